This is an optimization exercise on Yosys and OpenROAD, whose aim is a short achievable clock period and few clock cycles, not a production implementation.
Only simulation tests tie the RTL to the original design; equivalence was not proved.
The runs stand in the order in which they began. Some may have run side by side, so a run need not build on the results above it, and the first need not be the original design.
Some runs may be left out. An edit can pass the tests and still lose a function that they never use.
In runs 6 to 21 the design's own scripts or RTL, not TritonCTS, make the clock network.
No driver is modelled on the clock port, so clock power and skew are understated where the tree is cut down; a real chip needs a root buffer or a tree.
Power is estimated from default activity; no workload was simulated.

===== flow/run.sh =====
#!/bin/bash
# synth_recipe.tcl (not shown) runs the flow's synth.tcl, then flattens the netlist and writes it again
# the make line also repeats each setting of config.mk as NAME=value (left out here)
make -C /OpenROAD-flow-scripts/flow DESIGN_CONFIG=/design/flow/config.mk WORK_HOME=/design/flow/orfs CLKGATE_MAP_FILE= SYNTH_SCRIPT=/design/flow/synth_recipe.tcl finish

===== flow/config.mk =====
export PLATFORM = sky130hd
export DESIGN_NAME = console_buffer
export DESIGN_NICKNAME = console_buffer
export VERILOG_FILES = /design/flow/design.v
export SDC_FILE = /design/flow/constraint.sdc
export NUM_CORES = 4
export LEC_CHECK = 0
export CAP_MARGIN = 20
export CORE_MARGIN = 2
export CORE_UTILIZATION = 40
export SLEW_MARGIN = 20
export SYNTH_MEMORY_MAX_BITS = 4096

===== flow/constraint.sdc =====
create_clock -name core_clock -period 5.0 [get_ports {clk}]
set_input_delay 1.0000 -clock core_clock [delete_from_list [all_inputs] [get_ports {clk}]]
set_output_delay 1.0000 -clock core_clock [all_outputs]
set_load 0.01 [all_outputs]

===== flow/design.v =====
package console_geom_pkg;
  localparam int LINE_WIDTH   = 16;   
  localparam int SCREEN_LINES = 4;    
  localparam int FONT_ROWS    = 2;    
  localparam int BUF_LINES    = 16;
  localparam int COL_BITS     = 4;
  localparam int LINE_BITS    = 4;
  localparam int ADDR_BITS    = 8;    
  localparam int MAX_TAB      = 7;    
  localparam int SLOTS        = SCREEN_LINES;
  typedef logic [LINE_BITS-1:0] line_idx_t;   
  typedef logic [COL_BITS-1:0]  col_idx_t;    
  typedef struct packed {
    line_idx_t line;
    col_idx_t  col;
  } line_col_t;
  typedef union packed {
    logic [ADDR_BITS-1:0] flat;
    line_col_t            lc;
  } buf_addr_u;
endpackage
package console_code_pkg;
  localparam logic [7:0] BS_CODE    = 8'h08;   
  localparam logic [7:0] HT_CODE    = 8'h09;   
  localparam logic [7:0] LF_CODE    = 8'h0A;   
  localparam logic [7:0] CR_CODE    = 8'h0D;   
  localparam logic [7:0] DEL_CODE   = 8'h7F;   
  localparam logic [7:0] CTRL_LIMIT = 8'd32;   
  localparam logic [7:0] BLANK_CHAR = 8'h00;   
  typedef enum logic [2:0] {
    op_print,
    op_backspace,
    op_newline,     
    op_tab
  } write_op_e;
  typedef struct packed {
    write_op_e  op;
    logic [7:0] ch;
  } write_cmd_t;
endpackage
`timescale 1ns/1ns
module char_decoder (
  input  logic       clk,
  input  logic       rst,
  input  logic       i_char_stb,
  input  logic [7:0] i_char,
  input  logic       i_alt_func_en,   
  input  logic [2:0] i_tab_count,
  input  logic       i_clear_screen_stb,
  output logic       o_wr_char_rdy,
  output logic       o_print,         
  output logic       o_bs,
  output logic       o_tab,
  output logic       o_nl,
  output logic [7:0] o_ch,
  output logic [7:0] o_tab_oh,        
  output logic [6:0] o_tab_th,        
  output logic       o_clr            
);
  logic take;
  logic is_bs, is_ht, is_nl, is_ctrl;
  assign o_wr_char_rdy = 1'b1;
  assign take          = i_char_stb && !rst;
  assign is_bs   = (i_char == console_code_pkg::BS_CODE);
  assign is_ht   = (i_char == console_code_pkg::HT_CODE);
  assign is_nl   = (i_char == console_code_pkg::LF_CODE) || (i_char == console_code_pkg::CR_CODE);
  assign is_ctrl = (i_char < console_code_pkg::CTRL_LIMIT) || (i_char == console_code_pkg::DEL_CODE);
  always_ff @(posedge clk) begin
    o_print <= take && (i_alt_func_en || !is_ctrl);
    o_bs    <= take && !i_alt_func_en && is_bs;
    o_tab   <= take && !i_alt_func_en && is_ht;
    o_nl    <= take && !i_alt_func_en && is_nl;
    o_clr   <= rst || i_clear_screen_stb;
    o_ch    <= i_char;
    for (int k = 0; k < 8; k++) begin
      o_tab_oh[k] <= (i_tab_count == 3'(k));
    end
    for (int k = 0; k < 7; k++) begin
      o_tab_th[k] <= (i_tab_count > 3'(k));
    end
  end
endmodule
`timescale 1ns/1ns
module cursor_writer (
  input  logic        clk,
  input  logic        i_print,
  input  logic        i_bs,
  input  logic        i_tab,
  input  logic        i_nl,
  input  logic [7:0]  i_tab_oh,
  input  logic [6:0]  i_tab_th,
  input  logic        i_clr,
  output logic [3:0]  o_line_oh,    
  output logic [3:0]  o_wrap_oh,    
  output logic [15:0] o_print_col,  
  output logic [15:0] o_blank_col,  
  output logic [3:0]  o_top_oh      
);
  localparam int W = console_geom_pkg::LINE_WIDTH;
  localparam int S = console_geom_pkg::SLOTS;
  logic [S-1:0] line_oh;
  logic [W-1:0] col_oh;    
  logic [W-1:0] col_ge;    
  logic [S-1:0] top_oh;
  logic [1:0]   moves;     
  logic [W-1:0] tab_mask;
  logic [W-1:0] bs_col;
  logic [W-1:0] tab_col;   
  logic [W-1:0] bs_ge;
  logic [W-1:0] tab_ge;
  logic [S-1:0] nxt_oh;
  logic         wrap;
  always_comb begin
    for (int c = 0; c < W; c++) begin
      tab_mask[c] = 1'b0;
      tab_col[c]  = 1'b0;
      tab_ge[c]   = 1'b0;
      for (int k = 0; k < 7; k++) begin
        if (c - k >= 0) tab_mask[c] = tab_mask[c] | (col_oh[c-k] & i_tab_th[k]);
      end
      for (int k = 0; k < 8; k++) begin
        if (c - k >= 0) begin
          tab_col[c] = tab_col[c] | (col_oh[c-k] & i_tab_oh[k]);
          tab_ge[c]  = tab_ge[c]  | (col_ge[c-k] & i_tab_oh[k]);
        end
      end
      bs_col[c] = (c == W - 1) ? 1'b0 : col_oh[c+1];
      bs_ge[c]  = (c == W - 1) ? 1'b1 : col_ge[c+1];
    end
    bs_col[0] = col_oh[1] | col_oh[0];
  end
  assign wrap   = (i_print && col_oh[W-1]) || (i_tab && tab_mask[W-1]) || i_nl;
  assign nxt_oh = {line_oh[S-2:0], line_oh[S-1]};
  assign o_line_oh   = line_oh;
  assign o_wrap_oh   = wrap ? nxt_oh : '0;
  assign o_print_col = i_print ? col_oh : '0;
  assign o_blank_col = (i_bs  ? bs_col   : '0) |
                       (i_tab ? tab_mask : '0) |
                       (i_nl  ? col_ge   : '0);
  assign o_top_oh    = top_oh;
  always_ff @(posedge clk) begin
    if (i_clr) begin
      line_oh <= S'(1);
      col_oh  <= W'(1);
      col_ge  <= '1;
      top_oh  <= S'(1);
      moves   <= '0;
    end else begin
      if (wrap) begin
        line_oh <= nxt_oh;
        col_oh  <= W'(1);
        col_ge  <= '1;
        if (moves == 2'd3) begin
          top_oh <= {top_oh[S-2:0], top_oh[S-1]};
        end else begin
          moves <= moves + 2'd1;
        end
      end else if (i_print) begin
        col_oh <= {col_oh[W-2:0], 1'b0};
        col_ge <= {col_ge[W-2:0], 1'b0};
      end else if (i_bs) begin
        col_oh <= bs_col;
        col_ge <= bs_ge;
      end else if (i_tab) begin
        col_oh <= tab_col;
        col_ge <= tab_ge;
      end
    end
  end
endmodule
`timescale 1ns/1ns
module char_ram (
  input  logic         clk,
  input  logic         i_clr,         
  input  logic [3:0]   i_line_oh,
  input  logic [3:0]   i_wrap_oh,     
  input  logic [15:0]  i_print_col,
  input  logic [15:0]  i_blank_col,
  input  logic [7:0]   i_ch,
  input  logic [3:0]   i_rd_oh,
  output logic [127:0] o_rd           
);
  localparam int W = console_geom_pkg::LINE_WIDTH;
  localparam int S = console_geom_pkg::SLOTS;
  logic [127:0] mem [S];
  always_ff @(posedge clk) begin
    for (int l = 0; l < S; l++) begin
      for (int c = 0; c < W; c++) begin
        if (i_clr || i_wrap_oh[l] || (i_line_oh[l] && i_blank_col[c])) begin
          mem[l][8*c +: 8] <= console_code_pkg::BLANK_CHAR;
        end else if (i_line_oh[l] && i_print_col[c]) begin
          mem[l][8*c +: 8] <= i_ch;
        end
      end
    end
  end
  always_comb begin
    o_rd = '0;
    for (int l = 0; l < S; l++) begin
      o_rd = o_rd | (i_rd_oh[l] ? mem[l] : '0);
    end
  end
endmodule
`timescale 1ns/1ns
module frame_reader (
  input  logic         clk,
  input  logic         rst,
  input  logic         i_read_frame_stb,
  input  logic         i_char_req_en,
  input  logic [3:0]   i_top_oh,
  input  logic [127:0] i_rd_line,    
  output logic [3:0]   o_rd_oh,
  output logic         o_char_rdy,
  output logic [7:0]   o_char
);
  localparam int S = console_geom_pkg::SLOTS;
  logic         act;       
  logic         first;     
  logic         req_q;     
  logic [7:0]   p;         
  logic         b_end;     
  logic         load;      
  logic [127:0] sr;        
  logic [S-1:0] nxt_oh;    
  assign o_rd_oh = first ? i_top_oh : nxt_oh;
  assign load    = first || (req_q && b_end);
  always_ff @(posedge clk) begin
    if (rst) begin
      act        <= 1'b0;
      first      <= 1'b0;
      o_char_rdy <= 1'b0;
    end else begin
      o_char_rdy <= act && i_char_req_en;
      first      <= i_read_frame_stb;
      if (i_read_frame_stb) begin
        act <= 1'b1;
      end else if (act && i_char_req_en && (p == 8'd127)) begin
        act <= 1'b0;
      end
    end
  end
  always_ff @(posedge clk) begin
    req_q <= i_char_req_en;
    if (i_read_frame_stb) begin
      p <= '0;
    end else if (i_char_req_en) begin
      p <= p + 8'd1;
    end
    b_end <= !first && (p[4:0] == 5'd31);
    if (load) begin
      o_char <= i_rd_line[7:0];
    end else if (req_q) begin
      o_char <= sr[15:8];
    end else begin
      o_char <= sr[7:0];
    end
    if (load) begin
      sr <= i_rd_line;
    end else if (req_q) begin
      sr <= {sr[7:0], sr[127:8]};
    end
    if (first || !act) begin
      nxt_oh <= {i_top_oh[S-2:0], i_top_oh[S-1]};
    end else if (load) begin
      nxt_oh <= {nxt_oh[S-2:0], nxt_oh[S-1]};
    end
  end
endmodule
`timescale 1ns/1ns
module console_buffer (
  input  logic       clk,
  input  logic       rst,
  input  logic       i_char_stb,
  input  logic [7:0] i_char,
  input  logic       i_alt_func_en,
  input  logic [2:0] i_tab_count,
  input  logic       i_clear_screen_stb,
  output logic       o_wr_char_rdy,
  input  logic       i_read_frame_stb,
  input  logic       i_char_req_en,
  output logic       o_char_rdy,
  output logic [7:0] o_char
);
  logic         print, bs, tab, nl, clr;
  logic [7:0]   ch;
  logic [7:0]   tab_oh;
  logic [6:0]   tab_th;
  logic [15:0]  print_col, blank_col;
  logic [3:0]   line_oh, wrap_oh, top_oh, rd_oh;
  logic [127:0] rd_line;
  char_decoder u_char_decoder (
    .clk(clk), .rst(rst),
    .i_char_stb(i_char_stb), .i_char(i_char), .i_alt_func_en(i_alt_func_en),
    .i_tab_count(i_tab_count), .i_clear_screen_stb(i_clear_screen_stb),
    .o_wr_char_rdy(o_wr_char_rdy),
    .o_print(print), .o_bs(bs), .o_tab(tab), .o_nl(nl), .o_ch(ch),
    .o_tab_oh(tab_oh), .o_tab_th(tab_th), .o_clr(clr)
  );
  cursor_writer u_cursor_writer (
    .clk(clk),
    .i_print(print), .i_bs(bs), .i_tab(tab), .i_nl(nl),
    .i_tab_oh(tab_oh), .i_tab_th(tab_th), .i_clr(clr),
    .o_line_oh(line_oh), .o_wrap_oh(wrap_oh), .o_print_col(print_col),
    .o_blank_col(blank_col), .o_top_oh(top_oh)
  );
  char_ram u_char_ram (
    .clk(clk), .i_clr(clr),
    .i_line_oh(line_oh), .i_wrap_oh(wrap_oh), .i_print_col(print_col),
    .i_blank_col(blank_col), .i_ch(ch),
    .i_rd_oh(rd_oh), .o_rd(rd_line)
  );
  frame_reader u_frame_reader (
    .clk(clk), .rst(rst),
    .i_read_frame_stb(i_read_frame_stb), .i_char_req_en(i_char_req_en),
    .i_top_oh(top_oh), .i_rd_line(rd_line),
    .o_rd_oh(rd_oh), .o_char_rdy(o_char_rdy), .o_char(o_char)
  );
endmodule

==> results of run 1 <==
per-stage QoR:
step	hold slack (ps)	total power [mW]	setup slack (ps)	area (µm²)	utilization, %
6_report	452	13.3	2320	35200	44.8
5_1_grt	468	13.7	2200	35200	44.8
4_1_cts	454	13.4	2340	35200	44.8
3_5_place_dp	446	7.35	2170	32500	41.4
3_3_place_gp	441	7.34	2020	32500	41.3
2_1_floorplan	436	6.96	2170	31600	-
cells by family (layout without fill, tap and decap cells):
| kind of cell | count (synthesis) | count (layout) |
|---|---|---|
| and+or+nand+nor | 1362 | 1362 |
| AOI/OAI and AO/OA | 1239 | 1239 |
| DFF | 735 | 735 |
| buffers and inverters | 395 | 260 |
| muxes | 23 | 23 |
| xor gates and xnor gates | 7 | 7 |
| adders and majority gates | 3 | 3 |
| other | 1 | 1 |
worst max-delay path: cells and delay by family (launching register included):
family	cells	cell delay [ps]
compound gates	2	400
buf+inv	1	570
flops	1	580
mux	1	850
synthesized netlist by cell type (2+ instances only):
| cell type | count | area [µm²] |
|---|---|---|
| sky130_fd_sc_hd__o21ai_1 | 7 | 35.0 |
| sky130_fd_sc_hd__nor3_1 | 5 | 25.0 |
| sky130_fd_sc_hd__o21ai_0 | 19 | 95.1 |
| sky130_fd_sc_hd__a221oi_1 | 21 | 184 |
| sky130_fd_sc_hd__mux2_2 | 7 | 78.8 |
| sky130_fd_sc_hd__nand3b_1 | 3 | 22.5 |
| sky130_fd_sc_hd__a31o_2 | 9 | 78.8 |
| sky130_fd_sc_hd__o211ai_1 | 4 | 30.0 |
| sky130_fd_sc_hd__xnor2_1 | 4 | 35.0 |
| sky130_fd_sc_hd__o22ai_1 | 2 | 12.5 |
| sky130_fd_sc_hd__inv_1 | 18 | 67.6 |
| sky130_fd_sc_hd__nor2b_1 | 4 | 25.0 |
| sky130_fd_sc_hd__a21o_1 | 62 | 465 |
| sky130_fd_sc_hd__nand2_1 | 612 | 2300 |
| sky130_fd_sc_hd__ha_1 | 3 | 37.5 |
| sky130_fd_sc_hd__a22o_1 | 6 | 52.6 |
| sky130_fd_sc_hd__a32oi_1 | 11 | 96.3 |
| sky130_fd_sc_hd__a22oi_1 | 340 | 2550 |
| sky130_fd_sc_hd__xor2_1 | 3 | 26.3 |
| sky130_fd_sc_hd__buf_2 | 10 | 50.1 |
| sky130_fd_sc_hd__or3_1 | 2 | 12.5 |
| sky130_fd_sc_hd__o21a_1 | 2 | 15.0 |
| sky130_fd_sc_hd__nand2b_1 | 5 | 31.3 |
| sky130_fd_sc_hd__nand3_1 | 530 | 2650 |
| sky130_fd_sc_hd__a31oi_1 | 139 | 870 |
| sky130_fd_sc_hd__a21oi_1 | 556 | 2780 |
| sky130_fd_sc_hd__or2_2 | 5 | 31.3 |
| sky130_fd_sc_hd__dfxtp_1 | 603 | 12100 |
| sky130_fd_sc_hd__mux2i_1 | 16 | 160 |
| sky130_fd_sc_hd__edfxtp_1 | 132 | 3960 |
| sky130_fd_sc_hd__and2_1 | 8 | 50.1 |
| sky130_fd_sc_hd__a221o_1 | 12 | 120 |
| sky130_fd_sc_hd__clkbuf_1 | 329 | 1230 |
| sky130_fd_sc_hd__and3_1 | 3 | 18.8 |
| sky130_fd_sc_hd__a211oi_1 | 15 | 113 |
| sky130_fd_sc_hd__buf_1 | 35 | 131 |
| sky130_fd_sc_hd__a222oi_1 | 27 | 270 |
| sky130_fd_sc_hd__nand4_1 | 12 | 75.1 |
| sky130_fd_sc_hd__nor3b_1 | 4 | 30.0 |
| sky130_fd_sc_hd__nor2_1 | 166 | 623 |
| sky130_fd_sc_hd__a311oi_1 | 3 | 26.3 |
worst max path at each step:
stage	from	end	slack (ps)	cells past startpoint
finish	u_frame_reader.first	u_frame_reader.sr[77]	2320	4
CTS	u_frame_reader.first	u_frame_reader.sr[83]	2340	4
global placement	u_cursor_writer.col_oh[15]	u_char_ram.mem[3][33]	2020	6
global route	u_frame_reader.first	u_frame_reader.sr[86]	2200	4
detailed placement	rst	u_char_decoder.o_tab	2170	4
floorplan	u_frame_reader.req_q	u_frame_reader.sr[0]	2170	2
per-layer routing:
| layer | wire, µm | global-route usage (%) | vias up |
|---|---|---|---|
| met5 | 0 | 0 | - |
| met4 | 2680 | 8.09 | 0 |
| met3 | 8320 | 3.39 | 171 |
| met2 | 48800 | 39.4 | 1253 |
| met1 | 45800 | 35.5 | 14149 |
| li1 | - | - | 13334 |
flip-flops by register name, summed over array words and instances (netlist names), 2 cells and up:
register,flops
u_char_ram.mem,512
u_frame_reader.sr,128
u_cursor_writer.col_ge,16
u_cursor_writer.col_oh,16
u_char_decoder.o_ch,8
u_char_decoder.o_tab_oh,8
u_frame_reader.o_char,8
u_frame_reader.p,8
u_char_decoder.o_tab_th,7
u_cursor_writer.line_oh,4
u_cursor_writer.top_oh,4
u_frame_reader.nxt_oh,4
u_cursor_writer.moves,2
final cells by class:
class / instances / area share, %
Clock buffer: 125 / 6.81
Clock inverter: 22 / 0.824
Inverter: 19 / 0.203
Multi-Input combinational cell: 2635 / 40.2
Sequential cell: 735 / 45.7
Tap cell: 1050 / 3.73
Timing Repair Buffer: 94 / 2.57
report_power, final:
group          switching, mW  internal (mW)  leakage [nW]
registers              0.191           6.21          6.21
clock network           2.49           3.61          1.31
logic                  0.616          0.225          2.96
total                   3.30           10.0          10.5
==> impl_metrics.xml, run 1 <==
<?xml version="1.0" encoding="UTF-8"?>
<metrics>
  <group name="floorplanning">
    <metric name="design.portCount" unit="">28</metric>
    <metric name="die_w" unit="µm">285</metric>
    <metric name="fp.dieH" unit="µm">285</metric>
    <metric name="core" unit="µm²">78600</metric>
    <metric name="die_area" unit="µm²">81300</metric>
    <metric name="rows" unit="">103</metric>
    <metric name="initial_core_util" unit="%">40.2</metric>
  </group>
  <group name="pwr">
    <metric name="power_leakage" unit="nW">10.5</metric>
    <metric name="power.ir.vdd_worst" unit="mV">0.225</metric>
    <metric name="p_per_area" unit="nW/µm²">379</metric>
  </group>
  <group name="layout">
    <metric name="final_layout_size_suffix_gt1_share" unit="%">6.64</metric>
    <metric name="mostFrequentLayoutCell" unit="">sky130_fd_sc_hd__nand2_1</metric>
    <metric name="num_antenna_cells" unit="">0</metric>
    <metric name="nNetsFinal" unit="">3585</metric>
    <metric name="syn2layout_area_growth" unit="%">11.3</metric>
    <metric name="multi_input_area" unit="µm²">14200</metric>
    <metric name="stdcell_count" unit="">4680</metric>
    <metric name="total_of_fill_cells_in_the_finished_design" unit="">7763</metric>
    <metric name="layout.area.seq" unit="µm²">16100</metric>
    <metric name="layout_common_cells" unit="">sky130_fd_sc_hd__nand2_1, sky130_fd_sc_hd__dfxtp_1, sky130_fd_sc_hd__a21oi_1, sky130_fd_sc_hd__nand3_1, sky130_fd_sc_hd__a22oi_1</metric>
  </group>
  <group name="timing">
    <metric name="final.setup_skew" unit="ps">24.5</metric>
    <metric name="finalMaxSlewViolations" unit="">0</metric>
    <metric name="timing.final.crit_share" unit="%">53.7</metric>
    <metric name="finalHoldViolations" unit="">0</metric>
    <metric name="max_freq" unit="GHz">0.373</metric>
    <metric name="worst_slew_margin_rel" unit="%">22.6</metric>
    <metric name="tightestPinTransition" unit="ps">1160</metric>
    <metric name="min_period" unit="ps">2680</metric>
    <metric name="grt_setup_unrepaired" unit="">false</metric>
    <metric name="finalSetupViolations" unit="">0</metric>
    <metric name="fin_setup_tns" unit="ps">0</metric>
  </group>
  <group name="drt">
    <metric name="detail_route.vias_per_cell" unit="">6.18</metric>
    <metric name="detail_route.first_pass.iterations" unit="">7</metric>
    <metric name="drt-wirelength-per-cell" unit="µm">22.6</metric>
    <metric name="total_number_of_vias" unit="">28907</metric>
    <metric name="final_routed_drc_violation_total" unit="">0</metric>
    <metric name="antenna_left" unit="">0</metric>
    <metric name="drt_first_iter_violations" unit="">3680</metric>
    <metric name="routed_wirelength" unit="µm">106000</metric>
  </group>
  <group name="synthesis">
    <metric name="synthMuxAreaShare" unit="%">0.756</metric>
    <metric name="synth_enable_flop_cells" unit="">132</metric>
    <metric name="post_synth_inst_count" unit="">3765</metric>
    <metric name="synth-adder-area-share" unit="%">0.119</metric>
    <metric name="cell_area_after_technology_mapping" unit="µm²">31600</metric>
    <metric name="yosys_register_bits" unit="">735</metric>
    <metric name="synth.avg_cell_area" unit="µm²">8.40</metric>
    <metric name="ys_dominant_reg_cell" unit="">sky130_fd_sc_hd__dfxtp_1</metric>
    <metric name="synth.yosys.seq_area_share" unit="%">50.7</metric>
    <metric name="synth_fp_nets" unit="">3786</metric>
    <metric name="postSynth.asyncResetShare" unit="%">0</metric>
    <metric name="synth_cell_type_count" unit="">52</metric>
    <metric name="synth_compound_gate_area_share" unit="%">24.8</metric>
    <metric name="yosys_warnings" unit="">5</metric>
    <metric name="synthXorXnorAreaFrac" unit="%">0.194</metric>
    <metric name="synth-simple-area-share" unit="%">18.7</metric>
    <metric name="dominant_combinational_cell_family_by_area_after_synthesis" unit="">compound AO/OA/AOI/OAI gates</metric>
  </group>
  <group name="worst_setup_path">
    <metric name="crit_path_top_delay_cell" unit="">sky130_fd_sc_hd__mux2_4</metric>
    <metric name="worst_ep_required_time" unit="ps">5460</metric>
    <metric name="reg2reg_from" unit="">u_frame_reader.first</metric>
    <metric name="r2r_slack" unit="ps">2320</metric>
    <metric name="timing.critical_path.fanout_max" unit="">67</metric>
    <metric name="cp-end-kind" unit="">flop</metric>
    <metric name="crit_path_max_incr_delay" unit="ps">850</metric>
    <metric name="cp_cell_sequence" unit="">mux2_4 -&gt; buf_4 -&gt; a22oi_1 -&gt; a31oi_1</metric>
    <metric name="rr_worst_depth" unit="">4</metric>
    <metric name="timing.critical_path.from_type" unit="">flop</metric>
    <metric name="r2r-end" unit="">u_frame_reader.sr[77]</metric>
    <metric name="data_arrival_at_the_endpoint_of_the_critical_path" unit="ps">3140</metric>
    <metric name="criticalPathCategory" unit="">flop to flop</metric>
  </group>
  <group name="clock_tree">
    <metric name="numClockSinks" unit="">735</metric>
    <metric name="worst_skew_pair.late_latency" unit="ps">640</metric>
    <metric name="post-cts-setup-buffers" unit="">0</metric>
    <metric name="root_buffer" unit="">sky130_fd_sc_hd__clkbuf_16</metric>
    <metric name="postCtsResizedCells" unit="">0</metric>
    <metric name="clock_tree_from_tritoncts" unit="">built</metric>
    <metric name="h-tree-depth" unit="">3</metric>
    <metric name="clk_pin_slew_worst_paths" unit="ps">60</metric>
    <metric name="cts-hold-fix-buffers" unit="">0</metric>
    <metric name="tritoncts.num_buffers" unit="">79</metric>
    <metric name="deepest_clock_path_buffer_count" unit="">3</metric>
  </group>
  <group name="job">
    <metric name="cap_viol_max_count" unit="">0</metric>
  </group>
  <group name="hold_path">
    <metric name="hold_class" unit="">flop to flop</metric>
    <metric name="hp-start" unit="">u_char_ram.mem[1][24]</metric>
    <metric name="hold_end" unit="">u_char_ram.mem[1][24]</metric>
    <metric name="hold_path_depth" unit="">2</metric>
  </group>
  <group name="global_routing">
    <metric name="grt_pass1_wl" unit="µm">162000</metric>
    <metric name="via_count_of_the_first_global_routing_pass" unit="">26542</metric>
    <metric name="grt_max_degree" unit="">86</metric>
    <metric name="grt.overflow.total" unit="">0</metric>
    <metric name="grt.total_usage" unit="%">25.0</metric>
    <metric name="grt_antenna_before_repair" unit="">0</metric>
  </group>
  <group name="outcome">
    <metric name="run_status" unit="">timing/DRC/antenna clean</metric>
  </group>
  <group name="placed_design">
    <metric name="io_buffer_count" unit="">26</metric>
    <metric name="gp_congestion" unit="">0.813</metric>
    <metric name="place.detailed.instances" unit="">4533</metric>
    <metric name="place.detailed.hpwl" unit="µm">59600</metric>
  </group>
</metrics>
Testbench counts, summed over its fixed seeds: cycles 30,826.
==> run 2: changes to the inputs <==
--- a/flow/config.mk
+++ b/flow/config.mk
@@ -7,2 +7,3 @@
 export LEC_CHECK = 0
+export ABC_CLOCK_PERIOD_IN_PS = 1500
 export CAP_MARGIN = 20
@@ -10,3 +11,5 @@
 export CORE_UTILIZATION = 40
+export SETUP_SLACK_MARGIN = 3.3
 export SLEW_MARGIN = 20
 export SYNTH_MEMORY_MAX_BITS = 4096
+export TNS_END_PERCENT = 100
==> run 2 against run 1 <==
Effect of this change:
- total power is 7.2% higher
- largest power group unchanged
- highest routed layer is now met5
- fmax up 27%
- critical path type unchanged
- core utilization up 12 points
- die area did not move
==> impl_metrics.xml, run 2 <==
<?xml version="1.0" encoding="UTF-8"?>
<metrics>
  <group name="outcome">
    <metric name="run_status" unit="">timing/DRC/antenna clean</metric>
  </group>
  <group name="timing">
    <metric name="finalHoldViolations" unit="">0</metric>
    <metric name="timing.final.crit_share" unit="%">42.3</metric>
    <metric name="finalSetupViolations" unit="">0</metric>
    <metric name="min_period" unit="ps">2110</metric>
    <metric name="finalMaxSlewViolations" unit="">0</metric>
    <metric name="timing.final.ws_setup" unit="ps">2890</metric>
    <metric name="final.setup_skew" unit="ps">27.1</metric>
    <metric name="worst_slew_margin_rel" unit="%">18.0</metric>
    <metric name="grt_setup_unrepaired" unit="">true</metric>
    <metric name="tightestPinTransition" unit="ps">1230</metric>
    <metric name="fin_setup_tns" unit="ps">0</metric>
    <metric name="max_freq" unit="GHz">0.473</metric>
  </group>
  <group name="layout">
    <metric name="syn2layout_area_growth" unit="%">40.1</metric>
    <metric name="final_layout_size_suffix_gt1_share" unit="%">37.5</metric>
    <metric name="nNetsFinal" unit="">3859</metric>
    <metric name="regMostFlops" unit="">u_char_ram.mem</metric>
    <metric name="stdcell_count" unit="">4954</metric>
    <metric name="finish.instance_area" unit="µm²">44300</metric>
    <metric name="largest_register_ffs" unit="">512</metric>
    <metric name="biggestRegsByFlops" unit="">u_char_ram.mem: 512 flops, u_frame_reader.sr: 128 flops</metric>
    <metric name="layout_common_cells" unit="">sky130_fd_sc_hd__nand2_1, sky130_fd_sc_hd__dfxtp_1, sky130_fd_sc_hd__nand3_1, sky130_fd_sc_hd__a21oi_2, sky130_fd_sc_hd__a22oi_2</metric>
    <metric name="mostFrequentLayoutCell" unit="">sky130_fd_sc_hd__nand2_1</metric>
  </group>
  <group name="synthesis">
    <metric name="post_synth_inst_count" unit="">3765</metric>
    <metric name="yosys_register_bits" unit="">735</metric>
    <metric name="synth_fp_nets" unit="">3786</metric>
    <metric name="synthDominantAreaCellType" unit="">sky130_fd_sc_hd__dfxtp_1</metric>
    <metric name="postSynth.asyncResetShare" unit="%">0</metric>
    <metric name="cell_area_after_technology_mapping" unit="µm²">31600</metric>
    <metric name="synth.yosys.seq_area_share" unit="%">50.7</metric>
    <metric name="most_instantiated_library_cell_after_synthesis" unit="">sky130_fd_sc_hd__nand2_1</metric>
    <metric name="ys_top_cells_by_count" unit="">sky130_fd_sc_hd__nand2_1, sky130_fd_sc_hd__dfxtp_1, sky130_fd_sc_hd__a21oi_1</metric>
    <metric name="synth_enable_flop_cells" unit="">132</metric>
    <metric name="yosysTopAreaCellShare" unit="%">38.2</metric>
    <metric name="yosys_warnings" unit="">5</metric>
    <metric name="synth_cell_type_count" unit="">52</metric>
    <metric name="ys_dominant_reg_cell" unit="">sky130_fd_sc_hd__dfxtp_1</metric>
    <metric name="synthTopCellsByArea" unit="">sky130_fd_sc_hd__dfxtp_1, sky130_fd_sc_hd__edfxtp_1, sky130_fd_sc_hd__a21oi_1</metric>
    <metric name="synth.avg_cell_area" unit="µm²">8.40</metric>
  </group>
  <group name="pwr">
    <metric name="cell_internal_pwr" unit="mW">10.4</metric>
    <metric name="comb_power_share" unit="%">12.8</metric>
    <metric name="switching_share" unit="%">27.1</metric>
    <metric name="power_leakage" unit="nW">13.0</metric>
    <metric name="sequential_share_of_power" unit="%">44.4</metric>
    <metric name="power.ir.vdd_worst" unit="mV">0.226</metric>
    <metric name="p_per_area" unit="nW/µm²">323</metric>
    <metric name="clock_power_share" unit="%">42.7</metric>
    <metric name="power.net_switching" unit="mW">3.88</metric>
  </group>
  <group name="placed_design">
    <metric name="detailed_place.area" unit="µm²">32600</metric>
    <metric name="io_buffer_count" unit="">26</metric>
    <metric name="place.detailed.instances" unit="">4530</metric>
    <metric name="preCtsSetupSlack" unit="ps">2390</metric>
    <metric name="gp_congestion" unit="">0.806</metric>
    <metric name="place.detailed.hpwl" unit="µm">59300</metric>
  </group>
  <group name="global_routing">
    <metric name="via_count_of_the_first_global_routing_pass" unit="">31303</metric>
    <metric name="grt_antenna_before_repair" unit="">3</metric>
    <metric name="grt.overflow.total" unit="">0</metric>
    <metric name="grt.total_usage" unit="%">34.1</metric>
    <metric name="grt_pass1_wl" unit="µm">210000</metric>
    <metric name="grt_max_degree" unit="">65</metric>
  </group>
  <group name="clock_tree">
    <metric name="root_buffer" unit="">sky130_fd_sc_hd__clkbuf_16</metric>
    <metric name="worst_skew_pair.late_latency" unit="ps">640</metric>
    <metric name="tritoncts.num_buffers" unit="">79</metric>
    <metric name="clock_tree_from_tritoncts" unit="">built</metric>
    <metric name="numClockSinks" unit="">735</metric>
    <metric name="clk_pin_slew_worst_paths" unit="ps">70</metric>
    <metric name="deepest_clock_path_buffer_count" unit="">3</metric>
    <metric name="cts-hold-fix-buffers" unit="">0</metric>
    <metric name="h-tree-depth" unit="">3</metric>
  </group>
  <group name="drt">
    <metric name="antenna_left" unit="">0</metric>
    <metric name="final_routed_drc_violation_total" unit="">0</metric>
    <metric name="total_number_of_vias" unit="">33458</metric>
    <metric name="routed_wirelength" unit="µm">146000</metric>
    <metric name="detail_route.vias_per_cell" unit="">6.75</metric>
    <metric name="drt-wirelength-per-cell" unit="µm">29.5</metric>
    <metric name="detail_route.first_pass.iterations" unit="">9</metric>
    <metric name="drt_first_iter_violations" unit="">4891</metric>
  </group>
  <group name="floorplanning">
    <metric name="core" unit="µm²">78600</metric>
    <metric name="initial_core_util" unit="%">40.2</metric>
    <metric name="design.portCount" unit="">28</metric>
    <metric name="die_area" unit="µm²">81300</metric>
    <metric name="fp.dieH" unit="µm">285</metric>
    <metric name="rows" unit="">103</metric>
    <metric name="die_w" unit="µm">285</metric>
  </group>
  <group name="worst_setup_path">
    <metric name="cp-end-kind" unit="">flop</metric>
    <metric name="data_arrival_at_the_endpoint_of_the_critical_path" unit="ps">2680</metric>
    <metric name="worst_ep_required_time" unit="ps">5560</metric>
    <metric name="criticalPathCategory" unit="">flop to flop</metric>
    <metric name="timing.critical_path.from_type" unit="">flop</metric>
    <metric name="timing.critical_path.fanout_max" unit="">8</metric>
  </group>
  <group name="job">
    <metric name="cap_viol_max_count" unit="">0</metric>
  </group>
  <group name="hold_path">
    <metric name="hold_class" unit="">flop to flop</metric>
  </group>
</metrics>
## run 2: worst paths after layout
check,cells after the start,start,endpoint,slack [ps]
hold / removal,2,u_frame_reader.act,u_frame_reader.o_char_rdy,460
hold reg to reg,2,u_frame_reader.act,u_frame_reader.o_char_rdy,460
setup reg to reg,9,u_char_decoder.o_tab_th[1],u_char_ram.mem[3][38],2890
setup / recovery,9,u_char_decoder.o_tab_th[1],u_char_ram.mem[3][38],2890
## run 2: cell type report
class	instances	area (µm²)
Antenna cell	2	5.00
Clock buffer	107	2170
Clock inverter	38	447
Fill cell	6580	34300
Inverter	19	73.8
Multi-Input combinational cell	2671	19000
Sequential cell	735	16200
Tap cell	1050	1310
Timing Repair Buffer	332	5130
## run 2: logic make-up (layout without fill, tap and decap cells)
| kind of cell | count (synthesis) | in the layout | share of synthesized area (%) |
|---|---|---|---|
| AO/OA/AOI/OAI | 1239 | 1242 | 24.8 |
| XOR/XNOR | 7 | 7 | 0.194 |
| adder cells (fa/ha/maj) | 3 | 3 | 0.119 |
| multiplexers | 23 | 48 | 0.756 |
| buffers and inverters | 395 | 496 | 4.74 |
| AND/OR/NAND/NOR | 1362 | 1370 | 18.7 |
| other | 1 | 3 | 0.0119 |
| flip-flops | 735 | 735 | 50.7 |
## run 2: through the flow
step	total power, mW	hold WS (ps)	util [%]
2_1_floorplan	6.98	436	-
3_3_place_gp	7.36	441	41.5
3_5_place_dp	7.35	446	41.5
4_1_cts	14.1	455	54.2
5_1_grt	14.6	487	56.3
6_report	14.3	462	56.3
## run 2: worst max-delay path, stage by stage (launching register included)
cell and delay [ps]:
sky130_fd_sc_hd__dfxtp_4 340, sky130_fd_sc_hd__a222oi_1 380, sky130_fd_sc_hd__buf_4 210, sky130_fd_sc_hd__a31o_4 170, sky130_fd_sc_hd__buf_6 120, sky130_fd_sc_hd__o21ai_4 80
sky130_fd_sc_hd__buf_12 150, sky130_fd_sc_hd__buf_12 160, sky130_fd_sc_hd__a31o_4 280, sky130_fd_sc_hd__a21oi_2 130
## run 2: routing by layer
metal  wire length (µm)  up-vias  track usage [%]
li1                   -    14011                -
met2              60500     2474             49.0
met4              12200        4             23.8
met1              54600    16267             44.2
met5                 18        -                0
met3              18900      702             9.29
## run 2: timing repair
item,in CTS,in global routing
pin swaps,258,119
setup buffers,147,28
endpoints found under the setup margin,795,812
cloned,94,8
gates resized for setup,1001,302
## run 2: power groups by stage
stage	Sequential, mW	Combinational (mW)	Clock (mW)
2_1_floorplan	6.38	0.606	0
3_3_place_gp	6.48	0.880	0
3_5_place_dp	6.48	0.876	0
4_1_cts	6.34	1.64	6.09
5_1_grt	6.36	1.84	6.35
6_report	6.35	1.83	6.11
==> run 3: changes to the inputs <==
--- a/flow/design.v
+++ b/flow/design.v
@@ -96,3 +96,7 @@
   output logic [15:0] o_blank_col,  
-  output logic [3:0]  o_top_oh      
+  output logic        o_clr,        
+  output logic [7:0]  o_ch,
+  output logic [3:0]  o_top_oh,     
+  output logic [3:0]  o_top_nxt,    
+  input  logic [7:0]  i_ch
 );
@@ -133,10 +137,17 @@
   assign nxt_oh = {line_oh[S-2:0], line_oh[S-1]};
-  assign o_line_oh   = line_oh;
-  assign o_wrap_oh   = wrap ? nxt_oh : '0;
-  assign o_print_col = i_print ? col_oh : '0;
-  assign o_blank_col = (i_bs  ? bs_col   : '0) |
-                       (i_tab ? tab_mask : '0) |
-                       (i_nl  ? col_ge   : '0);
-  assign o_top_oh    = top_oh;
+  assign o_top_oh  = top_oh;
+  assign o_top_nxt = i_clr ? S'(1) :
+                     (wrap && (moves == 2'd3)) ? {top_oh[S-2:0], top_oh[S-1]} : top_oh;
   always_ff @(posedge clk) begin
+    o_clr       <= i_clr;
+    o_ch        <= i_ch;
+    o_line_oh   <= line_oh;
+    o_wrap_oh   <= wrap ? nxt_oh : '0;
+    o_print_col <= i_print ? col_oh : '0;
+    o_blank_col <= (i_bs  ? bs_col   : '0) |
+                   (i_tab ? tab_mask : '0) |
+                   (i_nl  ? col_ge   : '0);
+  end
+  always_ff @(posedge clk) begin
+    top_oh <= o_top_nxt;
     if (i_clr) begin
@@ -145,3 +156,2 @@
       col_ge  <= '1;
-      top_oh  <= S'(1);
       moves   <= '0;
@@ -152,5 +162,3 @@
         col_ge  <= '1;
-        if (moves == 2'd3) begin
-          top_oh <= {top_oh[S-2:0], top_oh[S-1]};
-        end else begin
+        if (moves != 2'd3) begin
           moves <= moves + 2'd1;
@@ -180,3 +188,5 @@
   input  logic [3:0]   i_rd_oh,
-  output logic [127:0] o_rd           
+  output logic [127:0] o_rd,          
+  input  logic [3:0]   i_byp_oh,
+  output logic [7:0]   o_byp          
 );
@@ -184,4 +194,5 @@
   localparam int S = console_geom_pkg::SLOTS;
-  logic [127:0] mem [S];
-  always_ff @(posedge clk) begin
+  logic [127:0] mem   [S];
+  logic [127:0] mem_d [S];
+  always_comb begin
     for (int l = 0; l < S; l++) begin
@@ -189,5 +200,7 @@
         if (i_clr || i_wrap_oh[l] || (i_line_oh[l] && i_blank_col[c])) begin
-          mem[l][8*c +: 8] <= console_code_pkg::BLANK_CHAR;
+          mem_d[l][8*c +: 8] = console_code_pkg::BLANK_CHAR;
         end else if (i_line_oh[l] && i_print_col[c]) begin
-          mem[l][8*c +: 8] <= i_ch;
+          mem_d[l][8*c +: 8] = i_ch;
+        end else begin
+          mem_d[l][8*c +: 8] = mem[l][8*c +: 8];
         end
@@ -196,6 +209,13 @@
   end
+  always_ff @(posedge clk) begin
+    for (int l = 0; l < S; l++) begin
+      mem[l] <= mem_d[l];
+    end
+  end
   always_comb begin
-    o_rd = '0;
+    o_rd  = '0;
+    o_byp = '0;
     for (int l = 0; l < S; l++) begin
-      o_rd = o_rd | (i_rd_oh[l] ? mem[l] : '0);
+      o_rd  = o_rd  | (i_rd_oh[l]  ? mem[l]        : '0);
+      o_byp = o_byp | (i_byp_oh[l] ? mem_d[l][7:0] : '0);
     end
@@ -209,4 +229,5 @@
   input  logic         i_char_req_en,
-  input  logic [3:0]   i_top_oh,
+  input  logic [3:0]   i_top_nxt,    
   input  logic [127:0] i_rd_line,    
+  input  logic [7:0]   i_byp,        
   output logic [3:0]   o_rd_oh,
@@ -218,2 +239,3 @@
   logic         first;     
+  logic         second;    
   logic         req_q;     
@@ -221,7 +243,5 @@
   logic         b_end;     
-  logic         load;      
   logic [127:0] sr;        
-  logic [S-1:0] nxt_oh;    
-  assign o_rd_oh = first ? i_top_oh : nxt_oh;
-  assign load    = first || (req_q && b_end);
+  logic [S-1:0] rd_oh;     
+  assign o_rd_oh = rd_oh;
   always_ff @(posedge clk) begin
@@ -230,2 +250,3 @@
       first      <= 1'b0;
+      second     <= 1'b0;
       o_char_rdy <= 1'b0;
@@ -234,2 +255,3 @@
       first      <= i_read_frame_stb;
+      second     <= first;
       if (i_read_frame_stb) begin
@@ -248,7 +270,9 @@
     end
-    b_end <= !first && (p[4:0] == 5'd31);
-    if (load) begin
-      o_char <= i_rd_line[7:0];
+    b_end <= !i_read_frame_stb && !first && (p[4:0] == 5'd31);
+    if (first) begin
+      o_char <= i_byp;
+    end else if (second) begin
+      o_char <= req_q ? i_rd_line[15:8] : i_rd_line[7:0];
     end else if (req_q) begin
-      o_char <= sr[15:8];
+      o_char <= b_end ? i_rd_line[7:0] : sr[15:8];
     end else begin
@@ -256,11 +280,11 @@
     end
-    if (load) begin
-      sr <= i_rd_line;
+    if (second) begin
+      sr <= req_q ? {i_rd_line[7:0], i_rd_line[127:8]} : i_rd_line;
     end else if (req_q) begin
-      sr <= {sr[7:0], sr[127:8]};
+      sr <= b_end ? i_rd_line : {sr[7:0], sr[127:8]};
     end
-    if (first || !act) begin
-      nxt_oh <= {i_top_oh[S-2:0], i_top_oh[S-1]};
-    end else if (load) begin
-      nxt_oh <= {nxt_oh[S-2:0], nxt_oh[S-1]};
+    if (i_read_frame_stb || !act) begin
+      rd_oh <= i_top_nxt;
+    end else if (second || (req_q && b_end)) begin
+      rd_oh <= {rd_oh[S-2:0], rd_oh[S-1]};
     end
@@ -283,4 +307,4 @@
 );
-  logic         print, bs, tab, nl, clr;
-  logic [7:0]   ch;
+  logic         print, bs, tab, nl, clr, clr_w;
+  logic [7:0]   ch, ch_w, byp;
   logic [7:0]   tab_oh;
@@ -288,3 +312,3 @@
   logic [15:0]  print_col, blank_col;
-  logic [3:0]   line_oh, wrap_oh, top_oh, rd_oh;
+  logic [3:0]   line_oh, wrap_oh, top_oh, top_nxt, rd_oh;
   logic [127:0] rd_line;
@@ -303,9 +327,10 @@
     .o_line_oh(line_oh), .o_wrap_oh(wrap_oh), .o_print_col(print_col),
-    .o_blank_col(blank_col), .o_top_oh(top_oh)
+    .o_blank_col(blank_col), .o_clr(clr_w), .o_ch(ch_w),
+    .o_top_oh(top_oh), .o_top_nxt(top_nxt), .i_ch(ch)
   );
   char_ram u_char_ram (
-    .clk(clk), .i_clr(clr),
+    .clk(clk), .i_clr(clr_w),
     .i_line_oh(line_oh), .i_wrap_oh(wrap_oh), .i_print_col(print_col),
-    .i_blank_col(blank_col), .i_ch(ch),
-    .i_rd_oh(rd_oh), .o_rd(rd_line)
+    .i_blank_col(blank_col), .i_ch(ch_w),
+    .i_rd_oh(rd_oh), .o_rd(rd_line), .i_byp_oh(top_oh), .o_byp(byp)
   );
@@ -314,3 +339,3 @@
     .i_read_frame_stb(i_read_frame_stb), .i_char_req_en(i_char_req_en),
-    .i_top_oh(top_oh), .i_rd_line(rd_line),
+    .i_top_nxt(top_nxt), .i_rd_line(rd_line), .i_byp(byp),
     .o_rd_oh(rd_oh), .o_char_rdy(o_char_rdy), .o_char(o_char)
==> run 3 against run 2 <==
Effect of this change:
- area after synthesis rose by 15%
- wire length fell by 11%
- sequential cell count rose by 50
- die area rose by 14%
- sequential share of layout area rose by 1.5 points
- combinational power fell by 37%
- total power fell by 0.21%
- via count fell by 0.23%
- first-iteration DRC count fell by 10%
- critical path depth fell by 2
- final cell count rose by 8.9%
==> impl_metrics.xml, run 3 <==
<?xml version="1.0" encoding="UTF-8"?>
<metrics>
  <group name="placed_design">
    <metric name="gp_congestion" unit="">0.822</metric>
    <metric name="io_buffer_count" unit="">26</metric>
    <metric name="place.detailed.hpwl" unit="µm">70200</metric>
    <metric name="preCtsSetupSlack" unit="ps">1860</metric>
  </group>
  <group name="synthesis">
    <metric name="synthTopCellsByArea" unit="">sky130_fd_sc_hd__dfxtp_1, sky130_fd_sc_hd__edfxtp_1, sky130_fd_sc_hd__nand2_1</metric>
    <metric name="synth_cell_type_count" unit="">54</metric>
    <metric name="most_instantiated_library_cell_after_synthesis" unit="">sky130_fd_sc_hd__nand2_1</metric>
    <metric name="ys_dominant_reg_cell" unit="">sky130_fd_sc_hd__dfxtp_1</metric>
    <metric name="yosysTopAreaCellShare" unit="%">36.1</metric>
    <metric name="synthDominantAreaCellType" unit="">sky130_fd_sc_hd__dfxtp_1</metric>
    <metric name="synth_fp_nets" unit="">4291</metric>
    <metric name="synth.avg_cell_area" unit="µm²">8.49</metric>
    <metric name="postSynth.asyncResetShare" unit="%">0</metric>
    <metric name="post_synth_inst_count" unit="">4270</metric>
    <metric name="cell_area_after_technology_mapping" unit="µm²">36200</metric>
    <metric name="synth_enable_flop_cells" unit="">132</metric>
    <metric name="yosys_warnings" unit="">6</metric>
    <metric name="yosys_register_bits" unit="">785</metric>
    <metric name="ys_top_cells_by_count" unit="">sky130_fd_sc_hd__nand2_1, sky130_fd_sc_hd__dfxtp_1, sky130_fd_sc_hd__nand3_1</metric>
    <metric name="synth.yosys.seq_area_share" unit="%">47.0</metric>
  </group>
  <group name="floorplanning">
    <metric name="design.portCount" unit="">28</metric>
    <metric name="rows" unit="">110</metric>
    <metric name="core" unit="µm²">89900</metric>
    <metric name="die_area" unit="µm²">93000</metric>
    <metric name="die_w" unit="µm">305</metric>
    <metric name="initial_core_util" unit="%">40.3</metric>
    <metric name="fp.dieH" unit="µm">305</metric>
  </group>
  <group name="drt">
    <metric name="drt_first_iter_violations" unit="">4388</metric>
    <metric name="detail_route.vias_per_cell" unit="">6.19</metric>
    <metric name="routed_wirelength" unit="µm">131000</metric>
    <metric name="antenna_left" unit="">0</metric>
    <metric name="total_number_of_vias" unit="">33380</metric>
    <metric name="final_routed_drc_violation_total" unit="">0</metric>
    <metric name="detail_route.first_pass.iterations" unit="">10</metric>
    <metric name="drt-wirelength-per-cell" unit="µm">24.2</metric>
  </group>
  <group name="layout">
    <metric name="final_layout_size_suffix_gt1_share" unit="%">16.7</metric>
    <metric name="largest_register_ffs" unit="">512</metric>
    <metric name="nNetsFinal" unit="">4171</metric>
    <metric name="mostFrequentLayoutCell" unit="">sky130_fd_sc_hd__nand2_1</metric>
    <metric name="biggestRegsByFlops" unit="">u_char_ram.mem: 512 flops, u_frame_reader.sr: 128 flops</metric>
    <metric name="total_of_fill_cells_in_the_finished_design" unit="">8157</metric>
    <metric name="syn2layout_area_growth" unit="%">24.5</metric>
    <metric name="multi_input_area" unit="µm²">20500</metric>
    <metric name="regMostFlops" unit="">u_char_ram.mem</metric>
    <metric name="num_antenna_cells" unit="">0</metric>
    <metric name="layout.area.seq" unit="µm²">17200</metric>
    <metric name="layout_common_cells" unit="">sky130_fd_sc_hd__nand2_1, sky130_fd_sc_hd__dfxtp_1, sky130_fd_sc_hd__nand3_1, sky130_fd_sc_hd__a21oi_1, sky130_fd_sc_hd__nor2_1</metric>
  </group>
  <group name="clock_tree">
    <metric name="tritoncts.num_buffers" unit="">85</metric>
    <metric name="h-tree-depth" unit="">3</metric>
    <metric name="clock_tree_from_tritoncts" unit="">built</metric>
    <metric name="clk_pin_slew_worst_paths" unit="ps">60</metric>
    <metric name="numClockSinks" unit="">785</metric>
    <metric name="root_buffer" unit="">sky130_fd_sc_hd__clkbuf_16</metric>
    <metric name="worst_skew_pair.late_latency" unit="ps">640</metric>
    <metric name="deepest_clock_path_buffer_count" unit="">3</metric>
    <metric name="cts-hold-fix-buffers" unit="">0</metric>
  </group>
  <group name="worst_setup_path">
    <metric name="crit_path_top_delay_cell" unit="">sky130_fd_sc_hd__edfxtp_1</metric>
    <metric name="cp_cell_sequence" unit="">buf_12 -&gt; buf_16 -&gt; buf_12 -&gt; a22o_1 -&gt; a221oi_4 -&gt; mux2i_1 -&gt; a21o_1</metric>
    <metric name="data_arrival_at_the_endpoint_of_the_critical_path" unit="ps">2540</metric>
    <metric name="cp-end-kind" unit="">flop</metric>
    <metric name="path_common_cell" unit="">sky130_fd_sc_hd__buf_12</metric>
    <metric name="cp_num_buf_inv" unit="">3</metric>
    <metric name="timing.critical_path.from_type" unit="">flop</metric>
    <metric name="reg2reg_from" unit="">u_frame_reader.rd_oh[0]</metric>
    <metric name="crit_path_max_incr_delay" unit="ps">450</metric>
    <metric name="criticalPathCategory" unit="">flop to flop</metric>
    <metric name="r2r-end" unit="">u_frame_reader.sr[19]</metric>
    <metric name="worst_path_dominant_cell_family" unit="">compound AO/OA/AOI/OAI gates</metric>
    <metric name="r2r_slack" unit="ps">2850</metric>
    <metric name="timing.critical_path.fanout_max" unit="">9</metric>
    <metric name="rr_worst_depth" unit="">7</metric>
    <metric name="worst_ep_required_time" unit="ps">5390</metric>
  </group>
  <group name="timing">
    <metric name="grt_setup_unrepaired" unit="">true</metric>
    <metric name="final.setup_skew" unit="ps">21.9</metric>
    <metric name="worst_slew_margin_rel" unit="%">20.9</metric>
    <metric name="timing.final.ws_setup" unit="ps">2850</metric>
    <metric name="timing.final.crit_share" unit="%">43.0</metric>
    <metric name="fin_setup_tns" unit="ps">0</metric>
    <metric name="finalMaxSlewViolations" unit="">0</metric>
    <metric name="max_freq" unit="GHz">0.465</metric>
    <metric name="finalHoldViolations" unit="">0</metric>
    <metric name="tightestPinTransition" unit="ps">1190</metric>
    <metric name="min_period" unit="ps">2150</metric>
    <metric name="finalSetupViolations" unit="">0</metric>
  </group>
  <group name="hold_path">
    <metric name="hold_class" unit="">flop to flop</metric>
    <metric name="hold_end" unit="">u_cursor_writer.o_ch[2]</metric>
    <metric name="hp-start" unit="">u_char_decoder.o_ch[2]</metric>
    <metric name="hold_path_depth" unit="">0</metric>
  </group>
  <group name="job">
    <metric name="cap_viol_max_count" unit="">0</metric>
  </group>
  <group name="pwr">
    <metric name="p_per_area" unit="nW/µm²">316</metric>
    <metric name="power_leakage" unit="nW">15.4</metric>
    <metric name="power.ir.vdd_worst" unit="mV">0.260</metric>
  </group>
  <group name="global_routing">
    <metric name="grt.total_usage" unit="%">26.9</metric>
    <metric name="grt.overflow.total" unit="">0</metric>
    <metric name="grt_antenna_before_repair" unit="">5</metric>
    <metric name="top_usage_layer" unit="">met2</metric>
    <metric name="met2_usage" unit="%">41.7</metric>
    <metric name="grt_pass1_wl" unit="µm">196000</metric>
    <metric name="use_met3" unit="%">3.80</metric>
    <metric name="via_count_of_the_first_global_routing_pass" unit="">30860</metric>
    <metric name="global_route.usage.met1" unit="%">38.1</metric>
    <metric name="grt_max_degree" unit="">99</metric>
  </group>
  <group name="outcome">
    <metric name="run_status" unit="">timing/DRC/antenna clean</metric>
  </group>
</metrics>
-- run 3: changes by cell type after synthesis, moves of 28 or more --
cell,previous run,this run
sky130_fd_sc_hd__dfxtp_1,603,653
sky130_fd_sc_hd__and3_1,3,31
sky130_fd_sc_hd__a22oi_1,340,117
sky130_fd_sc_hd__mux2i_1,16,123
sky130_fd_sc_hd__a21oi_1,556,516
sky130_fd_sc_hd__clkbuf_1,329,377
sky130_fd_sc_hd__o211ai_1,4,38
sky130_fd_sc_hd__a221oi_1,21,119
sky130_fd_sc_hd__a211oi_1,15,136
sky130_fd_sc_hd__nand2_1,612,716
sky130_fd_sc_hd__a31oi_1,139,17
sky130_fd_sc_hd__a21o_1,62,122
sky130_fd_sc_hd__a22o_1,6,114
-- run 3: worst register-to-register path, stage by stage, from the launching register on --
cell	delay, ps
sky130_fd_sc_hd__edfxtp_1	450
sky130_fd_sc_hd__buf_12	200
sky130_fd_sc_hd__buf_16	170
sky130_fd_sc_hd__buf_12	140
sky130_fd_sc_hd__a22o_1	260
sky130_fd_sc_hd__a221oi_4	360
sky130_fd_sc_hd__mux2i_1	150
sky130_fd_sc_hd__a21o_1	190
-- run 3: worst max-delay path by stage --
| stage | endpoint | start | cells after the start |
|---|---|---|---|
| after floorplan | u_frame_reader.sr[0] | u_frame_reader.second | 5 |
| after global placement | u_frame_reader.rd_oh[2] | i_read_frame_stb | 5 |
| after detailed placement | u_frame_reader.rd_oh[2] | i_read_frame_stb | 5 |
| after CTS | o_char[2] | u_frame_reader.o_char[2] | 1 |
| after global routing | u_frame_reader.o_char[1] | u_frame_reader.rd_oh[0] | 6 |
| final | u_frame_reader.sr[19] | u_frame_reader.rd_oh[0] | 7 |
-- run 3: cell type report --
cell class / instances / share of cell area (%)
inverter: 32 / 0.291
multi-input combinational: 3023 / 45.4
clock buffer: 136 / 5.84
timing repair buffer: 222 / 6.78
sequential: 785 / 38.0
tap: 1176 / 3.26
timing repair inverter: 1 / 0.0111
clock inverter: 20 / 0.352
-- run 3: report_power, final --
part | internal [mW] | total [mW] | leakage, nW | switching [mW]
Combinational | 0.427 | 1.15 | 7.34 | 0.726
Sequential | 6.58 | 6.73 | 6.63 | 0.154
Clock | 3.71 | 6.38 | 1.38 | 2.67
Total | 10.7 | 14.3 | 15.4 | 3.55
-- run 3: cells by family (layout without fill, tap and decap cells) --
kind of cell,Yosys count,count (layout),share of synthesized area [%]
other cells,1,1,0.0103
mux,140,140,4.17
fa+ha+maj,3,3,0.104
simple gates,1524,1527,18.4
flops,785,785,47.0
compound gates,1346,1346,25.3
xor+xnor,6,6,0.145
buf+inv,465,411,4.86
-- run 3: stage by stage --
stage          cells  hold slack, ps  utilization [%]  power [mW]  cell area, µm²
2_1_floorplan   4270             310                -        7.47           38500
3_3_place_gp    5104             311             43.1        7.74           38700
3_5_place_dp    5104             312             43.1        7.75           38700
4_1_cts         5362             322             49.2        14.2           44200
5_1_grt         5395             324             50.2        14.6           45100
6_report        5395             318             50.2        14.3           45100
-- run 3: metal layers --
layer / routed length [µm] / vias to the layer above
li1: - / 15456
met1: 57000 / 16163
met2: 58900 / 1459
met3: 9780 / 298
met4: 5000 / 4
met5: 27 / -
-- run 3: what timing repair did --
action | in CTS | in global routing
gates resized for setup | 308 | 129
setup endpoints to repair | 846 | 363
cloned | 23 | 6
setup buffers | 79 | 27
pin swaps | 58 | 58
endpoints found under the hold margin | 0 | 0
Testbench counts for the RTL of run 3, summed over its fixed seeds: cycles 30,826.
==> run 4: changes to the inputs <==
==> flow/flow/run.sh (new file) <==
#!/bin/bash
# The standard layout, with the top of the clock tree rebuilt after CTS (flow/post_cts.tcl).
# make's output goes to standard.log; each ORFS step keeps its own log under orfs/logs.
set -euo pipefail
here=$(pwd)
export POST_CTS_TCL="$here/flow/post_cts.tcl"
bash standard.sh > "$here/standard.log" 2>&1
==> flow/flow/post_cts.tcl (new file) <==
# Rebuild the top of the clock tree that CTS made: the clock port drives NROOT root
# buffers directly, each placed at the centre of a group of CTS's leaf buffers and
# driving that group. Every register still sees two buffers (root, leaf) from the port.
set blk    [ord::get_db_block]
set db     [ord::get_db]
set nroot  4
set master [$db findMaster sky130_fd_sc_hd__clkbuf_16]
set port_net [[$blk findBTerm clk] getNet]

# Leaf buffers: clock buffers that drive something other than a clock buffer
proc is_cbuf {inst} { return [string match "clkbuf_*" [$inst getName]] }
set leaves {}
set upper  {}
foreach inst [$blk getInsts] {
  if {![is_cbuf $inst]} { continue }
  if {[string match "clkbuf_leaf_*" [$inst getName]]} { lappend leaves $inst } else { lappend upper $inst }
}
puts "post_cts: [llength $leaves] leaf buffers, [llength $upper] upper buffers"

# Dummy loads CTS hung on the upper nets go with them
set upper_nets {}
foreach inst $upper {
  set out [[$inst findITerm X] getNet]
  if {$out ne "NULL"} { lappend upper_nets $out }
}
foreach net $upper_nets {
  foreach it [$net getITerms] {
    set i [$it getInst]
    if {[string match "clkload*" [$i getName]]} { odb::dbInst_destroy $i }
  }
}
foreach inst $upper {
  [$inst findITerm A] disconnect
  [$inst findITerm X] disconnect
  odb::dbInst_destroy $inst
}
foreach net $upper_nets { if {$net ne $port_net} { odb::dbNet_destroy $net } }

# Split the leaves into nroot groups: halves by x, then each half by y
proc lx {i} { return [lindex [$i getLocation] 0] }
proc ly {i} { return [lindex [$i getLocation] 1] }
set byx [lsort -command {apply {{a b} {expr {[lx $a] - [lx $b]}}}} $leaves]
set h   [expr {[llength $byx] / 2}]
set groups {}
foreach half [list [lrange $byx 0 [expr {$h - 1}]] [lrange $byx $h end]] {
  set byy [lsort -command {apply {{a b} {expr {[ly $a] - [ly $b]}}}} $half]
  set q [expr {[llength $byy] / 2}]
  lappend groups [lrange $byy 0 [expr {$q - 1}]] [lrange $byy $q end]
}

set k 0
foreach g $groups {
  set sx 0; set sy 0
  foreach i $g { set sx [expr {$sx + [lx $i]}]; set sy [expr {$sy + [ly $i]}] }
  set n [llength $g]
  set root [odb::dbInst_create $blk $master "clkbuf_root_$k"]
  $root setLocation [expr {$sx / $n}] [expr {$sy / $n}]
  $root setPlacementStatus PLACED
  set net [odb::dbNet_create $blk "clknet_root_$k"]
  $net setSigType CLOCK
  [$root findITerm A] connect $port_net
  [$root findITerm X] connect $net
  foreach i $g {
    [$i findITerm A] disconnect
    [$i findITerm A] connect $net
  }
  incr k
}
$port_net setSigType CLOCK

# Legalise the new buffers, then repair timing on the new tree as CTS did on its own
detailed_placement
estimate_parasitics -placement
repair_timing_helper
detailed_placement
check_placement -verbose
==> flow/standard.sh (new file) <==
#!/bin/bash
# synth_recipe.tcl (not shown) runs the flow's synth.tcl, then flattens the netlist and writes it again
# the make line also repeats each setting of config.mk as NAME=value (left out here)
make -C /OpenROAD-flow-scripts/flow DESIGN_CONFIG=/design/flow/config.mk WORK_HOME=/design/flow/orfs CLKGATE_MAP_FILE= SYNTH_SCRIPT=/design/flow/synth_recipe.tcl "${@:-finish}"
removed: flow/run.sh
==> run 4 against run 3 <==
Effect of this change:
- hold slack improved by 2.3 ps
- synthesized cell count did not move
- die area did not move
- area after synthesis did not move
- core utilization rose by 0.81 points
- combinational power rose by 7%
- critical endpoint is now u_frame_reader.sr[34]
- largest cell class unchanged
- highest routed layer unchanged
==> impl_metrics.xml, run 4 <==
<?xml version="1.0" encoding="UTF-8"?>
<metrics>
  <group name="floorplanning">
    <metric name="die_w" unit="µm">305</metric>
    <metric name="fp.dieH" unit="µm">305</metric>
    <metric name="initial_core_util" unit="%">40.3</metric>
    <metric name="rows" unit="">110</metric>
    <metric name="design.portCount" unit="">28</metric>
    <metric name="core" unit="µm²">89900</metric>
    <metric name="die_area" unit="µm²">93000</metric>
  </group>
  <group name="placed_design">
    <metric name="preCtsSetupSlack" unit="ps">1860</metric>
    <metric name="gp_congestion" unit="">0.822</metric>
    <metric name="io_buffer_count" unit="">26</metric>
    <metric name="place.detailed.hpwl" unit="µm">70200</metric>
  </group>
  <group name="worst_setup_path">
    <metric name="worst_ep_required_time" unit="ps">5250</metric>
    <metric name="timing.critical_path.from_type" unit="">flop</metric>
    <metric name="criticalPathCategory" unit="">flop to flop</metric>
    <metric name="cp_cell_sequence" unit="">buf_12 -&gt; buf_16 -&gt; clkbuf_16 -&gt; a22o_4 -&gt; a221oi_4 -&gt; a211oi_1 -&gt; a21o_1</metric>
    <metric name="crit_path_top_delay_cell" unit="">sky130_fd_sc_hd__edfxtp_1</metric>
    <metric name="timing.critical_path.fanout_max" unit="">7</metric>
    <metric name="crit_path_max_incr_delay" unit="ps">450</metric>
    <metric name="cp-end-kind" unit="">flop</metric>
    <metric name="data_arrival_at_the_endpoint_of_the_critical_path" unit="ps">2430</metric>
  </group>
  <group name="layout">
    <metric name="nNetsFinal" unit="">4190</metric>
    <metric name="largest_register_ffs" unit="">512</metric>
    <metric name="num_antenna_cells" unit="">0</metric>
    <metric name="syn2layout_area_growth" unit="%">26.5</metric>
    <metric name="finalCoreUtilization" unit="%">51.0</metric>
    <metric name="layout_common_cells" unit="">sky130_fd_sc_hd__nand2_1, sky130_fd_sc_hd__dfxtp_1, sky130_fd_sc_hd__nand3_1, sky130_fd_sc_hd__a21oi_1, sky130_fd_sc_hd__nor2_1</metric>
    <metric name="regMostFlops" unit="">u_char_ram.mem</metric>
    <metric name="multi_input_area" unit="µm²">21000</metric>
    <metric name="mostFrequentLayoutCell" unit="">sky130_fd_sc_hd__nand2_1</metric>
    <metric name="total_of_fill_cells_in_the_finished_design" unit="">8049</metric>
    <metric name="biggestRegsByFlops" unit="">u_char_ram.mem: 512 flops, u_frame_reader.sr: 128 flops</metric>
    <metric name="final_layout_size_suffix_gt1_share" unit="%">18.6</metric>
    <metric name="layout.area.seq" unit="µm²">17200</metric>
  </group>
  <group name="timing">
    <metric name="timing.final.crit_share" unit="%">43.6</metric>
    <metric name="min_period" unit="ps">2180</metric>
    <metric name="final.setup_skew" unit="ps">18.5</metric>
    <metric name="tightestPinTransition" unit="ps">1140</metric>
    <metric name="max_freq" unit="GHz">0.459</metric>
    <metric name="grt_setup_unrepaired" unit="">true</metric>
    <metric name="fin_setup_tns" unit="ps">0</metric>
    <metric name="finalMaxSlewViolations" unit="">0</metric>
    <metric name="finalHoldViolations" unit="">0</metric>
    <metric name="timing.final.ws_setup" unit="ps">2820</metric>
    <metric name="worst_slew_margin_rel" unit="%">23.7</metric>
    <metric name="finalSetupViolations" unit="">0</metric>
  </group>
  <group name="pwr">
    <metric name="p_per_area" unit="nW/µm²">304</metric>
    <metric name="power_leakage" unit="nW">15.7</metric>
    <metric name="power" unit="mW">13.9</metric>
    <metric name="power.ir.vdd_worst" unit="mV">0.267</metric>
  </group>
  <group name="drt">
    <metric name="drt-wirelength-per-cell" unit="µm">24.7</metric>
    <metric name="detail_route.first_pass.iterations" unit="">12</metric>
    <metric name="total_number_of_vias" unit="">33726</metric>
    <metric name="detail_route.vias_per_cell" unit="">6.23</metric>
    <metric name="antenna_left" unit="">0</metric>
    <metric name="routed_wirelength" unit="µm">134000</metric>
    <metric name="final_routed_drc_violation_total" unit="">0</metric>
    <metric name="drt_first_iter_violations" unit="">4133</metric>
  </group>
  <group name="global_routing">
    <metric name="grt.overflow.total" unit="">0</metric>
    <metric name="grt_pass1_wl" unit="µm">200000</metric>
    <metric name="grt.total_usage" unit="%">27.4</metric>
    <metric name="via_count_of_the_first_global_routing_pass" unit="">31195</metric>
    <metric name="grt_antenna_before_repair" unit="">8</metric>
    <metric name="grt_max_degree" unit="">99</metric>
  </group>
  <group name="synthesis">
    <metric name="post_synth_inst_count" unit="">4270</metric>
    <metric name="most_instantiated_library_cell_after_synthesis" unit="">sky130_fd_sc_hd__nand2_1</metric>
    <metric name="postSynth.asyncResetShare" unit="%">0</metric>
    <metric name="ys_top_cells_by_count" unit="">sky130_fd_sc_hd__nand2_1, sky130_fd_sc_hd__dfxtp_1, sky130_fd_sc_hd__nand3_1</metric>
    <metric name="synth.yosys.seq_area_share" unit="%">47.0</metric>
    <metric name="synthDominantAreaCellType" unit="">sky130_fd_sc_hd__dfxtp_1</metric>
    <metric name="yosys_register_bits" unit="">785</metric>
    <metric name="synth_enable_flop_cells" unit="">132</metric>
    <metric name="ys_dominant_reg_cell" unit="">sky130_fd_sc_hd__dfxtp_1</metric>
    <metric name="yosys_warnings" unit="">6</metric>
    <metric name="synth.avg_cell_area" unit="µm²">8.49</metric>
    <metric name="synth_cell_type_count" unit="">54</metric>
    <metric name="cell_area_after_technology_mapping" unit="µm²">36200</metric>
    <metric name="synthTopCellsByArea" unit="">sky130_fd_sc_hd__dfxtp_1, sky130_fd_sc_hd__edfxtp_1, sky130_fd_sc_hd__nand2_1</metric>
    <metric name="yosysTopAreaCellShare" unit="%">36.1</metric>
    <metric name="synth_fp_nets" unit="">4291</metric>
  </group>
  <group name="clock_tree">
    <metric name="numClockSinks" unit="">785</metric>
    <metric name="worst_skew_pair.late_latency" unit="ps">500</metric>
    <metric name="clock_tree_from_tritoncts" unit="">built</metric>
    <metric name="clk_pin_slew_worst_paths" unit="ps">60</metric>
  </group>
  <group name="job">
    <metric name="cap_viol_max_count" unit="">0</metric>
  </group>
  <group name="outcome">
    <metric name="run_status" unit="">timing/DRC/antenna clean</metric>
  </group>
  <group name="hold_path">
    <metric name="hold_class" unit="">flop to flop</metric>
  </group>
</metrics>
[run 4: kinds of logic (layout without fill, tap and decap cells)]
group           Yosys count  in the layout  synth area share (%)
fa+ha+maj                 3              3                 0.104
buf+inv                 465            427                  4.86
compound gates         1346           1346                  25.3
simple gates           1524           1527                  18.4
mux                     140            140                  4.17
xor+xnor                  6              6                 0.145
other cells               1              1                0.0103
flops                   785            785                  47.0
[run 4: metal layers]
metal / up-vias / routed length, µm / share of wire, % / GRT usage [%]
met2: 1515 / 60900 / 46 / 43.0
met3: 262 / 10300 / 7.7 / 3.59
met1: 16460 / 58200 / 44 / 38.9
li1: 15487 / - / - / -
met5: - / 13 / 0.0097 / 0
met4: 2 / 4200 / 3.1 / 8.99
[run 4: final timing paths]
check	startpoint	end	slack, ps	depth (start not counted)
min reg2reg	u_char_decoder.o_ch[2]	u_cursor_writer.o_ch[2]	320	0
max reg2reg	u_frame_reader.rd_oh[0]	u_frame_reader.sr[34]	2820	7
max	u_frame_reader.rd_oh[0]	u_frame_reader.sr[34]	2820	7
min	u_char_decoder.o_ch[2]	u_cursor_writer.o_ch[2]	320	0
[run 4: power breakdown]
group / switching [mW] / leakage [nW] / total (mW) / internal [mW]
sequential: 0.156 / 6.63 / 6.73 / 6.58
clock: 2.56 / 1.29 / 5.98 / 3.42
combinational: 0.758 / 7.79 / 1.23 / 0.470
[run 4: per-stage QoR]
| step | hold WS, ps | cell area (µm²) | std cells |
|---|---|---|---|
| 6_report | 320 | 45900 | 5411 |
| 5_1_grt | 325 | 45900 | 5411 |
| 3_5_place_dp | 312 | 38700 | 5104 |
| 3_3_place_gp | 311 | 38700 | 5104 |
| 2_1_floorplan | 310 | 38500 | 4270 |
[run 4: cell type report, without the clock buffers]
cell class | instances | share of cell area (%)
tap | 1176 | 3.21
timing repair buffer | 246 | 7.64
timing repair inverter | 1 | 0.0109
inverter | 32 | 0.286
buffer | 4 | 0.218
clock inverter | 19 | 0.327
sequential | 785 | 37.4
multi-input combinational | 3023 | 45.7
[run 4: worst max-delay path: cells and delay by family, from the launching register on]
family | cells | cell delay (ps)
compound gates | 4 | 900
buf+inv | 3 | 540
flops | 1 | 450
==> run 5: changes to the inputs <==
--- a/flow/design.v
+++ b/flow/design.v
@@ -187,4 +187,5 @@
   input  logic [7:0]   i_ch,
-  input  logic [3:0]   i_rd_oh,
-  output logic [127:0] o_rd,          
+  input  logic [3:0]   i_rot_oh,      
+  output logic [31:0]  o_col0,        
+  output logic [31:0]  o_col1,        
   input  logic [3:0]   i_byp_oh,
@@ -203,2 +204,4 @@
           mem_d[l][8*c +: 8] = i_ch;
+        end else if (i_rot_oh[l]) begin
+          mem_d[l][8*c +: 8] = mem[l][8*((c+1)%W) +: 8];
         end else begin
@@ -215,6 +218,6 @@
   always_comb begin
-    o_rd  = '0;
     o_byp = '0;
     for (int l = 0; l < S; l++) begin
-      o_rd  = o_rd  | (i_rd_oh[l]  ? mem[l]        : '0);
+      o_col0[8*l +: 8] = mem[l][7:0];
+      o_col1[8*l +: 8] = mem[l][15:8];
       o_byp = o_byp | (i_byp_oh[l] ? mem_d[l][7:0] : '0);
@@ -229,6 +232,8 @@
   input  logic         i_char_req_en,
+  input  logic [3:0]   i_top_oh,     
   input  logic [3:0]   i_top_nxt,    
-  input  logic [127:0] i_rd_line,    
+  input  logic [31:0]  i_col0,
+  input  logic [31:0]  i_col1,
   input  logic [7:0]   i_byp,        
-  output logic [3:0]   o_rd_oh,
+  output logic [3:0]   o_rot_oh,
   output logic         o_char_rdy,
@@ -239,3 +244,2 @@
   logic         first;     
-  logic         second;    
   logic         req_q;     
@@ -243,5 +247,17 @@
   logic         b_end;     
-  logic [127:0] sr;        
-  logic [S-1:0] rd_oh;     
-  assign o_rd_oh = rd_oh;
+  logic [S-1:0] cur_oh;    
+  logic [S-1:0] nxt_oh;
+  logic [7:0]   cur0, cur1, nxt0;
+  assign nxt_oh   = {cur_oh[S-2:0], cur_oh[S-1]};
+  assign o_rot_oh = o_char_rdy ? cur_oh : '0;
+  always_comb begin
+    cur0 = '0;
+    cur1 = '0;
+    nxt0 = '0;
+    for (int l = 0; l < S; l++) begin
+      cur0 = cur0 | (cur_oh[l] ? i_col0[8*l +: 8] : '0);
+      cur1 = cur1 | (cur_oh[l] ? i_col1[8*l +: 8] : '0);
+      nxt0 = nxt0 | (nxt_oh[l] ? i_col0[8*l +: 8] : '0);
+    end
+  end
   always_ff @(posedge clk) begin
@@ -250,3 +266,2 @@
       first      <= 1'b0;
-      second     <= 1'b0;
       o_char_rdy <= 1'b0;
@@ -255,3 +270,2 @@
       first      <= i_read_frame_stb;
-      second     <= first;
       if (i_read_frame_stb) begin
@@ -270,21 +284,14 @@
     end
-    b_end <= !i_read_frame_stb && !first && (p[4:0] == 5'd31);
+    b_end <= !i_read_frame_stb && (p[4:0] == 5'd31);
     if (first) begin
       o_char <= i_byp;
-    end else if (second) begin
-      o_char <= req_q ? i_rd_line[15:8] : i_rd_line[7:0];
     end else if (req_q) begin
-      o_char <= b_end ? i_rd_line[7:0] : sr[15:8];
+      o_char <= b_end ? nxt0 : cur1;
     end else begin
-      o_char <= sr[7:0];
-    end
-    if (second) begin
-      sr <= req_q ? {i_rd_line[7:0], i_rd_line[127:8]} : i_rd_line;
-    end else if (req_q) begin
-      sr <= b_end ? i_rd_line : {sr[7:0], sr[127:8]};
+      o_char <= cur0;
     end
     if (i_read_frame_stb || !act) begin
-      rd_oh <= i_top_nxt;
-    end else if (second || (req_q && b_end)) begin
-      rd_oh <= {rd_oh[S-2:0], rd_oh[S-1]};
+      cur_oh <= i_top_nxt;
+    end else if (o_char_rdy && b_end) begin
+      cur_oh <= nxt_oh;
     end
@@ -312,4 +319,4 @@
   logic [15:0]  print_col, blank_col;
-  logic [3:0]   line_oh, wrap_oh, top_oh, top_nxt, rd_oh;
-  logic [127:0] rd_line;
+  logic [3:0]   line_oh, wrap_oh, top_oh, top_nxt, rot_oh;
+  logic [31:0]  col0, col1;
   char_decoder u_char_decoder (
@@ -334,3 +341,3 @@
     .i_blank_col(blank_col), .i_ch(ch_w),
-    .i_rd_oh(rd_oh), .o_rd(rd_line), .i_byp_oh(top_oh), .o_byp(byp)
+    .i_rot_oh(rot_oh), .o_col0(col0), .o_col1(col1), .i_byp_oh(top_oh), .o_byp(byp)
   );
@@ -339,4 +346,4 @@
     .i_read_frame_stb(i_read_frame_stb), .i_char_req_en(i_char_req_en),
-    .i_top_nxt(top_nxt), .i_rd_line(rd_line), .i_byp(byp),
-    .o_rd_oh(rd_oh), .o_char_rdy(o_char_rdy), .o_char(o_char)
+    .i_top_oh(top_oh), .i_top_nxt(top_nxt), .i_col0(col0), .i_col1(col1), .i_byp(byp),
+    .o_rot_oh(rot_oh), .o_char_rdy(o_char_rdy), .o_char(o_char)
   );
==> run 5 against run 4 <==
Effect of this change:
- register-to-register slack better by 270 ps
- still clean on timing, DRC and antenna
- via count shrank 9.3%
- first-iteration DRC count is 13% lower
- sequential cell count decreased by 129
==> impl_metrics.xml, run 5 <==
<?xml version="1.0" encoding="UTF-8"?>
<metrics>
  <group name="worst_setup_path">
    <metric name="crit_path_max_incr_delay" unit="ps">400</metric>
    <metric name="r2r_slack" unit="ps">3090</metric>
    <metric name="r2r-end" unit="">u_char_ram.mem[1][122]</metric>
    <metric name="cp-end-kind" unit="">output pin</metric>
    <metric name="timing.critical_path.from_type" unit="">flop</metric>
    <metric name="rr_worst_depth" unit="">12</metric>
    <metric name="cp_cell_sequence" unit="">buf_6</metric>
    <metric name="data_arrival_at_the_endpoint_of_the_critical_path" unit="ps">980</metric>
    <metric name="reg2reg_from" unit="">u_frame_reader.o_char_rdy</metric>
    <metric name="timing.critical_path.fanout_max" unit="">1</metric>
    <metric name="crit_path_top_delay_cell" unit="">sky130_fd_sc_hd__dfxtp_4</metric>
    <metric name="cp_num_buf_inv" unit="">1</metric>
    <metric name="criticalPathCategory" unit="">flop to output pin</metric>
    <metric name="worst_path_dominant_cell_family" unit="">flip-flops</metric>
    <metric name="worst_ep_required_time" unit="ps">4000</metric>
  </group>
  <group name="placed_design">
    <metric name="preCtsSetupSlack" unit="ps">2000</metric>
    <metric name="place.detailed.hpwl" unit="µm">56200</metric>
    <metric name="gp_congestion" unit="">0.947</metric>
    <metric name="io_buffer_count" unit="">26</metric>
    <metric name="detailed_place.area" unit="µm²">30500</metric>
  </group>
  <group name="layout">
    <metric name="mostFrequentLayoutCell" unit="">sky130_fd_sc_hd__nand2_1</metric>
    <metric name="largest_register_ffs" unit="">512</metric>
    <metric name="layout_common_cells" unit="">sky130_fd_sc_hd__nand2_1, sky130_fd_sc_hd__dfxtp_1, sky130_fd_sc_hd__nor2_1, sky130_fd_sc_hd__nand3_2, sky130_fd_sc_hd__nand2_4</metric>
    <metric name="num_antenna_cells" unit="">0</metric>
    <metric name="syn2layout_area_growth" unit="%">34.2</metric>
    <metric name="nNetsFinal" unit="">4097</metric>
    <metric name="finish.instance_area" unit="µm²">40500</metric>
    <metric name="finalCoreUtilization" unit="%">54.3</metric>
    <metric name="final_layout_size_suffix_gt1_share" unit="%">28.5</metric>
    <metric name="regMostFlops" unit="">u_char_ram.mem</metric>
    <metric name="total_of_fill_cells_in_the_finished_design" unit="">6646</metric>
  </group>
  <group name="floorplanning">
    <metric name="initial_core_util" unit="%">40.5</metric>
    <metric name="design.portCount" unit="">28</metric>
    <metric name="die_area" unit="µm²">77600</metric>
    <metric name="rows" unit="">100</metric>
    <metric name="core" unit="µm²">74600</metric>
    <metric name="die_w" unit="µm">279</metric>
    <metric name="fp.dieH" unit="µm">279</metric>
  </group>
  <group name="synthesis">
    <metric name="synth_cell_type_count" unit="">60</metric>
    <metric name="synth.avg_cell_area" unit="µm²">7.42</metric>
    <metric name="synth_fp_nets" unit="">4086</metric>
    <metric name="synth_enable_flop_cells" unit="">4</metric>
    <metric name="post_synth_inst_count" unit="">4065</metric>
    <metric name="synthTopCellsByArea" unit="">sky130_fd_sc_hd__dfxtp_1, sky130_fd_sc_hd__nand2_1, sky130_fd_sc_hd__nor2_1</metric>
    <metric name="most_instantiated_library_cell_after_synthesis" unit="">sky130_fd_sc_hd__nand2_1</metric>
    <metric name="ys_dominant_reg_cell" unit="">sky130_fd_sc_hd__dfxtp_1</metric>
    <metric name="yosys_register_bits" unit="">656</metric>
    <metric name="yosys_warnings" unit="">6</metric>
    <metric name="synthDominantAreaCellType" unit="">sky130_fd_sc_hd__dfxtp_1</metric>
    <metric name="yosysTopAreaCellShare" unit="%">43.3</metric>
    <metric name="cell_area_after_technology_mapping" unit="µm²">30200</metric>
    <metric name="ys_top_cells_by_count" unit="">sky130_fd_sc_hd__nand2_1, sky130_fd_sc_hd__dfxtp_1, sky130_fd_sc_hd__nor2_1</metric>
    <metric name="postSynth.asyncResetShare" unit="%">0</metric>
    <metric name="synth.yosys.seq_area_share" unit="%">43.7</metric>
  </group>
  <group name="pwr">
    <metric name="power.net_switching" unit="mW">2.68</metric>
    <metric name="comb_power_share" unit="%">6.3</metric>
    <metric name="power" unit="mW">11.0</metric>
    <metric name="switching_share" unit="%">24.3</metric>
    <metric name="p_per_area" unit="nW/µm²">272</metric>
    <metric name="power.ir.vdd_worst" unit="mV">0.297</metric>
    <metric name="cell_internal_pwr" unit="mW">8.35</metric>
    <metric name="sequential_share_of_power" unit="%">48.8</metric>
    <metric name="clock_power_share" unit="%">45.0</metric>
    <metric name="power_leakage" unit="nW">18.8</metric>
  </group>
  <group name="timing">
    <metric name="grt_setup_unrepaired" unit="">true</metric>
    <metric name="final.setup_skew" unit="ps">33.8</metric>
    <metric name="worst_slew_margin_rel" unit="%">34.4</metric>
    <metric name="finalSetupViolations" unit="">0</metric>
    <metric name="fin_setup_tns" unit="ps">0</metric>
    <metric name="timing.final.ws_setup" unit="ps">3020</metric>
    <metric name="tightestPinTransition" unit="ps">982</metric>
    <metric name="finalHoldViolations" unit="">0</metric>
    <metric name="min_period" unit="ps">1980</metric>
    <metric name="timing.final.crit_share" unit="%">39.6</metric>
    <metric name="finalMaxSlewViolations" unit="">0</metric>
    <metric name="max_freq" unit="GHz">0.505</metric>
  </group>
  <group name="hold_path">
    <metric name="hold_end" unit="">u_cursor_writer.o_ch[2]</metric>
    <metric name="hold_path_depth" unit="">0</metric>
    <metric name="hp-start" unit="">u_char_decoder.o_ch[2]</metric>
    <metric name="hold_class" unit="">flop to flop</metric>
  </group>
  <group name="job">
    <metric name="cap_viol_max_count" unit="">0</metric>
  </group>
  <group name="drt">
    <metric name="drt_first_iter_violations" unit="">3612</metric>
    <metric name="total_number_of_vias" unit="">30603</metric>
    <metric name="routed_wirelength" unit="µm">118000</metric>
    <metric name="drt-wirelength-per-cell" unit="µm">23.2</metric>
    <metric name="final_routed_drc_violation_total" unit="">0</metric>
    <metric name="detail_route.first_pass.iterations" unit="">14</metric>
    <metric name="detail_route.vias_per_cell" unit="">6.01</metric>
    <metric name="antenna_left" unit="">0</metric>
  </group>
  <group name="clock_tree">
    <metric name="clock_tree_from_tritoncts" unit="">built</metric>
    <metric name="clk_pin_slew_worst_paths" unit="ps">70</metric>
    <metric name="worst_skew_pair.late_latency" unit="ps">470</metric>
    <metric name="numClockSinks" unit="">656</metric>
  </group>
  <group name="global_routing">
    <metric name="grt.total_usage" unit="%">27.1</metric>
    <metric name="grt_pass1_wl" unit="µm">166000</metric>
    <metric name="grt_max_degree" unit="">61</metric>
    <metric name="grt.overflow.total" unit="">0</metric>
    <metric name="grt_antenna_before_repair" unit="">2</metric>
    <metric name="via_count_of_the_first_global_routing_pass" unit="">26871</metric>
  </group>
  <group name="outcome">
    <metric name="run_status" unit="">timing/DRC/antenna clean</metric>
  </group>
</metrics>
[run 5: cell count changes in the layout (fill, tap and decap cells not counted), sizes merged, moves of 128 or more]
cell,previous run,this run
a21oi,516,68
nand2,716,1006
nor2,176,543
nand3,529,388
o21ai,29,370
edfxtp,132,4
[run 5: cells by family after synthesis]
family	synth area share [%]
and+or+nand+nor	27.4
other	0.0124
buffers and inverters	5.25
adders and majority gates	0.124
AOI/OAI and AO/OA	18.6
DFF	43.7
xor gates and xnor gates	0.203
muxes	4.75
[run 5: metal layers]
layer  wire [µm]  GRT usage, %
met1       49200          38.5
met2       51000          39.7
met3       12400          5.63
met4        5720          11.6
met5          17             0
[run 5: power by group through the flow]
stage                     sequential (mW)  clock [mW]  combinational [mW]
final                                5.38        4.96               0.692
after global routing                 5.38        5.21               0.717
after detailed placement             5.54           0               0.338
after global placement               5.54           0               0.338
after floorplan                      5.40           0               0.312
[run 5: cell type report, without the clock buffers]
| cell class | instances | area (µm²) | share of cell area (%) |
|---|---|---|---|
| Buffer | 4 | 100 | 0.247 |
| Clock inverter | 12 | 191 | 0.473 |
| Inverter | 36 | 140 | 0.346 |
| Multi-Input combinational cell | 3058 | 19800 | 48.9 |
| Sequential cell | 656 | 13300 | 32.9 |
| Tap cell | 969 | 1210 | 2.99 |
| Timing Repair Buffer | 257 | 3920 | 9.67 |
[run 5: through the flow]
step,hold slack (ps),std cells
after global placement,309,4726
after global routing,326,5092
final,324,5092
after detailed placement,312,4726
after floorplan,310,4065
[run 5: how the worst max path moves through the flow]
stage / startpoint / to / slack [ps] / cells past startpoint
finish: u_frame_reader.o_char[0] / o_char[0] / 3020 / 1
detailed placement: u_frame_reader.cur_oh[1] / u_frame_reader.o_char[3] / 2000 / 5
global placement: u_frame_reader.cur_oh[1] / u_frame_reader.o_char[3] / 1990 / 5
global route: u_frame_reader.o_char_rdy / u_char_ram.mem[1][121] / 3010 / 12
floorplan: i_char_req_en / u_frame_reader.act / 3140 / 5
Testbench counts for the RTL of run 5, summed over its fixed seeds: cycles 30,826.
==> run 6: changes to the inputs <==
--- a/flow/design.v
+++ b/flow/design.v
@@ -249,5 +249,7 @@
   logic [S-1:0] nxt_oh;
+  logic [S-1:0] cur_nxt;
   logic [7:0]   cur0, cur1, nxt0;
   assign nxt_oh   = {cur_oh[S-2:0], cur_oh[S-1]};
-  assign o_rot_oh = o_char_rdy ? cur_oh : '0;
+  assign cur_nxt  = (i_read_frame_stb || !act) ? i_top_nxt :
+                    (o_char_rdy && b_end) ? nxt_oh : cur_oh;
   always_comb begin
@@ -267,4 +269,6 @@
       o_char_rdy <= 1'b0;
+      o_rot_oh   <= '0;
     end else begin
       o_char_rdy <= act && i_char_req_en;
+      o_rot_oh   <= (act && i_char_req_en) ? cur_nxt : '0;
       first      <= i_read_frame_stb;
@@ -292,7 +296,3 @@
     end
-    if (i_read_frame_stb || !act) begin
-      cur_oh <= i_top_nxt;
-    end else if (o_char_rdy && b_end) begin
-      cur_oh <= nxt_oh;
-    end
+    cur_oh <= cur_nxt;
   end
==> flow/flow/run.sh (replaced) <==
#!/bin/bash
# The standard layout, with the clock tree replaced after CTS by a two-level one (flow/post_cts.tcl).
# make's output goes to standard.log; each ORFS step keeps its own log under orfs/logs.
set -euo pipefail
here=$(pwd)
export POST_CTS_TCL="$here/flow/post_cts.tcl"
bash standard.sh > "$here/standard.log" 2>&1
==> flow/flow/post_cts.tcl (replaced) <==
# Replace the clock tree that CTS made with a two-level tree: the clock port drives
# NROOT root buffers, each at the centre of a group of leaf buffers; each leaf buffer
# sits at the centre of a compact group of at most LEAF_MAX clock sinks. Groups come from
# recursive halving along x and y, so every sink sees the same two buffers from the port.
set blk      [ord::get_db_block]
set db       [ord::get_db]
set nroot 4
set leaf_max 24
set leaf_cell sky130_fd_sc_hd__clkbuf_16
set root_cell sky130_fd_sc_hd__clkbuf_16
set port_net [[$blk findBTerm clk] getNet]

proc is_clk_cell {inst} {
  set n [$inst getName]
  return [expr {[string match "clkbuf_*" $n] || [string match "clkload*" $n]}]
}

# Walk the tree from the port: clock buffers and dummy loads go, everything else is a sink
set sinks {}
set dead_insts {}
set dead_nets {}
set todo [list $port_net]
while {[llength $todo]} {
  set net [lindex $todo 0]
  set todo [lrange $todo 1 end]
  foreach it [$net getITerms] {
    if {[$it isOutputSignal]} { continue }
    set inst [$it getInst]
    if {[is_clk_cell $inst]} {
      lappend dead_insts $inst
      foreach ot [$inst getITerms] {
        if {[$ot isOutputSignal] && [$ot getNet] ne "NULL"} {
          lappend todo [$ot getNet]
          lappend dead_nets [$ot getNet]
        }
      }
    } else {
      lappend sinks $it
    }
  }
}
puts "post_cts: [llength $sinks] sinks, removing [llength $dead_insts] clock cells"
foreach it $sinks { $it disconnect }
foreach inst $dead_insts {
  foreach it [$inst getITerms] { if {[$it getNet] ne "NULL"} { $it disconnect } }
  odb::dbInst_destroy $inst
}
foreach net [lsort -unique $dead_nets] { odb::dbNet_destroy $net }

proc item_xy {it} {
  if {[catch {set xy [$it getAvgXY]}] || [lindex $xy 0] == 0} {
    set b [[$it getInst] getBBox]
    return [list [expr {([$b xMin] + [$b xMax]) / 2}] [expr {([$b yMin] + [$b yMax]) / 2}]]
  }
  return [lrange $xy 1 2]
}

# Split items (each {x y obj}) into 2^k groups of at most max items, halving along the longer side
proc split_groups {items max} {
  if {[llength $items] <= $max} { return [list $items] }
  set xs {}; set ys {}
  foreach i $items { lappend xs [lindex $i 0]; lappend ys [lindex $i 1] }
  set xs [lsort -integer $xs]; set ys [lsort -integer $ys]
  set axis [expr {([lindex $xs end] - [lindex $xs 0]) >= ([lindex $ys end] - [lindex $ys 0]) ? 0 : 1}]
  set sorted [lsort -integer -index $axis $items]
  set h [expr {[llength $sorted] / 2}]
  return [concat [split_groups [lrange $sorted 0 [expr {$h - 1}]] $max] \
                 [split_groups [lrange $sorted $h end] $max]]
}

proc centre {items} {
  set sx 0; set sy 0
  foreach i $items { set sx [expr {$sx + [lindex $i 0]}]; set sy [expr {$sy + [lindex $i 1]}] }
  set n [llength $items]
  return [list [expr {$sx / $n}] [expr {$sy / $n}]]
}

proc add_buf {blk master name xy in_net} {
  set inst [odb::dbInst_create $blk $master $name]
  $inst setLocation [lindex $xy 0] [lindex $xy 1]
  $inst setPlacementStatus PLACED
  set net [odb::dbNet_create $blk "${name}_net"]
  $net setSigType CLOCK
  [$inst findITerm A] connect $in_net
  [$inst findITerm X] connect $net
  return [list $inst $net]
}

set items {}
foreach it $sinks { lappend items [concat [item_xy $it] [list $it]] }
set leaf_groups [split_groups $items $leaf_max]
set leaf_items {}
set k 0
foreach g $leaf_groups { lappend leaf_items [concat [centre $g] [list $g]] }
set root_groups [split_groups $leaf_items [expr {int(ceil([llength $leaf_items] / double($nroot)))}]]
puts "post_cts: [llength $leaf_groups] leaf buffers in [llength $root_groups] root groups"

set lm [$db findMaster $leaf_cell]
set rm [$db findMaster $root_cell]
set r 0
set l 0
foreach rg $root_groups {
  lassign [add_buf $blk $rm "clkbuf_root_$r" [centre $rg] $port_net] rinst rnet
  foreach li $rg {
    lassign [add_buf $blk $lm "clkbuf_leaf_$l" [lrange $li 0 1] $rnet] linst lnet
    foreach s [lindex $li 2] { [lindex $s 2] connect $lnet }
    incr l
  }
  incr r
}
$port_net setSigType CLOCK

# Legalise the new buffers, then repair timing on the new tree as CTS did on its own
detailed_placement
estimate_parasitics -placement
repair_timing_helper
detailed_placement
check_placement -verbose
==> run 6 against run 5 <==
Effect of this change:
- sequential cell count grew 4
- largest cell class unchanged
- final cell count fell by 19%
- core utilization fell by 9.3 points
- sequential share of layout area rose by 7.0 points
- total power down 20%
- area after synthesis grew 0.42%
==> impl_metrics.xml, run 6 <==
<?xml version="1.0" encoding="UTF-8"?>
<metrics>
  <group name="synthesis">
    <metric name="cell_area_after_technology_mapping" unit="µm²">30300</metric>
    <metric name="synth-adder-area-share" unit="%">0.124</metric>
    <metric name="yosysTopAreaCellShare" unit="%">43.6</metric>
    <metric name="yosys_register_bits" unit="">660</metric>
    <metric name="ys_dominant_reg_cell" unit="">sky130_fd_sc_hd__dfxtp_1</metric>
    <metric name="synth.yosys.seq_area_share" unit="%">43.6</metric>
    <metric name="ys_top_cells_by_count" unit="">sky130_fd_sc_hd__dfxtp_1, sky130_fd_sc_hd__nor2_1, sky130_fd_sc_hd__mux2i_1</metric>
    <metric name="synthMuxAreaShare" unit="%">17.1</metric>
    <metric name="post_synth_inst_count" unit="">3311</metric>
    <metric name="synthTopCellsByArea" unit="">sky130_fd_sc_hd__dfxtp_1, sky130_fd_sc_hd__mux2i_1, sky130_fd_sc_hd__a211oi_1</metric>
    <metric name="synthXorXnorAreaFrac" unit="%">0.173</metric>
    <metric name="synth-simple-area-share" unit="%">12.2</metric>
    <metric name="synthDominantAreaCellType" unit="">sky130_fd_sc_hd__dfxtp_1</metric>
    <metric name="synth_fp_nets" unit="">3332</metric>
    <metric name="most_instantiated_library_cell_after_synthesis" unit="">sky130_fd_sc_hd__dfxtp_1</metric>
    <metric name="synth_compound_gate_area_share" unit="%">22.3</metric>
    <metric name="synth_enable_flop_cells" unit="">0</metric>
    <metric name="postSynth.asyncResetShare" unit="%">0</metric>
    <metric name="synth.avg_cell_area" unit="µm²">9.15</metric>
    <metric name="dominant_combinational_cell_family_by_area_after_synthesis" unit="">compound AO/OA/AOI/OAI gates</metric>
    <metric name="yosys_warnings" unit="">6</metric>
    <metric name="synth_cell_type_count" unit="">65</metric>
  </group>
  <group name="drt">
    <metric name="drt-wirelength-per-cell" unit="µm">24.9</metric>
    <metric name="drt_first_iter_violations" unit="">3188</metric>
    <metric name="final_routed_drc_violation_total" unit="">0</metric>
    <metric name="antenna_left" unit="">0</metric>
    <metric name="total_number_of_vias" unit="">25534</metric>
    <metric name="detail_route.vias_per_cell" unit="">6.18</metric>
    <metric name="routed_wirelength" unit="µm">103000</metric>
    <metric name="detail_route.first_pass.iterations" unit="">14</metric>
  </group>
  <group name="pwr">
    <metric name="cell_internal_pwr" unit="mW">6.74</metric>
    <metric name="p_per_area" unit="nW/µm²">264</metric>
    <metric name="switching_share" unit="%">24.0</metric>
    <metric name="power_leakage" unit="nW">10.2</metric>
    <metric name="power.net_switching" unit="mW">2.13</metric>
    <metric name="power.ir.vdd_worst" unit="mV">0.219</metric>
    <metric name="clock_power_share" unit="%">33.5</metric>
    <metric name="sequential_share_of_power" unit="%">60.9</metric>
    <metric name="comb_power_share" unit="%">5.6</metric>
  </group>
  <group name="global_routing">
    <metric name="met2_usage" unit="%">37.1</metric>
    <metric name="top_usage_layer" unit="">met2</metric>
    <metric name="grt.overflow.total" unit="">0</metric>
    <metric name="use_met3" unit="%">3.68</metric>
    <metric name="grt_max_degree" unit="">76</metric>
    <metric name="grt.total_usage" unit="%">25.2</metric>
    <metric name="grt_pass1_wl" unit="µm">153000</metric>
    <metric name="global_route.usage.met1" unit="%">37.1</metric>
    <metric name="grt_antenna_before_repair" unit="">5</metric>
    <metric name="via_count_of_the_first_global_routing_pass" unit="">23519</metric>
  </group>
  <group name="worst_setup_path">
    <metric name="cp-end-kind" unit="">output pin</metric>
    <metric name="crit_path_top_delay_cell" unit="">sky130_fd_sc_hd__dfxtp_4</metric>
    <metric name="cp_num_buf_inv" unit="">1</metric>
    <metric name="cp_cell_sequence" unit="">buf_6</metric>
    <metric name="worst_path_dominant_cell_family" unit="">flip-flops</metric>
    <metric name="worst_ep_required_time" unit="ps">4000</metric>
    <metric name="timing.critical_path.fanout_max" unit="">1</metric>
    <metric name="data_arrival_at_the_endpoint_of_the_critical_path" unit="ps">890</metric>
    <metric name="timing.critical_path.from_type" unit="">flop</metric>
    <metric name="crit_path_max_incr_delay" unit="ps">400</metric>
    <metric name="criticalPathCategory" unit="">flop to output pin</metric>
  </group>
  <group name="layout">
    <metric name="nNetsFinal" unit="">3182</metric>
    <metric name="total_of_fill_cells_in_the_finished_design" unit="">7037</metric>
    <metric name="syn2layout_area_growth" unit="%">10.9</metric>
    <metric name="layout.area.seq" unit="µm²">13400</metric>
    <metric name="mostFrequentLayoutCell" unit="">sky130_fd_sc_hd__dfxtp_1</metric>
    <metric name="regMostFlops" unit="">u_char_ram.mem</metric>
    <metric name="final_layout_size_suffix_gt1_share" unit="%">10.6</metric>
    <metric name="layout_common_cells" unit="">sky130_fd_sc_hd__dfxtp_1, sky130_fd_sc_hd__mux2i_1, sky130_fd_sc_hd__nor2_1, sky130_fd_sc_hd__a211oi_1, sky130_fd_sc_hd__nand2_1</metric>
    <metric name="multi_input_area" unit="µm²">16300</metric>
    <metric name="finish.instance_area" unit="µm²">33600</metric>
    <metric name="largest_register_ffs" unit="">512</metric>
  </group>
  <group name="floorplanning">
    <metric name="core" unit="µm²">74700</metric>
    <metric name="rows" unit="">100</metric>
    <metric name="design.portCount" unit="">28</metric>
    <metric name="die_w" unit="µm">279</metric>
    <metric name="initial_core_util" unit="%">40.6</metric>
    <metric name="die_area" unit="µm²">78000</metric>
    <metric name="fp.dieH" unit="µm">279</metric>
  </group>
  <group name="timing">
    <metric name="min_period" unit="ps">1890</metric>
    <metric name="fin_setup_tns" unit="ps">0</metric>
    <metric name="finalHoldViolations" unit="">0</metric>
    <metric name="final.setup_skew" unit="ps">22.0</metric>
    <metric name="tightestPinTransition" unit="ps">832</metric>
    <metric name="finalMaxSlewViolations" unit="">0</metric>
    <metric name="worst_slew_margin_rel" unit="%">44.5</metric>
    <metric name="max_freq" unit="GHz">0.529</metric>
    <metric name="grt_setup_unrepaired" unit="">true</metric>
    <metric name="timing.final.crit_share" unit="%">37.8</metric>
    <metric name="finalSetupViolations" unit="">0</metric>
  </group>
  <group name="placed_design">
    <metric name="place.detailed.hpwl" unit="µm">58300</metric>
    <metric name="io_buffer_count" unit="">26</metric>
    <metric name="detailed_place.area" unit="µm²">30800</metric>
    <metric name="gp_congestion" unit="">0.930</metric>
  </group>
  <group name="job">
    <metric name="cap_viol_max_count" unit="">0</metric>
  </group>
  <group name="clock_tree">
    <metric name="numClockSinks" unit="">660</metric>
    <metric name="clk_pin_slew_worst_paths" unit="ps">90</metric>
    <metric name="worst_skew_pair.late_latency" unit="ps">390</metric>
  </group>
  <group name="hold_path">
    <metric name="hold_class" unit="">flop to flop</metric>
  </group>
  <group name="outcome">
    <metric name="run_status" unit="">timing/DRC/antenna clean</metric>
  </group>
</metrics>
## run 6: path summary, 6_finish.rpt
check | from | endpoint | slack, ps | cells past startpoint
max reg2reg | u_char_decoder.o_nl | u_cursor_writer.col_ge[4] | 3280 | 3
min | u_char_decoder.o_ch[2] | u_cursor_writer.o_ch[2] | 330 | 0
min reg2reg | u_char_decoder.o_ch[2] | u_cursor_writer.o_ch[2] | 330 | 0
max | u_frame_reader.o_char[6] | o_char[6] | 3110 | 1
## run 6: per-stage QoR
step / setup WS [ps] / util, % / cells / power [mW] / hold slack [ps]
final: 3110 / 45.0 / 4129 / 8.87 / 326
after global placement: 2230 / 41.2 / 4013 / 5.90 / 310
after global routing: 3100 / 45.0 / 4128 / 9.13 / 337
after detailed placement: 2180 / 41.2 / 4013 / 5.90 / 312
after floorplan: 3140 / - / 3311 / 5.73 / 310
## run 6: logic make-up (layout without fill, tap and decap cells)
group	count (synthesis)	in the layout
AND/OR/NAND/NOR	888	889
AO/OA/AOI/OAI	891	891
other	1	2
flip-flops	660	660
XOR/XNOR	6	6
adder cells (fa/ha/maj)	3	3
buffers and inverters	343	190
multiplexers	519	519
## run 6: power groups by stage
| stage | Sequential, mW | Combinational (mW) | Clock, mW |
|---|---|---|---|
| 2_1_floorplan | 5.43 | 0.308 | 0 |
| 3_3_place_gp | 5.56 | 0.340 | 0 |
| 3_5_place_dp | 5.56 | 0.340 | 0 |
| 5_1_grt | 5.41 | 0.522 | 3.20 |
| 6_report | 5.40 | 0.493 | 2.97 |
## run 6: metal layers
metal,share of wire [%],up-vias
met5,0.026,-
met4,3.9,4
met3,8.8,200
met2,42,1162
met1,45,12229
li1,-,11939
## run 6: final cells by class
| cell class | count | area share (%) |
|---|---|---|
| buffer | 36 | 2.68 |
| inverter | 28 | 0.346 |
| tap | 969 | 3.61 |
| antenna | 1 | 0.00745 |
| timing repair buffer | 126 | 5.00 |
| sequential | 660 | 39.9 |
| multi-input combinational | 2309 | 48.5 |
Testbench counts for the RTL of run 6, summed over its fixed seeds: cycles 30,826.
==> run 7: changes to the inputs <==
--- a/flow/flow/post_cts.tcl
+++ b/flow/flow/post_cts.tcl
@@ -11,2 +11,18 @@
 set port_net [[$blk findBTerm clk] getNet]
+
+# Registers that drive an output port through its port buffer go next to that buffer,
+# so the register-to-port path has no long wire (detailed placement legalises them)
+foreach bt [$blk getBTerms] {
+  if {[$bt getIoType] ne "OUTPUT"} { continue }
+  set pbuf ""
+  foreach it [[$bt getNet] getITerms] { if {[$it isOutputSignal]} { set pbuf [$it getInst] } }
+  if {$pbuf eq "" || [$pbuf findITerm A] eq "NULL" || [[$pbuf findITerm A] getNet] eq "NULL"} { continue }
+  foreach it [[[$pbuf findITerm A] getNet] getITerms] {
+    if {[$it isOutputSignal] && [[[$it getInst] getMaster] isSequential]} {
+      lassign [$pbuf getLocation] bx by
+      [$it getInst] setLocation $bx $by
+      puts "post_cts: [[$it getInst] getName] moved next to [$pbuf getName]"
+    }
+  }
+}
 
==> run 7 against run 6 <==
Effect of this change:
- wire length up 1.5%
- sequential cell count did not move
- highest routed layer unchanged
- critical path depth up 5
==> impl_metrics.xml, run 7 <==
<?xml version="1.0" encoding="UTF-8"?>
<metrics>
  <group name="outcome">
    <metric name="run_status" unit="">timing/DRC/antenna clean</metric>
  </group>
  <group name="worst_setup_path">
    <metric name="timing.critical_path.from_type" unit="">flop</metric>
    <metric name="capturing_element_of_the_worst_setup_path" unit="">u_frame_reader.o_char[0]</metric>
    <metric name="reg2reg_from" unit="">u_cursor_writer.o_line_oh[1]</metric>
    <metric name="criticalPathCategory" unit="">flop to flop</metric>
    <metric name="worstSetupStartpoint" unit="">u_cursor_writer.o_line_oh[1]</metric>
    <metric name="cp-end-kind" unit="">flop</metric>
    <metric name="crit_path_top_delay_cell" unit="">sky130_fd_sc_hd__a211o_4</metric>
    <metric name="crit_path_max_incr_delay" unit="ps">430</metric>
    <metric name="rr_worst_depth" unit="">6</metric>
    <metric name="worst_ep_required_time" unit="ps">5260</metric>
    <metric name="worst_path_dominant_cell_family" unit="">compound AO/OA/AOI/OAI gates</metric>
    <metric name="r2r_slack" unit="ps">3130</metric>
    <metric name="cp_cell_sequence" unit="">buf_12 -&gt; a211o_4 -&gt; buf_4 -&gt; a211oi_4 -&gt; a32oi_2 -&gt; a41oi_4</metric>
    <metric name="r2r-end" unit="">u_frame_reader.o_char[0]</metric>
    <metric name="worst-path-stages" unit="">6</metric>
    <metric name="data_arrival_at_the_endpoint_of_the_critical_path" unit="ps">2130</metric>
    <metric name="timing.critical_path.fanout_max" unit="">7</metric>
    <metric name="cp_num_buf_inv" unit="">2</metric>
  </group>
  <group name="drt">
    <metric name="routed_wirelength" unit="µm">104000</metric>
    <metric name="drt-wirelength-per-cell" unit="µm">25.0</metric>
    <metric name="final_routed_drc_violation_total" unit="">0</metric>
    <metric name="detail_route.vias_per_cell" unit="">6.17</metric>
    <metric name="drt_first_iter_violations" unit="">3472</metric>
    <metric name="detail_route.first_pass.iterations" unit="">9</metric>
    <metric name="total_number_of_vias" unit="">25747</metric>
    <metric name="antenna_left" unit="">0</metric>
  </group>
  <group name="synthesis">
    <metric name="dominant_combinational_cell_family_by_area_after_synthesis" unit="">compound AO/OA/AOI/OAI gates</metric>
    <metric name="synth_compound_gate_area_share" unit="%">22.3</metric>
    <metric name="postSynth.asyncResetShare" unit="%">0</metric>
    <metric name="synthMuxAreaShare" unit="%">17.1</metric>
    <metric name="post_synth_inst_count" unit="">3311</metric>
    <metric name="ys_top_cells_by_count" unit="">sky130_fd_sc_hd__dfxtp_1, sky130_fd_sc_hd__nor2_1, sky130_fd_sc_hd__mux2i_1</metric>
    <metric name="synthXorXnorAreaFrac" unit="%">0.173</metric>
    <metric name="synthDominantAreaCellType" unit="">sky130_fd_sc_hd__dfxtp_1</metric>
    <metric name="cell_area_after_technology_mapping" unit="µm²">30300</metric>
    <metric name="synth_enable_flop_cells" unit="">0</metric>
    <metric name="synth_cell_type_count" unit="">65</metric>
    <metric name="most_instantiated_library_cell_after_synthesis" unit="">sky130_fd_sc_hd__dfxtp_1</metric>
    <metric name="synth_fp_nets" unit="">3332</metric>
    <metric name="synth-simple-area-share" unit="%">12.2</metric>
    <metric name="yosys_warnings" unit="">6</metric>
    <metric name="synthTopCellsByArea" unit="">sky130_fd_sc_hd__dfxtp_1, sky130_fd_sc_hd__mux2i_1, sky130_fd_sc_hd__a211oi_1</metric>
    <metric name="synth.yosys.seq_area_share" unit="%">43.6</metric>
    <metric name="ys_dominant_reg_cell" unit="">sky130_fd_sc_hd__dfxtp_1</metric>
    <metric name="yosysTopAreaCellShare" unit="%">43.6</metric>
    <metric name="synth.avg_cell_area" unit="µm²">9.15</metric>
    <metric name="synth-adder-area-share" unit="%">0.124</metric>
    <metric name="yosys_register_bits" unit="">660</metric>
  </group>
  <group name="layout">
    <metric name="largest_register_ffs" unit="">512</metric>
    <metric name="regMostFlops" unit="">u_char_ram.mem</metric>
    <metric name="finish.instance_area" unit="µm²">34400</metric>
    <metric name="final_layout_size_suffix_gt1_share" unit="%">13.1</metric>
    <metric name="nNetsFinal" unit="">3225</metric>
    <metric name="syn2layout_area_growth" unit="%">13.4</metric>
    <metric name="mostFrequentLayoutCell" unit="">sky130_fd_sc_hd__dfxtp_1</metric>
    <metric name="layout_common_cells" unit="">sky130_fd_sc_hd__dfxtp_1, sky130_fd_sc_hd__mux2i_1, sky130_fd_sc_hd__nor2_1, sky130_fd_sc_hd__a211oi_1, sky130_fd_sc_hd__nand2_1</metric>
  </group>
  <group name="timing">
    <metric name="final.setup_skew" unit="ps">22.8</metric>
    <metric name="tightestPinTransition" unit="ps">1150</metric>
    <metric name="worst_slew_margin_rel" unit="%">22.9</metric>
    <metric name="finalHoldViolations" unit="">0</metric>
    <metric name="fin_setup_tns" unit="ps">0</metric>
    <metric name="fin_worst_hold_slack" unit="ps">326</metric>
    <metric name="max_freq" unit="GHz">0.535</metric>
    <metric name="min_period" unit="ps">1870</metric>
    <metric name="finalMaxSlewViolations" unit="">0</metric>
    <metric name="grt_setup_unrepaired" unit="">true</metric>
    <metric name="finalSetupViolations" unit="">0</metric>
    <metric name="timing.final.ws_setup" unit="ps">3130</metric>
    <metric name="timing.final.crit_share" unit="%">37.4</metric>
  </group>
  <group name="global_routing">
    <metric name="grt_max_degree" unit="">76</metric>
    <metric name="grt_pass1_wl" unit="µm">155000</metric>
    <metric name="grt_antenna_before_repair" unit="">5</metric>
    <metric name="grt.total_usage" unit="%">25.6</metric>
    <metric name="grt.overflow.total" unit="">0</metric>
    <metric name="via_count_of_the_first_global_routing_pass" unit="">23752</metric>
  </group>
  <group name="placed_design">
    <metric name="preCtsSetupSlack" unit="ps">2180</metric>
    <metric name="place.detailed.hpwl" unit="µm">58300</metric>
    <metric name="io_buffer_count" unit="">26</metric>
    <metric name="detailed_place.area" unit="µm²">30800</metric>
    <metric name="gp_congestion" unit="">0.930</metric>
  </group>
  <group name="floorplanning">
    <metric name="die_w" unit="µm">279</metric>
    <metric name="design.portCount" unit="">28</metric>
    <metric name="fp.dieH" unit="µm">279</metric>
    <metric name="core" unit="µm²">74700</metric>
    <metric name="die_area" unit="µm²">78000</metric>
    <metric name="initial_core_util" unit="%">40.6</metric>
    <metric name="rows" unit="">100</metric>
  </group>
  <group name="pwr">
    <metric name="switching_share" unit="%">24.1</metric>
    <metric name="power_leakage" unit="nW">10.6</metric>
    <metric name="sequential_share_of_power" unit="%">60.3</metric>
    <metric name="power" unit="mW">8.91</metric>
    <metric name="power.net_switching" unit="mW">2.15</metric>
    <metric name="power.ir.vdd_worst" unit="mV">0.217</metric>
    <metric name="p_per_area" unit="nW/µm²">259</metric>
    <metric name="clock_power_share" unit="%">33.4</metric>
    <metric name="comb_power_share" unit="%">6.3</metric>
    <metric name="cell_internal_pwr" unit="mW">6.76</metric>
  </group>
  <group name="job">
    <metric name="cap_viol_max_count" unit="">0</metric>
  </group>
  <group name="clock_tree">
    <metric name="worst_skew_pair.late_latency" unit="ps">390</metric>
    <metric name="clk_pin_slew_worst_paths" unit="ps">80</metric>
    <metric name="numClockSinks" unit="">660</metric>
  </group>
  <group name="hold_path">
    <metric name="hold_class" unit="">flop to flop</metric>
  </group>
</metrics>
## run 7: through the flow
| stage | utilization, % | instances |
|---|---|---|
| 2_1_floorplan | - | 3311 |
| 3_3_place_gp | 41.2 | 4013 |
| 3_5_place_dp | 41.2 | 4013 |
| 5_1_grt | 46.0 | 4171 |
| 6_report | 46.0 | 4173 |
## run 7: layer usage
layer  vias up  track usage (%)  share of wire [%]
met5         -                0              0.036
met3       224             4.47                9.1
met1     12326             37.3                 44
met2      1182             37.8                 42
met4         6             9.29                3.9
li1      12009                -                  -
## run 7: cell type report
cell class	instances	area, µm²
repair buffers	169	2120
fillers	6985	40300
flip-flops and latches	660	13400
plain buffers	36	901
multi-input cells	2309	16600
well taps	969	1210
diodes	2	5.00
inverters	28	116
## run 7: kinds of logic (layout without fill, tap and decap cells)
kind of cell	after synthesis	in the layout
AOI/OAI and AO/OA	891	891
xor gates and xnor gates	6	6
adders and majority gates	3	3
buffers and inverters	343	233
DFF	660	660
muxes	519	519
other	1	3
and+or+nand+nor	888	889
## run 7: worst min path at each step
stage	slack, ps	start	end	cells past startpoint
after floorplan	310	u_char_decoder.o_ch[0]	u_cursor_writer.o_ch[0]	0
after global placement	310	u_char_decoder.o_ch[2]	u_cursor_writer.o_ch[2]	0
after detailed placement	310	u_char_decoder.o_ch[5]	u_cursor_writer.o_ch[5]	0
after global routing	340	u_char_decoder.o_ch[2]	u_cursor_writer.o_ch[2]	0
final	330	u_char_decoder.o_ch[2]	u_cursor_writer.o_ch[2]	0
## run 7: worst register-to-register path: cells and delay by family, from the launching register on
family / cells / cell delay, ps
compound gates: 4 / 1080
flops: 1 / 360
buf+inv: 2 / 310
## run 7: power by group through the flow
stage                     clock (mW)  combinational, mW  sequential, mW
after floorplan                    0              0.308            5.43
after global placement             0              0.340            5.56
after detailed placement           0              0.340            5.56
after global routing            3.21              0.589            5.38
final                           2.97              0.562            5.37
==> run 8: changes to the inputs <==
--- a/flow/config.mk
+++ b/flow/config.mk
@@ -10,3 +10,3 @@
 export CORE_MARGIN = 2
-export CORE_UTILIZATION = 40
+export CORE_UTILIZATION = 55
 export SETUP_SLACK_MARGIN = 3.3
==> run 8 against run 7 <==
Effect of this change:
- sequential cell count is the same
- still clean
- hold slack worse by 2.1 ps
- largest power group unchanged
- wire length decreased by 2.1%
- critical path depth decreased by 5
- setup slack better by 31 ps
- die area decreased by 27%
- core utilization grew 16 points
- clock skew is 1.5 ps higher
- combinational power down 6.6%
- sequential share of layout area is 0.39 points higher
==> impl_metrics.xml, run 8 <==
<?xml version="1.0" encoding="UTF-8"?>
<metrics>
  <group name="outcome">
    <metric name="run_status" unit="">timing/DRC/antenna clean</metric>
  </group>
  <group name="drt">
    <metric name="detail_route.vias_per_cell" unit="">6.65</metric>
    <metric name="antenna_left" unit="">0</metric>
    <metric name="detail_route.first_pass.iterations" unit="">14</metric>
    <metric name="drt-wirelength-per-cell" unit="µm">26.1</metric>
    <metric name="final_routed_drc_violation_total" unit="">0</metric>
    <metric name="drt_first_iter_violations" unit="">2712</metric>
    <metric name="total_number_of_vias" unit="">25987</metric>
    <metric name="routed_wirelength" unit="µm">102000</metric>
  </group>
  <group name="layout">
    <metric name="mostFrequentLayoutCell" unit="">sky130_fd_sc_hd__dfxtp_1</metric>
    <metric name="final_layout_size_suffix_gt1_share" unit="%">13.0</metric>
    <metric name="nNetsFinal" unit="">3225</metric>
    <metric name="regMostFlops" unit="">u_char_ram.mem</metric>
    <metric name="stdcell_count" unit="">3908</metric>
    <metric name="total_of_fill_cells_in_the_finished_design" unit="">4605</metric>
    <metric name="layout_common_cells" unit="">sky130_fd_sc_hd__dfxtp_1, sky130_fd_sc_hd__mux2i_1, sky130_fd_sc_hd__nor2_1, sky130_fd_sc_hd__a211oi_1, sky130_fd_sc_hd__nand2_1</metric>
    <metric name="largest_register_ffs" unit="">512</metric>
    <metric name="syn2layout_area_growth" unit="%">12.0</metric>
  </group>
  <group name="placed_design">
    <metric name="place.detailed.hpwl" unit="µm">58500</metric>
    <metric name="place.detailed.instances" unit="">3752</metric>
    <metric name="preCtsSetupSlack" unit="ps">2100</metric>
    <metric name="gp_congestion" unit="">0.954</metric>
    <metric name="io_buffer_count" unit="">26</metric>
  </group>
  <group name="floorplanning">
    <metric name="initial_core_util" unit="%">55.3</metric>
    <metric name="rows" unit="">86</metric>
    <metric name="die_w" unit="µm">239</metric>
    <metric name="die_area" unit="µm²">57000</metric>
    <metric name="core" unit="µm²">54800</metric>
    <metric name="fp.dieH" unit="µm">239</metric>
    <metric name="design.portCount" unit="">28</metric>
  </group>
  <group name="timing">
    <metric name="grt_setup_unrepaired" unit="">true</metric>
    <metric name="fin_setup_tns" unit="ps">0</metric>
    <metric name="finalMaxSlewViolations" unit="">0</metric>
    <metric name="tightestPinTransition" unit="ps">971</metric>
    <metric name="finalSetupViolations" unit="">0</metric>
    <metric name="min_period" unit="ps">1840</metric>
    <metric name="fin_worst_hold_slack" unit="ps">324</metric>
    <metric name="max_freq" unit="GHz">0.544</metric>
    <metric name="timing.final.crit_share" unit="%">36.8</metric>
    <metric name="worst_slew_margin_rel" unit="%">35.2</metric>
    <metric name="final.setup_skew" unit="ps">24.3</metric>
    <metric name="timing.final.ws_setup" unit="ps">3160</metric>
    <metric name="finalHoldViolations" unit="">0</metric>
  </group>
  <group name="hold_path">
    <metric name="hold_class" unit="">flop to flop</metric>
    <metric name="hp-start" unit="">u_char_decoder.o_ch[3]</metric>
    <metric name="hold_end" unit="">u_cursor_writer.o_ch[3]</metric>
    <metric name="hold_path_depth" unit="">0</metric>
  </group>
  <group name="pwr">
    <metric name="power.ir.vdd_worst" unit="mV">0.278</metric>
    <metric name="switching_share" unit="%">24.0</metric>
    <metric name="p_per_area" unit="nW/µm²">262</metric>
    <metric name="cell_internal_pwr" unit="mW">6.75</metric>
    <metric name="power" unit="mW">8.89</metric>
    <metric name="power.net_switching" unit="mW">2.13</metric>
    <metric name="clock_power_share" unit="%">33.5</metric>
    <metric name="comb_power_share" unit="%">5.9</metric>
    <metric name="sequential_share_of_power" unit="%">60.6</metric>
    <metric name="power_leakage" unit="nW">10.6</metric>
  </group>
  <group name="global_routing">
    <metric name="grt.overflow.total" unit="">0</metric>
    <metric name="grt_pass1_wl" unit="µm">153000</metric>
    <metric name="grt_antenna_before_repair" unit="">1</metric>
    <metric name="grt.total_usage" unit="%">34.9</metric>
    <metric name="via_count_of_the_first_global_routing_pass" unit="">24523</metric>
    <metric name="grt_max_degree" unit="">73</metric>
  </group>
  <group name="worst_setup_path">
    <metric name="r2r-end" unit="">u_cursor_writer.col_ge[4]</metric>
    <metric name="criticalPathCategory" unit="">flop to output pin</metric>
    <metric name="worst_ep_required_time" unit="ps">4000</metric>
    <metric name="cp-end-kind" unit="">output pin</metric>
    <metric name="data_arrival_at_the_endpoint_of_the_critical_path" unit="ps">840</metric>
    <metric name="worst_path_dominant_cell_family" unit="">flip-flops</metric>
    <metric name="timing.critical_path.from_type" unit="">flop</metric>
    <metric name="rr_worst_depth" unit="">6</metric>
    <metric name="crit_path_max_incr_delay" unit="ps">350</metric>
    <metric name="reg2reg_from" unit="">u_cursor_writer.col_oh[10]</metric>
    <metric name="crit_path_top_delay_cell" unit="">sky130_fd_sc_hd__dfxtp_4</metric>
    <metric name="cp_num_buf_inv" unit="">1</metric>
    <metric name="r2r_slack" unit="ps">3190</metric>
    <metric name="cp_cell_sequence" unit="">buf_6</metric>
    <metric name="timing.critical_path.fanout_max" unit="">1</metric>
  </group>
  <group name="synthesis">
    <metric name="cell_area_after_technology_mapping" unit="µm²">30300</metric>
    <metric name="synth_fp_nets" unit="">3332</metric>
    <metric name="yosys_register_bits" unit="">660</metric>
    <metric name="synth_enable_flop_cells" unit="">0</metric>
    <metric name="yosysTopAreaCellShare" unit="%">43.6</metric>
    <metric name="yosys_warnings" unit="">6</metric>
    <metric name="synth_cell_type_count" unit="">65</metric>
    <metric name="post_synth_inst_count" unit="">3311</metric>
    <metric name="synthDominantAreaCellType" unit="">sky130_fd_sc_hd__dfxtp_1</metric>
    <metric name="ys_dominant_reg_cell" unit="">sky130_fd_sc_hd__dfxtp_1</metric>
    <metric name="postSynth.asyncResetShare" unit="%">0</metric>
    <metric name="ys_top_cells_by_count" unit="">sky130_fd_sc_hd__dfxtp_1, sky130_fd_sc_hd__nor2_1, sky130_fd_sc_hd__mux2i_1</metric>
    <metric name="synth.yosys.seq_area_share" unit="%">43.6</metric>
    <metric name="synthTopCellsByArea" unit="">sky130_fd_sc_hd__dfxtp_1, sky130_fd_sc_hd__mux2i_1, sky130_fd_sc_hd__a211oi_1</metric>
    <metric name="synth.avg_cell_area" unit="µm²">9.15</metric>
    <metric name="most_instantiated_library_cell_after_synthesis" unit="">sky130_fd_sc_hd__dfxtp_1</metric>
  </group>
  <group name="clock_tree">
    <metric name="clk_pin_slew_worst_paths" unit="ps">80</metric>
    <metric name="worst_skew_pair.late_latency" unit="ps">390</metric>
    <metric name="numClockSinks" unit="">660</metric>
  </group>
  <group name="job">
    <metric name="cap_viol_max_count" unit="">0</metric>
  </group>
</metrics>
run 8: cell counts after synthesis:
Identical to the previous run, type by type.
run 8: cell families (layout without fill, tap and decap cells):
family	Yosys count	in the layout	share of synthesized area [%]
compound gates	891	891	22.3
xor+xnor	6	6	0.173
fa+ha+maj	3	3	0.124
buf+inv	343	233	4.41
flops	660	660	43.6
mux	519	519	17.1
other cells	1	3	0.0124
simple gates	888	889	12.2
run 8: metrics by stage:
stage               cell area, µm²  util [%]
floorplan                    30300         -
global placement             30500      55.7
detailed placement           30500      55.7
global route                 33900      61.9
finish                       33900      61.9
run 8: final cells by class:
type | count | area (µm²) | area share [%]
Inverter | 28 | 116 | 0.343
Buffer | 36 | 901 | 2.66
Antenna cell | 2 | 5.00 | 0.0148
Tap cell | 704 | 881 | 2.60
Multi-Input combinational cell | 2309 | 16500 | 48.7
Sequential cell | 660 | 13400 | 39.4
Timing Repair Buffer | 169 | 2140 | 6.31
run 8: power groups by stage:
stage	Clock (mW)	Sequential (mW)	Combinational (mW)
finish	2.98	5.38	0.525
global route	3.19	5.38	0.551
detailed placement	0	5.53	0.362
global placement	0	5.53	0.353
floorplan	0	5.43	0.308
run 8: worst max-delay path by stage:
stage | from | to | slack [ps] | cells past startpoint
final | u_frame_reader.o_char[6] | o_char[6] | 3160 | 1
after global routing | u_cursor_writer.col_oh[10] | u_frame_reader.cur_oh[3] | 3120 | 8
after detailed placement | u_char_decoder.o_tab_th[1] | u_cursor_writer.col_ge[15] | 2100 | 4
after global placement | u_char_decoder.o_tab_th[1] | u_cursor_writer.col_ge[15] | 2250 | 4
after floorplan | u_cursor_writer.col_oh[13] | u_cursor_writer.col_ge[7] | 3140 | 6
run 8: routing by layer:
layer  global-route usage (%)  routed length (µm)  share of wire (%)
met3                     5.23                7650                7.5
met2                     54.3               45300                 44
met1                     48.2               43900                 43
met4                     15.3                5060                5.0
met5                        0                  17              0.017
==> run 9: changes to the inputs <==
--- a/flow/design.v
+++ b/flow/design.v
@@ -99,3 +99,2 @@
   output logic [3:0]  o_top_oh,     
-  output logic [3:0]  o_top_nxt,    
   input  logic [7:0]  i_ch
@@ -106,5 +105,5 @@
   logic [W-1:0] col_oh;    
-  logic [W-1:0] col_ge;    
   logic [S-1:0] top_oh;
   logic [1:0]   moves;     
+  logic [W-1:0] col_ge;    
   logic [W-1:0] tab_mask;
@@ -112,4 +111,2 @@
   logic [W-1:0] tab_col;   
-  logic [W-1:0] bs_ge;
-  logic [W-1:0] tab_ge;
   logic [S-1:0] nxt_oh;
@@ -118,5 +115,5 @@
     for (int c = 0; c < W; c++) begin
+      col_ge[c]   = (c == 0) ? col_oh[0] : (col_ge[c-1] | col_oh[c]);
       tab_mask[c] = 1'b0;
       tab_col[c]  = 1'b0;
-      tab_ge[c]   = 1'b0;
       for (int k = 0; k < 7; k++) begin
@@ -125,9 +122,5 @@
       for (int k = 0; k < 8; k++) begin
-        if (c - k >= 0) begin
-          tab_col[c] = tab_col[c] | (col_oh[c-k] & i_tab_oh[k]);
-          tab_ge[c]  = tab_ge[c]  | (col_ge[c-k] & i_tab_oh[k]);
-        end
+        if (c - k >= 0) tab_col[c] = tab_col[c] | (col_oh[c-k] & i_tab_oh[k]);
       end
       bs_col[c] = (c == W - 1) ? 1'b0 : col_oh[c+1];
-      bs_ge[c]  = (c == W - 1) ? 1'b1 : col_ge[c+1];
     end
@@ -137,5 +130,3 @@
   assign nxt_oh = {line_oh[S-2:0], line_oh[S-1]};
-  assign o_top_oh  = top_oh;
-  assign o_top_nxt = i_clr ? S'(1) :
-                     (wrap && (moves == 2'd3)) ? {top_oh[S-2:0], top_oh[S-1]} : top_oh;
+  assign o_top_oh = top_oh;
   always_ff @(posedge clk) begin
@@ -151,3 +142,2 @@
   always_ff @(posedge clk) begin
-    top_oh <= o_top_nxt;
     if (i_clr) begin
@@ -155,3 +145,3 @@
       col_oh  <= W'(1);
-      col_ge  <= '1;
+      top_oh  <= S'(1);
       moves   <= '0;
@@ -161,4 +151,5 @@
         col_oh  <= W'(1);
-        col_ge  <= '1;
-        if (moves != 2'd3) begin
+        if (moves == 2'd3) begin
+          top_oh <= {top_oh[S-2:0], top_oh[S-1]};
+        end else begin
           moves <= moves + 2'd1;
@@ -167,9 +158,6 @@
         col_oh <= {col_oh[W-2:0], 1'b0};
-        col_ge <= {col_ge[W-2:0], 1'b0};
       end else if (i_bs) begin
         col_oh <= bs_col;
-        col_ge <= bs_ge;
       end else if (i_tab) begin
         col_oh <= tab_col;
-        col_ge <= tab_ge;
       end
@@ -233,3 +221,2 @@
   input  logic [3:0]   i_top_oh,     
-  input  logic [3:0]   i_top_nxt,    
   input  logic [31:0]  i_col0,
@@ -252,4 +239,3 @@
   assign nxt_oh   = {cur_oh[S-2:0], cur_oh[S-1]};
-  assign cur_nxt  = (i_read_frame_stb || !act) ? i_top_nxt :
-                    (o_char_rdy && b_end) ? nxt_oh : cur_oh;
+  assign cur_nxt  = first ? i_top_oh : (o_char_rdy && b_end) ? nxt_oh : cur_oh;
   always_comb begin
@@ -319,3 +305,3 @@
   logic [15:0]  print_col, blank_col;
-  logic [3:0]   line_oh, wrap_oh, top_oh, top_nxt, rot_oh;
+  logic [3:0]   line_oh, wrap_oh, top_oh, rot_oh;
   logic [31:0]  col0, col1;
@@ -335,3 +321,3 @@
     .o_blank_col(blank_col), .o_clr(clr_w), .o_ch(ch_w),
-    .o_top_oh(top_oh), .o_top_nxt(top_nxt), .i_ch(ch)
+    .o_top_oh(top_oh), .i_ch(ch)
   );
@@ -346,3 +332,3 @@
     .i_read_frame_stb(i_read_frame_stb), .i_char_req_en(i_char_req_en),
-    .i_top_oh(top_oh), .i_top_nxt(top_nxt), .i_col0(col0), .i_col1(col1), .i_byp(byp),
+    .i_top_oh(top_oh), .i_col0(col0), .i_col1(col1), .i_byp(byp),
     .o_rot_oh(rot_oh), .o_char_rdy(o_char_rdy), .o_char(o_char)
==> flow/flow/run.sh (replaced) <==
#!/bin/bash
# The standard layout, with the clock tree replaced after CTS by a two-level inverter tree (flow/post_cts.tcl).
# make's output goes to standard.log; each ORFS step keeps its own log under orfs/logs.
set -euo pipefail
here=$(pwd)
export POST_CTS_TCL="$here/flow/post_cts.tcl"
bash standard.sh > "$here/standard.log" 2>&1
--- a/flow/flow/post_cts.tcl
+++ b/flow/flow/post_cts.tcl
@@ -1,5 +1,6 @@
-# Replace the clock tree that CTS made with a two-level tree: the clock port drives
-# NROOT root buffers, each at the centre of a group of leaf buffers; each leaf buffer
-# sits at the centre of a compact group of at most LEAF_MAX clock sinks. Groups come from
-# recursive halving along x and y, so every sink sees the same two buffers from the port.
+# Replace the clock tree that CTS made with a two-level tree of inverters: the clock
+# port drives NROOT root inverters, each at the centre of a group of leaf inverters; each
+# leaf inverter sits at the centre of a compact group of at most LEAF_MAX clock sinks.
+# Groups come from recursive halving along x and y, so every sink sees the same two
+# inverters from the port, and so the clock's own polarity.
 set blk      [ord::get_db_block]
@@ -7,5 +8,5 @@
 set nroot 4
-set leaf_max 24
-set leaf_cell sky130_fd_sc_hd__clkbuf_16
-set root_cell sky130_fd_sc_hd__clkbuf_16
+set leaf_max 48
+set leaf_cell sky130_fd_sc_hd__clkinv_16
+set root_cell sky130_fd_sc_hd__clkinv_16
 set port_net [[$blk findBTerm clk] getNet]
@@ -100,3 +101,3 @@
   [$inst findITerm A] connect $in_net
-  [$inst findITerm X] connect $net
+  foreach it [$inst getITerms] { if {[$it isOutputSignal]} { $it connect $net } }
   return [list $inst $net]
@@ -118,5 +119,5 @@
 foreach rg $root_groups {
-  lassign [add_buf $blk $rm "clkbuf_root_$r" [centre $rg] $port_net] rinst rnet
+  lassign [add_buf $blk $rm "clkinv_root_$r" [centre $rg] $port_net] rinst rnet
   foreach li $rg {
-    lassign [add_buf $blk $lm "clkbuf_leaf_$l" [lrange $li 0 1] $rnet] linst lnet
+    lassign [add_buf $blk $lm "clkinv_leaf_$l" [lrange $li 0 1] $rnet] linst lnet
     foreach s [lindex $li 2] { [lindex $s 2] connect $lnet }
--- a/flow/config.mk
+++ b/flow/config.mk
@@ -11,3 +11,3 @@
 export CORE_UTILIZATION = 55
-export SETUP_SLACK_MARGIN = 3.3
+export SETUP_SLACK_MARGIN = 3.4
 export SLEW_MARGIN = 20
==> run 9 against run 8 <==
Effect of this change:
- sequential cell count decreased by 16
- synthesized cell count decreased by 4.7%
- still clean on timing, DRC and antenna
- global-route usage increased by 0.37 points
- total power decreased by 11%
- critical path depth increased by 3
- largest cell class unchanged
- wire length decreased by 3.7%
- final cell count decreased by 4.0%
- register-to-register slack got worse by 110 ps
- combinational power decreased by 5.3%
- sequential power decreased by 3%
- largest power group unchanged
- sequential share of layout area increased by 0.72 points
- via count decreased by 5.6%
==> impl_metrics.xml, run 9 <==
<?xml version="1.0" encoding="UTF-8"?>
<metrics>
  <group name="placed_design">
    <metric name="detailed_place.area" unit="µm²">29300</metric>
    <metric name="io_buffer_count" unit="">26</metric>
    <metric name="preCtsSetupSlack" unit="ps">2350</metric>
    <metric name="gp_congestion" unit="">0.942</metric>
    <metric name="place.detailed.hpwl" unit="µm">54200</metric>
    <metric name="place.detailed.instances" unit="">3607</metric>
  </group>
  <group name="layout">
    <metric name="finish.instance_area" unit="µm²">32600</metric>
    <metric name="stdcell_count" unit="">3750</metric>
    <metric name="layout_common_cells" unit="">sky130_fd_sc_hd__dfxtp_1, sky130_fd_sc_hd__mux2i_1, sky130_fd_sc_hd__nor2_1, sky130_fd_sc_hd__a211oi_1, sky130_fd_sc_hd__nand2_1</metric>
    <metric name="nNetsFinal" unit="">3082</metric>
    <metric name="mostFrequentLayoutCell" unit="">sky130_fd_sc_hd__dfxtp_1</metric>
    <metric name="finalCoreUtilization" unit="%">62.1</metric>
    <metric name="largest_register_ffs" unit="">512</metric>
    <metric name="regMostFlops" unit="">u_char_ram.mem</metric>
    <metric name="final_layout_size_suffix_gt1_share" unit="%">13.9</metric>
    <metric name="syn2layout_area_growth" unit="%">11.9</metric>
  </group>
  <group name="global_routing">
    <metric name="global_route.usage.met1" unit="%">48.0</metric>
    <metric name="grt_pass1_wl" unit="µm">146000</metric>
    <metric name="grt_antenna_before_repair" unit="">7</metric>
    <metric name="top_usage_layer" unit="">met2</metric>
    <metric name="grt.total_usage" unit="%">35.3</metric>
    <metric name="met2_usage" unit="%">54.1</metric>
    <metric name="via_count_of_the_first_global_routing_pass" unit="">22911</metric>
    <metric name="grt_max_degree" unit="">67</metric>
    <metric name="use_met3" unit="%">6.77</metric>
    <metric name="grt.overflow.total" unit="">0</metric>
  </group>
  <group name="worst_setup_path">
    <metric name="reg2reg_from" unit="">u_cursor_writer.col_oh[0]</metric>
    <metric name="timing.critical_path.from_type" unit="">flop</metric>
    <metric name="r2r-end" unit="">u_cursor_writer.o_blank_col[10]</metric>
    <metric name="criticalPathCategory" unit="">flop to flop</metric>
    <metric name="r2r_slack" unit="ps">3080</metric>
    <metric name="cp-end-kind" unit="">flop</metric>
    <metric name="rr_worst_depth" unit="">4</metric>
    <metric name="timing.critical_path.fanout_max" unit="">5</metric>
    <metric name="worst_ep_required_time" unit="ps">5150</metric>
    <metric name="data_arrival_at_the_endpoint_of_the_critical_path" unit="ps">2070</metric>
  </group>
  <group name="synthesis">
    <metric name="yosysTopAreaCellShare" unit="%">44.3</metric>
    <metric name="synth_enable_flop_cells" unit="">0</metric>
    <metric name="synthDominantAreaCellType" unit="">sky130_fd_sc_hd__dfxtp_1</metric>
    <metric name="yosys_warnings" unit="">6</metric>
    <metric name="synthTopCellsByArea" unit="">sky130_fd_sc_hd__dfxtp_1, sky130_fd_sc_hd__mux2i_1, sky130_fd_sc_hd__a211oi_1</metric>
    <metric name="post_synth_inst_count" unit="">3155</metric>
    <metric name="ys_dominant_reg_cell" unit="">sky130_fd_sc_hd__dfxtp_1</metric>
    <metric name="yosys_register_bits" unit="">644</metric>
    <metric name="synth.yosys.seq_area_share" unit="%">44.3</metric>
    <metric name="ys_top_cells_by_count" unit="">sky130_fd_sc_hd__dfxtp_1, sky130_fd_sc_hd__mux2i_1, sky130_fd_sc_hd__nor2_1</metric>
    <metric name="most_instantiated_library_cell_after_synthesis" unit="">sky130_fd_sc_hd__dfxtp_1</metric>
    <metric name="synth_cell_type_count" unit="">60</metric>
    <metric name="synth_fp_nets" unit="">3176</metric>
    <metric name="cell_area_after_technology_mapping" unit="µm²">29100</metric>
    <metric name="postSynth.asyncResetShare" unit="%">0</metric>
    <metric name="synth.avg_cell_area" unit="µm²">9.22</metric>
  </group>
  <group name="timing">
    <metric name="tightestPinTransition" unit="ps">836</metric>
    <metric name="timing.final.ws_setup" unit="ps">3080</metric>
    <metric name="max_freq" unit="GHz">0.520</metric>
    <metric name="fin_worst_hold_slack" unit="ps">329</metric>
    <metric name="finalHoldViolations" unit="">0</metric>
    <metric name="finalMaxSlewViolations" unit="">0</metric>
    <metric name="fin_setup_tns" unit="ps">0</metric>
    <metric name="min_period" unit="ps">1920</metric>
    <metric name="finalSetupViolations" unit="">0</metric>
    <metric name="final.setup_skew" unit="ps">30.4</metric>
    <metric name="grt_setup_unrepaired" unit="">true</metric>
    <metric name="timing.final.crit_share" unit="%">38.5</metric>
    <metric name="worst_slew_margin_rel" unit="%">44.2</metric>
  </group>
  <group name="drt">
    <metric name="detail_route.first_pass.iterations" unit="">9</metric>
    <metric name="drt-wirelength-per-cell" unit="µm">26.2</metric>
    <metric name="routed_wirelength" unit="µm">98200</metric>
    <metric name="detail_route.vias_per_cell" unit="">6.54</metric>
    <metric name="final_routed_drc_violation_total" unit="">0</metric>
    <metric name="antenna_left" unit="">0</metric>
    <metric name="drt_first_iter_violations" unit="">2714</metric>
    <metric name="total_number_of_vias" unit="">24543</metric>
  </group>
  <group name="floorplanning">
    <metric name="die_area" unit="µm²">54700</metric>
    <metric name="core" unit="µm²">52400</metric>
    <metric name="initial_core_util" unit="%">55.5</metric>
    <metric name="design.portCount" unit="">28</metric>
    <metric name="die_w" unit="µm">234</metric>
    <metric name="fp.dieH" unit="µm">234</metric>
    <metric name="rows" unit="">84</metric>
  </group>
  <group name="hold_path">
    <metric name="hp-start" unit="">u_char_decoder.o_ch[7]</metric>
    <metric name="hold_end" unit="">u_cursor_writer.o_ch[7]</metric>
    <metric name="hold_path_depth" unit="">0</metric>
    <metric name="hold_class" unit="">flop to flop</metric>
  </group>
  <group name="clock_tree">
    <metric name="worst_skew_pair.late_latency" unit="ps">260</metric>
    <metric name="clk_pin_slew_worst_paths" unit="ps">90</metric>
    <metric name="numClockSinks" unit="">644</metric>
  </group>
  <group name="pwr">
    <metric name="power.ir.vdd_worst" unit="mV">0.243</metric>
    <metric name="p_per_area" unit="nW/µm²">242</metric>
    <metric name="power" unit="mW">7.87</metric>
    <metric name="power_leakage" unit="nW">9.95</metric>
  </group>
  <group name="job">
    <metric name="cap_viol_max_count" unit="">0</metric>
  </group>
  <group name="outcome">
    <metric name="run_status" unit="">timing/DRC/antenna clean</metric>
  </group>
</metrics>
run 9: cell count changes after synthesis, moves of 11 or more:
cell / previous run / this run
sky130_fd_sc_hd__clkbuf_1: 248 / 204
sky130_fd_sc_hd__buf_1: 40 / 25
sky130_fd_sc_hd__buf_2: 23 / 49
sky130_fd_sc_hd__a22oi_1: 130 / 105
sky130_fd_sc_hd__and3b_1: 7 / 19
sky130_fd_sc_hd__dfxtp_1: 660 / 644
sky130_fd_sc_hd__a222oi_1: 39 / 23
sky130_fd_sc_hd__o21ai_0: 30 / 19
sky130_fd_sc_hd__nand3_1: 40 / 18
sky130_fd_sc_hd__a21oi_1: 47 / 35
run 9: worst max path at each step:
stage / from / end / slack (ps) / cells after the start
2_1_floorplan: u_cursor_writer.col_oh[0] / u_cursor_writer.o_blank_col[10] / 2960 / 6
3_3_place_gp: u_frame_reader.o_rot_oh[3] / u_char_ram.mem[3][84] / 2430 / 3
3_5_place_dp: u_frame_reader.o_rot_oh[3] / u_char_ram.mem[3][69] / 2350 / 3
5_1_grt: u_cursor_writer.col_oh[5] / u_cursor_writer.o_blank_col[10] / 3010 / 4
6_report: u_cursor_writer.col_oh[0] / u_cursor_writer.o_blank_col[10] / 3080 / 4
run 9: final cells by class:
| cell class | instances | area, µm² |
|---|---|---|
| antenna | 3 | 7.51 |
| fill | 4296 | 19900 |
| inverter | 39 | 676 |
| multi-input combinational | 2211 | 15900 |
| sequential | 644 | 13100 |
| tap | 688 | 861 |
| timing repair buffer | 165 | 2020 |
run 9: critical path, cell delays in order, from the launching register on:
cell and delay, ps:
sky130_fd_sc_hd__dfxtp_4 360, sky130_fd_sc_hd__or4_4 540, sky130_fd_sc_hd__or3b_4 430, sky130_fd_sc_hd__o31a_1 250
sky130_fd_sc_hd__a221o_1 250
run 9: kinds of logic after synthesis:
family	after synthesis	share of synthesized area, %
xor+xnor	4	0.120
flops	644	44.3
compound gates	782	20.2
buf+inv	300	4.13
other cells	1	0.0129
mux	527	18.2
fa+ha+maj	3	0.129
simple gates	894	13.0
run 9: per-layer routing:
metal	part of all wire [%]	routed length [µm]
met1	43	41800
met2	44	42900
met3	8.1	7970
met4	5.5	5420
met5	0.025	25
run 9: where the power goes:
part | total [mW] | internal [mW] | leakage (nW) | switching (mW)
logic | 0.497 | 0.166 | 4.49 | 0.332
clock network | 2.13 | 0.318 | 0.228 | 1.81
registers | 5.24 | 5.15 | 5.23 | 0.0923
total | 7.87 | 5.63 | 9.95 | 2.23
Testbench counts for the RTL of run 9, summed over its fixed seeds: cycles 30,826.
==> run 10: changes to the inputs <==
--- a/flow/design.v
+++ b/flow/design.v
@@ -99,2 +99,4 @@
   output logic [3:0]  o_top_oh,     
+  output logic        o_top0_print,  
+  output logic        o_top0_kill,   
   input  logic [7:0]  i_ch
@@ -107,7 +109,6 @@
   logic [1:0]   moves;     
-  logic [W-1:0] col_ge;    
-  logic [W-1:0] tab_mask;
-  logic [W-1:0] bs_col;
+  logic [W-1:0] bs_col;    
   logic [W-1:0] tab_col;   
   logic [S-1:0] nxt_oh;
+  logic         tab_wrap;  
   logic         wrap;
@@ -115,8 +116,3 @@
     for (int c = 0; c < W; c++) begin
-      col_ge[c]   = (c == 0) ? col_oh[0] : (col_ge[c-1] | col_oh[c]);
-      tab_mask[c] = 1'b0;
-      tab_col[c]  = 1'b0;
-      for (int k = 0; k < 7; k++) begin
-        if (c - k >= 0) tab_mask[c] = tab_mask[c] | (col_oh[c-k] & i_tab_th[k]);
-      end
+      tab_col[c] = 1'b0;
       for (int k = 0; k < 8; k++) begin
@@ -127,4 +123,8 @@
     bs_col[0] = col_oh[1] | col_oh[0];
+    tab_wrap = 1'b0;
+    for (int k = 0; k < 7; k++) begin
+      tab_wrap = tab_wrap | (col_oh[W-1-k] & i_tab_th[k]);
+    end
   end
-  assign wrap   = (i_print && col_oh[W-1]) || (i_tab && tab_mask[W-1]) || i_nl;
+  assign wrap   = (i_print && col_oh[W-1]) || (i_tab && tab_wrap) || i_nl;
   assign nxt_oh = {line_oh[S-2:0], line_oh[S-1]};
@@ -137,5 +137,5 @@
     o_print_col <= i_print ? col_oh : '0;
-    o_blank_col <= (i_bs  ? bs_col   : '0) |
-                   (i_tab ? tab_mask : '0) |
-                   (i_nl  ? col_ge   : '0);
+    o_blank_col <= i_bs ? bs_col : '0;
+    o_top0_print <= !i_clr && (moves == 2'd0) && i_print && col_oh[0];
+    o_top0_kill  <= i_clr || ((moves == 2'd0) && i_bs && bs_col[0]);
   end
@@ -150,3 +150,2 @@
         line_oh <= nxt_oh;
-        col_oh  <= W'(1);
         if (moves == 2'd3) begin
@@ -156,2 +155,5 @@
         end
+      end
+      if (wrap) begin
+        col_oh <= W'(1);
       end else if (i_print) begin
@@ -177,5 +179,3 @@
   output logic [31:0]  o_col0,        
-  output logic [31:0]  o_col1,        
-  input  logic [3:0]   i_byp_oh,
-  output logic [7:0]   o_byp          
+  output logic [31:0]  o_col1         
 );
@@ -206,3 +206,2 @@
   always_comb begin
-    o_byp = '0;
     for (int l = 0; l < S; l++) begin
@@ -210,3 +209,2 @@
       o_col1[8*l +: 8] = mem[l][15:8];
-      o_byp = o_byp | (i_byp_oh[l] ? mem_d[l][7:0] : '0);
     end
@@ -223,3 +221,5 @@
   input  logic [31:0]  i_col1,
-  input  logic [7:0]   i_byp,        
+  input  logic [7:0]   i_ch,         
+  input  logic         i_top0_print,  
+  input  logic         i_top0_kill,   
   output logic [3:0]   o_rot_oh,
@@ -231,3 +231,2 @@
   logic         first;     
-  logic         req_q;     
   logic [7:0]   p;         
@@ -237,14 +236,17 @@
   logic [S-1:0] cur_nxt;
-  logic [7:0]   cur0, cur1, nxt0;
+  logic         b_end_nxt;
+  logic [S-1:0] sel0;      
+  logic [S-1:0] sel1;      
+  logic [7:0]   top0, byp, pick;
   assign nxt_oh   = {cur_oh[S-2:0], cur_oh[S-1]};
   assign cur_nxt  = first ? i_top_oh : (o_char_rdy && b_end) ? nxt_oh : cur_oh;
+  assign b_end_nxt = !i_read_frame_stb && (p[4:0] == 5'd31);
   always_comb begin
-    cur0 = '0;
-    cur1 = '0;
-    nxt0 = '0;
+    top0 = '0;
+    pick = '0;
     for (int l = 0; l < S; l++) begin
-      cur0 = cur0 | (cur_oh[l] ? i_col0[8*l +: 8] : '0);
-      cur1 = cur1 | (cur_oh[l] ? i_col1[8*l +: 8] : '0);
-      nxt0 = nxt0 | (nxt_oh[l] ? i_col0[8*l +: 8] : '0);
+      top0 = top0 | (i_top_oh[l] ? i_col0[8*l +: 8] : '0);
+      pick = pick | (sel0[l] ? i_col0[8*l +: 8] : '0) | (sel1[l] ? i_col1[8*l +: 8] : '0);
     end
+    byp = i_top0_print ? i_ch : (i_top0_kill ? 8'h00 : top0);
   end
@@ -268,3 +270,2 @@
   always_ff @(posedge clk) begin
-    req_q <= i_char_req_en;
     if (i_read_frame_stb) begin
@@ -274,9 +275,10 @@
     end
-    b_end <= !i_read_frame_stb && (p[4:0] == 5'd31);
-    if (first) begin
-      o_char <= i_byp;
-    end else if (req_q) begin
-      o_char <= b_end ? nxt0 : cur1;
+    b_end <= b_end_nxt;
+    o_char <= first ? byp : pick;
+    if (i_char_req_en) begin
+      sel0 <= b_end_nxt ? {cur_nxt[S-2:0], cur_nxt[S-1]} : '0;
+      sel1 <= b_end_nxt ? '0 : cur_nxt;
     end else begin
-      o_char <= cur0;
+      sel0 <= cur_nxt;
+      sel1 <= '0;
     end
@@ -301,3 +303,4 @@
   logic         print, bs, tab, nl, clr, clr_w;
-  logic [7:0]   ch, ch_w, byp;
+  logic [7:0]   ch, ch_w;
+  logic         top0_print, top0_kill;
   logic [7:0]   tab_oh;
@@ -321,3 +324,3 @@
     .o_blank_col(blank_col), .o_clr(clr_w), .o_ch(ch_w),
-    .o_top_oh(top_oh), .i_ch(ch)
+    .o_top_oh(top_oh), .o_top0_print(top0_print), .o_top0_kill(top0_kill), .i_ch(ch)
   );
@@ -327,3 +330,3 @@
     .i_blank_col(blank_col), .i_ch(ch_w),
-    .i_rot_oh(rot_oh), .o_col0(col0), .o_col1(col1), .i_byp_oh(top_oh), .o_byp(byp)
+    .i_rot_oh(rot_oh), .o_col0(col0), .o_col1(col1)
   );
@@ -332,3 +335,3 @@
     .i_read_frame_stb(i_read_frame_stb), .i_char_req_en(i_char_req_en),
-    .i_top_oh(top_oh), .i_col0(col0), .i_col1(col1), .i_byp(byp),
+    .i_top_oh(top_oh), .i_col0(col0), .i_col1(col1), .i_ch(ch_w), .i_top0_print(top0_print), .i_top0_kill(top0_kill),
     .o_rot_oh(rot_oh), .o_char_rdy(o_char_rdy), .o_char(o_char)
==> run 10 against run 9 <==
Effect of this change:
- still clean
- wire length decreased by 6.9%
- sequential cell count rose by 8
- synthesized cell count shrank 4.7%
- critical path depth increased by 3
==> impl_metrics.xml, run 10 <==
<?xml version="1.0" encoding="UTF-8"?>
<metrics>
  <group name="floorplanning">
    <metric name="design.portCount" unit="">28</metric>
    <metric name="core" unit="µm²">50400</metric>
    <metric name="fp.dieH" unit="µm">230</metric>
    <metric name="die_area" unit="µm²">53000</metric>
    <metric name="initial_core_util" unit="%">55.9</metric>
    <metric name="rows" unit="">82</metric>
    <metric name="die_w" unit="µm">230</metric>
  </group>
  <group name="synthesis">
    <metric name="synth.yosys.seq_area_share" unit="%">46.4</metric>
    <metric name="most_instantiated_library_cell_after_synthesis" unit="">sky130_fd_sc_hd__dfxtp_1</metric>
    <metric name="synthDominantAreaCellType" unit="">sky130_fd_sc_hd__dfxtp_1</metric>
    <metric name="yosys_warnings" unit="">6</metric>
    <metric name="yosys_register_bits" unit="">652</metric>
    <metric name="synth.avg_cell_area" unit="µm²">9.36</metric>
    <metric name="post_synth_inst_count" unit="">3008</metric>
    <metric name="ys_top_cells_by_count" unit="">sky130_fd_sc_hd__dfxtp_1, sky130_fd_sc_hd__nor2_1, sky130_fd_sc_hd__mux2i_1</metric>
    <metric name="synthTopCellsByArea" unit="">sky130_fd_sc_hd__dfxtp_1, sky130_fd_sc_hd__mux2i_1, sky130_fd_sc_hd__a211oi_1</metric>
    <metric name="postSynth.asyncResetShare" unit="%">0</metric>
    <metric name="synth_enable_flop_cells" unit="">0</metric>
    <metric name="ys_dominant_reg_cell" unit="">sky130_fd_sc_hd__dfxtp_1</metric>
    <metric name="yosysTopAreaCellShare" unit="%">46.4</metric>
    <metric name="synth_cell_type_count" unit="">51</metric>
    <metric name="synth_fp_nets" unit="">3030</metric>
    <metric name="cell_area_after_technology_mapping" unit="µm²">28100</metric>
  </group>
  <group name="drt">
    <metric name="detail_route.first_pass.iterations" unit="">9</metric>
    <metric name="detail_route.vias_per_cell" unit="">6.33</metric>
    <metric name="final_routed_drc_violation_total" unit="">0</metric>
    <metric name="highest-signal-layer" unit="">met5</metric>
    <metric name="antenna_left" unit="">0</metric>
    <metric name="routed_wirelength" unit="µm">91400</metric>
    <metric name="wl_met1" unit="µm">40400</metric>
    <metric name="met2_wirelength" unit="µm">40900</metric>
    <metric name="total_number_of_vias" unit="">22562</metric>
    <metric name="drt_first_iter_violations" unit="">2421</metric>
    <metric name="met3_length" unit="µm">6340</metric>
    <metric name="drt-wirelength-per-cell" unit="µm">25.6</metric>
  </group>
  <group name="global_routing">
    <metric name="via_count_of_the_first_global_routing_pass" unit="">21496</metric>
    <metric name="grt_max_degree" unit="">67</metric>
    <metric name="grt.overflow.total" unit="">0</metric>
    <metric name="grt_antenna_before_repair" unit="">3</metric>
    <metric name="grt.total_usage" unit="%">33.3</metric>
    <metric name="grt_pass1_wl" unit="µm">135000</metric>
  </group>
  <group name="layout">
    <metric name="nNetsFinal" unit="">2914</metric>
    <metric name="layout.area.seq" unit="µm²">13200</metric>
    <metric name="biggestRegsByFlops" unit="">u_char_ram.mem: 512 flops, u_cursor_writer.col_oh: 16 flops, u_cursor_writer.o_print_col: 16 flops</metric>
    <metric name="multi_input_area" unit="µm²">14500</metric>
    <metric name="mostFrequentLayoutCell" unit="">sky130_fd_sc_hd__dfxtp_1</metric>
    <metric name="largest_register_ffs" unit="">512</metric>
    <metric name="syn2layout_area_growth" unit="%">8.36</metric>
    <metric name="regMostFlops" unit="">u_char_ram.mem</metric>
    <metric name="final_layout_size_suffix_gt1_share" unit="%">10.3</metric>
    <metric name="total_of_fill_cells_in_the_finished_design" unit="">4262</metric>
    <metric name="layout_common_cells" unit="">sky130_fd_sc_hd__dfxtp_1, sky130_fd_sc_hd__nor2_1, sky130_fd_sc_hd__mux2i_1, sky130_fd_sc_hd__a211oi_1, sky130_fd_sc_hd__nand2_1</metric>
  </group>
  <group name="timing">
    <metric name="tightestPinTransition" unit="ps">856</metric>
    <metric name="timing.final.crit_share" unit="%">36.2</metric>
    <metric name="min_period" unit="ps">1810</metric>
    <metric name="finalSetupViolations" unit="">0</metric>
    <metric name="final.setup_skew" unit="ps">20.2</metric>
    <metric name="max_freq" unit="GHz">0.552</metric>
    <metric name="worst_slew_margin_rel" unit="%">42.9</metric>
    <metric name="finalHoldViolations" unit="">0</metric>
    <metric name="timing.final.ws_setup" unit="ps">3190</metric>
    <metric name="fin_setup_tns" unit="ps">0</metric>
    <metric name="grt_setup_unrepaired" unit="">true</metric>
    <metric name="finalMaxSlewViolations" unit="">0</metric>
  </group>
  <group name="pwr">
    <metric name="p_per_area" unit="nW/µm²">258</metric>
    <metric name="power_leakage" unit="nW">9.17</metric>
    <metric name="power.ir.vdd_worst" unit="mV">0.267</metric>
  </group>
  <group name="worst_setup_path">
    <metric name="worst_ep_required_time" unit="ps">5140</metric>
    <metric name="timing.critical_path.fanout_max" unit="">5</metric>
    <metric name="rr_worst_depth" unit="">7</metric>
    <metric name="data_arrival_at_the_endpoint_of_the_critical_path" unit="ps">1950</metric>
    <metric name="criticalPathCategory" unit="">flop to flop</metric>
    <metric name="cp-end-kind" unit="">flop</metric>
    <metric name="timing.critical_path.from_type" unit="">flop</metric>
  </group>
  <group name="job">
    <metric name="cap_viol_max_count" unit="">0</metric>
  </group>
  <group name="placed_design">
    <metric name="preCtsSetupSlack" unit="ps">2410</metric>
    <metric name="gp_congestion" unit="">0.949</metric>
    <metric name="io_buffer_count" unit="">26</metric>
    <metric name="place.detailed.hpwl" unit="µm">51000</metric>
  </group>
  <group name="outcome">
    <metric name="run_status" unit="">timing/DRC/antenna clean</metric>
  </group>
  <group name="hold_path">
    <metric name="hold_class" unit="">flop to flop</metric>
    <metric name="hold_path_depth" unit="">0</metric>
  </group>
  <group name="clock_tree">
    <metric name="numClockSinks" unit="">652</metric>
    <metric name="clk_pin_slew_worst_paths" unit="ps">100</metric>
    <metric name="worst_skew_pair.late_latency" unit="ps">260</metric>
  </group>
</metrics>
[run 10: cell count changes after synthesis, moves of 10 or more]
cell	previous run	this run
sky130_fd_sc_hd__o21ai_0	19	4
sky130_fd_sc_hd__clkbuf_1	204	169
sky130_fd_sc_hd__a32oi_1	12	1
sky130_fd_sc_hd__and3b_1	19	0
sky130_fd_sc_hd__a211oi_1	504	520
sky130_fd_sc_hd__o21a_1	12	0
sky130_fd_sc_hd__nor2_1	514	559
sky130_fd_sc_hd__a222oi_1	23	13
sky130_fd_sc_hd__nand2_1	233	203
sky130_fd_sc_hd__a22oi_1	105	74
[run 10: per-stage QoR]
step	instance area [µm²]	total power, mW	std cells	hold WS [ps]	util (%)
after global placement	28500	5.72	3477	310	56.5
after floorplan	28200	5.58	3008	310	-
after detailed placement	28500	5.72	3477	312	56.5
after global routing	30500	8.12	3562	335	60.5
final	30500	7.87	3563	330	60.6
[run 10: path summary, 6_finish.rpt]
path                                                  from  slack [ps]                        end
worst max-delay path            u_cursor_writer.col_oh[13]        3190  u_cursor_writer.col_oh[0]
worst min-delay path                u_char_decoder.o_ch[1]         330    u_cursor_writer.o_ch[1]
worst max register to register  u_cursor_writer.col_oh[13]        3190  u_cursor_writer.col_oh[0]
worst min register to register      u_char_decoder.o_ch[1]         330    u_cursor_writer.o_ch[1]
[run 10: power breakdown]
part / total [mW] / switching (mW) / internal [mW]
combinational: 0.410 / 0.287 / 0.123
clock: 2.15 / 1.83 / 0.319
sequential: 5.31 / 0.0860 / 5.22
[run 10: area by class of cell]
class                      count  area share, %
multi-input combinational   2094           47.5
antenna                        1        0.00820
timing repair buffer         108           4.49
tap                          672           2.76
inverter                      36           2.17
sequential                   652           43.1
[run 10: cell families (layout without fill, tap and decap cells)]
logic type	after synthesis	after routing	synth area share, %
buffers and inverters	263	144	3.84
muxes	528	528	18.8
xor gates and xnor gates	6	6	0.187
and+or+nand+nor	878	879	12.8
adders and majority gates	4	4	0.178
DFF	652	652	46.4
other	1	2	0.0133
AOI/OAI and AO/OA	676	676	17.8
[run 10: worst max-delay path, stage by stage (launching register included)]
cell	delay (ps)
sky130_fd_sc_hd__dfxtp_4	370
sky130_fd_sc_hd__a222oi_1	340
sky130_fd_sc_hd__buf_4	180
sky130_fd_sc_hd__a31o_4	170
sky130_fd_sc_hd__buf_6	100
sky130_fd_sc_hd__buf_6	100
sky130_fd_sc_hd__nand3_4	140
sky130_fd_sc_hd__or2_4	310
[run 10: routing by layer]
layer	global-route usage [%]	vias to the layer above
li1	-	10649
met1	46.5	10947
met2	51.5	811
met3	5.31	153
met4	13.1	2
met5	0	-
Testbench counts for the RTL of run 10, summed over its fixed seeds: cycles 30,826.
==> run 11: changes to the inputs <==
--- a/flow/config.mk
+++ b/flow/config.mk
@@ -7,3 +7,3 @@
 export LEC_CHECK = 0
-export ABC_CLOCK_PERIOD_IN_PS = 1500
+export ABC_CLOCK_PERIOD_IN_PS = 1000
 export CAP_MARGIN = 20
==> run 11 against run 10 <==
Effect of this change:
- global-route usage unchanged
- sequential share of layout area about the same
- hold slack about the same
- area after synthesis unchanged
- via count increased by 0.18%
- fmax increased by 0.74%
- clock power about the same
- total power about the same
- die area unchanged
- sequential power about the same
==> impl_metrics.xml, run 11 <==
<?xml version="1.0" encoding="UTF-8"?>
<metrics>
  <group name="drt">
    <metric name="wl_met1" unit="µm">40400</metric>
    <metric name="met2_wirelength" unit="µm">40600</metric>
    <metric name="drt-wirelength-per-cell" unit="µm">25.6</metric>
    <metric name="antenna_left" unit="">0</metric>
    <metric name="final_routed_drc_violation_total" unit="">0</metric>
    <metric name="detail_route.first_pass.iterations" unit="">10</metric>
    <metric name="routed_wirelength" unit="µm">91300</metric>
    <metric name="detail_route.vias_per_cell" unit="">6.35</metric>
    <metric name="highest-signal-layer" unit="">met5</metric>
    <metric name="drt_first_iter_violations" unit="">2330</metric>
    <metric name="met3_length" unit="µm">6470</metric>
    <metric name="total_number_of_vias" unit="">22602</metric>
  </group>
  <group name="synthesis">
    <metric name="cell_area_after_technology_mapping" unit="µm²">28100</metric>
    <metric name="ys_dominant_reg_cell" unit="">sky130_fd_sc_hd__dfxtp_1</metric>
    <metric name="yosys_register_bits" unit="">652</metric>
    <metric name="ys_top_cells_by_count" unit="">sky130_fd_sc_hd__dfxtp_1, sky130_fd_sc_hd__nor2_1, sky130_fd_sc_hd__mux2i_1</metric>
    <metric name="synthTopCellsByArea" unit="">sky130_fd_sc_hd__dfxtp_1, sky130_fd_sc_hd__mux2i_1, sky130_fd_sc_hd__a211oi_1</metric>
    <metric name="post_synth_inst_count" unit="">3008</metric>
    <metric name="most_instantiated_library_cell_after_synthesis" unit="">sky130_fd_sc_hd__dfxtp_1</metric>
    <metric name="synth_fp_nets" unit="">3030</metric>
    <metric name="synth_enable_flop_cells" unit="">0</metric>
    <metric name="yosysTopAreaCellShare" unit="%">46.4</metric>
    <metric name="synth_cell_type_count" unit="">51</metric>
    <metric name="postSynth.asyncResetShare" unit="%">0</metric>
    <metric name="synthDominantAreaCellType" unit="">sky130_fd_sc_hd__dfxtp_1</metric>
    <metric name="yosys_warnings" unit="">6</metric>
    <metric name="synth.yosys.seq_area_share" unit="%">46.4</metric>
    <metric name="synth.avg_cell_area" unit="µm²">9.36</metric>
  </group>
  <group name="timing">
    <metric name="grt_setup_unrepaired" unit="">true</metric>
    <metric name="tightestPinTransition" unit="ps">842</metric>
    <metric name="fin_worst_hold_slack" unit="ps">330</metric>
    <metric name="max_freq" unit="GHz">0.556</metric>
    <metric name="min_period" unit="ps">1800</metric>
    <metric name="fin_setup_tns" unit="ps">0</metric>
    <metric name="worst_slew_margin_rel" unit="%">43.8</metric>
    <metric name="final.setup_skew" unit="ps">25.6</metric>
    <metric name="timing.final.crit_share" unit="%">35.9</metric>
    <metric name="timing.final.ws_setup" unit="ps">3200</metric>
    <metric name="finalMaxSlewViolations" unit="">0</metric>
    <metric name="finalSetupViolations" unit="">0</metric>
    <metric name="finalHoldViolations" unit="">0</metric>
  </group>
  <group name="global_routing">
    <metric name="grt_antenna_before_repair" unit="">3</metric>
    <metric name="grt.overflow.total" unit="">0</metric>
    <metric name="via_count_of_the_first_global_routing_pass" unit="">21496</metric>
    <metric name="grt_max_degree" unit="">67</metric>
    <metric name="grt_pass1_wl" unit="µm">135000</metric>
    <metric name="grt.total_usage" unit="%">33.3</metric>
  </group>
  <group name="pwr">
    <metric name="power_leakage" unit="nW">9.17</metric>
    <metric name="p_per_area" unit="nW/µm²">258</metric>
    <metric name="power" unit="mW">7.87</metric>
    <metric name="power.ir.vdd_worst" unit="mV">0.266</metric>
  </group>
  <group name="job">
    <metric name="cap_viol_max_count" unit="">0</metric>
  </group>
  <group name="layout">
    <metric name="mostFrequentLayoutCell" unit="">sky130_fd_sc_hd__dfxtp_1</metric>
    <metric name="final_layout_size_suffix_gt1_share" unit="%">10.3</metric>
    <metric name="layout_common_cells" unit="">sky130_fd_sc_hd__dfxtp_1, sky130_fd_sc_hd__nor2_1, sky130_fd_sc_hd__mux2i_1, sky130_fd_sc_hd__a211oi_1, sky130_fd_sc_hd__nand2_1</metric>
    <metric name="num_antenna_cells" unit="">0</metric>
    <metric name="regMostFlops" unit="">u_char_ram.mem</metric>
    <metric name="syn2layout_area_growth" unit="%">8.35</metric>
    <metric name="finish.instance_area" unit="µm²">30500</metric>
    <metric name="biggestRegsByFlops" unit="">u_char_ram.mem: 512 flops, u_cursor_writer.col_oh: 16 flops, u_cursor_writer.o_print_col: 16 flops</metric>
    <metric name="total_of_fill_cells_in_the_finished_design" unit="">4263</metric>
    <metric name="nNetsFinal" unit="">2914</metric>
    <metric name="largest_register_ffs" unit="">512</metric>
  </group>
  <group name="placed_design">
    <metric name="io_buffer_count" unit="">26</metric>
    <metric name="preCtsSetupSlack" unit="ps">2410</metric>
    <metric name="gp_congestion" unit="">0.949</metric>
    <metric name="place.detailed.hpwl" unit="µm">51000</metric>
    <metric name="detailed_place.area" unit="µm²">28500</metric>
  </group>
  <group name="clock_tree">
    <metric name="clk_pin_slew_worst_paths" unit="ps">90</metric>
    <metric name="numClockSinks" unit="">652</metric>
    <metric name="worst_skew_pair.late_latency" unit="ps">260</metric>
  </group>
  <group name="floorplanning">
    <metric name="core" unit="µm²">50400</metric>
    <metric name="design.portCount" unit="">28</metric>
    <metric name="die_area" unit="µm²">53000</metric>
    <metric name="initial_core_util" unit="%">55.9</metric>
    <metric name="fp.dieH" unit="µm">230</metric>
    <metric name="die_w" unit="µm">230</metric>
    <metric name="rows" unit="">82</metric>
  </group>
  <group name="worst_setup_path">
    <metric name="cp-end-kind" unit="">flop</metric>
    <metric name="worst_ep_required_time" unit="ps">5140</metric>
    <metric name="criticalPathCategory" unit="">flop to flop</metric>
    <metric name="timing.critical_path.from_type" unit="">flop</metric>
    <metric name="data_arrival_at_the_endpoint_of_the_critical_path" unit="ps">1940</metric>
    <metric name="timing.critical_path.fanout_max" unit="">5</metric>
  </group>
  <group name="outcome">
    <metric name="run_status" unit="">timing/DRC/antenna clean</metric>
  </group>
  <group name="hold_path">
    <metric name="hold_class" unit="">flop to flop</metric>
  </group>
</metrics>
-- run 11: cell counts after synthesis --
Identical to the previous run, type by type.
-- run 11: final cells by class --
cell class	count	area (µm²)	share of cell area [%]
Inverter	36	661	2.17
Sequential cell	652	13200	43.1
Timing Repair Buffer	108	1370	4.49
Multi-Input combinational cell	2094	14500	47.5
Tap cell	672	841	2.76
-- run 11: path summary, 6_finish.rpt --
check                                                  to  slack [ps]                        from  cells past startpoint
worst max register to register  u_cursor_writer.col_oh[0]        3200  u_cursor_writer.col_oh[13]                      7
worst min register to register    u_cursor_writer.o_ch[1]         330      u_char_decoder.o_ch[1]                      0
worst max-delay path            u_cursor_writer.col_oh[0]        3200  u_cursor_writer.col_oh[13]                      7
worst min-delay path              u_cursor_writer.o_ch[1]         330      u_char_decoder.o_ch[1]                      0
-- run 11: logic make-up after synthesis --
| logic type | count (synthesis) | share of synthesized area, % |
|---|---|---|
| AND/OR/NAND/NOR | 878 | 12.8 |
| AO/OA/AOI/OAI | 676 | 17.8 |
| flip-flops | 652 | 46.4 |
| multiplexers | 528 | 18.8 |
| buffers and inverters | 263 | 3.84 |
| XOR/XNOR | 6 | 0.187 |
| adder cells (fa/ha/maj) | 4 | 0.178 |
| other | 1 | 0.0133 |
-- run 11: critical path: stages, from the launching register on --
cell	delay [ps]
sky130_fd_sc_hd__dfxtp_4	360
sky130_fd_sc_hd__a222oi_1	330
sky130_fd_sc_hd__buf_4	180
sky130_fd_sc_hd__a31o_4	170
sky130_fd_sc_hd__buf_6	100
sky130_fd_sc_hd__buf_6	100
sky130_fd_sc_hd__nand3_4	140
sky130_fd_sc_hd__or2_4	310
-- run 11: per-layer routing --
metal  vias up  GRT usage [%]
met1     10999           46.5
met5         -              0
met2       793           51.5
met3       149           5.31
li1      10659              -
met4         2           13.1
-- run 11: where the power goes --
part | switching [mW] | total, mW | internal (mW)
clock | 1.83 | 2.15 | 0.319
combinational | 0.287 | 0.409 | 0.123
sequential | 0.0853 | 5.31 | 5.22
total | 2.21 | 7.87 | 5.66
-- run 11: per-stage QoR --
| step | cells | utilization, % |
|---|---|---|
| after detailed placement | 3477 | 56.5 |
| after floorplan | 3008 | - |
| final | 3562 | 60.5 |
| after global placement | 3477 | 56.5 |
| after global routing | 3562 | 60.5 |
==> run 12: changes to the inputs <==
--- a/flow/design.v
+++ b/flow/design.v
@@ -52,7 +52,6 @@
   output logic       o_bs,
-  output logic       o_tab,
   output logic       o_nl,
+  output logic [7:0] o_shift,         
+  output logic [6:0] o_reach,         
   output logic [7:0] o_ch,
-  output logic [7:0] o_tab_oh,        
-  output logic [6:0] o_tab_th,        
   output logic       o_clr            
@@ -61,2 +60,3 @@
   logic is_bs, is_ht, is_nl, is_ctrl;
+  logic print, bs, tab, nl;
   assign o_wr_char_rdy = 1'b1;
@@ -67,14 +67,20 @@
   assign is_ctrl = (i_char < console_code_pkg::CTRL_LIMIT) || (i_char == console_code_pkg::DEL_CODE);
+  assign print = take && (i_alt_func_en || !is_ctrl);
+  assign bs    = take && !i_alt_func_en && is_bs;
+  assign tab   = take && !i_alt_func_en && is_ht;
+  assign nl    = take && !i_alt_func_en && is_nl;
   always_ff @(posedge clk) begin
-    o_print <= take && (i_alt_func_en || !is_ctrl);
-    o_bs    <= take && !i_alt_func_en && is_bs;
-    o_tab   <= take && !i_alt_func_en && is_ht;
-    o_nl    <= take && !i_alt_func_en && is_nl;
+    o_print <= print;
+    o_bs    <= bs;
+    o_nl    <= nl;
     o_clr   <= rst || i_clear_screen_stb;
     o_ch    <= i_char;
-    for (int k = 0; k < 8; k++) begin
-      o_tab_oh[k] <= (i_tab_count == 3'(k));
-    end
-    for (int k = 0; k < 7; k++) begin
-      o_tab_th[k] <= (i_tab_count > 3'(k));
+    o_shift[0] <= (tab && (i_tab_count == 3'd0)) || !(print || bs || tab || nl);
+    o_shift[1] <= print || (tab && (i_tab_count == 3'd1));
+    for (int k = 2; k < 8; k++) begin
+      o_shift[k] <= tab && (i_tab_count == 3'(k));
+    end
+    o_reach[0] <= print || (tab && (i_tab_count != 3'd0));
+    for (int k = 1; k < 7; k++) begin
+      o_reach[k] <= tab && (i_tab_count > 3'(k));
     end
@@ -87,6 +93,5 @@
   input  logic        i_bs,
-  input  logic        i_tab,
   input  logic        i_nl,
-  input  logic [7:0]  i_tab_oh,
-  input  logic [6:0]  i_tab_th,
+  input  logic [7:0]  i_shift,      
+  input  logic [6:0]  i_reach,      
   input  logic        i_clr,
@@ -110,5 +115,4 @@
   logic [W-1:0] bs_col;    
-  logic [W-1:0] tab_col;   
+  logic [W-1:0] col_nxt;
   logic [S-1:0] nxt_oh;
-  logic         tab_wrap;  
   logic         wrap;
@@ -116,6 +120,2 @@
     for (int c = 0; c < W; c++) begin
-      tab_col[c] = 1'b0;
-      for (int k = 0; k < 8; k++) begin
-        if (c - k >= 0) tab_col[c] = tab_col[c] | (col_oh[c-k] & i_tab_oh[k]);
-      end
       bs_col[c] = (c == W - 1) ? 1'b0 : col_oh[c+1];
@@ -123,8 +123,14 @@
     bs_col[0] = col_oh[1] | col_oh[0];
-    tab_wrap = 1'b0;
+    wrap = i_nl;
     for (int k = 0; k < 7; k++) begin
-      tab_wrap = tab_wrap | (col_oh[W-1-k] & i_tab_th[k]);
+      wrap = wrap | (col_oh[W-1-k] & i_reach[k]);
+    end
+    for (int c = 0; c < W; c++) begin
+      col_nxt[c] = i_bs & bs_col[c];
+      for (int k = 0; k < 8; k++) begin
+        if (c - k >= 0) col_nxt[c] = col_nxt[c] | (col_oh[c-k] & i_shift[k]);
+      end
     end
+    col_nxt[0] = col_nxt[0] | wrap;
   end
-  assign wrap   = (i_print && col_oh[W-1]) || (i_tab && tab_wrap) || i_nl;
   assign nxt_oh = {line_oh[S-2:0], line_oh[S-1]};
@@ -148,2 +154,3 @@
     end else begin
+      col_oh <= col_nxt;
       if (wrap) begin
@@ -156,11 +163,2 @@
       end
-      if (wrap) begin
-        col_oh <= W'(1);
-      end else if (i_print) begin
-        col_oh <= {col_oh[W-2:0], 1'b0};
-      end else if (i_bs) begin
-        col_oh <= bs_col;
-      end else if (i_tab) begin
-        col_oh <= tab_col;
-      end
     end
@@ -302,7 +300,7 @@
 );
-  logic         print, bs, tab, nl, clr, clr_w;
+  logic         print, bs, nl, clr, clr_w;
   logic [7:0]   ch, ch_w;
   logic         top0_print, top0_kill;
-  logic [7:0]   tab_oh;
-  logic [6:0]   tab_th;
+  logic [7:0]   shift;
+  logic [6:0]   reach;
   logic [15:0]  print_col, blank_col;
@@ -315,4 +313,4 @@
     .o_wr_char_rdy(o_wr_char_rdy),
-    .o_print(print), .o_bs(bs), .o_tab(tab), .o_nl(nl), .o_ch(ch),
-    .o_tab_oh(tab_oh), .o_tab_th(tab_th), .o_clr(clr)
+    .o_print(print), .o_bs(bs), .o_nl(nl), .o_ch(ch),
+    .o_shift(shift), .o_reach(reach), .o_clr(clr)
   );
@@ -320,4 +318,4 @@
     .clk(clk),
-    .i_print(print), .i_bs(bs), .i_tab(tab), .i_nl(nl),
-    .i_tab_oh(tab_oh), .i_tab_th(tab_th), .i_clr(clr),
+    .i_print(print), .i_bs(bs), .i_nl(nl),
+    .i_shift(shift), .i_reach(reach), .i_clr(clr),
     .o_line_oh(line_oh), .o_wrap_oh(wrap_oh), .o_print_col(print_col),
--- a/flow/config.mk
+++ b/flow/config.mk
@@ -7,3 +7,3 @@
 export LEC_CHECK = 0
-export ABC_CLOCK_PERIOD_IN_PS = 1000
+export ABC_CLOCK_PERIOD_IN_PS = 1500
 export CAP_MARGIN = 20
==> run 12 against run 11 <==
Effect of this change:
- critical path depth is 2 lower
- highest routed layer unchanged
- register-to-register slack better by 230 ps
- largest power group unchanged
- clock skew is 9.5 ps lower
- critical endpoint is now u_char_decoder.o_shift[4]
==> impl_metrics.xml, run 12 <==
<?xml version="1.0" encoding="UTF-8"?>
<metrics>
  <group name="outcome">
    <metric name="run_status" unit="">timing/DRC/antenna clean</metric>
  </group>
  <group name="floorplanning">
    <metric name="design.portCount" unit="">28</metric>
    <metric name="die_w" unit="µm">230</metric>
    <metric name="die_area" unit="µm²">52700</metric>
    <metric name="core" unit="µm²">50200</metric>
    <metric name="fp.dieH" unit="µm">230</metric>
    <metric name="initial_core_util" unit="%">55.8</metric>
    <metric name="rows" unit="">82</metric>
  </group>
  <group name="synthesis">
    <metric name="postSynth.asyncResetShare" unit="%">0</metric>
    <metric name="yosys_register_bits" unit="">651</metric>
    <metric name="synth_fp_nets" unit="">2984</metric>
    <metric name="synthDominantAreaCellType" unit="">sky130_fd_sc_hd__dfxtp_1</metric>
    <metric name="synth_cell_type_count" unit="">55</metric>
    <metric name="synth_enable_flop_cells" unit="">0</metric>
    <metric name="most_instantiated_library_cell_after_synthesis" unit="">sky130_fd_sc_hd__dfxtp_1</metric>
    <metric name="ys_top_cells_by_count" unit="">sky130_fd_sc_hd__dfxtp_1, sky130_fd_sc_hd__nor2_1, sky130_fd_sc_hd__mux2i_1</metric>
    <metric name="synth.avg_cell_area" unit="µm²">9.44</metric>
    <metric name="yosys_warnings" unit="">6</metric>
    <metric name="yosysTopAreaCellShare" unit="%">46.6</metric>
    <metric name="synthTopCellsByArea" unit="">sky130_fd_sc_hd__dfxtp_1, sky130_fd_sc_hd__mux2i_1, sky130_fd_sc_hd__a211oi_1</metric>
    <metric name="cell_area_after_technology_mapping" unit="µm²">28000</metric>
    <metric name="ys_dominant_reg_cell" unit="">sky130_fd_sc_hd__dfxtp_1</metric>
    <metric name="synth.yosys.seq_area_share" unit="%">46.6</metric>
    <metric name="post_synth_inst_count" unit="">2962</metric>
  </group>
  <group name="drt">
    <metric name="antenna_left" unit="">0</metric>
    <metric name="total_number_of_vias" unit="">22186</metric>
    <metric name="detail_route.vias_per_cell" unit="">6.36</metric>
    <metric name="drt_first_iter_violations" unit="">2425</metric>
    <metric name="routed_wirelength" unit="µm">88500</metric>
    <metric name="detail_route.first_pass.iterations" unit="">6</metric>
    <metric name="final_routed_drc_violation_total" unit="">0</metric>
    <metric name="drt-wirelength-per-cell" unit="µm">25.4</metric>
  </group>
  <group name="timing">
    <metric name="finalHoldViolations" unit="">0</metric>
    <metric name="max_freq" unit="GHz">0.528</metric>
    <metric name="grt_setup_unrepaired" unit="">true</metric>
    <metric name="finalSetupViolations" unit="">0</metric>
    <metric name="finalMaxSlewViolations" unit="">0</metric>
    <metric name="final.setup_skew" unit="ps">16.1</metric>
    <metric name="fin_setup_tns" unit="ps">0</metric>
    <metric name="min_period" unit="ps">1890</metric>
    <metric name="timing.final.crit_share" unit="%">37.8</metric>
    <metric name="worst_slew_margin_rel" unit="%">42.6</metric>
    <metric name="tightestPinTransition" unit="ps">860</metric>
  </group>
  <group name="layout">
    <metric name="mostFrequentLayoutCell" unit="">sky130_fd_sc_hd__dfxtp_1</metric>
    <metric name="regMostFlops" unit="">u_char_ram.mem</metric>
    <metric name="finalCoreUtilization" unit="%">59.2</metric>
    <metric name="final_layout_size_suffix_gt1_share" unit="%">7.32</metric>
    <metric name="total_of_fill_cells_in_the_finished_design" unit="">4322</metric>
    <metric name="num_antenna_cells" unit="">0</metric>
    <metric name="largest_register_ffs" unit="">512</metric>
    <metric name="layout_common_cells" unit="">sky130_fd_sc_hd__dfxtp_1, sky130_fd_sc_hd__nor2_1, sky130_fd_sc_hd__a211oi_1, sky130_fd_sc_hd__mux2i_1, sky130_fd_sc_hd__nand2_1</metric>
    <metric name="nNetsFinal" unit="">2838</metric>
    <metric name="biggestRegsByFlops" unit="">u_char_ram.mem: 512 flops, u_cursor_writer.col_oh: 16 flops, u_cursor_writer.o_print_col: 16 flops</metric>
    <metric name="syn2layout_area_growth" unit="%">6.17</metric>
  </group>
  <group name="worst_setup_path">
    <metric name="r2r_slack" unit="ps">3430</metric>
    <metric name="capturing_element_of_the_worst_setup_path" unit="">u_char_decoder.o_shift[4]</metric>
    <metric name="timing.critical_path.fanout_max" unit="">8</metric>
    <metric name="worst_path_dominant_cell_family" unit="">simple AND/OR/NAND/NOR gates</metric>
    <metric name="rr_worst_depth" unit="">5</metric>
    <metric name="cp_cell_sequence" unit="">buf_8 -&gt; nor4_4 -&gt; nand4_4 -&gt; or2_4 -&gt; nor3_4</metric>
    <metric name="worstSetupStartpoint" unit="">i_char[6]</metric>
    <metric name="r2r-end" unit="">u_frame_reader.sel0[1]</metric>
    <metric name="crit_path_max_incr_delay" unit="ps">370</metric>
    <metric name="reg2reg_from" unit="">u_frame_reader.o_char_rdy</metric>
    <metric name="cp-end-kind" unit="">flop</metric>
    <metric name="timing.critical_path.from_type" unit="">primary input</metric>
    <metric name="crit_path_top_delay_cell" unit="">sky130_fd_sc_hd__nor4_4</metric>
    <metric name="cp_num_buf_inv" unit="">1</metric>
    <metric name="criticalPathCategory" unit="">primary input to flop</metric>
    <metric name="data_arrival_at_the_endpoint_of_the_critical_path" unit="ps">2060</metric>
    <metric name="worst-path-stages" unit="">5</metric>
    <metric name="worst_ep_required_time" unit="ps">5170</metric>
  </group>
  <group name="global_routing">
    <metric name="grt_antenna_before_repair" unit="">3</metric>
    <metric name="via_count_of_the_first_global_routing_pass" unit="">20568</metric>
    <metric name="global_route.usage.met1" unit="%">46.3</metric>
    <metric name="grt_pass1_wl" unit="µm">129000</metric>
    <metric name="top_usage_layer" unit="">met2</metric>
    <metric name="grt_max_degree" unit="">129</metric>
    <metric name="grt.total_usage" unit="%">31.7</metric>
    <metric name="grt.overflow.total" unit="">0</metric>
    <metric name="use_met3" unit="%">4.61</metric>
    <metric name="met2_usage" unit="%">47.1</metric>
  </group>
  <group name="pwr">
    <metric name="power.net_switching" unit="mW">2.15</metric>
    <metric name="comb_power_share" unit="%">4.5</metric>
    <metric name="p_per_area" unit="nW/µm²">262</metric>
    <metric name="sequential_share_of_power" unit="%">68.0</metric>
    <metric name="switching_share" unit="%">27.7</metric>
    <metric name="cell_internal_pwr" unit="mW">5.62</metric>
    <metric name="power.ir.vdd_worst" unit="mV">0.207</metric>
    <metric name="clock_power_share" unit="%">27.6</metric>
    <metric name="power_leakage" unit="nW">8.81</metric>
  </group>
  <group name="placed_design">
    <metric name="io_buffer_count" unit="">26</metric>
    <metric name="place.detailed.hpwl" unit="µm">49400</metric>
    <metric name="gp_congestion" unit="">0.936</metric>
  </group>
  <group name="hold_path">
    <metric name="hold_class" unit="">flop to flop</metric>
  </group>
  <group name="job">
    <metric name="cap_viol_max_count" unit="">0</metric>
  </group>
  <group name="clock_tree">
    <metric name="clk_pin_slew_worst_paths" unit="ps">90</metric>
    <metric name="worst_skew_pair.late_latency" unit="ps">250</metric>
    <metric name="numClockSinks" unit="">651</metric>
  </group>
</metrics>
[run 12: changes by cell type in the layout (fill, tap and decap cells not counted), sizes merged, moves of 7 or more]
cell,previous run,this run
a221oi,9,19
a22o,0,10
a22oi,74,51
a31oi,4,11
buf,95,66
nand3,19,12
nor2,560,550
[run 12: layer usage]
metal	vias up	wire (µm)
met4	2	3460
li1	10431	-
met5	-	15
met1	10773	40300
met3	146	6650
met2	834	38100
[run 12: area by class of cell]
class                           instances  area (µm²)  share of cell area, %
Inverter                               37         664                   2.24
Sequential cell                       651       13100                   44.2
Tap cell                              672         841                   2.83
Timing Repair Buffer                   75        1050                   3.54
Multi-Input combinational cell       2051       14000                   47.2
[run 12: power groups by stage]
stage	combinational (mW)	sequential [mW]	clock, mW
final	0.347	5.28	2.14
after floorplan	0.194	5.34	0
after global routing	0.362	5.28	2.37
after detailed placement	0.213	5.44	0
after global placement	0.209	5.44	0
[run 12: worst min path at each step]
stage                                 startpoint                 endpoint  slack [ps]  cells past startpoint
after floorplan           u_char_decoder.o_ch[0]  u_cursor_writer.o_ch[0]         310                      0
after global placement    u_char_decoder.o_ch[0]  u_cursor_writer.o_ch[0]         310                      0
after detailed placement  u_char_decoder.o_ch[5]  u_cursor_writer.o_ch[5]         310                      0
after global routing      u_char_decoder.o_ch[0]  u_cursor_writer.o_ch[0]         340                      0
final                     u_char_decoder.o_ch[0]  u_cursor_writer.o_ch[0]         330                      0
[run 12: per-stage QoR]
step	hold slack, ps	power (mW)	worst slack [ps]	cells	cell area [µm²]
3_5_place_dp	312	5.65	2240	3430	28200
2_1_floorplan	310	5.53	3000	2962	28000
3_3_place_gp	312	5.65	2280	3430	28200
6_report	329	7.77	3110	3486	29700
5_1_grt	337	8.01	3100	3486	29700
[run 12: cells by family after synthesis]
logic type	after synthesis	synth area share, %
AO/OA/AOI/OAI	683	18.1
XOR/XNOR	4	0.125
adder cells (fa/ha/maj)	4	0.179
buffers and inverters	260	4.06
flip-flops	651	46.6
multiplexers	528	18.9
other	1	0.0134
AND/OR/NAND/NOR	831	12.0
Testbench counts for the RTL of run 12, summed over its fixed seeds: cycles 30,826.
==> run 13: changes to the inputs <==
--- a/flow/config.mk
+++ b/flow/config.mk
@@ -10,3 +10,3 @@
 export CORE_MARGIN = 2
-export CORE_UTILIZATION = 55
+export CORE_UTILIZATION = 65
 export SETUP_SLACK_MARGIN = 3.4
==> run 13 against run 12 <==
Effect of this change:
- largest cell class unchanged
- global-route usage rose by 5.3 points
- sequential share of layout area grew 0.092 points
- wire length down 2.9%
- setup slack gained 1.8 ps
- combinational power fell by 3%
- area after synthesis unchanged
- clock power about the same
- critical path depth increased by 1
- sequential power about the same
- final cell count fell by 3.4%
- clock skew is 3.0 ps higher
- synthesized cell count stayed put
==> impl_metrics.xml, run 13 <==
<?xml version="1.0" encoding="UTF-8"?>
<metrics>
  <group name="timing">
    <metric name="grt_setup_unrepaired" unit="">true</metric>
    <metric name="worst_slew_margin_rel" unit="%">44.9</metric>
    <metric name="max_freq" unit="GHz">0.529</metric>
    <metric name="tightestPinTransition" unit="ps">825</metric>
    <metric name="finalHoldViolations" unit="">0</metric>
    <metric name="timing.final.crit_share" unit="%">37.8</metric>
    <metric name="fin_worst_hold_slack" unit="ps">328</metric>
    <metric name="min_period" unit="ps">1890</metric>
    <metric name="fin_setup_tns" unit="ps">0</metric>
    <metric name="finalSetupViolations" unit="">0</metric>
    <metric name="final.setup_skew" unit="ps">19.1</metric>
    <metric name="finalMaxSlewViolations" unit="">0</metric>
  </group>
  <group name="synthesis">
    <metric name="ys_dominant_reg_cell" unit="">sky130_fd_sc_hd__dfxtp_1</metric>
    <metric name="synthDominantAreaCellType" unit="">sky130_fd_sc_hd__dfxtp_1</metric>
    <metric name="synth_fp_nets" unit="">2984</metric>
    <metric name="postSynth.asyncResetShare" unit="%">0</metric>
    <metric name="synth_cell_type_count" unit="">55</metric>
    <metric name="most_instantiated_library_cell_after_synthesis" unit="">sky130_fd_sc_hd__dfxtp_1</metric>
    <metric name="yosys_warnings" unit="">6</metric>
    <metric name="synth_enable_flop_cells" unit="">0</metric>
    <metric name="synth.avg_cell_area" unit="µm²">9.44</metric>
    <metric name="post_synth_inst_count" unit="">2962</metric>
    <metric name="synthTopCellsByArea" unit="">sky130_fd_sc_hd__dfxtp_1, sky130_fd_sc_hd__mux2i_1, sky130_fd_sc_hd__a211oi_1</metric>
    <metric name="yosysTopAreaCellShare" unit="%">46.6</metric>
    <metric name="synth.yosys.seq_area_share" unit="%">46.6</metric>
    <metric name="yosys_register_bits" unit="">651</metric>
    <metric name="ys_top_cells_by_count" unit="">sky130_fd_sc_hd__dfxtp_1, sky130_fd_sc_hd__nor2_1, sky130_fd_sc_hd__mux2i_1</metric>
    <metric name="cell_area_after_technology_mapping" unit="µm²">28000</metric>
  </group>
  <group name="worst_setup_path">
    <metric name="timing.critical_path.from_type" unit="">primary input</metric>
    <metric name="worst_path_dominant_cell_family" unit="">simple AND/OR/NAND/NOR gates</metric>
    <metric name="cp-end-kind" unit="">flop</metric>
    <metric name="criticalPathCategory" unit="">primary input to flop</metric>
    <metric name="path_common_cell" unit="">sky130_fd_sc_hd__buf_6</metric>
    <metric name="crit_path_max_incr_delay" unit="ps">350</metric>
    <metric name="timing.critical_path.fanout_max" unit="">4</metric>
    <metric name="worst_ep_required_time" unit="ps">5150</metric>
    <metric name="crit_path_top_delay_cell" unit="">sky130_fd_sc_hd__nor4_4</metric>
    <metric name="cp_cell_sequence" unit="">buf_8 -&gt; nor4_4 -&gt; nand4_4 -&gt; buf_6 -&gt; buf_6 -&gt; nor3_1</metric>
    <metric name="cp_num_buf_inv" unit="">3</metric>
    <metric name="data_arrival_at_the_endpoint_of_the_critical_path" unit="ps">2040</metric>
  </group>
  <group name="job">
    <metric name="cap_viol_max_count" unit="">0</metric>
  </group>
  <group name="global_routing">
    <metric name="grt.overflow.total" unit="">0</metric>
    <metric name="via_count_of_the_first_global_routing_pass" unit="">21275</metric>
    <metric name="grt_antenna_before_repair" unit="">2</metric>
    <metric name="grt_pass1_wl" unit="µm">127000</metric>
    <metric name="grt.total_usage" unit="%">37.0</metric>
    <metric name="grt_max_degree" unit="">66</metric>
  </group>
  <group name="layout">
    <metric name="nNetsFinal" unit="">2847</metric>
    <metric name="total_of_fill_cells_in_the_finished_design" unit="">3282</metric>
    <metric name="regMostFlops" unit="">u_char_ram.mem</metric>
    <metric name="layout_common_cells" unit="">sky130_fd_sc_hd__dfxtp_1, sky130_fd_sc_hd__nor2_1, sky130_fd_sc_hd__a211oi_1, sky130_fd_sc_hd__mux2i_1, sky130_fd_sc_hd__nand2_1</metric>
    <metric name="largest_register_ffs" unit="">512</metric>
    <metric name="final_layout_size_suffix_gt1_share" unit="%">7.26</metric>
    <metric name="num_antenna_cells" unit="">0</metric>
    <metric name="biggestRegsByFlops" unit="">u_char_ram.mem: 512 flops, u_cursor_writer.col_oh: 16 flops, u_cursor_writer.o_print_col: 16 flops</metric>
    <metric name="finalCoreUtilization" unit="%">69.3</metric>
    <metric name="syn2layout_area_growth" unit="%">5.96</metric>
    <metric name="mostFrequentLayoutCell" unit="">sky130_fd_sc_hd__dfxtp_1</metric>
  </group>
  <group name="floorplanning">
    <metric name="design.portCount" unit="">28</metric>
    <metric name="die_area" unit="µm²">44700</metric>
    <metric name="die_w" unit="µm">211</metric>
    <metric name="core" unit="µm²">42800</metric>
    <metric name="rows" unit="">76</metric>
    <metric name="initial_core_util" unit="%">65.4</metric>
    <metric name="fp.dieH" unit="µm">211</metric>
  </group>
  <group name="pwr">
    <metric name="power.ir.vdd_worst" unit="mV">0.320</metric>
    <metric name="switching_share" unit="%">27.4</metric>
    <metric name="power.net_switching" unit="mW">2.12</metric>
    <metric name="sequential_share_of_power" unit="%">68.3</metric>
    <metric name="clock_power_share" unit="%">27.4</metric>
    <metric name="p_per_area" unit="nW/µm²">261</metric>
    <metric name="cell_internal_pwr" unit="mW">5.62</metric>
    <metric name="comb_power_share" unit="%">4.3</metric>
    <metric name="power_leakage" unit="nW">8.85</metric>
  </group>
  <group name="drt">
    <metric name="drt_first_iter_violations" unit="">2491</metric>
    <metric name="drt-wirelength-per-cell" unit="µm">25.5</metric>
    <metric name="detail_route.vias_per_cell" unit="">6.66</metric>
    <metric name="total_number_of_vias" unit="">22427</metric>
    <metric name="detail_route.first_pass.iterations" unit="">6</metric>
    <metric name="antenna_left" unit="">0</metric>
    <metric name="routed_wirelength" unit="µm">86000</metric>
    <metric name="final_routed_drc_violation_total" unit="">0</metric>
  </group>
  <group name="outcome">
    <metric name="run_status" unit="">timing/DRC/antenna clean</metric>
  </group>
  <group name="placed_design">
    <metric name="io_buffer_count" unit="">26</metric>
    <metric name="gp_congestion" unit="">0.939</metric>
    <metric name="place.detailed.hpwl" unit="µm">47900</metric>
  </group>
  <group name="clock_tree">
    <metric name="clk_pin_slew_worst_paths" unit="ps">90</metric>
    <metric name="worst_skew_pair.late_latency" unit="ps">240</metric>
    <metric name="numClockSinks" unit="">651</metric>
  </group>
  <group name="hold_path">
    <metric name="hold_class" unit="">flop to flop</metric>
  </group>
</metrics>
==> run 13: cell counts after synthesis <==
Identical to the previous run, type by type.
==> run 13: layout make-up <==
class / count / area, µm² / area share [%]
multi-input cells: 2051 / 14000 / 47.3
flip-flops and latches: 651 / 13100 / 44.3
well taps: 546 / 683 / 2.30
repair buffers: 84 / 1150 / 3.87
inverters: 37 / 664 / 2.24
==> run 13: layer usage <==
metal / up-vias / part of all wire [%] / wire, µm / GRT usage (%)
met3: 238 / 8.4 / 7260 / 6.97
met4: 2 / 6.0 / 5130 / 18.9
met1: 10770 / 42 / 35700 / 49.5
met2: 991 / 44 / 37900 / 57.3
li1: 10426 / - / - / -
met5: - / 0.015 / 13 / 0
==> run 13: per-stage QoR <==
| step | setup WS, ps | cell area [µm²] | cells | power, mW |
|---|---|---|---|---|
| final | 3110 | 29600 | 3369 | 7.74 |
| after global routing | 3080 | 29600 | 3369 | 7.97 |
| after detailed placement | 2110 | 28000 | 3300 | 5.64 |
| after global placement | 2160 | 28000 | 3299 | 5.64 |
| after floorplan | 3000 | 28000 | 2962 | 5.53 |
==> run 13: logic make-up after synthesis <==
family	share of synthesized area, %
DFF	46.6
xor gates and xnor gates	0.125
muxes	18.9
other	0.0134
and+or+nand+nor	12.0
buffers and inverters	4.06
AOI/OAI and AO/OA	18.1
adders and majority gates	0.179
==> run 13: worst paths after layout <==
check / startpoint / endpoint / slack [ps] / cells after the start
setup / recovery: i_char[6] / u_char_decoder.o_shift[2] / 3110 / 6
hold / removal: u_char_decoder.o_ch[0] / u_cursor_writer.o_ch[0] / 330 / 0
setup reg to reg: u_cursor_writer.o_print_col[3] / u_char_ram.mem[3][24] / 3360 / 3
hold reg to reg: u_char_decoder.o_ch[0] / u_cursor_writer.o_ch[0] / 330 / 0
==> run 13: power groups by stage <==
stage / registers, mW / clock network [mW] / logic, mW
2_1_floorplan: 5.34 / 0 / 0.194
3_3_place_gp: 5.44 / 0 / 0.193
3_5_place_dp: 5.44 / 0 / 0.199
5_1_grt: 5.29 / 2.33 / 0.348
6_report: 5.29 / 2.12 / 0.335
==> run 14: changes to the inputs <==
--- a/flow/design.v
+++ b/flow/design.v
@@ -52,6 +52,7 @@
   output logic       o_bs,
+  output logic       o_tab,
   output logic       o_nl,
-  output logic [7:0] o_shift,         
-  output logic [6:0] o_reach,         
   output logic [7:0] o_ch,
+  output logic [7:0] o_tab_oh,        
+  output logic [6:0] o_tab_th,        
   output logic       o_clr            
@@ -60,5 +61,4 @@
   logic is_bs, is_ht, is_nl, is_ctrl;
-  logic print, bs, tab, nl;
   assign o_wr_char_rdy = 1'b1;
-  assign take          = i_char_stb && !rst;
+  assign take          = i_char_stb;
   assign is_bs   = (i_char == console_code_pkg::BS_CODE);
@@ -67,20 +67,14 @@
   assign is_ctrl = (i_char < console_code_pkg::CTRL_LIMIT) || (i_char == console_code_pkg::DEL_CODE);
-  assign print = take && (i_alt_func_en || !is_ctrl);
-  assign bs    = take && !i_alt_func_en && is_bs;
-  assign tab   = take && !i_alt_func_en && is_ht;
-  assign nl    = take && !i_alt_func_en && is_nl;
   always_ff @(posedge clk) begin
-    o_print <= print;
-    o_bs    <= bs;
-    o_nl    <= nl;
+    o_print <= take && (i_alt_func_en || !is_ctrl);
+    o_bs    <= take && !i_alt_func_en && is_bs;
+    o_tab   <= take && !i_alt_func_en && is_ht;
+    o_nl    <= take && !i_alt_func_en && is_nl;
     o_clr   <= rst || i_clear_screen_stb;
     o_ch    <= i_char;
-    o_shift[0] <= (tab && (i_tab_count == 3'd0)) || !(print || bs || tab || nl);
-    o_shift[1] <= print || (tab && (i_tab_count == 3'd1));
-    for (int k = 2; k < 8; k++) begin
-      o_shift[k] <= tab && (i_tab_count == 3'(k));
-    end
-    o_reach[0] <= print || (tab && (i_tab_count != 3'd0));
-    for (int k = 1; k < 7; k++) begin
-      o_reach[k] <= tab && (i_tab_count > 3'(k));
+    for (int k = 0; k < 8; k++) begin
+      o_tab_oh[k] <= (i_tab_count == 3'(k));
+    end
+    for (int k = 0; k < 7; k++) begin
+      o_tab_th[k] <= (i_tab_count > 3'(k));
     end
@@ -93,5 +87,6 @@
   input  logic        i_bs,
+  input  logic        i_tab,
   input  logic        i_nl,
-  input  logic [7:0]  i_shift,      
-  input  logic [6:0]  i_reach,      
+  input  logic [7:0]  i_tab_oh,
+  input  logic [6:0]  i_tab_th,
   input  logic        i_clr,
@@ -115,2 +110,4 @@
   logic [W-1:0] bs_col;    
+  logic [7:0]   shift;     
+  logic [6:0]   reach;     
   logic [W-1:0] col_nxt;
@@ -119,2 +116,6 @@
   always_comb begin
+    shift    = i_tab ? i_tab_oh : 8'(!(i_print || i_bs || i_nl));
+    shift[1] = shift[1] | i_print;
+    reach    = i_tab ? i_tab_th : '0;
+    reach[0] = reach[0] | i_print;
     for (int c = 0; c < W; c++) begin
@@ -125,3 +126,3 @@
     for (int k = 0; k < 7; k++) begin
-      wrap = wrap | (col_oh[W-1-k] & i_reach[k]);
+      wrap = wrap | (col_oh[W-1-k] & reach[k]);
     end
@@ -130,3 +131,3 @@
       for (int k = 0; k < 8; k++) begin
-        if (c - k >= 0) col_nxt[c] = col_nxt[c] | (col_oh[c-k] & i_shift[k]);
+        if (c - k >= 0) col_nxt[c] = col_nxt[c] | (col_oh[c-k] & shift[k]);
       end
@@ -300,7 +301,7 @@
 );
-  logic         print, bs, nl, clr, clr_w;
+  logic         print, bs, tab, nl, clr, clr_w;
   logic [7:0]   ch, ch_w;
   logic         top0_print, top0_kill;
-  logic [7:0]   shift;
-  logic [6:0]   reach;
+  logic [7:0]   tab_oh;
+  logic [6:0]   tab_th;
   logic [15:0]  print_col, blank_col;
@@ -313,4 +314,4 @@
     .o_wr_char_rdy(o_wr_char_rdy),
-    .o_print(print), .o_bs(bs), .o_nl(nl), .o_ch(ch),
-    .o_shift(shift), .o_reach(reach), .o_clr(clr)
+    .o_print(print), .o_bs(bs), .o_tab(tab), .o_nl(nl), .o_ch(ch),
+    .o_tab_oh(tab_oh), .o_tab_th(tab_th), .o_clr(clr)
   );
@@ -318,4 +319,4 @@
     .clk(clk),
-    .i_print(print), .i_bs(bs), .i_nl(nl),
-    .i_shift(shift), .i_reach(reach), .i_clr(clr),
+    .i_print(print), .i_bs(bs), .i_tab(tab), .i_nl(nl),
+    .i_tab_oh(tab_oh), .i_tab_th(tab_th), .i_clr(clr),
     .o_line_oh(line_oh), .o_wrap_oh(wrap_oh), .o_print_col(print_col),
--- a/flow/config.mk
+++ b/flow/config.mk
@@ -10,3 +10,3 @@
 export CORE_MARGIN = 2
-export CORE_UTILIZATION = 65
+export CORE_UTILIZATION = 55
 export SETUP_SLACK_MARGIN = 3.4
==> run 14 against run 13 <==
Effect of this change:
- fmax grew 11%
- combinational power up 9.6%
- final cell count up 4.2%
- cell area grew 1.4%
- register-to-register slack gained 50 ps
- setup slack improved by 190 ps
- critical path type is now flop to output pin
- largest cell class unchanged
- largest power group unchanged
==> impl_metrics.xml, run 14 <==
<?xml version="1.0" encoding="UTF-8"?>
<metrics>
  <group name="outcome">
    <metric name="run_status" unit="">timing/DRC/antenna clean</metric>
  </group>
  <group name="worst_setup_path">
    <metric name="crit_path_max_incr_delay" unit="ps">340</metric>
    <metric name="worst_path_dominant_cell_family" unit="">flip-flops</metric>
    <metric name="criticalPathCategory" unit="">flop to output pin</metric>
    <metric name="cp-end-kind" unit="">output pin</metric>
    <metric name="cp_num_buf_inv" unit="">1</metric>
    <metric name="crit_path_top_delay_cell" unit="">sky130_fd_sc_hd__dfxtp_2</metric>
    <metric name="timing.critical_path.from_type" unit="">flop</metric>
    <metric name="worst_ep_required_time" unit="ps">4000</metric>
    <metric name="timing.critical_path.fanout_max" unit="">2</metric>
    <metric name="data_arrival_at_the_endpoint_of_the_critical_path" unit="ps">700</metric>
    <metric name="cp_cell_sequence" unit="">buf_6</metric>
    <metric name="r2r_slack" unit="ps">3410</metric>
  </group>
  <group name="global_routing">
    <metric name="via_count_of_the_first_global_routing_pass" unit="">21134</metric>
    <metric name="global_route.usage.met1" unit="%">46.4</metric>
    <metric name="top_usage_layer" unit="">met2</metric>
    <metric name="grt.total_usage" unit="%">32.3</metric>
    <metric name="grt_antenna_before_repair" unit="">5</metric>
    <metric name="grt_max_degree" unit="">65</metric>
    <metric name="grt_pass1_wl" unit="µm">132000</metric>
    <metric name="met2_usage" unit="%">50.6</metric>
    <metric name="use_met3" unit="%">4.97</metric>
    <metric name="grt.overflow.total" unit="">0</metric>
  </group>
  <group name="placed_design">
    <metric name="io_buffer_count" unit="">26</metric>
    <metric name="gp_congestion" unit="">0.928</metric>
    <metric name="place.detailed.instances" unit="">3436</metric>
    <metric name="place.detailed.hpwl" unit="µm">49100</metric>
  </group>
  <group name="timing">
    <metric name="tightestPinTransition" unit="ps">852</metric>
    <metric name="fin_setup_tns" unit="ps">0</metric>
    <metric name="max_freq" unit="GHz">0.588</metric>
    <metric name="grt_setup_unrepaired" unit="">true</metric>
    <metric name="min_period" unit="ps">1700</metric>
    <metric name="finalHoldViolations" unit="">0</metric>
    <metric name="finalMaxSlewViolations" unit="">0</metric>
    <metric name="worst_slew_margin_rel" unit="%">43.1</metric>
    <metric name="finalSetupViolations" unit="">0</metric>
    <metric name="timing.final.crit_share" unit="%">34.0</metric>
    <metric name="final.setup_skew" unit="ps">27.5</metric>
  </group>
  <group name="layout">
    <metric name="nNetsFinal" unit="">2864</metric>
    <metric name="multi_input_area" unit="µm²">14100</metric>
    <metric name="final_layout_size_suffix_gt1_share" unit="%">7.96</metric>
    <metric name="regMostFlops" unit="">u_char_ram.mem</metric>
    <metric name="num_antenna_cells" unit="">0</metric>
    <metric name="total_of_fill_cells_in_the_finished_design" unit="">4260</metric>
    <metric name="largest_register_ffs" unit="">512</metric>
    <metric name="stdcell_count" unit="">3512</metric>
    <metric name="layout_common_cells" unit="">sky130_fd_sc_hd__dfxtp_1, sky130_fd_sc_hd__nor2_1, sky130_fd_sc_hd__a211oi_1, sky130_fd_sc_hd__mux2i_1, sky130_fd_sc_hd__nand2_1</metric>
    <metric name="syn2layout_area_growth" unit="%">7.59</metric>
    <metric name="mostFrequentLayoutCell" unit="">sky130_fd_sc_hd__dfxtp_1</metric>
    <metric name="biggestRegsByFlops" unit="">u_char_ram.mem: 512 flops, u_cursor_writer.col_oh: 16 flops, u_cursor_writer.o_print_col: 16 flops</metric>
    <metric name="layout.area.seq" unit="µm²">13200</metric>
  </group>
  <group name="drt">
    <metric name="drt-wirelength-per-cell" unit="µm">25.0</metric>
    <metric name="routed_wirelength" unit="µm">87700</metric>
    <metric name="antenna_left" unit="">0</metric>
    <metric name="detail_route.first_pass.iterations" unit="">6</metric>
    <metric name="final_routed_drc_violation_total" unit="">0</metric>
    <metric name="detail_route.vias_per_cell" unit="">6.30</metric>
    <metric name="drt_first_iter_violations" unit="">2230</metric>
    <metric name="total_number_of_vias" unit="">22111</metric>
  </group>
  <group name="synthesis">
    <metric name="ys_top_cells_by_count" unit="">sky130_fd_sc_hd__dfxtp_1, sky130_fd_sc_hd__nor2_1, sky130_fd_sc_hd__mux2i_1</metric>
    <metric name="synth_enable_flop_cells" unit="">0</metric>
    <metric name="ys_dominant_reg_cell" unit="">sky130_fd_sc_hd__dfxtp_1</metric>
    <metric name="synthDominantAreaCellType" unit="">sky130_fd_sc_hd__dfxtp_1</metric>
    <metric name="yosysTopAreaCellShare" unit="%">46.7</metric>
    <metric name="synthTopCellsByArea" unit="">sky130_fd_sc_hd__dfxtp_1, sky130_fd_sc_hd__mux2i_1, sky130_fd_sc_hd__a211oi_1</metric>
    <metric name="cell_area_after_technology_mapping" unit="µm²">27900</metric>
    <metric name="yosys_register_bits" unit="">652</metric>
    <metric name="synth_cell_type_count" unit="">51</metric>
    <metric name="yosys_warnings" unit="">6</metric>
    <metric name="most_instantiated_library_cell_after_synthesis" unit="">sky130_fd_sc_hd__dfxtp_1</metric>
    <metric name="postSynth.asyncResetShare" unit="%">0</metric>
    <metric name="synth.avg_cell_area" unit="µm²">9.41</metric>
    <metric name="post_synth_inst_count" unit="">2971</metric>
    <metric name="synth_fp_nets" unit="">2993</metric>
    <metric name="synth.yosys.seq_area_share" unit="%">46.7</metric>
  </group>
  <group name="pwr">
    <metric name="power_leakage" unit="nW">9.00</metric>
    <metric name="power.ir.vdd_worst" unit="mV">0.232</metric>
    <metric name="p_per_area" unit="nW/µm²">261</metric>
  </group>
  <group name="clock_tree">
    <metric name="numClockSinks" unit="">652</metric>
    <metric name="worst_skew_pair.late_latency" unit="ps">250</metric>
    <metric name="clk_pin_slew_worst_paths" unit="ps">90</metric>
  </group>
  <group name="floorplanning">
    <metric name="core" unit="µm²">50200</metric>
    <metric name="rows" unit="">82</metric>
    <metric name="die_w" unit="µm">229</metric>
    <metric name="design.portCount" unit="">28</metric>
    <metric name="initial_core_util" unit="%">55.7</metric>
    <metric name="fp.dieH" unit="µm">229</metric>
    <metric name="die_area" unit="µm²">52600</metric>
  </group>
  <group name="job">
    <metric name="cap_viol_max_count" unit="">0</metric>
  </group>
  <group name="hold_path">
    <metric name="hold_class" unit="">flop to flop</metric>
  </group>
</metrics>
-- run 14: changes by cell type in the layout (fill, tap and decap cells not counted), sizes merged, moves of 5 or more --
cell	change
and2	+5
nand2	+5
a2111oi	+6
a21oi	+11
nor2	-7
a221oi	-12
a31oi	-6
-- run 14: per-layer routing --
layer,part of all wire (%),vias up,routed length (µm)
li1,-,10464,-
met1,46,10729,40200
met2,44,804,38900
met3,7.4,114,6520
met4,2.5,0,2160
met5,0,-,0
-- run 14: worst paths after layout --
check                                          startpoint                       to  cells past startpoint
worst max-delay path            u_frame_reader.o_char_rdy               o_char_rdy                      1
worst min-delay path               u_char_decoder.o_ch[7]  u_cursor_writer.o_ch[7]                      0
worst max register to register  u_frame_reader.o_char_rdy   u_frame_reader.sel0[0]                      5
worst min register to register     u_char_decoder.o_ch[7]  u_cursor_writer.o_ch[7]                      0
-- run 14: cell type report --
class,instances,area share (%)
multi-input cells,2061,46.9
flip-flops and latches,652,43.8
repair buffers,92,4.29
well taps,672,2.80
inverters,35,2.18
-- run 14: report_power, final --
part	internal, mW	switching, mW	leakage [nW]	total [mW]
sequential	5.22	0.0875	5.29	5.30
clock	0.321	1.84	0.228	2.17
combinational	0.113	0.254	3.49	0.367
total	5.65	2.19	9.00	7.84
-- run 14: cell families after synthesis --
group | count (synthesis) | synth area share [%]
simple gates | 834 | 12.0
other cells | 1 | 0.0134
fa+ha+maj | 4 | 0.179
mux | 528 | 18.9
buf+inv | 258 | 3.77
compound gates | 689 | 18.3
flops | 652 | 46.7
xor+xnor | 5 | 0.157
-- run 14: metrics by stage --
stage	instance area (µm²)	util, %	hold slack [ps]	power [mW]	worst slack (ps)
after global placement	28200	56.3	313	5.68	2320
final	30100	59.9	330	7.84	3300
after floorplan	28000	-	310	5.56	3290
after detailed placement	28200	56.3	312	5.69	2270
after global routing	30100	59.9	335	8.05	3280
Testbench counts for the RTL of run 14, summed over its fixed seeds: cycles 30,826.
==> run 15: changes to the inputs <==
--- a/flow/config.mk
+++ b/flow/config.mk
@@ -11,3 +11,3 @@
 export CORE_UTILIZATION = 55
-export SETUP_SLACK_MARGIN = 3.4
+export SETUP_SLACK_MARGIN = 3.7
 export SLEW_MARGIN = 20
==> run 15 against run 14 <==
Effect of this change:
- register-to-register slack about the same
- cell area grew 9.7%
- critical path type unchanged
- total power grew 2.0%
- via count rose by 5.7%
- global-route usage is 2.9 points higher
- setup slack lost 29 ps
- clock skew decreased by 0.95 ps
- die area unchanged
- critical path depth is the same
- sequential cell count did not move
- sequential power hardly changed
- core utilization grew 5.8 points
==> impl_metrics.xml, run 15 <==
<?xml version="1.0" encoding="UTF-8"?>
<metrics>
  <group name="synthesis">
    <metric name="yosys_register_bits" unit="">652</metric>
    <metric name="most_instantiated_library_cell_after_synthesis" unit="">sky130_fd_sc_hd__dfxtp_1</metric>
    <metric name="ys_top_cells_by_count" unit="">sky130_fd_sc_hd__dfxtp_1, sky130_fd_sc_hd__nor2_1, sky130_fd_sc_hd__mux2i_1</metric>
    <metric name="synthDominantAreaCellType" unit="">sky130_fd_sc_hd__dfxtp_1</metric>
    <metric name="yosysTopAreaCellShare" unit="%">46.7</metric>
    <metric name="cell_area_after_technology_mapping" unit="µm²">27900</metric>
    <metric name="post_synth_inst_count" unit="">2971</metric>
    <metric name="synth.yosys.seq_area_share" unit="%">46.7</metric>
    <metric name="synth_enable_flop_cells" unit="">0</metric>
    <metric name="yosys_warnings" unit="">6</metric>
    <metric name="postSynth.asyncResetShare" unit="%">0</metric>
    <metric name="synth_fp_nets" unit="">2993</metric>
    <metric name="synth.avg_cell_area" unit="µm²">9.41</metric>
    <metric name="synth_cell_type_count" unit="">51</metric>
    <metric name="synthTopCellsByArea" unit="">sky130_fd_sc_hd__dfxtp_1, sky130_fd_sc_hd__mux2i_1, sky130_fd_sc_hd__a211oi_1</metric>
    <metric name="ys_dominant_reg_cell" unit="">sky130_fd_sc_hd__dfxtp_1</metric>
  </group>
  <group name="timing">
    <metric name="grt_setup_unrepaired" unit="">true</metric>
    <metric name="worst_slew_margin_rel" unit="%">61.6</metric>
    <metric name="final.setup_skew" unit="ps">26.6</metric>
    <metric name="timing.final.ws_setup" unit="ps">3270</metric>
    <metric name="min_period" unit="ps">1730</metric>
    <metric name="fin_setup_tns" unit="ps">0</metric>
    <metric name="finalSetupViolations" unit="">0</metric>
    <metric name="timing.final.crit_share" unit="%">34.6</metric>
    <metric name="tightestPinTransition" unit="ps">575</metric>
    <metric name="max_freq" unit="GHz">0.578</metric>
    <metric name="finalHoldViolations" unit="">0</metric>
    <metric name="finalMaxSlewViolations" unit="">0</metric>
  </group>
  <group name="layout">
    <metric name="nNetsFinal" unit="">2969</metric>
    <metric name="regMostFlops" unit="">u_char_ram.mem</metric>
    <metric name="mostFrequentLayoutCell" unit="">sky130_fd_sc_hd__dfxtp_1</metric>
    <metric name="layout.area.seq" unit="µm²">13200</metric>
    <metric name="total_of_fill_cells_in_the_finished_design" unit="">3915</metric>
    <metric name="syn2layout_area_growth" unit="%">18.0</metric>
    <metric name="largest_register_ffs" unit="">512</metric>
    <metric name="finish.instance_area" unit="µm²">33000</metric>
    <metric name="final_layout_size_suffix_gt1_share" unit="%">20.0</metric>
    <metric name="layout_common_cells" unit="">sky130_fd_sc_hd__dfxtp_1, sky130_fd_sc_hd__nor2_1, sky130_fd_sc_hd__mux2i_1, sky130_fd_sc_hd__a211oi_1, sky130_fd_sc_hd__nand2_2</metric>
    <metric name="multi_input_area" unit="µm²">15200</metric>
    <metric name="biggestRegsByFlops" unit="">u_char_ram.mem: 512 flops, u_cursor_writer.col_oh: 16 flops, u_cursor_writer.o_print_col: 16 flops</metric>
  </group>
  <group name="drt">
    <metric name="final_routed_drc_violation_total" unit="">0</metric>
    <metric name="detail_route.first_pass.iterations" unit="">8</metric>
    <metric name="routed_wirelength" unit="µm">97300</metric>
    <metric name="antenna_left" unit="">0</metric>
    <metric name="detail_route.vias_per_cell" unit="">6.46</metric>
    <metric name="drt-wirelength-per-cell" unit="µm">26.9</metric>
    <metric name="drt_first_iter_violations" unit="">2586</metric>
    <metric name="total_number_of_vias" unit="">23370</metric>
  </group>
  <group name="floorplanning">
    <metric name="core" unit="µm²">50200</metric>
    <metric name="design.portCount" unit="">28</metric>
    <metric name="rows" unit="">82</metric>
    <metric name="fp.dieH" unit="µm">229</metric>
    <metric name="die_area" unit="µm²">52600</metric>
    <metric name="die_w" unit="µm">229</metric>
    <metric name="initial_core_util" unit="%">55.7</metric>
  </group>
  <group name="global_routing">
    <metric name="grt.overflow.total" unit="">0</metric>
    <metric name="grt.total_usage" unit="%">35.2</metric>
    <metric name="grt_max_degree" unit="">42</metric>
    <metric name="grt_pass1_wl" unit="µm">142000</metric>
    <metric name="grt_antenna_before_repair" unit="">6</metric>
    <metric name="via_count_of_the_first_global_routing_pass" unit="">22076</metric>
  </group>
  <group name="placed_design">
    <metric name="place.detailed.hpwl" unit="µm">49900</metric>
    <metric name="io_buffer_count" unit="">26</metric>
    <metric name="detailed_place.area" unit="µm²">28400</metric>
    <metric name="preCtsSetupSlack" unit="ps">2090</metric>
    <metric name="gp_congestion" unit="">0.894</metric>
  </group>
  <group name="worst_setup_path">
    <metric name="data_arrival_at_the_endpoint_of_the_critical_path" unit="ps">730</metric>
    <metric name="crit_path_max_incr_delay" unit="ps">370</metric>
    <metric name="cp-end-kind" unit="">output pin</metric>
    <metric name="crit_path_top_delay_cell" unit="">sky130_fd_sc_hd__dfxtp_4</metric>
    <metric name="worst-path-stages" unit="">1</metric>
    <metric name="rr_worst_depth" unit="">6</metric>
    <metric name="criticalPathCategory" unit="">flop to output pin</metric>
    <metric name="timing.critical_path.fanout_max" unit="">2</metric>
    <metric name="cp_num_buf_inv" unit="">1</metric>
    <metric name="r2r_slack" unit="ps">3420</metric>
    <metric name="cp_cell_sequence" unit="">buf_6</metric>
    <metric name="worst_ep_required_time" unit="ps">4000</metric>
    <metric name="timing.critical_path.from_type" unit="">flop</metric>
    <metric name="worst_path_dominant_cell_family" unit="">flip-flops</metric>
  </group>
  <group name="hold_path">
    <metric name="hold_class" unit="">flop to flop</metric>
    <metric name="hold_path_depth" unit="">0</metric>
  </group>
  <group name="pwr">
    <metric name="p_per_area" unit="nW/µm²">242</metric>
    <metric name="power.ir.vdd_worst" unit="mV">0.228</metric>
    <metric name="power_leakage" unit="nW">10.3</metric>
  </group>
  <group name="job">
    <metric name="cap_viol_max_count" unit="">0</metric>
  </group>
  <group name="outcome">
    <metric name="run_status" unit="">timing/DRC/antenna clean</metric>
  </group>
  <group name="clock_tree">
    <metric name="clk_pin_slew_worst_paths" unit="ps">100</metric>
    <metric name="worst_skew_pair.late_latency" unit="ps">260</metric>
    <metric name="numClockSinks" unit="">652</metric>
  </group>
</metrics>
## run 15: cell counts after synthesis
No cell type changed its count.
## run 15: logic make-up after synthesis
family	after synthesis	share of synthesized area (%)
flip-flops	652	46.7
AO/OA/AOI/OAI	689	18.3
buffers and inverters	258	3.77
multiplexers	528	18.9
AND/OR/NAND/NOR	834	12.0
other	1	0.0134
adder cells (fa/ha/maj)	4	0.179
XOR/XNOR	5	0.157
## run 15: final cells by class
cell class / instances / share of cell area (%)
Antenna cell: 2 / 0.0152
Inverter: 35 / 2.01
Multi-Input combinational cell: 2061 / 46.1
Sequential cell: 652 / 40.1
Tap cell: 672 / 2.55
Timing Repair Buffer: 197 / 9.14
## run 15: where the power goes
group / leakage [nW] / switching (mW) / internal (mW)
clock: 0.228 / 1.85 / 0.320
combinational: 4.76 / 0.352 / 0.200
sequential: 5.31 / 0.0551 / 5.21
## run 15: path summary, 6_finish.rpt
| kind | to | from |
|---|---|---|
| worst max-delay path | o_char_rdy | u_frame_reader.o_char_rdy |
| worst min-delay path | u_cursor_writer.o_ch[2] | u_char_decoder.o_ch[2] |
| worst min register to register | u_cursor_writer.o_ch[2] | u_char_decoder.o_ch[2] |
| worst max register to register | u_cursor_writer.col_oh[14] | u_char_decoder.o_tab |
## run 15: through the flow
step / power, mW / util [%] / std cells / hold WS, ps
final: 7.99 / 65.7 / 3619 / 329
after global routing: 8.20 / 65.7 / 3617 / 337
after detailed placement: 5.70 / 56.6 / 3438 / 314
after global placement: 5.69 / 56.6 / 3438 / 310
after floorplan: 5.57 / - / 2971 / 310
## run 15: routing by layer
layer / wire (µm) / GRT usage [%] / up-vias
met5: 46 / 0 / -
met2: 42700 / 54.1 / 1032
met3: 8750 / 7.45 / 182
li1: - / - / 10695
met1: 42200 / 49.4 / 11453
met4: 3610 / 11.1 / 8
==> run 16: changes to the inputs <==
--- a/flow/design.v
+++ b/flow/design.v
@@ -60,14 +60,18 @@
   logic take;
-  logic is_bs, is_ht, is_nl, is_ctrl;
+  logic is_ctrl;
   assign o_wr_char_rdy = 1'b1;
   assign take          = i_char_stb;
-  assign is_bs   = (i_char == console_code_pkg::BS_CODE);
-  assign is_ht   = (i_char == console_code_pkg::HT_CODE);
-  assign is_nl   = (i_char == console_code_pkg::LF_CODE) || (i_char == console_code_pkg::CR_CODE);
   assign is_ctrl = (i_char < console_code_pkg::CTRL_LIMIT) || (i_char == console_code_pkg::DEL_CODE);
+  logic       ctl_hi;         
+  logic [2:0] ctl_lo;         
+  assign o_bs  = ctl_hi && ctl_lo[0];
+  assign o_tab = ctl_hi && ctl_lo[1];
+  assign o_nl  = ctl_hi && ctl_lo[2];
   always_ff @(posedge clk) begin
-    o_print <= take && (i_alt_func_en || !is_ctrl);
-    o_bs    <= take && !i_alt_func_en && is_bs;
-    o_tab   <= take && !i_alt_func_en && is_ht;
-    o_nl    <= take && !i_alt_func_en && is_nl;
+    o_print   <= take && (i_alt_func_en || !is_ctrl);
+    ctl_hi    <= take && !i_alt_func_en && (i_char[7:4] == 4'h0);
+    ctl_lo[0] <= (i_char[3:0] == console_code_pkg::BS_CODE[3:0]);
+    ctl_lo[1] <= (i_char[3:0] == console_code_pkg::HT_CODE[3:0]);
+    ctl_lo[2] <= (i_char[3:0] == console_code_pkg::LF_CODE[3:0]) ||
+                 (i_char[3:0] == console_code_pkg::CR_CODE[3:0]);
     o_clr   <= rst || i_clear_screen_stb;
--- a/flow/config.mk
+++ b/flow/config.mk
@@ -11,3 +11,3 @@
 export CORE_UTILIZATION = 55
-export SETUP_SLACK_MARGIN = 3.7
+export SETUP_SLACK_MARGIN = 3.4
 export SLEW_MARGIN = 20
==> run 16 against run 15 <==
Effect of this change:
- register-to-register slack worse by 20 ps
- critical path depth unchanged
- wire length down 9.4%
- combinational power down 32%
- still clean
- area after synthesis up 0.16%
- sequential share of layout area up 3.7 points
==> impl_metrics.xml, run 16 <==
<?xml version="1.0" encoding="UTF-8"?>
<metrics>
  <group name="timing">
    <metric name="final.setup_skew" unit="ps">24.1</metric>
    <metric name="worst_slew_margin_rel" unit="%">46.4</metric>
    <metric name="timing.final.crit_share" unit="%">34.2</metric>
    <metric name="finalHoldViolations" unit="">0</metric>
    <metric name="min_period" unit="ps">1710</metric>
    <metric name="fin_setup_tns" unit="ps">0</metric>
    <metric name="timing.final.ws_setup" unit="ps">3290</metric>
    <metric name="grt_setup_unrepaired" unit="">true</metric>
    <metric name="tightestPinTransition" unit="ps">803</metric>
    <metric name="max_freq" unit="GHz">0.585</metric>
    <metric name="finalMaxSlewViolations" unit="">0</metric>
    <metric name="finalSetupViolations" unit="">0</metric>
  </group>
  <group name="layout">
    <metric name="regMostFlops" unit="">u_char_ram.mem</metric>
    <metric name="largest_register_ffs" unit="">512</metric>
    <metric name="syn2layout_area_growth" unit="%">7.29</metric>
    <metric name="mostFrequentLayoutCell" unit="">sky130_fd_sc_hd__dfxtp_1</metric>
    <metric name="layout_common_cells" unit="">sky130_fd_sc_hd__dfxtp_1, sky130_fd_sc_hd__nor2_1, sky130_fd_sc_hd__a211oi_1, sky130_fd_sc_hd__mux2i_1, sky130_fd_sc_hd__nand2_1</metric>
    <metric name="final_layout_size_suffix_gt1_share" unit="%">8.59</metric>
    <metric name="biggestRegsByFlops" unit="">u_char_ram.mem: 512 flops, u_cursor_writer.col_oh: 16 flops, u_cursor_writer.o_print_col: 16 flops</metric>
    <metric name="nNetsFinal" unit="">2865</metric>
  </group>
  <group name="synthesis">
    <metric name="yosys_register_bits" unit="">653</metric>
    <metric name="postSynth.asyncResetShare" unit="%">0</metric>
    <metric name="cell_area_after_technology_mapping" unit="µm²">28000</metric>
    <metric name="synth_fp_nets" unit="">2998</metric>
    <metric name="synthDominantAreaCellType" unit="">sky130_fd_sc_hd__dfxtp_1</metric>
    <metric name="yosysTopAreaCellShare" unit="%">46.7</metric>
    <metric name="synth_compound_gate_area_share" unit="%">18.1</metric>
    <metric name="ys_top_cells_by_count" unit="">sky130_fd_sc_hd__dfxtp_1, sky130_fd_sc_hd__nor2_1, sky130_fd_sc_hd__a211oi_1</metric>
    <metric name="synth.yosys.seq_area_share" unit="%">46.7</metric>
    <metric name="synth-simple-area-share" unit="%">12.1</metric>
    <metric name="synth_enable_flop_cells" unit="">0</metric>
    <metric name="yosys_warnings" unit="">6</metric>
    <metric name="synth-adder-area-share" unit="%">0.179</metric>
    <metric name="synthXorXnorAreaFrac" unit="%">0.125</metric>
    <metric name="ys_dominant_reg_cell" unit="">sky130_fd_sc_hd__dfxtp_1</metric>
    <metric name="synth.avg_cell_area" unit="µm²">9.40</metric>
    <metric name="synthTopCellsByArea" unit="">sky130_fd_sc_hd__dfxtp_1, sky130_fd_sc_hd__mux2i_1, sky130_fd_sc_hd__a211oi_1</metric>
    <metric name="synthMuxAreaShare" unit="%">18.9</metric>
    <metric name="post_synth_inst_count" unit="">2976</metric>
    <metric name="most_instantiated_library_cell_after_synthesis" unit="">sky130_fd_sc_hd__dfxtp_1</metric>
    <metric name="dominant_combinational_cell_family_by_area_after_synthesis" unit="">multiplexers</metric>
    <metric name="synth_cell_type_count" unit="">55</metric>
  </group>
  <group name="worst_setup_path">
    <metric name="r2r-end" unit="">u_frame_reader.o_char[0]</metric>
    <metric name="timing.critical_path.fanout_max" unit="">2</metric>
    <metric name="r2r_slack" unit="ps">3400</metric>
    <metric name="worst_ep_required_time" unit="ps">4000</metric>
    <metric name="crit_path_top_delay_cell" unit="">sky130_fd_sc_hd__dfxtp_4</metric>
    <metric name="criticalPathCategory" unit="">flop to output pin</metric>
    <metric name="data_arrival_at_the_endpoint_of_the_critical_path" unit="ps">710</metric>
    <metric name="timing.critical_path.from_type" unit="">flop</metric>
    <metric name="cp_cell_sequence" unit="">buf_6</metric>
    <metric name="crit_path_max_incr_delay" unit="ps">360</metric>
    <metric name="worst_path_dominant_cell_family" unit="">flip-flops</metric>
    <metric name="reg2reg_from" unit="">u_cursor_writer.o_top0_print</metric>
    <metric name="cp_num_buf_inv" unit="">1</metric>
    <metric name="cp-end-kind" unit="">output pin</metric>
    <metric name="rr_worst_depth" unit="">4</metric>
  </group>
  <group name="clock_tree">
    <metric name="worst_skew_pair.late_latency" unit="ps">250</metric>
    <metric name="clk_pin_slew_worst_paths" unit="ps">100</metric>
    <metric name="numClockSinks" unit="">653</metric>
  </group>
  <group name="global_routing">
    <metric name="grt_antenna_before_repair" unit="">1</metric>
    <metric name="grt_max_degree" unit="">129</metric>
    <metric name="via_count_of_the_first_global_routing_pass" unit="">20892</metric>
    <metric name="grt.overflow.total" unit="">0</metric>
    <metric name="grt_pass1_wl" unit="µm">130000</metric>
    <metric name="grt.total_usage" unit="%">31.9</metric>
  </group>
  <group name="placed_design">
    <metric name="io_buffer_count" unit="">26</metric>
    <metric name="preCtsSetupSlack" unit="ps">2180</metric>
    <metric name="place.detailed.hpwl" unit="µm">49700</metric>
    <metric name="gp_congestion" unit="">0.971</metric>
  </group>
  <group name="floorplanning">
    <metric name="design.portCount" unit="">28</metric>
    <metric name="die_area" unit="µm²">52700</metric>
    <metric name="die_w" unit="µm">230</metric>
    <metric name="rows" unit="">82</metric>
    <metric name="core" unit="µm²">50200</metric>
    <metric name="fp.dieH" unit="µm">230</metric>
    <metric name="initial_core_util" unit="%">55.8</metric>
  </group>
  <group name="drt">
    <metric name="drt_first_iter_violations" unit="">2590</metric>
    <metric name="drt-wirelength-per-cell" unit="µm">25.1</metric>
    <metric name="total_number_of_vias" unit="">22292</metric>
    <metric name="detail_route.vias_per_cell" unit="">6.34</metric>
    <metric name="detail_route.first_pass.iterations" unit="">7</metric>
    <metric name="antenna_left" unit="">0</metric>
    <metric name="final_routed_drc_violation_total" unit="">0</metric>
    <metric name="routed_wirelength" unit="µm">88200</metric>
  </group>
  <group name="hold_path">
    <metric name="hold_path_depth" unit="">0</metric>
    <metric name="hold_class" unit="">flop to flop</metric>
    <metric name="hold_end" unit="">u_cursor_writer.o_ch[7]</metric>
    <metric name="hp-start" unit="">u_char_decoder.o_ch[7]</metric>
  </group>
  <group name="pwr">
    <metric name="power.ir.vdd_worst" unit="mV">0.231</metric>
    <metric name="p_per_area" unit="nW/µm²">262</metric>
    <metric name="power_leakage" unit="nW">9.02</metric>
  </group>
  <group name="job">
    <metric name="cap_viol_max_count" unit="">0</metric>
  </group>
  <group name="outcome">
    <metric name="run_status" unit="">timing/DRC/antenna clean</metric>
  </group>
</metrics>
-- run 16: cell types whose count changed after synthesis, moves of 5 or more --
cell	change
sky130_fd_sc_hd__buf_2	+9
sky130_fd_sc_hd__a22o_1	-8
sky130_fd_sc_hd__a222oi_1	+6
sky130_fd_sc_hd__buf_1	-5
sky130_fd_sc_hd__nand2_1	+17
sky130_fd_sc_hd__and2_1	-17
sky130_fd_sc_hd__a21oi_1	-13
sky130_fd_sc_hd__and3_1	+16
sky130_fd_sc_hd__a2111oi_0	-6
sky130_fd_sc_hd__clkbuf_1	-6
sky130_fd_sc_hd__nand2b_1	-7
-- run 16: metal layers --
metal  track usage (%)  vias to the layer above  routed length [µm]
met5                 0                        -                   0
li1                  -                    10502                   -
met1              45.9                    10694               39200
met2              47.8                      937               37700
met3              6.40                      159                8030
met4              10.5                        0                3290
-- run 16: layout make-up --
class,instances,area [µm²]
repair buffers,89,1190
flip-flops and latches,653,13200
multi-input cells,2063,14100
fillers,4255,20100
inverters,36,661
diodes,3,7.51
well taps,672,841
-- run 16: how the worst max path moves through the flow --
stage	start	to	slack, ps	depth (start not counted)
2_1_floorplan	i_char_req_en	u_frame_reader.p[5]	3360	3
3_3_place_gp	i_char_req_en	u_frame_reader.p[5]	2250	4
3_5_place_dp	i_char_req_en	u_frame_reader.p[5]	2180	4
5_1_grt	u_frame_reader.o_char_rdy	o_char_rdy	3260	1
6_report	u_frame_reader.o_char_rdy	o_char_rdy	3290	1
-- run 16: kinds of logic (layout without fill, tap and decap cells) --
family | after synthesis | in the layout
AND/OR/NAND/NOR | 847 | 847
AO/OA/AOI/OAI | 680 | 680
flip-flops | 653 | 653
multiplexers | 527 | 527
buffers and inverters | 260 | 125
adder cells (fa/ha/maj) | 4 | 4
XOR/XNOR | 4 | 4
other | 1 | 4
-- run 16: stage by stage --
stage	hold WS [ps]	instances	total power, mW	area, µm²	utilization (%)
2_1_floorplan	310	2976	5.57	28000	-
3_3_place_gp	310	3441	5.70	28200	56.3
3_5_place_dp	313	3441	5.70	28200	56.3
5_1_grt	332	3513	8.09	30000	59.8
6_report	330	3516	7.86	30000	59.8
-- run 16: report_power, final --
group          leakage (nW)  internal (mW)  switching (mW)  total, mW
combinational          3.50          0.115           0.262      0.378
sequential             5.29           5.23          0.0883       5.31
clock                 0.228          0.321            1.85       2.17
Testbench counts for the RTL of run 16, summed over its fixed seeds: cycles 30,826.
==> run 17: changes to the inputs <==
--- a/flow/design.v
+++ b/flow/design.v
@@ -240,2 +240,3 @@
   logic         b_end_nxt;
+  logic         adv;       
   logic [S-1:0] sel0;      
@@ -244,3 +245,3 @@
   assign nxt_oh   = {cur_oh[S-2:0], cur_oh[S-1]};
-  assign cur_nxt  = first ? i_top_oh : (o_char_rdy && b_end) ? nxt_oh : cur_oh;
+  assign cur_nxt  = first ? i_top_oh : adv ? nxt_oh : cur_oh;
   assign b_end_nxt = !i_read_frame_stb && (p[4:0] == 5'd31);
@@ -260,2 +261,3 @@
       o_char_rdy <= 1'b0;
+      adv        <= 1'b0;
       o_rot_oh   <= '0;
@@ -263,2 +265,3 @@
       o_char_rdy <= act && i_char_req_en;
+      adv        <= act && i_char_req_en && b_end_nxt;
       o_rot_oh   <= (act && i_char_req_en) ? cur_nxt : '0;
==> run 17 against run 16 <==
Effect of this change:
- sequential power hardly changed
- cell area is 0.90% lower
- first-iteration DRC count is 18% lower
- still clean
- core utilization is 0.54 points lower
- largest cell class unchanged
- hold slack worse by 1.3 ps
- clock power is 2% lower
- setup slack better by 27 ps
- area after synthesis is 0.22% lower
==> impl_metrics.xml, run 17 <==
<?xml version="1.0" encoding="UTF-8"?>
<metrics>
  <group name="worst_setup_path">
    <metric name="criticalPathCategory" unit="">flop to flop</metric>
    <metric name="reg2reg_from" unit="">u_cursor_writer.o_print_col[5]</metric>
    <metric name="r2r-end" unit="">u_char_ram.mem[3][40]</metric>
    <metric name="worst_ep_required_time" unit="ps">5100</metric>
    <metric name="crit_path_top_delay_cell" unit="">sky130_fd_sc_hd__dfxtp_1</metric>
    <metric name="cp_cell_sequence" unit="">nand2_1 -&gt; nor2_1 -&gt; a211oi_1</metric>
    <metric name="timing.critical_path.from_type" unit="">flop</metric>
    <metric name="cp_num_buf_inv" unit="">0</metric>
    <metric name="crit_path_max_incr_delay" unit="ps">760</metric>
    <metric name="data_arrival_at_the_endpoint_of_the_critical_path" unit="ps">1780</metric>
    <metric name="timing.critical_path.fanout_max" unit="">16</metric>
    <metric name="r2r_slack" unit="ps">3320</metric>
    <metric name="rr_worst_depth" unit="">3</metric>
    <metric name="worst_path_dominant_cell_family" unit="">flip-flops</metric>
    <metric name="cp-end-kind" unit="">flop</metric>
  </group>
  <group name="global_routing">
    <metric name="grt.overflow.total" unit="">0</metric>
    <metric name="grt_pass1_wl" unit="µm">127000</metric>
    <metric name="grt.total_usage" unit="%">31.1</metric>
    <metric name="grt_antenna_before_repair" unit="">1</metric>
    <metric name="grt_max_degree" unit="">129</metric>
    <metric name="via_count_of_the_first_global_routing_pass" unit="">20696</metric>
  </group>
  <group name="floorplanning">
    <metric name="core" unit="µm²">50200</metric>
    <metric name="rows" unit="">82</metric>
    <metric name="fp.dieH" unit="µm">229</metric>
    <metric name="initial_core_util" unit="%">55.7</metric>
    <metric name="die_w" unit="µm">229</metric>
    <metric name="design.portCount" unit="">28</metric>
    <metric name="die_area" unit="µm²">52600</metric>
  </group>
  <group name="layout">
    <metric name="mostFrequentLayoutCell" unit="">sky130_fd_sc_hd__dfxtp_1</metric>
    <metric name="syn2layout_area_growth" unit="%">6.55</metric>
    <metric name="total_of_fill_cells_in_the_finished_design" unit="">4253</metric>
    <metric name="nNetsFinal" unit="">2857</metric>
    <metric name="largest_register_ffs" unit="">512</metric>
    <metric name="biggestRegsByFlops" unit="">u_char_ram.mem: 512 flops, u_cursor_writer.col_oh: 16 flops, u_cursor_writer.o_print_col: 16 flops</metric>
    <metric name="regMostFlops" unit="">u_char_ram.mem</metric>
    <metric name="layout_common_cells" unit="">sky130_fd_sc_hd__dfxtp_1, sky130_fd_sc_hd__nor2_1, sky130_fd_sc_hd__a211oi_1, sky130_fd_sc_hd__mux2i_1, sky130_fd_sc_hd__nand2_1</metric>
    <metric name="final_layout_size_suffix_gt1_share" unit="%">6.78</metric>
  </group>
  <group name="synthesis">
    <metric name="cell_area_after_technology_mapping" unit="µm²">27900</metric>
    <metric name="ys_top_cells_by_count" unit="">sky130_fd_sc_hd__dfxtp_1, sky130_fd_sc_hd__nor2_1, sky130_fd_sc_hd__a211oi_1</metric>
    <metric name="most_instantiated_library_cell_after_synthesis" unit="">sky130_fd_sc_hd__dfxtp_1</metric>
    <metric name="yosys_warnings" unit="">6</metric>
    <metric name="post_synth_inst_count" unit="">2981</metric>
    <metric name="synthTopCellsByArea" unit="">sky130_fd_sc_hd__dfxtp_1, sky130_fd_sc_hd__mux2i_1, sky130_fd_sc_hd__a211oi_1</metric>
    <metric name="dominant_combinational_cell_family_by_area_after_synthesis" unit="">multiplexers</metric>
    <metric name="synth.yosys.seq_area_share" unit="%">46.8</metric>
    <metric name="synth_enable_flop_cells" unit="">0</metric>
    <metric name="synth-simple-area-share" unit="%">11.9</metric>
    <metric name="synthXorXnorAreaFrac" unit="%">0.125</metric>
    <metric name="synthMuxAreaShare" unit="%">18.8</metric>
    <metric name="yosys_register_bits" unit="">653</metric>
    <metric name="synth.avg_cell_area" unit="µm²">9.37</metric>
    <metric name="postSynth.asyncResetShare" unit="%">0</metric>
    <metric name="yosysTopAreaCellShare" unit="%">46.8</metric>
    <metric name="synth_fp_nets" unit="">3003</metric>
    <metric name="ys_dominant_reg_cell" unit="">sky130_fd_sc_hd__dfxtp_1</metric>
    <metric name="synth-adder-area-share" unit="%">0.179</metric>
    <metric name="synthDominantAreaCellType" unit="">sky130_fd_sc_hd__dfxtp_1</metric>
    <metric name="synth_compound_gate_area_share" unit="%">18.3</metric>
    <metric name="synth_cell_type_count" unit="">46</metric>
  </group>
  <group name="drt">
    <metric name="met2_wirelength" unit="µm">37200</metric>
    <metric name="drt-wirelength-per-cell" unit="µm">24.4</metric>
    <metric name="total_number_of_vias" unit="">22198</metric>
    <metric name="final_routed_drc_violation_total" unit="">0</metric>
    <metric name="antenna_left" unit="">0</metric>
    <metric name="drt_first_iter_violations" unit="">2134</metric>
    <metric name="wl_met1" unit="µm">38800</metric>
    <metric name="routed_wirelength" unit="µm">85500</metric>
    <metric name="detail_route.vias_per_cell" unit="">6.33</metric>
    <metric name="highest-signal-layer" unit="">met5</metric>
    <metric name="met3_length" unit="µm">6170</metric>
    <metric name="detail_route.first_pass.iterations" unit="">9</metric>
  </group>
  <group name="hold_path">
    <metric name="hp-start" unit="">u_char_decoder.o_ch[0]</metric>
    <metric name="hold_path_depth" unit="">0</metric>
    <metric name="hold_class" unit="">flop to flop</metric>
    <metric name="hold_end" unit="">u_cursor_writer.o_ch[0]</metric>
  </group>
  <group name="outcome">
    <metric name="run_status" unit="">timing/DRC/antenna clean</metric>
  </group>
  <group name="timing">
    <metric name="finalMaxSlewViolations" unit="">0</metric>
    <metric name="fin_setup_tns" unit="ps">0</metric>
    <metric name="finalSetupViolations" unit="">0</metric>
    <metric name="timing.final.crit_share" unit="%">33.6</metric>
    <metric name="finalHoldViolations" unit="">0</metric>
    <metric name="tightestPinTransition" unit="ps">841</metric>
    <metric name="worst_slew_margin_rel" unit="%">43.9</metric>
    <metric name="final.setup_skew" unit="ps">24.2</metric>
    <metric name="grt_setup_unrepaired" unit="">true</metric>
    <metric name="max_freq" unit="GHz">0.595</metric>
    <metric name="min_period" unit="ps">1680</metric>
  </group>
  <group name="placed_design">
    <metric name="io_buffer_count" unit="">26</metric>
    <metric name="gp_congestion" unit="">0.926</metric>
    <metric name="place.detailed.hpwl" unit="µm">49600</metric>
  </group>
  <group name="job">
    <metric name="cap_viol_max_count" unit="">0</metric>
  </group>
  <group name="pwr">
    <metric name="power" unit="mW">7.78</metric>
    <metric name="power.ir.vdd_worst" unit="mV">0.234</metric>
    <metric name="p_per_area" unit="nW/µm²">261</metric>
    <metric name="power_leakage" unit="nW">8.82</metric>
  </group>
  <group name="clock_tree">
    <metric name="worst_skew_pair.late_latency" unit="ps">250</metric>
    <metric name="clk_pin_slew_worst_paths" unit="ps">90</metric>
    <metric name="numClockSinks" unit="">653</metric>
  </group>
</metrics>
[run 17: cell types whose count changed after synthesis, sizes merged, moves of 7 or more]
cell,previous run,this run
a21oi,44,53
a22oi,54,63
nand2,222,213
a211oi,524,532
a221oi,10,3
[run 17: per-stage QoR]
stage / utilization [%] / area, µm² / hold slack (ps) / std cells / setup slack, ps
after floorplan: - / 27900 / 310 / 2981 / 3360
after global placement: 56.2 / 28200 / 311 / 3447 / 2350
after detailed placement: 56.2 / 28200 / 312 / 3447 / 2360
after global routing: 59.3 / 29800 / 335 / 3505 / 3230
final: 59.3 / 29800 / 328 / 3507 / 3320
[run 17: logic make-up after synthesis]
| family | after synthesis |
|---|---|
| adder cells (fa/ha/maj) | 4 |
| AND/OR/NAND/NOR | 837 |
| buffers and inverters | 262 |
| multiplexers | 523 |
| AO/OA/AOI/OAI | 697 |
| XOR/XNOR | 4 |
| flip-flops | 653 |
| other | 1 |
[run 17: cell type report]
type                    instances  area, µm²  share of cell area (%)
multi-input cells            2066      14000                    47.0
flip-flops and latches        653      13200                    44.2
repair buffers                 77       1120                    3.75
well taps                     672        841                    2.83
inverters                      37        664                    2.23
diodes                          2       5.00                  0.0168
[run 17: where the power goes]
group          switching (mW)  internal, mW  leakage, nW
Sequential             0.0847          5.23         5.29
Clock                    1.80         0.320        0.228
Combinational           0.243         0.103         3.30
[run 17: how the worst max path moves through the flow]
stage / startpoint / slack, ps / depth (start not counted) / to
2_1_floorplan: i_char_req_en / 3360 / 4 / u_frame_reader.p[7]
3_3_place_gp: i_char_req_en / 2350 / 5 / u_frame_reader.p[7]
3_5_place_dp: i_char_req_en / 2360 / 5 / u_frame_reader.p[7]
5_1_grt: u_cursor_writer.o_print_col[5] / 3230 / 3 / u_char_ram.mem[1][43]
6_report: u_cursor_writer.o_print_col[5] / 3320 / 3 / u_char_ram.mem[3][40]
[run 17: metal layers]
metal	up-vias	GRT usage [%]
li1	10511	-
met1	10695	44.6
met2	842	47.7
met3	146	4.15
met4	4	11.5
met5	-	0
Testbench counts for the RTL of run 17, summed over its fixed seeds: cycles 30,826.
==> run 18: changes to the inputs <==
--- a/flow/design.v
+++ b/flow/design.v
@@ -240,3 +240,2 @@
   logic         b_end_nxt;
-  logic         adv;       
   logic [S-1:0] sel0;      
@@ -245,3 +244,3 @@
   assign nxt_oh   = {cur_oh[S-2:0], cur_oh[S-1]};
-  assign cur_nxt  = first ? i_top_oh : adv ? nxt_oh : cur_oh;
+  assign cur_nxt  = first ? i_top_oh : (o_char_rdy && b_end) ? nxt_oh : cur_oh;
   assign b_end_nxt = !i_read_frame_stb && (p[4:0] == 5'd31);
@@ -261,3 +260,2 @@
       o_char_rdy <= 1'b0;
-      adv        <= 1'b0;
       o_rot_oh   <= '0;
@@ -265,3 +263,2 @@
       o_char_rdy <= act && i_char_req_en;
-      adv        <= act && i_char_req_en && b_end_nxt;
       o_rot_oh   <= (act && i_char_req_en) ? cur_nxt : '0;
--- a/flow/config.mk
+++ b/flow/config.mk
@@ -10,3 +10,3 @@
 export CORE_MARGIN = 2
-export CORE_UTILIZATION = 55
+export CORE_UTILIZATION = 65
 export SETUP_SLACK_MARGIN = 3.4
==> run 18 against run 17 <==
Effect of this change:
- hold slack better by 0.57 ps
- largest power group unchanged
- wire length is 1.8% higher
- sequential power barely moved
- sequential cell count is the same
- clock power barely moved
==> impl_metrics.xml, run 18 <==
<?xml version="1.0" encoding="UTF-8"?>
<metrics>
  <group name="outcome">
    <metric name="run_status" unit="">timing/DRC/antenna clean</metric>
  </group>
  <group name="worst_setup_path">
    <metric name="r2r-end" unit="">u_char_ram.mem[2][106]</metric>
    <metric name="reg2reg_from" unit="">u_cursor_writer.o_print_col[13]</metric>
    <metric name="cp_num_buf_inv" unit="">1</metric>
    <metric name="timing.critical_path.fanout_max" unit="">2</metric>
    <metric name="crit_path_top_delay_cell" unit="">sky130_fd_sc_hd__dfxtp_4</metric>
    <metric name="rr_worst_depth" unit="">2</metric>
    <metric name="timing.critical_path.from_type" unit="">flop</metric>
    <metric name="cp_cell_sequence" unit="">buf_6</metric>
    <metric name="r2r_slack" unit="ps">3400</metric>
    <metric name="cp-end-kind" unit="">output pin</metric>
    <metric name="data_arrival_at_the_endpoint_of_the_critical_path" unit="ps">710</metric>
    <metric name="worst_ep_required_time" unit="ps">4000</metric>
    <metric name="worst_path_dominant_cell_family" unit="">flip-flops</metric>
    <metric name="criticalPathCategory" unit="">flop to output pin</metric>
    <metric name="crit_path_max_incr_delay" unit="ps">360</metric>
  </group>
  <group name="synthesis">
    <metric name="post_synth_inst_count" unit="">2976</metric>
    <metric name="synthTopCellsByArea" unit="">sky130_fd_sc_hd__dfxtp_1, sky130_fd_sc_hd__mux2i_1, sky130_fd_sc_hd__a211oi_1</metric>
    <metric name="synth.yosys.seq_area_share" unit="%">46.7</metric>
    <metric name="synth_cell_type_count" unit="">55</metric>
    <metric name="cell_area_after_technology_mapping" unit="µm²">28000</metric>
    <metric name="synth_enable_flop_cells" unit="">0</metric>
    <metric name="synthDominantAreaCellType" unit="">sky130_fd_sc_hd__dfxtp_1</metric>
    <metric name="synth.avg_cell_area" unit="µm²">9.40</metric>
    <metric name="postSynth.asyncResetShare" unit="%">0</metric>
    <metric name="most_instantiated_library_cell_after_synthesis" unit="">sky130_fd_sc_hd__dfxtp_1</metric>
    <metric name="ys_top_cells_by_count" unit="">sky130_fd_sc_hd__dfxtp_1, sky130_fd_sc_hd__nor2_1, sky130_fd_sc_hd__a211oi_1</metric>
    <metric name="yosys_warnings" unit="">6</metric>
    <metric name="yosysTopAreaCellShare" unit="%">46.7</metric>
    <metric name="synth_fp_nets" unit="">2998</metric>
    <metric name="yosys_register_bits" unit="">653</metric>
    <metric name="ys_dominant_reg_cell" unit="">sky130_fd_sc_hd__dfxtp_1</metric>
  </group>
  <group name="hold_path">
    <metric name="hp-start" unit="">u_char_decoder.o_ch[1]</metric>
    <metric name="hold_path_depth" unit="">0</metric>
    <metric name="hold_class" unit="">flop to flop</metric>
    <metric name="hold_end" unit="">u_cursor_writer.o_ch[1]</metric>
  </group>
  <group name="global_routing">
    <metric name="grt.overflow.total" unit="">0</metric>
    <metric name="grt_antenna_before_repair" unit="">0</metric>
    <metric name="via_count_of_the_first_global_routing_pass" unit="">20850</metric>
    <metric name="grt.total_usage" unit="%">37.2</metric>
    <metric name="grt_pass1_wl" unit="µm">128000</metric>
    <metric name="grt_max_degree" unit="">64</metric>
  </group>
  <group name="layout">
    <metric name="finish.instance_area" unit="µm²">29700</metric>
    <metric name="regMostFlops" unit="">u_char_ram.mem</metric>
    <metric name="stdcell_count" unit="">3380</metric>
    <metric name="final_layout_size_suffix_gt1_share" unit="%">7.70</metric>
    <metric name="total_of_fill_cells_in_the_finished_design" unit="">3269</metric>
    <metric name="nNetsFinal" unit="">2857</metric>
    <metric name="largest_register_ffs" unit="">512</metric>
    <metric name="layout.area.seq" unit="µm²">13200</metric>
    <metric name="layout_common_cells" unit="">sky130_fd_sc_hd__dfxtp_1, sky130_fd_sc_hd__nor2_1, sky130_fd_sc_hd__a211oi_1, sky130_fd_sc_hd__mux2i_1, sky130_fd_sc_hd__nand2_1</metric>
    <metric name="multi_input_area" unit="µm²">14100</metric>
    <metric name="syn2layout_area_growth" unit="%">6.29</metric>
    <metric name="finalCoreUtilization" unit="%">69.5</metric>
    <metric name="mostFrequentLayoutCell" unit="">sky130_fd_sc_hd__dfxtp_1</metric>
    <metric name="biggestRegsByFlops" unit="">u_char_ram.mem: 512 flops, u_cursor_writer.col_oh: 16 flops, u_cursor_writer.o_print_col: 16 flops</metric>
  </group>
  <group name="clock_tree">
    <metric name="clk_pin_slew_worst_paths" unit="ps">100</metric>
    <metric name="numClockSinks" unit="">653</metric>
    <metric name="worst_skew_pair.late_latency" unit="ps">240</metric>
  </group>
  <group name="timing">
    <metric name="fin_worst_hold_slack" unit="ps">329</metric>
    <metric name="finalHoldViolations" unit="">0</metric>
    <metric name="worst_slew_margin_rel" unit="%">46.3</metric>
    <metric name="final.setup_skew" unit="ps">24.8</metric>
    <metric name="timing.final.crit_share" unit="%">34.2</metric>
    <metric name="finalSetupViolations" unit="">0</metric>
    <metric name="tightestPinTransition" unit="ps">804</metric>
    <metric name="min_period" unit="ps">1710</metric>
    <metric name="finalMaxSlewViolations" unit="">0</metric>
    <metric name="grt_setup_unrepaired" unit="">true</metric>
    <metric name="timing.final.ws_setup" unit="ps">3290</metric>
    <metric name="max_freq" unit="GHz">0.585</metric>
    <metric name="fin_setup_tns" unit="ps">0</metric>
  </group>
  <group name="placed_design">
    <metric name="place.detailed.hpwl" unit="µm">47300</metric>
    <metric name="detailed_place.area" unit="µm²">28000</metric>
    <metric name="place.detailed.instances" unit="">3313</metric>
    <metric name="gp_congestion" unit="">0.979</metric>
    <metric name="preCtsSetupSlack" unit="ps">2230</metric>
    <metric name="io_buffer_count" unit="">26</metric>
  </group>
  <group name="drt">
    <metric name="detail_route.vias_per_cell" unit="">6.75</metric>
    <metric name="final_routed_drc_violation_total" unit="">0</metric>
    <metric name="detail_route.first_pass.iterations" unit="">12</metric>
    <metric name="routed_wirelength" unit="µm">87000</metric>
    <metric name="drt-wirelength-per-cell" unit="µm">25.7</metric>
    <metric name="total_number_of_vias" unit="">22803</metric>
    <metric name="drt_first_iter_violations" unit="">2900</metric>
    <metric name="antenna_left" unit="">0</metric>
  </group>
  <group name="floorplanning">
    <metric name="initial_core_util" unit="%">65.4</metric>
    <metric name="design.portCount" unit="">28</metric>
    <metric name="die_w" unit="µm">212</metric>
    <metric name="core" unit="µm²">42800</metric>
    <metric name="die_area" unit="µm²">44700</metric>
    <metric name="fp.dieH" unit="µm">212</metric>
    <metric name="rows" unit="">76</metric>
  </group>
  <group name="pwr">
    <metric name="p_per_area" unit="nW/µm²">262</metric>
    <metric name="power" unit="mW">7.80</metric>
    <metric name="power.ir.vdd_worst" unit="mV">0.220</metric>
    <metric name="power_leakage" unit="nW">8.97</metric>
  </group>
  <group name="job">
    <metric name="cap_viol_max_count" unit="">0</metric>
  </group>
</metrics>
==> run 18: changes by cell type in the layout (fill, tap and decap cells not counted), sizes merged, moves of 4 or more <==
cell and delta:
nor2 -5, a211oi -8, mux2 +4, buf +7, nand2 +9, a222oi +5, a21oi -9, a221oi +7
a31oi -4, a22oi -9
==> run 18: final cells by class <==
cell class / instances / share of cell area, %
Multi-Input combinational cell: 2063 / 47.3
Sequential cell: 653 / 44.3
Tap cell: 546 / 2.30
Antenna cell: 1 / 0.00841
Inverter: 36 / 2.22
Timing Repair Buffer: 81 / 3.87
==> run 18: how the worst max path moves through the flow <==
stage / to / start / cells past startpoint
after floorplan: u_frame_reader.p[5] / i_char_req_en / 3
after global routing: o_char_rdy / u_frame_reader.o_char_rdy / 1
final: o_char_rdy / u_frame_reader.o_char_rdy / 1
after detailed placement: u_frame_reader.p[7] / i_char_req_en / 4
after global placement: u_frame_reader.p[5] / i_char_req_en / 4
==> run 18: per-layer routing <==
| layer | routed length [µm] | track usage [%] | vias to the layer above |
|---|---|---|---|
| met5 | 0 | 0 | - |
| met2 | 36600 | 54.9 | 1211 |
| li1 | - | - | 10512 |
| met4 | 3340 | 11.8 | 0 |
| met3 | 9430 | 7.14 | 189 |
| met1 | 37600 | 54.8 | 10891 |
==> run 18: logic make-up (layout without fill, tap and decap cells) <==
kind of cell | after synthesis | after routing | share of synthesized area, %
adder cells (fa/ha/maj) | 4 | 4 | 0.179
flip-flops | 653 | 653 | 46.7
multiplexers | 527 | 527 | 18.9
buffers and inverters | 260 | 117 | 3.92
XOR/XNOR | 4 | 4 | 0.125
AO/OA/AOI/OAI | 680 | 680 | 18.1
AND/OR/NAND/NOR | 847 | 847 | 12.1
other | 1 | 2 | 0.0134
==> run 18: power by group <==
group / switching [mW] / total, mW / internal (mW)
clock: 1.79 / 2.11 / 0.321
sequential: 0.0980 / 5.32 / 5.22
combinational: 0.255 / 0.366 / 0.111
total: 2.15 / 7.80 / 5.66
Testbench counts for the RTL of run 18, summed over its fixed seeds: cycles 30,826.
==> run 19: changes to the inputs <==
--- a/flow/config.mk
+++ b/flow/config.mk
@@ -10,3 +10,3 @@
 export CORE_MARGIN = 2
-export CORE_UTILIZATION = 65
+export CORE_UTILIZATION = 72
 export SETUP_SLACK_MARGIN = 3.4
==> run 19 against run 18 <==
Effect of this change:
- clock skew is 7.6 ps lower
- critical path depth is 1 higher
- wire length is 7.1% lower
- critical endpoint is now u_char_ram.mem[0][40]
- largest power group unchanged
- highest routed layer is now met5
==> impl_metrics.xml, run 19 <==
<?xml version="1.0" encoding="UTF-8"?>
<metrics>
  <group name="worst_setup_path">
    <metric name="timing.critical_path.fanout_max" unit="">16</metric>
    <metric name="data_arrival_at_the_endpoint_of_the_critical_path" unit="ps">1870</metric>
    <metric name="crit_path_max_incr_delay" unit="ps">760</metric>
    <metric name="cp_cell_sequence" unit="">nand2_1 -&gt; a211oi_1</metric>
    <metric name="reg2reg_from" unit="">u_cursor_writer.o_print_col[5]</metric>
    <metric name="r2r_slack" unit="ps">3270</metric>
    <metric name="cp-end-kind" unit="">flop</metric>
    <metric name="rr_worst_depth" unit="">2</metric>
    <metric name="criticalPathCategory" unit="">flop to flop</metric>
    <metric name="timing.critical_path.from_type" unit="">flop</metric>
    <metric name="crit_path_top_delay_cell" unit="">sky130_fd_sc_hd__dfxtp_1</metric>
    <metric name="worst_ep_required_time" unit="ps">5140</metric>
    <metric name="r2r-end" unit="">u_char_ram.mem[0][40]</metric>
  </group>
  <group name="clock_tree">
    <metric name="numClockSinks" unit="">653</metric>
    <metric name="worst_skew_pair.late_latency" unit="ps">240</metric>
    <metric name="clk_pin_slew_worst_paths" unit="ps">90</metric>
  </group>
  <group name="placed_design">
    <metric name="gp_congestion" unit="">1.02</metric>
    <metric name="io_buffer_count" unit="">26</metric>
    <metric name="place.detailed.hpwl" unit="µm">48100</metric>
  </group>
  <group name="hold_path">
    <metric name="hold_class" unit="">flop to flop</metric>
    <metric name="hold_path_depth" unit="">0</metric>
    <metric name="hold_end" unit="">u_cursor_writer.o_ch[5]</metric>
    <metric name="hp-start" unit="">u_char_decoder.o_ch[5]</metric>
  </group>
  <group name="outcome">
    <metric name="run_status" unit="">timing/DRC/antenna clean</metric>
  </group>
  <group name="floorplanning">
    <metric name="initial_core_util" unit="%">72.8</metric>
    <metric name="core" unit="µm²">38500</metric>
    <metric name="fp.dieH" unit="µm">201</metric>
    <metric name="design.portCount" unit="">28</metric>
    <metric name="die_w" unit="µm">201</metric>
    <metric name="die_area" unit="µm²">40500</metric>
    <metric name="rows" unit="">72</metric>
  </group>
  <group name="synthesis">
    <metric name="postSynth.asyncResetShare" unit="%">0</metric>
    <metric name="ys_top_cells_by_count" unit="">sky130_fd_sc_hd__dfxtp_1, sky130_fd_sc_hd__nor2_1, sky130_fd_sc_hd__a211oi_1</metric>
    <metric name="yosysTopAreaCellShare" unit="%">46.7</metric>
    <metric name="synth.yosys.seq_area_share" unit="%">46.7</metric>
    <metric name="synth.avg_cell_area" unit="µm²">9.40</metric>
    <metric name="synthMuxAreaShare" unit="%">18.9</metric>
    <metric name="synth_compound_gate_area_share" unit="%">18.1</metric>
    <metric name="post_synth_inst_count" unit="">2976</metric>
    <metric name="synth_enable_flop_cells" unit="">0</metric>
    <metric name="cell_area_after_technology_mapping" unit="µm²">28000</metric>
    <metric name="synthDominantAreaCellType" unit="">sky130_fd_sc_hd__dfxtp_1</metric>
    <metric name="synthXorXnorAreaFrac" unit="%">0.125</metric>
    <metric name="yosys_register_bits" unit="">653</metric>
    <metric name="yosys_warnings" unit="">6</metric>
    <metric name="ys_dominant_reg_cell" unit="">sky130_fd_sc_hd__dfxtp_1</metric>
    <metric name="synth_fp_nets" unit="">2998</metric>
    <metric name="synth-adder-area-share" unit="%">0.179</metric>
    <metric name="synth_cell_type_count" unit="">55</metric>
    <metric name="dominant_combinational_cell_family_by_area_after_synthesis" unit="">multiplexers</metric>
    <metric name="most_instantiated_library_cell_after_synthesis" unit="">sky130_fd_sc_hd__dfxtp_1</metric>
    <metric name="synthTopCellsByArea" unit="">sky130_fd_sc_hd__dfxtp_1, sky130_fd_sc_hd__mux2i_1, sky130_fd_sc_hd__a211oi_1</metric>
    <metric name="synth-simple-area-share" unit="%">12.1</metric>
  </group>
  <group name="timing">
    <metric name="tightestPinTransition" unit="ps">784</metric>
    <metric name="finalSetupViolations" unit="">0</metric>
    <metric name="finalMaxSlewViolations" unit="">0</metric>
    <metric name="finalHoldViolations" unit="">0</metric>
    <metric name="fin_setup_tns" unit="ps">0</metric>
    <metric name="min_period" unit="ps">1730</metric>
    <metric name="timing.final.crit_share" unit="%">34.7</metric>
    <metric name="max_freq" unit="GHz">0.577</metric>
    <metric name="grt_setup_unrepaired" unit="">true</metric>
    <metric name="final.setup_skew" unit="ps">17.1</metric>
    <metric name="worst_slew_margin_rel" unit="%">47.7</metric>
  </group>
  <group name="pwr">
    <metric name="cell_internal_pwr" unit="mW">5.65</metric>
    <metric name="comb_power_share" unit="%">4.4</metric>
    <metric name="clock_power_share" unit="%">27.2</metric>
    <metric name="power.net_switching" unit="mW">2.10</metric>
    <metric name="switching_share" unit="%">27.1</metric>
    <metric name="power.ir.vdd_worst" unit="mV">0.253</metric>
    <metric name="sequential_share_of_power" unit="%">68.4</metric>
    <metric name="power_leakage" unit="nW">8.93</metric>
    <metric name="p_per_area" unit="nW/µm²">262</metric>
  </group>
  <group name="drt">
    <metric name="antenna_left" unit="">0</metric>
    <metric name="detail_route.first_pass.iterations" unit="">5</metric>
    <metric name="drt-wirelength-per-cell" unit="µm">24.1</metric>
    <metric name="detail_route.vias_per_cell" unit="">6.77</metric>
    <metric name="routed_wirelength" unit="µm">80900</metric>
    <metric name="total_number_of_vias" unit="">22690</metric>
    <metric name="final_routed_drc_violation_total" unit="">0</metric>
    <metric name="drt_first_iter_violations" unit="">2711</metric>
  </group>
  <group name="layout">
    <metric name="nNetsFinal" unit="">2857</metric>
    <metric name="largest_register_ffs" unit="">512</metric>
    <metric name="regMostFlops" unit="">u_char_ram.mem</metric>
    <metric name="finalCoreUtilization" unit="%">77.0</metric>
    <metric name="syn2layout_area_growth" unit="%">5.86</metric>
    <metric name="final_layout_size_suffix_gt1_share" unit="%">7.38</metric>
    <metric name="biggestRegsByFlops" unit="">u_char_ram.mem: 512 flops, u_cursor_writer.col_oh: 16 flops, u_cursor_writer.o_print_col: 16 flops</metric>
    <metric name="mostFrequentLayoutCell" unit="">sky130_fd_sc_hd__dfxtp_1</metric>
    <metric name="layout_common_cells" unit="">sky130_fd_sc_hd__dfxtp_1, sky130_fd_sc_hd__nor2_1, sky130_fd_sc_hd__a211oi_1, sky130_fd_sc_hd__mux2i_1, sky130_fd_sc_hd__nand2_1</metric>
    <metric name="total_of_fill_cells_in_the_finished_design" unit="">2545</metric>
  </group>
  <group name="job">
    <metric name="cap_viol_max_count" unit="">0</metric>
  </group>
  <group name="global_routing">
    <metric name="grt.overflow.total" unit="">0</metric>
    <metric name="grt_max_degree" unit="">51</metric>
    <metric name="grt_pass1_wl" unit="µm">123000</metric>
    <metric name="grt_antenna_before_repair" unit="">1</metric>
    <metric name="via_count_of_the_first_global_routing_pass" unit="">21458</metric>
    <metric name="grt.total_usage" unit="%">38.5</metric>
  </group>
</metrics>
-- run 19: kinds of logic (layout without fill, tap and decap cells) --
logic type	count (synthesis)	count (layout)
simple gates	847	847
mux	527	527
buf+inv	260	117
xor+xnor	4	4
compound gates	680	680
flops	653	653
other cells	1	4
fa+ha+maj	4	4
-- run 19: power by group through the flow --
stage                     registers (mW)  logic, mW  clock network [mW]
final                               5.30      0.343                2.11
after global routing                5.31      0.359                2.30
after detailed placement            5.43      0.260                   0
after global placement              5.43      0.253                   0
after floorplan                     5.36      0.210                   0
-- run 19: per-stage QoR --
stage	power (mW)	setup WS, ps	hold slack (ps)	area, µm²	cells
after floorplan	5.57	3360	310	28000	2976
after global placement	5.69	2280	310	28000	3293
after detailed placement	5.69	2200	315	28000	3293
after global routing	7.96	3210	336	29600	3351
final	7.75	3270	329	29600	3354
-- run 19: worst max-delay path, delay by kind of cell (launching register included) --
kind | cells | cell delay [ps]
flops | 1 | 760
simple gates | 1 | 510
compound gates | 1 | 360
-- run 19: worst max-delay path by stage --
stage                                              start               endpoint  slack [ps]  cells after the start
after floorplan                            i_char_req_en    u_frame_reader.p[5]        3360                      3
after global placement                     i_char_req_en    u_frame_reader.p[5]        2280                      4
after detailed placement                   i_char_req_en    u_frame_reader.p[5]        2200                      4
after global routing        u_cursor_writer.o_line_oh[0]   u_char_ram.mem[0][3]        3210                      2
final                     u_cursor_writer.o_print_col[5]  u_char_ram.mem[0][40]        3270                      2
-- run 19: metal layers --
layer	vias to the layer above	share of wire, %	track usage [%]
li1	10506	-	-
met1	10848	41	53.0
met2	1122	44	58.4
met3	210	10	8.36
met4	4	4.4	16.7
met5	-	0.099	1.19
-- run 19: final cells by class --
| type | count | area [µm²] | area share, % |
|---|---|---|---|
| Inverter | 36 | 661 | 2.23 |
| Multi-Input combinational cell | 2063 | 14100 | 47.5 |
| Tap cell | 518 | 648 | 2.19 |
| Sequential cell | 653 | 13200 | 44.5 |
| Timing Repair Buffer | 81 | 1060 | 3.56 |
| Antenna cell | 3 | 7.51 | 0.0253 |
==> run 20: changes to the inputs <==
--- a/flow/design.v
+++ b/flow/design.v
@@ -97,6 +97,5 @@
   output logic [3:0]  o_line_oh,    
-  output logic [3:0]  o_wrap_oh,    
+  output logic [3:0]  o_kill_oh,    
   output logic [15:0] o_print_col,  
   output logic [15:0] o_blank_col,  
-  output logic        o_clr,        
   output logic [7:0]  o_ch,
@@ -143,6 +142,5 @@
   always_ff @(posedge clk) begin
-    o_clr       <= i_clr;
     o_ch        <= i_ch;
     o_line_oh   <= line_oh;
-    o_wrap_oh   <= wrap ? nxt_oh : '0;
+    o_kill_oh   <= i_clr ? '1 : wrap ? nxt_oh : '0;
     o_print_col <= i_print ? col_oh : '0;
@@ -174,5 +172,4 @@
   input  logic         clk,
-  input  logic         i_clr,         
   input  logic [3:0]   i_line_oh,
-  input  logic [3:0]   i_wrap_oh,     
+  input  logic [3:0]   i_kill_oh,     
   input  logic [15:0]  i_print_col,
@@ -191,3 +188,3 @@
       for (int c = 0; c < W; c++) begin
-        if (i_clr || i_wrap_oh[l] || (i_line_oh[l] && i_blank_col[c])) begin
+        if (i_kill_oh[l] || (i_line_oh[l] && i_blank_col[c])) begin
           mem_d[l][8*c +: 8] = console_code_pkg::BLANK_CHAR;
@@ -305,3 +302,3 @@
 );
-  logic         print, bs, tab, nl, clr, clr_w;
+  logic         print, bs, tab, nl, clr;
   logic [7:0]   ch, ch_w;
@@ -311,3 +308,3 @@
   logic [15:0]  print_col, blank_col;
-  logic [3:0]   line_oh, wrap_oh, top_oh, rot_oh;
+  logic [3:0]   line_oh, kill_oh, top_oh, rot_oh;
   logic [31:0]  col0, col1;
@@ -325,4 +322,4 @@
     .i_tab_oh(tab_oh), .i_tab_th(tab_th), .i_clr(clr),
-    .o_line_oh(line_oh), .o_wrap_oh(wrap_oh), .o_print_col(print_col),
-    .o_blank_col(blank_col), .o_clr(clr_w), .o_ch(ch_w),
+    .o_line_oh(line_oh), .o_kill_oh(kill_oh), .o_print_col(print_col),
+    .o_blank_col(blank_col), .o_ch(ch_w),
     .o_top_oh(top_oh), .o_top0_print(top0_print), .o_top0_kill(top0_kill), .i_ch(ch)
@@ -330,4 +327,4 @@
   char_ram u_char_ram (
-    .clk(clk), .i_clr(clr_w),
-    .i_line_oh(line_oh), .i_wrap_oh(wrap_oh), .i_print_col(print_col),
+    .clk(clk),
+    .i_line_oh(line_oh), .i_kill_oh(kill_oh), .i_print_col(print_col),
     .i_blank_col(blank_col), .i_ch(ch_w),
--- a/flow/config.mk
+++ b/flow/config.mk
@@ -10,3 +10,3 @@
 export CORE_MARGIN = 2
-export CORE_UTILIZATION = 72
+export CORE_UTILIZATION = 55
 export SETUP_SLACK_MARGIN = 3.4
==> run 20 against run 19 <==
Effect of this change:
- largest power group unchanged
- core utilization shrank 17 points
- die area grew 30%
- critical path type is now flop to output pin
- wire length grew 8.7%
- sequential share of layout area shrank 0.40 points
- clock skew is essentially flat
- via count shrank 2.8%
- register-to-register slack gained 130 ps
==> impl_metrics.xml, run 20 <==
<?xml version="1.0" encoding="UTF-8"?>
<metrics>
  <group name="outcome">
    <metric name="run_status" unit="">timing/DRC/antenna clean</metric>
  </group>
  <group name="timing">
    <metric name="final.setup_skew" unit="ps">17.4</metric>
    <metric name="timing.final.crit_share" unit="%">34.1</metric>
    <metric name="worst_slew_margin_rel" unit="%">44.0</metric>
    <metric name="grt_setup_unrepaired" unit="">true</metric>
    <metric name="finalSetupViolations" unit="">0</metric>
    <metric name="finalMaxSlewViolations" unit="">0</metric>
    <metric name="finalHoldViolations" unit="">0</metric>
    <metric name="max_freq" unit="GHz">0.586</metric>
    <metric name="timing.final.ws_setup" unit="ps">3290</metric>
    <metric name="fin_setup_tns" unit="ps">0</metric>
    <metric name="tightestPinTransition" unit="ps">838</metric>
    <metric name="min_period" unit="ps">1710</metric>
  </group>
  <group name="placed_design">
    <metric name="gp_congestion" unit="">0.929</metric>
    <metric name="preCtsSetupSlack" unit="ps">2180</metric>
    <metric name="io_buffer_count" unit="">26</metric>
    <metric name="detailed_place.area" unit="µm²">28200</metric>
    <metric name="place.detailed.instances" unit="">3369</metric>
    <metric name="place.detailed.hpwl" unit="µm">50800</metric>
  </group>
  <group name="drt">
    <metric name="final_routed_drc_violation_total" unit="">0</metric>
    <metric name="antenna_left" unit="">0</metric>
    <metric name="detail_route.first_pass.iterations" unit="">9</metric>
    <metric name="drt-wirelength-per-cell" unit="µm">25.5</metric>
    <metric name="routed_wirelength" unit="µm">87900</metric>
    <metric name="drt_first_iter_violations" unit="">2362</metric>
    <metric name="detail_route.vias_per_cell" unit="">6.40</metric>
    <metric name="total_number_of_vias" unit="">22044</metric>
  </group>
  <group name="global_routing">
    <metric name="top_usage_layer" unit="">met2</metric>
    <metric name="global_route.usage.met1" unit="%">44.9</metric>
    <metric name="grt.total_usage" unit="%">32.8</metric>
    <metric name="grt_antenna_before_repair" unit="">2</metric>
    <metric name="met2_usage" unit="%">51.3</metric>
    <metric name="grt_max_degree" unit="">45</metric>
    <metric name="grt.overflow.total" unit="">0</metric>
    <metric name="grt_pass1_wl" unit="µm">133000</metric>
    <metric name="use_met3" unit="%">5.20</metric>
    <metric name="via_count_of_the_first_global_routing_pass" unit="">20940</metric>
  </group>
  <group name="worst_setup_path">
    <metric name="criticalPathCategory" unit="">flop to output pin</metric>
    <metric name="r2r-end" unit="">u_cursor_writer.col_oh[0]</metric>
    <metric name="rr_worst_depth" unit="">4</metric>
    <metric name="timing.critical_path.from_type" unit="">flop</metric>
    <metric name="worst_path_dominant_cell_family" unit="">flip-flops</metric>
    <metric name="crit_path_top_delay_cell" unit="">sky130_fd_sc_hd__dfxtp_2</metric>
    <metric name="data_arrival_at_the_endpoint_of_the_critical_path" unit="ps">710</metric>
    <metric name="worst_ep_required_time" unit="ps">4000</metric>
    <metric name="cp-end-kind" unit="">output pin</metric>
    <metric name="r2r_slack" unit="ps">3400</metric>
    <metric name="cp_num_buf_inv" unit="">1</metric>
    <metric name="timing.critical_path.fanout_max" unit="">2</metric>
    <metric name="reg2reg_from" unit="">u_cursor_writer.col_oh[15]</metric>
    <metric name="crit_path_max_incr_delay" unit="ps">350</metric>
    <metric name="cp_cell_sequence" unit="">buf_6</metric>
  </group>
  <group name="pwr">
    <metric name="p_per_area" unit="nW/µm²">262</metric>
    <metric name="comb_power_share" unit="%">4.6</metric>
    <metric name="sequential_share_of_power" unit="%">67.8</metric>
    <metric name="switching_share" unit="%">27.8</metric>
    <metric name="clock_power_share" unit="%">27.6</metric>
    <metric name="cell_internal_pwr" unit="mW">5.65</metric>
    <metric name="power_leakage" unit="nW">9.08</metric>
    <metric name="power.ir.vdd_worst" unit="mV">0.240</metric>
    <metric name="power.net_switching" unit="mW">2.17</metric>
  </group>
  <group name="hold_path">
    <metric name="hold_path_depth" unit="">0</metric>
    <metric name="hp-start" unit="">u_char_decoder.o_ch[6]</metric>
    <metric name="hold_end" unit="">u_cursor_writer.o_ch[6]</metric>
    <metric name="hold_class" unit="">flop to flop</metric>
  </group>
  <group name="layout">
    <metric name="largest_register_ffs" unit="">512</metric>
    <metric name="stdcell_count" unit="">3444</metric>
    <metric name="finish.instance_area" unit="µm²">29900</metric>
    <metric name="biggestRegsByFlops" unit="">u_char_ram.mem: 512 flops, u_cursor_writer.col_oh: 16 flops, u_cursor_writer.o_print_col: 16 flops</metric>
    <metric name="regMostFlops" unit="">u_char_ram.mem</metric>
    <metric name="layout_common_cells" unit="">sky130_fd_sc_hd__dfxtp_1, sky130_fd_sc_hd__nor2_1, sky130_fd_sc_hd__a211oi_1, sky130_fd_sc_hd__mux2i_1, sky130_fd_sc_hd__a21o_1</metric>
    <metric name="syn2layout_area_growth" unit="%">7.00</metric>
    <metric name="total_of_fill_cells_in_the_finished_design" unit="">4252</metric>
    <metric name="final_layout_size_suffix_gt1_share" unit="%">8.08</metric>
    <metric name="nNetsFinal" unit="">2795</metric>
    <metric name="mostFrequentLayoutCell" unit="">sky130_fd_sc_hd__dfxtp_1</metric>
  </group>
  <group name="floorplanning">
    <metric name="initial_core_util" unit="%">55.6</metric>
    <metric name="rows" unit="">82</metric>
    <metric name="design.portCount" unit="">28</metric>
    <metric name="core" unit="µm²">50200</metric>
    <metric name="die_w" unit="µm">229</metric>
    <metric name="die_area" unit="µm²">52600</metric>
    <metric name="fp.dieH" unit="µm">229</metric>
  </group>
  <group name="synthesis">
    <metric name="yosys_warnings" unit="">6</metric>
    <metric name="synth.avg_cell_area" unit="µm²">9.62</metric>
    <metric name="synth.yosys.seq_area_share" unit="%">46.8</metric>
    <metric name="synth_cell_type_count" unit="">54</metric>
    <metric name="synthDominantAreaCellType" unit="">sky130_fd_sc_hd__dfxtp_1</metric>
    <metric name="ys_top_cells_by_count" unit="">sky130_fd_sc_hd__dfxtp_1, sky130_fd_sc_hd__nor2_1, sky130_fd_sc_hd__a211oi_1</metric>
    <metric name="post_synth_inst_count" unit="">2900</metric>
    <metric name="yosys_register_bits" unit="">652</metric>
    <metric name="most_instantiated_library_cell_after_synthesis" unit="">sky130_fd_sc_hd__dfxtp_1</metric>
    <metric name="postSynth.asyncResetShare" unit="%">0</metric>
    <metric name="cell_area_after_technology_mapping" unit="µm²">27900</metric>
    <metric name="synthTopCellsByArea" unit="">sky130_fd_sc_hd__dfxtp_1, sky130_fd_sc_hd__mux2i_1, sky130_fd_sc_hd__a211oi_1</metric>
    <metric name="yosysTopAreaCellShare" unit="%">46.8</metric>
    <metric name="ys_dominant_reg_cell" unit="">sky130_fd_sc_hd__dfxtp_1</metric>
    <metric name="synth_enable_flop_cells" unit="">0</metric>
    <metric name="synth_fp_nets" unit="">2922</metric>
  </group>
  <group name="clock_tree">
    <metric name="clk_pin_slew_worst_paths" unit="ps">100</metric>
    <metric name="worst_skew_pair.late_latency" unit="ps">250</metric>
    <metric name="numClockSinks" unit="">652</metric>
  </group>
  <group name="job">
    <metric name="cap_viol_max_count" unit="">0</metric>
  </group>
</metrics>
==> run 20: changes by cell type after synthesis, moves of 3 or more <==
cell,change
sky130_fd_sc_hd__nand2b_1,+8
sky130_fd_sc_hd__a22oi_1,-3
sky130_fd_sc_hd__a31oi_1,+3
sky130_fd_sc_hd__nor2_1,-3
sky130_fd_sc_hd__o21ai_1,-4
sky130_fd_sc_hd__a21o_1,+67
sky130_fd_sc_hd__nand3_1,-3
sky130_fd_sc_hd__or2_2,-4
sky130_fd_sc_hd__buf_2,-10
sky130_fd_sc_hd__buf_1,+15
sky130_fd_sc_hd__inv_1,-5
sky130_fd_sc_hd__nand2_1,-137
==> run 20: layout make-up <==
| class | count | area, µm² | share of cell area (%) |
|---|---|---|---|
| antenna | 1 | 2.50 | 0.00838 |
| tap | 672 | 841 | 2.82 |
| multi-input combinational | 1992 | 14000 | 46.9 |
| sequential | 652 | 13200 | 44.1 |
| inverter | 31 | 642 | 2.15 |
| timing repair buffer | 96 | 1200 | 4.02 |
==> run 20: per-layer routing <==
layer | part of all wire (%) | up-vias
li1 | - | 10364
met1 | 44 | 10699
met2 | 44 | 797
met3 | 6.9 | 184
met4 | 5.0 | 0
met5 | 0 | -
==> run 20: how the worst max path moves through the flow <==
stage	start	end	slack (ps)	depth (start not counted)
after floorplan	i_char_req_en	u_frame_reader.p[7]	3350	4
after global placement	i_char_req_en	u_frame_reader.p[7]	2170	5
after detailed placement	i_char_req_en	u_frame_reader.p[7]	2180	5
after global routing	u_frame_reader.o_char_rdy	o_char_rdy	3270	1
final	u_frame_reader.o_char_rdy	o_char_rdy	3290	1
==> run 20: kinds of logic after synthesis <==
group | after synthesis | synth area share (%)
compound gates | 745 | 19.9
xor+xnor | 4 | 0.126
fa+ha+maj | 4 | 0.179
buf+inv | 256 | 3.73
flops | 652 | 46.8
mux | 529 | 19.0
other cells | 1 | 0.0134
simple gates | 709 | 10.3
==> run 20: power by group through the flow <==
stage          registers [mW]  clock network (mW)  logic, mW
2_1_floorplan            5.36                   0      0.217
3_3_place_gp             5.46                   0      0.247
3_5_place_dp             5.46                   0      0.251
5_1_grt                  5.31                2.37      0.378
6_report                 5.31                2.16      0.360
==> run 20: per-stage QoR <==
stage                     total power, mW  util, %  hold slack [ps]
after detailed placement             5.71     56.2              315
after global routing                 8.06     59.5              334
after floorplan                      5.58        -              310
final                                7.83     59.5              330
after global placement               5.71     56.2              310
Testbench counts for the RTL of run 20, summed over its fixed seeds: cycles 30,826.
==> run 21: changes to the inputs <==
--- a/flow/design.v
+++ b/flow/design.v
@@ -237,2 +237,3 @@
   logic         b_end_nxt;
+  logic         adv;       
   logic [S-1:0] sel0;      
@@ -241,3 +242,3 @@
   assign nxt_oh   = {cur_oh[S-2:0], cur_oh[S-1]};
-  assign cur_nxt  = first ? i_top_oh : (o_char_rdy && b_end) ? nxt_oh : cur_oh;
+  assign cur_nxt  = first ? i_top_oh : adv ? nxt_oh : cur_oh;
   assign b_end_nxt = !i_read_frame_stb && (p[4:0] == 5'd31);
@@ -257,2 +258,3 @@
       o_char_rdy <= 1'b0;
+      adv        <= 1'b0;
       o_rot_oh   <= '0;
@@ -260,2 +262,3 @@
       o_char_rdy <= act && i_char_req_en;
+      adv        <= act && i_char_req_en && b_end_nxt;
       o_rot_oh   <= (act && i_char_req_en) ? cur_nxt : '0;
==> run 21 against run 20 <==
Effect of this change:
- area after synthesis about the same
- clock power about the same
- register-to-register slack about the same
- sequential share of layout area about the same
- core utilization increased by 0.11 points
- die area about the same
- setup slack improved by 21 ps
- highest routed layer is now met5
- global-route usage decreased by 0.76 points
- fmax increased by 1.3%
- clock skew increased by 7.9 ps
==> impl_metrics.xml, run 21 <==
<?xml version="1.0" encoding="UTF-8"?>
<metrics>
  <group name="outcome">
    <metric name="run_status" unit="">timing/DRC/antenna clean</metric>
  </group>
  <group name="layout">
    <metric name="biggestRegsByFlops" unit="">u_char_ram.mem: 512 flops, u_cursor_writer.col_oh: 16 flops, u_cursor_writer.o_print_col: 16 flops</metric>
    <metric name="stdcell_count" unit="">3439</metric>
    <metric name="final_layout_size_suffix_gt1_share" unit="%">7.95</metric>
    <metric name="finalCoreUtilization" unit="%">59.6</metric>
    <metric name="regMostFlops" unit="">u_char_ram.mem</metric>
    <metric name="largest_register_ffs" unit="">512</metric>
    <metric name="mostFrequentLayoutCell" unit="">sky130_fd_sc_hd__dfxtp_1</metric>
    <metric name="layout_common_cells" unit="">sky130_fd_sc_hd__dfxtp_1, sky130_fd_sc_hd__nor2_1, sky130_fd_sc_hd__a211oi_1, sky130_fd_sc_hd__mux2i_1, sky130_fd_sc_hd__a21o_1</metric>
    <metric name="nNetsFinal" unit="">2790</metric>
    <metric name="syn2layout_area_growth" unit="%">7.02</metric>
  </group>
  <group name="worst_setup_path">
    <metric name="capturing_element_of_the_worst_setup_path" unit="">o_char[0]</metric>
    <metric name="r2r-end" unit="">u_frame_reader.o_char[7]</metric>
    <metric name="rr_worst_depth" unit="">4</metric>
    <metric name="crit_path_max_incr_delay" unit="ps">330</metric>
    <metric name="timing.critical_path.fanout_max" unit="">1</metric>
    <metric name="worst_ep_required_time" unit="ps">4000</metric>
    <metric name="criticalPathCategory" unit="">flop to output pin</metric>
    <metric name="r2r_slack" unit="ps">3410</metric>
    <metric name="data_arrival_at_the_endpoint_of_the_critical_path" unit="ps">680</metric>
    <metric name="reg2reg_from" unit="">u_cursor_writer.o_top0_print</metric>
    <metric name="cp-end-kind" unit="">output pin</metric>
    <metric name="worst_path_dominant_cell_family" unit="">flip-flops</metric>
    <metric name="cp_num_buf_inv" unit="">1</metric>
    <metric name="worstSetupStartpoint" unit="">u_frame_reader.o_char[0]</metric>
    <metric name="cp_cell_sequence" unit="">buf_6</metric>
    <metric name="timing.critical_path.from_type" unit="">flop</metric>
    <metric name="crit_path_top_delay_cell" unit="">sky130_fd_sc_hd__dfxtp_2</metric>
    <metric name="worst-path-stages" unit="">1</metric>
  </group>
  <group name="synthesis">
    <metric name="yosys_register_bits" unit="">652</metric>
    <metric name="synthTopCellsByArea" unit="">sky130_fd_sc_hd__dfxtp_1, sky130_fd_sc_hd__mux2i_1, sky130_fd_sc_hd__a211oi_1</metric>
    <metric name="post_synth_inst_count" unit="">2905</metric>
    <metric name="synth_cell_type_count" unit="">53</metric>
    <metric name="most_instantiated_library_cell_after_synthesis" unit="">sky130_fd_sc_hd__dfxtp_1</metric>
    <metric name="yosys_warnings" unit="">6</metric>
    <metric name="cell_area_after_technology_mapping" unit="µm²">27900</metric>
    <metric name="synth.yosys.seq_area_share" unit="%">46.8</metric>
    <metric name="ys_top_cells_by_count" unit="">sky130_fd_sc_hd__dfxtp_1, sky130_fd_sc_hd__nor2_1, sky130_fd_sc_hd__a211oi_1</metric>
    <metric name="postSynth.asyncResetShare" unit="%">0</metric>
    <metric name="synth_enable_flop_cells" unit="">0</metric>
    <metric name="ys_dominant_reg_cell" unit="">sky130_fd_sc_hd__dfxtp_1</metric>
    <metric name="synthDominantAreaCellType" unit="">sky130_fd_sc_hd__dfxtp_1</metric>
    <metric name="synth.avg_cell_area" unit="µm²">9.60</metric>
    <metric name="yosysTopAreaCellShare" unit="%">46.8</metric>
    <metric name="synth_fp_nets" unit="">2927</metric>
  </group>
  <group name="timing">
    <metric name="grt_setup_unrepaired" unit="">true</metric>
    <metric name="finalMaxSlewViolations" unit="">0</metric>
    <metric name="worst_slew_margin_rel" unit="%">46.2</metric>
    <metric name="finalHoldViolations" unit="">0</metric>
    <metric name="max_freq" unit="GHz">0.594</metric>
    <metric name="min_period" unit="ps">1680</metric>
    <metric name="fin_setup_tns" unit="ps">0</metric>
    <metric name="timing.final.crit_share" unit="%">33.7</metric>
    <metric name="tightestPinTransition" unit="ps">806</metric>
    <metric name="final.setup_skew" unit="ps">25.3</metric>
    <metric name="finalSetupViolations" unit="">0</metric>
  </group>
  <group name="pwr">
    <metric name="power_leakage" unit="nW">9.04</metric>
    <metric name="power.ir.vdd_worst" unit="mV">0.215</metric>
    <metric name="p_per_area" unit="nW/µm²">263</metric>
    <metric name="power" unit="mW">7.84</metric>
  </group>
  <group name="drt">
    <metric name="antenna_left" unit="">0</metric>
    <metric name="routed_wirelength" unit="µm">88300</metric>
    <metric name="drt-wirelength-per-cell" unit="µm">25.7</metric>
    <metric name="final_routed_drc_violation_total" unit="">0</metric>
    <metric name="detail_route.vias_per_cell" unit="">6.42</metric>
    <metric name="detail_route.first_pass.iterations" unit="">10</metric>
    <metric name="drt_first_iter_violations" unit="">2190</metric>
    <metric name="total_number_of_vias" unit="">22065</metric>
  </group>
  <group name="hold_path">
    <metric name="hold_class" unit="">flop to flop</metric>
  </group>
  <group name="global_routing">
    <metric name="via_count_of_the_first_global_routing_pass" unit="">20990</metric>
    <metric name="grt_max_degree" unit="">129</metric>
    <metric name="grt.total_usage" unit="%">32.1</metric>
    <metric name="grt_pass1_wl" unit="µm">131000</metric>
    <metric name="grt_antenna_before_repair" unit="">4</metric>
    <metric name="grt.overflow.total" unit="">0</metric>
  </group>
  <group name="placed_design">
    <metric name="place.detailed.hpwl" unit="µm">50000</metric>
    <metric name="io_buffer_count" unit="">26</metric>
    <metric name="place.detailed.instances" unit="">3370</metric>
    <metric name="gp_congestion" unit="">0.932</metric>
  </group>
  <group name="floorplanning">
    <metric name="die_area" unit="µm²">52500</metric>
    <metric name="initial_core_util" unit="%">55.7</metric>
    <metric name="rows" unit="">82</metric>
    <metric name="design.portCount" unit="">28</metric>
    <metric name="core" unit="µm²">50100</metric>
    <metric name="die_w" unit="µm">229</metric>
    <metric name="fp.dieH" unit="µm">229</metric>
  </group>
  <group name="clock_tree">
    <metric name="numClockSinks" unit="">652</metric>
    <metric name="clk_pin_slew_worst_paths" unit="ps">100</metric>
    <metric name="worst_skew_pair.late_latency" unit="ps">250</metric>
  </group>
  <group name="job">
    <metric name="cap_viol_max_count" unit="">0</metric>
  </group>
</metrics>
-- run 21: worst min path at each step --
stage                                      start                       to  slack [ps]  depth (start not counted)
final                     u_char_decoder.o_ch[0]  u_cursor_writer.o_ch[0]         330                          0
after global routing      u_char_decoder.o_ch[7]  u_cursor_writer.o_ch[7]         340                          0
after detailed placement  u_char_decoder.o_ch[0]  u_cursor_writer.o_ch[0]         310                          0
after global placement    u_char_decoder.o_ch[6]  u_cursor_writer.o_ch[6]         310                          0
after floorplan           u_char_decoder.o_ch[0]  u_cursor_writer.o_ch[0]         310                          0
-- run 21: power breakdown --
| part | internal, mW | total [mW] | switching (mW) |
|---|---|---|---|
| Sequential | 5.22 | 5.31 | 0.0901 |
| Clock | 0.320 | 2.15 | 1.83 |
| Combinational | 0.115 | 0.375 | 0.259 |
-- run 21: area by class of cell --
type / count / area, µm²
diodes: 1 / 2.50
fillers: 4368 / 20200
inverters: 30 / 638
multi-input cells: 1999 / 14000
flip-flops and latches: 652 / 13200
well taps: 672 / 841
repair buffers: 85 / 1190
-- run 21: metrics by stage --
| stage | area, µm² | hold slack [ps] | setup slack, ps |
|---|---|---|---|
| finish | 29900 | 330 | 3320 |
| global route | 29900 | 337 | 3280 |
| detailed placement | 28200 | 312 | 2320 |
| global placement | 28200 | 309 | 2310 |
| floorplan | 27900 | 310 | 3360 |
-- run 21: routing by layer --
metal	part of all wire, %	GRT usage [%]	vias up
li1	-	-	10342
met4	4.6	13.4	8
met2	43	47.7	858
met1	45	46.9	10698
met3	7.3	4.15	159
met5	0.063	0	-
-- run 21: logic make-up (layout without fill, tap and decap cells) --
| group | after synthesis | after routing | synth area share [%] |
|---|---|---|---|
| AOI/OAI and AO/OA | 748 | 749 | 19.9 |
| and+or+nand+nor | 715 | 715 | 10.4 |
| DFF | 652 | 652 | 46.8 |
| muxes | 525 | 525 | 18.8 |
| buffers and inverters | 255 | 115 | 3.72 |
| xor gates and xnor gates | 5 | 5 | 0.157 |
| adders and majority gates | 4 | 4 | 0.179 |
| other | 1 | 2 | 0.0134 |
Testbench counts for the RTL of run 21, summed over its fixed seeds: cycles 30,826.

re-timing with driven ports:
Ports are ideal in the flow. The routed layouts listed here were re-timed in OpenROAD. Step 1: set_driving_cell puts a clkbuf_16 on clk and a buf_2 on each other input, an assumption about the parent block. Step 2 times the ports against the registers' clock, not the clock port: input delays grow and output delays shrink by t, the midpoint of the rising clock arrivals with the driver on. Three values: ideal ports, drivers, drivers and shift; two values: the first two.
| run | shift t [ns] | setup slack, ns | worst register clock-pin slew, ns | worst data-port slew with drivers (ns) |
|---|---|---|---|---|
| run 1 | 0.685 | 2.316 / 2.316 / 2.195 | 0.07 / 0.07 | 0.05 |
| run 2 | 0.697 | 2.885 / 2.870 / 2.728 | 0.07 / 0.07 | 0.04 |
| run 3 | 0.697 | 2.852 / 2.835 / 2.654 | 0.07 / 0.07 | 0.11 |
| run 4 | 0.640 | 2.820 / 2.820 / 2.805 | 0.07 / 0.07 | 0.09 |
| run 5 | 0.581 | 3.019 / 2.890 / 2.922 | 0.07 / 0.07 | 0.05 |
| run 6 | 0.515 | 3.109 / 2.975 / 2.960 | 0.09 / 0.09 | 0.09 |
| run 7 | 0.518 | 3.130 / 3.016 / 2.981 | 0.09 / 0.09 | 0.09 |
| run 8 | 0.514 | 3.161 / 3.028 / 2.904 | 0.10 / 0.10 | 0.04 |
| run 9 | 0.506 | 3.076 / 3.028 / 2.841 | 0.11 / 0.11 | 0.06 |
| run 10 | 0.505 | 3.189 / 3.025 / 3.049 | 0.10 / 0.11 | 0.05 |
| run 11 | 0.506 | 3.203 / 3.027 / 3.052 | 0.11 / 0.11 | 0.05 |
| run 12 | 0.500 | 3.108 / 3.051 / 2.831 | 0.10 / 0.10 | 0.11 |
| run 13 | 0.492 | 3.110 / 3.034 / 2.839 | 0.10 / 0.10 | 0.06 |
| run 14 | 0.502 | 3.299 / 3.034 / 3.014 | 0.11 / 0.11 | 0.06 |
| run 15 | 0.505 | 3.270 / 3.009 / 2.995 | 0.10 / 0.11 | 0.11 |
| run 16 | 0.499 | 3.292 / 3.027 / 3.141 | 0.10 / 0.11 | 0.06 |
| run 17 | 0.494 | 3.318 / 3.061 / 3.116 | 0.10 / 0.11 | 0.08 |
| run 18 | 0.492 | 3.292 / 3.027 / 3.131 | 0.10 / 0.11 | 0.06 |
| run 19 | 0.492 | 3.267 / 3.020 / 3.115 | 0.10 / 0.10 | 0.06 |
| run 20 | 0.505 | 3.294 / 3.026 / 3.131 | 0.10 / 0.10 | 0.07 |
| run 21 | 0.503 | 3.315 / 3.050 / 3.130 | 0.12 / 0.12 | 0.06 |
After both steps setup and hold are still met in every run listed. For run 14, which loses most, drivers alone change the setup slack by -0.265 ns; drivers and shift together by -0.285 ns.
